Background: an optimization exercise with open tools, aiming at small area, a short achievable clock period and few clock cycles per item. Do not read the settings as production practice.
The RTL was checked by simulation tests, not by an equivalence proof against the original design.
Runs are listed by start time; runs that overlapped did not see each other's results, and the first one shown may already differ from the original design.
The series may have gaps, and a smaller design here may also do less where the tests do not look.

==> design/flow/design.v <==
`default_nettype none
package rpc_pkg;
  localparam int CW    = 16;       
  localparam int ANG_W = 16;       
  localparam int NST   = 16;       
  localparam int XW    = 32;       
  localparam int YW    = 31;       
  localparam int ZW    = 33;       
  localparam logic [1:0] OP_RECT  = 2'd0;
  localparam logic [1:0] OP_POLAR = 2'd1;
  localparam logic signed [21:0] K_INV_Q20      = 22'sd636751;
  localparam logic signed [31:0] DEG_TO_RAD_Q36 = 32'sd1199381129;
  localparam logic signed [ZW-1:0] PI_Q30       = 33'sd3373259426;
  localparam logic [NST*32-1:0] ATAN_Q30 = {
    32'd32767,     32'd65535,     32'd131071,    32'd262143,
    32'd524287,    32'd1048575,   32'd2097149,   32'd4194282,
    32'd8388437,   32'd16775850,  32'd33543515,  32'd67021686,
    32'd133525158, 32'd263043836, 32'd497837829, 32'd843314856
  };
endpackage
`default_nettype wire
`default_nettype none
module rpc_pre (
  input  logic signed [15:0] b,
  output logic signed [16:0] r,
  output logic signed [13:0] rc,
  output logic               neg
);
  logic signed [16:0] bx, t;
  always_comb begin
    bx = {b[15], b};
    if (bx > 17'sd11520) r = bx - 17'sd23040;
    else if (bx <= -17'sd11520) r = bx + 17'sd23040;
    else r = bx;
    if (r > 17'sd5760) begin
      t = r - 17'sd11520; neg = 1'b1;
    end else if (r < -17'sd5760) begin
      t = r + 17'sd11520; neg = 1'b1;
    end else begin
      t = r; neg = 1'b0;
    end
    rc = t[13:0];
  end
endmodule
module rpc_add3 #(
  parameter int W = 40
) (
  input  logic [W-1:0] a,
  input  logic [W-1:0] b,
  input  logic [W-1:0] c,
  output logic [W-1:0] s
);
  logic [W-1:0] t, u;
  assign t = a ^ b ^ c;
  assign u = {(a[W-2:0] & b[W-2:0]) | (a[W-2:0] & c[W-2:0]) | (b[W-2:0] & c[W-2:0]), 1'b0};
  rpc_addsub #(.W(W)) u_add (.a (t), .b (u), .sub (1'b0), .s (s));
endmodule
module rpc_mul_ka (
  input  logic [15:0] u,
  output logic [39:0] s0,
  output logic [39:0] s1
);
  logic t0s, t0c, t1s, t1c, t2s, t2c, t3s, t3c;
  logic t4s, t4c, t5s, t5c, t6s, t6c, t7s, t7c;
  logic t8s, t8c, t9s, t9c, t10s, t10c, t11s, t11c;
  logic t12s, t12c, t13s, t13c, t14s, t14c, t15s, t15c;
  logic t16s, t16c, t17s, t17c, t18s, t18c, t19s, t19c;
  logic t20s, t20c, t21s, t21c, t22s, t22c, t23s, t23c;
  logic t24s, t24c, t25s, t25c, t26s, t26c, t27s, t27c;
  logic t28s, t28c, t29s, t29c, t30s, t30c, t31s, t31c;
  logic t32s, t32c, t33s, t33c, t34s, t34c, t35s, t35c;
  logic t36s, t36c, t37s, t37c, t38s, t38c, t39s, t39c;
  logic t40s, t40c, t41s, t41c, t42s, t42c, t43s, t43c;
  logic t44s, t44c, t45s, t45c, t46s, t46c, t47s, t47c;
  logic t48s, t48c, t49s, t49c, t50s, t50c, t51s, t51c;
  logic t52s, t52c, t53s, t53c, t54s, t54c, t55s, t55c;
  logic t56s, t56c, t57s, t57c, t58s, t58c, t59s, t59c;
  logic t60s, t60c, t61s, t61c, t62s, t62c, t63s, t63c;
  logic t64s, t64c, t65s, t65c, t66s, t66c, t67s, t67c;
  logic t68s, t68c, t69s, t69c, t70s, t70c, t71s, t71c;
  logic t72s, t72c, t73s, t73c, t74s, t74c, t75s, t75c;
  logic t76s, t76c, t77s, t77c, t78s, t78c, t79s, t79c;
  logic t80s, t80c, t81s, t81c, t82s, t82c, t83s, t83c;
  logic t84s, t84c, t85s, t85c, t86s, t86c, t87s, t87c;
  logic t88s, t88c, t89s, t89c, t90s, t90c, t91s, t91c;
  logic t92s, t92c, t93s, t93c, t94s, t94c, t95s, t95c;
  logic t96s, t96c, t97s, t97c, t98s, t98c, t99s, t99c;
  logic t100s, t100c, t101s, t101c, t102s, t102c, t103s, t103c;
  logic t104s, t104c;
  assign t0s = ~u[14] ^ u[10];
  assign t0c = ~u[14] & u[10];
  assign t1s = ~u[15] ^ u[11];
  assign t1c = ~u[15] & u[11];
  assign t2s = u[12] ^ u[10];
  assign t2c = u[12] & u[10];
  assign t3s = u[13] ^ u[11] ^ ~u[9];
  assign t3c = (u[13] & u[11]) | (u[13] & ~u[9]) | (u[11] & ~u[9]);
  assign t4s = u[14] ^ u[12] ^ ~u[10];
  assign t4c = (u[14] & u[12]) | (u[14] & ~u[10]) | (u[12] & ~u[10]);
  assign t5s = u[15] ^ u[13] ^ ~u[11];
  assign t5c = (u[15] & u[13]) | (u[15] & ~u[11]) | (u[13] & ~u[11]);
  assign t6s = ~u[8] ^ ~u[5];
  assign t6c = ~u[8] & ~u[5];
  assign t7s = u[14] ^ ~u[12] ^ ~u[9];
  assign t7c = (u[14] & ~u[12]) | (u[14] & ~u[9]) | (~u[12] & ~u[9]);
  assign t8s = ~u[6] ^ u[3];
  assign t8c = ~u[6] & u[3];
  assign t9s = u[15] ^ ~u[13] ^ ~u[10];
  assign t9c = (u[15] & ~u[13]) | (u[15] & ~u[10]) | (~u[13] & ~u[10]);
  assign t10s = ~u[7] ^ u[4];
  assign t10c = ~u[7] & u[4];
  assign t11s = ~u[14] ^ ~u[11] ^ ~u[8];
  assign t11c = (~u[14] & ~u[11]) | (~u[14] & ~u[8]) | (~u[11] & ~u[8]);
  assign t12s = ~u[15] ^ ~u[12];
  assign t12c = ~u[15] & ~u[12];
  assign t13s = ~u[8] ^ u[4];
  assign t13c = ~u[8] & u[4];
  assign t14s = ~u[9] ^ u[5];
  assign t14c = ~u[9] & u[5];
  assign t15s = ~u[10] ^ u[6];
  assign t15c = ~u[10] & u[6];
  assign t16s = ~u[11] ^ u[7] ^ u[5];
  assign t16c = (~u[11] & u[7]) | (~u[11] & u[5]) | (u[7] & u[5]);
  assign t17s = ~u[3] ^ ~u[0];
  assign t17c = ~u[3] & ~u[0];
  assign t18s = ~u[12] ^ u[8] ^ u[6];
  assign t18c = (~u[12] & u[8]) | (~u[12] & u[6]) | (u[8] & u[6]);
  assign t19s = ~u[4] ^ ~u[1];
  assign t19c = ~u[4] & ~u[1];
  assign t20s = ~u[13] ^ u[9] ^ u[7];
  assign t20c = (~u[13] & u[9]) | (~u[13] & u[7]) | (u[9] & u[7]);
  assign t21s = ~u[5] ^ ~u[2];
  assign t21c = ~u[5] & ~u[2];
  assign t22s = t0s ^ u[8] ^ ~u[6];
  assign t22c = (t0s & u[8]) | (t0s & ~u[6]) | (u[8] & ~u[6]);
  assign t23s = ~u[3] ^ ~u[0] ^ 1'b1;
  assign t23c = (~u[3] & ~u[0]) | (~u[3] & 1'b1) | (~u[0] & 1'b1);
  assign t24s = t1s ^ u[9] ^ ~u[7];
  assign t24c = (t1s & u[9]) | (t1s & ~u[7]) | (u[9] & ~u[7]);
  assign t25s = ~u[4] ^ ~u[1] ^ t0c;
  assign t25c = (~u[4] & ~u[1]) | (~u[4] & t0c) | (~u[1] & t0c);
  assign t26s = t2s ^ ~u[8] ^ ~u[5];
  assign t26c = (t2s & ~u[8]) | (t2s & ~u[5]) | (~u[8] & ~u[5]);
  assign t27s = ~u[2] ^ 1'b1 ^ t1c;
  assign t27c = (~u[2] & 1'b1) | (~u[2] & t1c) | (1'b1 & t1c);
  assign t28s = t3s ^ ~u[6] ^ ~u[3];
  assign t28c = (t3s & ~u[6]) | (t3s & ~u[3]) | (~u[6] & ~u[3]);
  assign t29s = u[0] ^ 1'b1 ^ t2c;
  assign t29c = (u[0] & 1'b1) | (u[0] & t2c) | (1'b1 & t2c);
  assign t30s = t4s ^ ~u[7] ^ ~u[4];
  assign t30c = (t4s & ~u[7]) | (t4s & ~u[4]) | (~u[7] & ~u[4]);
  assign t31s = u[1] ^ 1'b1 ^ t3c;
  assign t31c = (u[1] & 1'b1) | (u[1] & t3c) | (1'b1 & t3c);
  assign t32s = t5s ^ t6s ^ u[2];
  assign t32c = (t5s & t6s) | (t5s & u[2]) | (t6s & u[2]);
  assign t33s = u[0] ^ 1'b1 ^ t4c;
  assign t33c = (u[0] & 1'b1) | (u[0] & t4c) | (1'b1 & t4c);
  assign t34s = t7s ^ t8s ^ u[1];
  assign t34c = (t7s & t8s) | (t7s & u[1]) | (t8s & u[1]);
  assign t35s = 1'b1 ^ t5c ^ t6c;
  assign t35c = (1'b1 & t5c) | (1'b1 & t6c) | (t5c & t6c);
  assign t36s = t9s ^ t10s ^ u[2];
  assign t36c = (t9s & t10s) | (t9s & u[2]) | (t10s & u[2]);
  assign t37s = 1'b1 ^ t7c ^ t8c;
  assign t37c = (1'b1 & t7c) | (1'b1 & t8c) | (t7c & t8c);
  assign t38s = t11s ^ u[5] ^ u[3];
  assign t38c = (t11s & u[5]) | (t11s & u[3]) | (u[5] & u[3]);
  assign t39s = 1'b1 ^ t9c ^ t10c;
  assign t39c = (1'b1 & t9c) | (1'b1 & t10c) | (t9c & t10c);
  assign t40s = t12s ^ ~u[9] ^ u[6];
  assign t40c = (t12s & ~u[9]) | (t12s & u[6]) | (~u[9] & u[6]);
  assign t41s = u[4] ^ 1'b1 ^ t11c;
  assign t41c = (u[4] & 1'b1) | (u[4] & t11c) | (1'b1 & t11c);
  assign t42s = ~u[13] ^ ~u[10] ^ u[7];
  assign t42c = (~u[13] & ~u[10]) | (~u[13] & u[7]) | (~u[10] & u[7]);
  assign t43s = u[5] ^ t12c;
  assign t43c = u[5] & t12c;
  assign t44s = ~u[14] ^ ~u[11] ^ u[8];
  assign t44c = (~u[14] & ~u[11]) | (~u[14] & u[8]) | (~u[11] & u[8]);
  assign t45s = u[6] ^ 1'b1;
  assign t45c = u[6] & 1'b1;
  assign t46s = ~u[15] ^ ~u[12] ^ u[9];
  assign t46c = (~u[15] & ~u[12]) | (~u[15] & u[9]) | (~u[12] & u[9]);
  assign t47s = u[7] ^ 1'b1;
  assign t47c = u[7] & 1'b1;
  assign t48s = ~u[13] ^ u[10];
  assign t48c = ~u[13] & u[10];
  assign t49s = ~u[14] ^ u[11];
  assign t49c = ~u[14] & u[11];
  assign t50s = ~u[15] ^ u[12];
  assign t50c = ~u[15] & u[12];
  assign t51s = t13s ^ u[2];
  assign t51c = t13s & u[2];
  assign t52s = t14s ^ u[3] ^ ~u[1];
  assign t52c = (t14s & u[3]) | (t14s & ~u[1]) | (u[3] & ~u[1]);
  assign t53s = t15s ^ u[4] ^ ~u[2];
  assign t53c = (t15s & u[4]) | (t15s & ~u[2]) | (u[4] & ~u[2]);
  assign t54s = t16s ^ t17s ^ 1'b1;
  assign t54c = (t16s & t17s) | (t16s & 1'b1) | (t17s & 1'b1);
  assign t55s = t18s ^ t19s ^ t16c;
  assign t55c = (t18s & t19s) | (t18s & t16c) | (t19s & t16c);
  assign t56s = t20s ^ t21s ^ t18c;
  assign t56c = (t20s & t21s) | (t20s & t18c) | (t21s & t18c);
  assign t57s = t22s ^ t23s ^ t20c;
  assign t57c = (t22s & t23s) | (t22s & t20c) | (t23s & t20c);
  assign t58s = t24s ^ t25s ^ t22c;
  assign t58c = (t24s & t25s) | (t24s & t22c) | (t25s & t22c);
  assign t59s = t26s ^ t27s ^ t24c;
  assign t59c = (t26s & t27s) | (t26s & t24c) | (t27s & t24c);
  assign t60s = t28s ^ t29s ^ t26c;
  assign t60c = (t28s & t29s) | (t28s & t26c) | (t29s & t26c);
  assign t61s = t30s ^ t31s ^ t28c;
  assign t61c = (t30s & t31s) | (t30s & t28c) | (t31s & t28c);
  assign t62s = t32s ^ t33s ^ t30c;
  assign t62c = (t32s & t33s) | (t32s & t30c) | (t33s & t30c);
  assign t63s = t34s ^ t35s ^ t32c;
  assign t63c = (t34s & t35s) | (t34s & t32c) | (t35s & t32c);
  assign t64s = t36s ^ t37s ^ t34c;
  assign t64c = (t36s & t37s) | (t36s & t34c) | (t37s & t34c);
  assign t65s = t38s ^ t39s ^ t36c;
  assign t65c = (t38s & t39s) | (t38s & t36c) | (t39s & t36c);
  assign t66s = t40s ^ t41s ^ t38c;
  assign t66c = (t40s & t41s) | (t40s & t38c) | (t41s & t38c);
  assign t67s = t42s ^ t43s ^ t40c;
  assign t67c = (t42s & t43s) | (t42s & t40c) | (t43s & t40c);
  assign t68s = t44s ^ t45s ^ t42c;
  assign t68c = (t44s & t45s) | (t44s & t42c) | (t45s & t42c);
  assign t69s = t46s ^ t47s ^ t44c;
  assign t69c = (t46s & t47s) | (t46s & t44c) | (t47s & t44c);
  assign t70s = t48s ^ u[8] ^ t46c;
  assign t70c = (t48s & u[8]) | (t48s & t46c) | (u[8] & t46c);
  assign t71s = t49s ^ u[9] ^ 1'b1;
  assign t71c = (t49s & u[9]) | (t49s & 1'b1) | (u[9] & 1'b1);
  assign t72s = t50s ^ u[10] ^ 1'b1;
  assign t72c = (t50s & u[10]) | (t50s & 1'b1) | (u[10] & 1'b1);
  assign t73s = u[13] ^ u[11];
  assign t73c = u[13] & u[11];
  assign t74s = u[14] ^ u[12];
  assign t74c = u[14] & u[12];
  assign t75s = u[15] ^ u[13];
  assign t75c = u[15] & u[13];
  assign t76s = ~u[6] ^ u[2];
  assign t76c = ~u[6] & u[2];
  assign t77s = ~u[7] ^ u[3] ^ u[1];
  assign t77c = (~u[7] & u[3]) | (~u[7] & u[1]) | (u[3] & u[1]);
  assign t78s = t51s ^ ~u[0] ^ 1'b1;
  assign t78c = (t51s & ~u[0]) | (t51s & 1'b1) | (~u[0] & 1'b1);
  assign t79s = t52s ^ t13c ^ t51c;
  assign t79c = (t52s & t13c) | (t52s & t51c) | (t13c & t51c);
  assign t80s = t53s ^ t14c ^ t52c;
  assign t80c = (t53s & t14c) | (t53s & t52c) | (t14c & t52c);
  assign t81s = t54s ^ t15c ^ t53c;
  assign t81c = (t54s & t15c) | (t54s & t53c) | (t15c & t53c);
  assign t82s = t55s ^ t17c ^ t54c;
  assign t82c = (t55s & t17c) | (t55s & t54c) | (t17c & t54c);
  assign t83s = t56s ^ t19c ^ t55c;
  assign t83c = (t56s & t19c) | (t56s & t55c) | (t19c & t55c);
  assign t84s = t57s ^ t21c ^ t56c;
  assign t84c = (t57s & t21c) | (t57s & t56c) | (t21c & t56c);
  assign t85s = t58s ^ t23c ^ t57c;
  assign t85c = (t58s & t23c) | (t58s & t57c) | (t23c & t57c);
  assign t86s = t59s ^ t25c ^ t58c;
  assign t86c = (t59s & t25c) | (t59s & t58c) | (t25c & t58c);
  assign t87s = t60s ^ t27c ^ t59c;
  assign t87c = (t60s & t27c) | (t60s & t59c) | (t27c & t59c);
  assign t88s = t61s ^ t29c ^ t60c;
  assign t88c = (t61s & t29c) | (t61s & t60c) | (t29c & t60c);
  assign t89s = t62s ^ t31c ^ t61c;
  assign t89c = (t62s & t31c) | (t62s & t61c) | (t31c & t61c);
  assign t90s = t63s ^ t33c ^ t62c;
  assign t90c = (t63s & t33c) | (t63s & t62c) | (t33c & t62c);
  assign t91s = t64s ^ t35c ^ t63c;
  assign t91c = (t64s & t35c) | (t64s & t63c) | (t35c & t63c);
  assign t92s = t65s ^ t37c ^ t64c;
  assign t92c = (t65s & t37c) | (t65s & t64c) | (t37c & t64c);
  assign t93s = t66s ^ t39c ^ t65c;
  assign t93c = (t66s & t39c) | (t66s & t65c) | (t39c & t65c);
  assign t94s = t67s ^ t41c ^ t66c;
  assign t94c = (t67s & t41c) | (t67s & t66c) | (t41c & t66c);
  assign t95s = t68s ^ t43c ^ t67c;
  assign t95c = (t68s & t43c) | (t68s & t67c) | (t43c & t67c);
  assign t96s = t69s ^ t45c ^ t68c;
  assign t96c = (t69s & t45c) | (t69s & t68c) | (t45c & t68c);
  assign t97s = t70s ^ t47c ^ t69c;
  assign t97c = (t70s & t47c) | (t70s & t69c) | (t47c & t69c);
  assign t98s = t71s ^ t48c ^ t70c;
  assign t98c = (t71s & t48c) | (t71s & t70c) | (t48c & t70c);
  assign t99s = t72s ^ t49c ^ t71c;
  assign t99c = (t72s & t49c) | (t72s & t71c) | (t49c & t71c);
  assign t100s = t73s ^ t50c ^ t72c;
  assign t100c = (t73s & t50c) | (t73s & t72c) | (t50c & t72c);
  assign t101s = t74s ^ 1'b1 ^ t73c;
  assign t101c = (t74s & 1'b1) | (t74s & t73c) | (1'b1 & t73c);
  assign t102s = t75s ^ 1'b1 ^ t74c;
  assign t102c = (t75s & 1'b1) | (t75s & t74c) | (1'b1 & t74c);
  assign t103s = u[14] ^ 1'b1 ^ t75c;
  assign t103c = (u[14] & 1'b1) | (u[14] & t75c) | (1'b1 & t75c);
  assign t104s = u[15] ^ 1'b1;
  assign t104c = u[15] & 1'b1;
  assign s0[0] = ~u[0];
  assign s1[0] = 1'b1;
  assign s0[1] = ~u[1];
  assign s1[1] = 1'b0;
  assign s0[2] = ~u[2];
  assign s1[2] = 1'b0;
  assign s0[3] = ~u[3];
  assign s1[3] = 1'b0;
  assign s0[4] = ~u[4];
  assign s1[4] = u[0];
  assign s0[5] = ~u[5];
  assign s1[5] = u[1];
  assign s0[6] = t76s;
  assign s1[6] = u[0];
  assign s0[7] = t77s;
  assign s1[7] = t76c;
  assign s0[8] = t78s;
  assign s1[8] = t77c;
  assign s0[9] = t79s;
  assign s1[9] = t78c;
  assign s0[10] = t80s;
  assign s1[10] = t79c;
  assign s0[11] = t81s;
  assign s1[11] = t80c;
  assign s0[12] = t82s;
  assign s1[12] = t81c;
  assign s0[13] = t83s;
  assign s1[13] = t82c;
  assign s0[14] = t84s;
  assign s1[14] = t83c;
  assign s0[15] = t85s;
  assign s1[15] = t84c;
  assign s0[16] = t86s;
  assign s1[16] = t85c;
  assign s0[17] = t87s;
  assign s1[17] = t86c;
  assign s0[18] = t88s;
  assign s1[18] = t87c;
  assign s0[19] = t89s;
  assign s1[19] = t88c;
  assign s0[20] = t90s;
  assign s1[20] = t89c;
  assign s0[21] = t91s;
  assign s1[21] = t90c;
  assign s0[22] = t92s;
  assign s1[22] = t91c;
  assign s0[23] = t93s;
  assign s1[23] = t92c;
  assign s0[24] = t94s;
  assign s1[24] = t93c;
  assign s0[25] = t95s;
  assign s1[25] = t94c;
  assign s0[26] = t96s;
  assign s1[26] = t95c;
  assign s0[27] = t97s;
  assign s1[27] = t96c;
  assign s0[28] = t98s;
  assign s1[28] = t97c;
  assign s0[29] = t99s;
  assign s1[29] = t98c;
  assign s0[30] = t100s;
  assign s1[30] = t99c;
  assign s0[31] = t101s;
  assign s1[31] = t100c;
  assign s0[32] = t102s;
  assign s1[32] = t101c;
  assign s0[33] = t103s;
  assign s1[33] = t102c;
  assign s0[34] = t104s;
  assign s1[34] = t103c;
  assign s0[35] = 1'b1;
  assign s1[35] = t104c;
  assign s0[36] = 1'b1;
  assign s1[36] = 1'b0;
  assign s0[37] = 1'b1;
  assign s1[37] = 1'b0;
  assign s0[38] = 1'b1;
  assign s1[38] = 1'b0;
  assign s0[39] = 1'b1;
  assign s1[39] = 1'b0;
endmodule
module rpc_mul_cb (
  input  logic [15:0] u,
  output logic [49:0] s0,
  output logic [49:0] s1
);
  logic t0s, t0c, t1s, t1c, t2s, t2c, t3s, t3c;
  logic t4s, t4c, t5s, t5c, t6s, t6c, t7s, t7c;
  logic t8s, t8c, t9s, t9c, t10s, t10c, t11s, t11c;
  logic t12s, t12c, t13s, t13c, t14s, t14c, t15s, t15c;
  logic t16s, t16c, t17s, t17c, t18s, t18c, t19s, t19c;
  logic t20s, t20c, t21s, t21c, t22s, t22c, t23s, t23c;
  logic t24s, t24c, t25s, t25c, t26s, t26c, t27s, t27c;
  logic t28s, t28c, t29s, t29c, t30s, t30c, t31s, t31c;
  logic t32s, t32c, t33s, t33c, t34s, t34c, t35s, t35c;
  logic t36s, t36c, t37s, t37c, t38s, t38c, t39s, t39c;
  logic t40s, t40c, t41s, t41c, t42s, t42c, t43s, t43c;
  logic t44s, t44c, t45s, t45c, t46s, t46c, t47s, t47c;
  logic t48s, t48c, t49s, t49c, t50s, t50c, t51s, t51c;
  logic t52s, t52c, t53s, t53c, t54s, t54c, t55s, t55c;
  logic t56s, t56c, t57s, t57c, t58s, t58c, t59s, t59c;
  logic t60s, t60c, t61s, t61c, t62s, t62c, t63s, t63c;
  logic t64s, t64c, t65s, t65c, t66s, t66c, t67s, t67c;
  logic t68s, t68c, t69s, t69c, t70s, t70c, t71s, t71c;
  logic t72s, t72c, t73s, t73c, t74s, t74c, t75s, t75c;
  logic t76s, t76c, t77s, t77c, t78s, t78c, t79s, t79c;
  logic t80s, t80c, t81s, t81c, t82s, t82c, t83s, t83c;
  logic t84s, t84c, t85s, t85c, t86s, t86c, t87s, t87c;
  logic t88s, t88c, t89s, t89c, t90s, t90c, t91s, t91c;
  logic t92s, t92c, t93s, t93c, t94s, t94c, t95s, t95c;
  logic t96s, t96c, t97s, t97c, t98s, t98c, t99s, t99c;
  logic t100s, t100c, t101s, t101c, t102s, t102c, t103s, t103c;
  logic t104s, t104c, t105s, t105c, t106s, t106c, t107s, t107c;
  logic t108s, t108c, t109s, t109c, t110s, t110c, t111s, t111c;
  logic t112s, t112c, t113s, t113c, t114s, t114c, t115s, t115c;
  logic t116s, t116c, t117s, t117c, t118s, t118c, t119s, t119c;
  logic t120s, t120c, t121s, t121c, t122s, t122c, t123s, t123c;
  logic t124s, t124c, t125s, t125c, t126s, t126c, t127s, t127c;
  logic t128s, t128c;
  assign t0s = u[15] ^ u[11] ^ u[9];
  assign t0c = (u[15] & u[11]) | (u[15] & u[9]) | (u[11] & u[9]);
  assign t1s = u[12] ^ u[10];
  assign t1c = u[12] & u[10];
  assign t2s = u[13] ^ u[11];
  assign t2c = u[13] & u[11];
  assign t3s = u[14] ^ u[12];
  assign t3c = u[14] & u[12];
  assign t4s = u[15] ^ u[13];
  assign t4c = u[15] & u[13];
  assign t5s = u[14] ^ ~u[12] ^ u[10];
  assign t5c = (u[14] & ~u[12]) | (u[14] & u[10]) | (~u[12] & u[10]);
  assign t6s = u[15] ^ ~u[13];
  assign t6c = u[15] & ~u[13];
  assign t7s = u[11] ^ u[8] ^ u[4];
  assign t7c = (u[11] & u[8]) | (u[11] & u[4]) | (u[8] & u[4]);
  assign t8s = u[12] ^ u[9] ^ u[5];
  assign t8c = (u[12] & u[9]) | (u[12] & u[5]) | (u[9] & u[5]);
  assign t9s = u[13] ^ u[10] ^ u[6];
  assign t9c = (u[13] & u[10]) | (u[13] & u[6]) | (u[10] & u[6]);
  assign t10s = u[4] ^ ~u[2];
  assign t10c = u[4] & ~u[2];
  assign t11s = u[14] ^ u[11] ^ u[7];
  assign t11c = (u[14] & u[11]) | (u[14] & u[7]) | (u[11] & u[7]);
  assign t12s = u[5] ^ ~u[3] ^ u[1];
  assign t12c = (u[5] & ~u[3]) | (u[5] & u[1]) | (~u[3] & u[1]);
  assign t13s = u[15] ^ u[12] ^ u[8];
  assign t13c = (u[15] & u[12]) | (u[15] & u[8]) | (u[12] & u[8]);
  assign t14s = u[6] ^ ~u[4] ^ u[2];
  assign t14c = (u[6] & ~u[4]) | (u[6] & u[2]) | (~u[4] & u[2]);
  assign t15s = u[13] ^ u[9] ^ u[7];
  assign t15c = (u[13] & u[9]) | (u[13] & u[7]) | (u[9] & u[7]);
  assign t16s = ~u[5] ^ u[3] ^ u[0];
  assign t16c = (~u[5] & u[3]) | (~u[5] & u[0]) | (u[3] & u[0]);
  assign t17s = u[14] ^ u[10] ^ u[8];
  assign t17c = (u[14] & u[10]) | (u[14] & u[8]) | (u[10] & u[8]);
  assign t18s = ~u[6] ^ u[4] ^ u[1];
  assign t18c = (~u[6] & u[4]) | (~u[6] & u[1]) | (u[4] & u[1]);
  assign t19s = t0s ^ ~u[7] ^ u[5];
  assign t19c = (t0s & ~u[7]) | (t0s & u[5]) | (~u[7] & u[5]);
  assign t20s = u[2] ^ ~u[0] ^ 1'b1;
  assign t20c = (u[2] & ~u[0]) | (u[2] & 1'b1) | (~u[0] & 1'b1);
  assign t21s = t1s ^ ~u[8] ^ u[6];
  assign t21c = (t1s & ~u[8]) | (t1s & u[6]) | (~u[8] & u[6]);
  assign t22s = u[3] ^ ~u[1] ^ t0c;
  assign t22c = (u[3] & ~u[1]) | (u[3] & t0c) | (~u[1] & t0c);
  assign t23s = t2s ^ ~u[9] ^ u[7];
  assign t23c = (t2s & ~u[9]) | (t2s & u[7]) | (~u[9] & u[7]);
  assign t24s = u[4] ^ ~u[2] ^ t1c;
  assign t24c = (u[4] & ~u[2]) | (u[4] & t1c) | (~u[2] & t1c);
  assign t25s = t3s ^ ~u[10] ^ u[8];
  assign t25c = (t3s & ~u[10]) | (t3s & u[8]) | (~u[10] & u[8]);
  assign t26s = u[5] ^ ~u[3] ^ t2c;
  assign t26c = (u[5] & ~u[3]) | (u[5] & t2c) | (~u[3] & t2c);
  assign t27s = t4s ^ ~u[11] ^ u[9];
  assign t27c = (t4s & ~u[11]) | (t4s & u[9]) | (~u[11] & u[9]);
  assign t28s = u[6] ^ ~u[4] ^ t3c;
  assign t28c = (u[6] & ~u[4]) | (u[6] & t3c) | (~u[4] & t3c);
  assign t29s = t5s ^ u[7] ^ ~u[5];
  assign t29c = (t5s & u[7]) | (t5s & ~u[5]) | (u[7] & ~u[5]);
  assign t30s = ~u[0] ^ 1'b1 ^ t4c;
  assign t30c = (~u[0] & 1'b1) | (~u[0] & t4c) | (1'b1 & t4c);
  assign t31s = t6s ^ u[11] ^ u[8];
  assign t31c = (t6s & u[11]) | (t6s & u[8]) | (u[11] & u[8]);
  assign t32s = ~u[6] ^ ~u[1] ^ t5c;
  assign t32c = (~u[6] & ~u[1]) | (~u[6] & t5c) | (~u[1] & t5c);
  assign t33s = ~u[14] ^ u[12] ^ u[9];
  assign t33c = (~u[14] & u[12]) | (~u[14] & u[9]) | (u[12] & u[9]);
  assign t34s = ~u[7] ^ ~u[2] ^ t6c;
  assign t34c = (~u[7] & ~u[2]) | (~u[7] & t6c) | (~u[2] & t6c);
  assign t35s = ~u[15] ^ u[13] ^ u[10];
  assign t35c = (~u[15] & u[13]) | (~u[15] & u[10]) | (u[13] & u[10]);
  assign t36s = ~u[8] ^ ~u[3];
  assign t36c = ~u[8] & ~u[3];
  assign t37s = u[14] ^ u[11] ^ ~u[9];
  assign t37c = (u[14] & u[11]) | (u[14] & ~u[9]) | (u[11] & ~u[9]);
  assign t38s = ~u[4] ^ u[0] ^ 1'b1;
  assign t38c = (~u[4] & u[0]) | (~u[4] & 1'b1) | (u[0] & 1'b1);
  assign t39s = u[15] ^ u[12] ^ ~u[10];
  assign t39c = (u[15] & u[12]) | (u[15] & ~u[10]) | (u[12] & ~u[10]);
  assign t40s = ~u[5] ^ u[1] ^ 1'b1;
  assign t40c = (~u[5] & u[1]) | (~u[5] & 1'b1) | (u[1] & 1'b1);
  assign t41s = u[13] ^ ~u[11] ^ ~u[6];
  assign t41c = (u[13] & ~u[11]) | (u[13] & ~u[6]) | (~u[11] & ~u[6]);
  assign t42s = u[2] ^ 1'b1;
  assign t42c = u[2] & 1'b1;
  assign t43s = u[14] ^ ~u[12] ^ ~u[7];
  assign t43c = (u[14] & ~u[12]) | (u[14] & ~u[7]) | (~u[12] & ~u[7]);
  assign t44s = u[3] ^ u[0] ^ 1'b1;
  assign t44c = (u[3] & u[0]) | (u[3] & 1'b1) | (u[0] & 1'b1);
  assign t45s = u[15] ^ ~u[13] ^ ~u[8];
  assign t45c = (u[15] & ~u[13]) | (u[15] & ~u[8]) | (~u[13] & ~u[8]);
  assign t46s = u[4] ^ u[1] ^ 1'b1;
  assign t46c = (u[4] & u[1]) | (u[4] & 1'b1) | (u[1] & 1'b1);
  assign t47s = ~u[14] ^ ~u[9] ^ u[5];
  assign t47c = (~u[14] & ~u[9]) | (~u[14] & u[5]) | (~u[9] & u[5]);
  assign t48s = u[2] ^ 1'b1;
  assign t48c = u[2] & 1'b1;
  assign t49s = ~u[15] ^ ~u[10] ^ u[6];
  assign t49c = (~u[15] & ~u[10]) | (~u[15] & u[6]) | (~u[10] & u[6]);
  assign t50s = u[3] ^ 1'b1;
  assign t50c = u[3] & 1'b1;
  assign t51s = ~u[11] ^ u[7];
  assign t51c = ~u[11] & u[7];
  assign t52s = ~u[12] ^ u[8];
  assign t52c = ~u[12] & u[8];
  assign t53s = ~u[13] ^ u[9];
  assign t53c = ~u[13] & u[9];
  assign t54s = ~u[14] ^ u[10];
  assign t54c = ~u[14] & u[10];
  assign t55s = ~u[15] ^ u[11];
  assign t55c = ~u[15] & u[11];
  assign t56s = u[9] ^ u[6];
  assign t56c = u[9] & u[6];
  assign t57s = u[10] ^ u[7] ^ u[3];
  assign t57c = (u[10] & u[7]) | (u[10] & u[3]) | (u[7] & u[3]);
  assign t58s = t7s ^ u[2] ^ ~u[0];
  assign t58c = (t7s & u[2]) | (t7s & ~u[0]) | (u[2] & ~u[0]);
  assign t59s = t8s ^ u[3] ^ ~u[1];
  assign t59c = (t8s & u[3]) | (t8s & ~u[1]) | (u[3] & ~u[1]);
  assign t60s = t9s ^ t10s ^ u[0];
  assign t60c = (t9s & t10s) | (t9s & u[0]) | (t10s & u[0]);
  assign t61s = t11s ^ t12s ^ t9c;
  assign t61c = (t11s & t12s) | (t11s & t9c) | (t12s & t9c);
  assign t62s = t13s ^ t14s ^ t11c;
  assign t62c = (t13s & t14s) | (t13s & t11c) | (t14s & t11c);
  assign t63s = t15s ^ t16s ^ t13c;
  assign t63c = (t15s & t16s) | (t15s & t13c) | (t16s & t13c);
  assign t64s = t17s ^ t18s ^ t15c;
  assign t64c = (t17s & t18s) | (t17s & t15c) | (t18s & t15c);
  assign t65s = t19s ^ t20s ^ t17c;
  assign t65c = (t19s & t20s) | (t19s & t17c) | (t20s & t17c);
  assign t66s = t21s ^ t22s ^ t19c;
  assign t66c = (t21s & t22s) | (t21s & t19c) | (t22s & t19c);
  assign t67s = t23s ^ t24s ^ t21c;
  assign t67c = (t23s & t24s) | (t23s & t21c) | (t24s & t21c);
  assign t68s = t25s ^ t26s ^ t23c;
  assign t68c = (t25s & t26s) | (t25s & t23c) | (t26s & t23c);
  assign t69s = t27s ^ t28s ^ t25c;
  assign t69c = (t27s & t28s) | (t27s & t25c) | (t28s & t25c);
  assign t70s = t29s ^ t30s ^ t27c;
  assign t70c = (t29s & t30s) | (t29s & t27c) | (t30s & t27c);
  assign t71s = t31s ^ t32s ^ t29c;
  assign t71c = (t31s & t32s) | (t31s & t29c) | (t32s & t29c);
  assign t72s = t33s ^ t34s ^ t31c;
  assign t72c = (t33s & t34s) | (t33s & t31c) | (t34s & t31c);
  assign t73s = t35s ^ t36s ^ t33c;
  assign t73c = (t35s & t36s) | (t35s & t33c) | (t36s & t33c);
  assign t74s = t37s ^ t38s ^ t35c;
  assign t74c = (t37s & t38s) | (t37s & t35c) | (t38s & t35c);
  assign t75s = t39s ^ t40s ^ t37c;
  assign t75c = (t39s & t40s) | (t39s & t37c) | (t40s & t37c);
  assign t76s = t41s ^ t42s ^ t39c;
  assign t76c = (t41s & t42s) | (t41s & t39c) | (t42s & t39c);
  assign t77s = t43s ^ t44s ^ t41c;
  assign t77c = (t43s & t44s) | (t43s & t41c) | (t44s & t41c);
  assign t78s = t45s ^ t46s ^ t43c;
  assign t78c = (t45s & t46s) | (t45s & t43c) | (t46s & t43c);
  assign t79s = t47s ^ t48s ^ t45c;
  assign t79c = (t47s & t48s) | (t47s & t45c) | (t48s & t45c);
  assign t80s = t49s ^ t50s ^ t47c;
  assign t80c = (t49s & t50s) | (t49s & t47c) | (t50s & t47c);
  assign t81s = t51s ^ u[4] ^ t49c;
  assign t81c = (t51s & u[4]) | (t51s & t49c) | (u[4] & t49c);
  assign t82s = t52s ^ u[5] ^ 1'b1;
  assign t82c = (t52s & u[5]) | (t52s & 1'b1) | (u[5] & 1'b1);
  assign t83s = t53s ^ u[6] ^ 1'b1;
  assign t83c = (t53s & u[6]) | (t53s & 1'b1) | (u[6] & 1'b1);
  assign t84s = t54s ^ u[7] ^ 1'b1;
  assign t84c = (t54s & u[7]) | (t54s & 1'b1) | (u[7] & 1'b1);
  assign t85s = t55s ^ u[8] ^ 1'b1;
  assign t85c = (t55s & u[8]) | (t55s & 1'b1) | (u[8] & 1'b1);
  assign t86s = u[12] ^ u[9];
  assign t86c = u[12] & u[9];
  assign t87s = u[13] ^ u[10];
  assign t87c = u[13] & u[10];
  assign t88s = u[14] ^ u[11];
  assign t88c = u[14] & u[11];
  assign t89s = u[15] ^ u[12];
  assign t89c = u[15] & u[12];
  assign t90s = u[7] ^ u[4];
  assign t90c = u[7] & u[4];
  assign t91s = u[8] ^ u[5] ^ u[1];
  assign t91c = (u[8] & u[5]) | (u[8] & u[1]) | (u[5] & u[1]);
  assign t92s = t56s ^ u[2] ^ u[0];
  assign t92c = (t56s & u[2]) | (t56s & u[0]) | (u[2] & u[0]);
  assign t93s = t57s ^ u[1] ^ t56c;
  assign t93c = (t57s & u[1]) | (t57s & t56c) | (u[1] & t56c);
  assign t94s = t58s ^ 1'b1 ^ t57c;
  assign t94c = (t58s & 1'b1) | (t58s & t57c) | (1'b1 & t57c);
  assign t95s = t59s ^ t7c ^ t58c;
  assign t95c = (t59s & t7c) | (t59s & t58c) | (t7c & t58c);
  assign t96s = t60s ^ t8c ^ t59c;
  assign t96c = (t60s & t8c) | (t60s & t59c) | (t8c & t59c);
  assign t97s = t61s ^ t10c ^ t60c;
  assign t97c = (t61s & t10c) | (t61s & t60c) | (t10c & t60c);
  assign t98s = t62s ^ t12c ^ t61c;
  assign t98c = (t62s & t12c) | (t62s & t61c) | (t12c & t61c);
  assign t99s = t63s ^ t14c ^ t62c;
  assign t99c = (t63s & t14c) | (t63s & t62c) | (t14c & t62c);
  assign t100s = t64s ^ t16c ^ t63c;
  assign t100c = (t64s & t16c) | (t64s & t63c) | (t16c & t63c);
  assign t101s = t65s ^ t18c ^ t64c;
  assign t101c = (t65s & t18c) | (t65s & t64c) | (t18c & t64c);
  assign t102s = t66s ^ t20c ^ t65c;
  assign t102c = (t66s & t20c) | (t66s & t65c) | (t20c & t65c);
  assign t103s = t67s ^ t22c ^ t66c;
  assign t103c = (t67s & t22c) | (t67s & t66c) | (t22c & t66c);
  assign t104s = t68s ^ t24c ^ t67c;
  assign t104c = (t68s & t24c) | (t68s & t67c) | (t24c & t67c);
  assign t105s = t69s ^ t26c ^ t68c;
  assign t105c = (t69s & t26c) | (t69s & t68c) | (t26c & t68c);
  assign t106s = t70s ^ t28c ^ t69c;
  assign t106c = (t70s & t28c) | (t70s & t69c) | (t28c & t69c);
  assign t107s = t71s ^ t30c ^ t70c;
  assign t107c = (t71s & t30c) | (t71s & t70c) | (t30c & t70c);
  assign t108s = t72s ^ t32c ^ t71c;
  assign t108c = (t72s & t32c) | (t72s & t71c) | (t32c & t71c);
  assign t109s = t73s ^ t34c ^ t72c;
  assign t109c = (t73s & t34c) | (t73s & t72c) | (t34c & t72c);
  assign t110s = t74s ^ t36c ^ t73c;
  assign t110c = (t74s & t36c) | (t74s & t73c) | (t36c & t73c);
  assign t111s = t75s ^ t38c ^ t74c;
  assign t111c = (t75s & t38c) | (t75s & t74c) | (t38c & t74c);
  assign t112s = t76s ^ t40c ^ t75c;
  assign t112c = (t76s & t40c) | (t76s & t75c) | (t40c & t75c);
  assign t113s = t77s ^ t42c ^ t76c;
  assign t113c = (t77s & t42c) | (t77s & t76c) | (t42c & t76c);
  assign t114s = t78s ^ t44c ^ t77c;
  assign t114c = (t78s & t44c) | (t78s & t77c) | (t44c & t77c);
  assign t115s = t79s ^ t46c ^ t78c;
  assign t115c = (t79s & t46c) | (t79s & t78c) | (t46c & t78c);
  assign t116s = t80s ^ t48c ^ t79c;
  assign t116c = (t80s & t48c) | (t80s & t79c) | (t48c & t79c);
  assign t117s = t81s ^ t50c ^ t80c;
  assign t117c = (t81s & t50c) | (t81s & t80c) | (t50c & t80c);
  assign t118s = t82s ^ t51c ^ t81c;
  assign t118c = (t82s & t51c) | (t82s & t81c) | (t51c & t81c);
  assign t119s = t83s ^ t52c ^ t82c;
  assign t119c = (t83s & t52c) | (t83s & t82c) | (t52c & t82c);
  assign t120s = t84s ^ t53c ^ t83c;
  assign t120c = (t84s & t53c) | (t84s & t83c) | (t53c & t83c);
  assign t121s = t85s ^ t54c ^ t84c;
  assign t121c = (t85s & t54c) | (t85s & t84c) | (t54c & t84c);
  assign t122s = t86s ^ t55c ^ t85c;
  assign t122c = (t86s & t55c) | (t86s & t85c) | (t55c & t85c);
  assign t123s = t87s ^ 1'b1 ^ t86c;
  assign t123c = (t87s & 1'b1) | (t87s & t86c) | (1'b1 & t86c);
  assign t124s = t88s ^ 1'b1 ^ t87c;
  assign t124c = (t88s & 1'b1) | (t88s & t87c) | (1'b1 & t87c);
  assign t125s = t89s ^ 1'b1 ^ t88c;
  assign t125c = (t89s & 1'b1) | (t89s & t88c) | (1'b1 & t88c);
  assign t126s = u[13] ^ 1'b1 ^ t89c;
  assign t126c = (u[13] & 1'b1) | (u[13] & t89c) | (1'b1 & t89c);
  assign t127s = u[14] ^ 1'b1;
  assign t127c = u[14] & 1'b1;
  assign t128s = u[15] ^ 1'b1;
  assign t128c = u[15] & 1'b1;
  assign s0[0] = u[0];
  assign s1[0] = 1'b0;
  assign s0[1] = u[1];
  assign s1[1] = 1'b0;
  assign s0[2] = u[2];
  assign s1[2] = 1'b0;
  assign s0[3] = u[3];
  assign s1[3] = u[0];
  assign s0[4] = u[4];
  assign s1[4] = u[1];
  assign s0[5] = u[5];
  assign s1[5] = u[2];
  assign s0[6] = u[6];
  assign s1[6] = u[3];
  assign s0[7] = t90s;
  assign s1[7] = u[0];
  assign s0[8] = t91s;
  assign s1[8] = t90c;
  assign s0[9] = t92s;
  assign s1[9] = t91c;
  assign s0[10] = t93s;
  assign s1[10] = t92c;
  assign s0[11] = t94s;
  assign s1[11] = t93c;
  assign s0[12] = t95s;
  assign s1[12] = t94c;
  assign s0[13] = t96s;
  assign s1[13] = t95c;
  assign s0[14] = t97s;
  assign s1[14] = t96c;
  assign s0[15] = t98s;
  assign s1[15] = t97c;
  assign s0[16] = t99s;
  assign s1[16] = t98c;
  assign s0[17] = t100s;
  assign s1[17] = t99c;
  assign s0[18] = t101s;
  assign s1[18] = t100c;
  assign s0[19] = t102s;
  assign s1[19] = t101c;
  assign s0[20] = t103s;
  assign s1[20] = t102c;
  assign s0[21] = t104s;
  assign s1[21] = t103c;
  assign s0[22] = t105s;
  assign s1[22] = t104c;
  assign s0[23] = t106s;
  assign s1[23] = t105c;
  assign s0[24] = t107s;
  assign s1[24] = t106c;
  assign s0[25] = t108s;
  assign s1[25] = t107c;
  assign s0[26] = t109s;
  assign s1[26] = t108c;
  assign s0[27] = t110s;
  assign s1[27] = t109c;
  assign s0[28] = t111s;
  assign s1[28] = t110c;
  assign s0[29] = t112s;
  assign s1[29] = t111c;
  assign s0[30] = t113s;
  assign s1[30] = t112c;
  assign s0[31] = t114s;
  assign s1[31] = t113c;
  assign s0[32] = t115s;
  assign s1[32] = t114c;
  assign s0[33] = t116s;
  assign s1[33] = t115c;
  assign s0[34] = t117s;
  assign s1[34] = t116c;
  assign s0[35] = t118s;
  assign s1[35] = t117c;
  assign s0[36] = t119s;
  assign s1[36] = t118c;
  assign s0[37] = t120s;
  assign s1[37] = t119c;
  assign s0[38] = t121s;
  assign s1[38] = t120c;
  assign s0[39] = t122s;
  assign s1[39] = t121c;
  assign s0[40] = t123s;
  assign s1[40] = t122c;
  assign s0[41] = t124s;
  assign s1[41] = t123c;
  assign s0[42] = t125s;
  assign s1[42] = t124c;
  assign s0[43] = t126s;
  assign s1[43] = t125c;
  assign s0[44] = t127s;
  assign s1[44] = t126c;
  assign s0[45] = t128s;
  assign s1[45] = t127c;
  assign s0[46] = 1'b1;
  assign s1[46] = t128c;
  assign s0[47] = 1'b1;
  assign s1[47] = 1'b0;
  assign s0[48] = 1'b1;
  assign s1[48] = 1'b0;
  assign s0[49] = 1'b1;
  assign s1[49] = 1'b0;
endmodule
`default_nettype wire
`default_nettype none
module rpc_addsub #(
  parameter int W = 32
) (
  input  logic [W-1:0] a,
  input  logic [W-1:0] b,
  input  logic         sub,
  output logic [W-1:0] s
);
  logic [W-1:0] bb, p, g, gg, pp;
  always_comb begin
    bb = b ^ {W{sub}};
    p  = a ^ bb;
    g  = a & bb;
    gg = g;
    pp = p;
    gg[0] = g[0] | (p[0] & sub);
    for (int d = 1; d < W; d = d * 2)
      for (int i = 2 * d - 1; i < W; i = i + 2 * d) begin
        gg[i] = gg[i] | (pp[i] & gg[i-d]);
        pp[i] = pp[i] & pp[i-d];
      end
    for (int d = 16; d >= 1; d = d / 2)
      if (d < W)
        for (int i = 3 * d - 1; i < W; i = i + 2 * d) begin
          gg[i] = gg[i] | (pp[i] & gg[i-d]);
          pp[i] = pp[i] & pp[i-d];
        end
    s = p ^ {gg[W-2:0], sub};
  end
endmodule
module rpc_cordic #(
  parameter int K = 1
) (
  input  logic                          polar,
  input  logic                          ccw,
  input  logic                          nccw,      
  input  logic signed [rpc_pkg::XW-1:0] xi,
  input  logic signed [rpc_pkg::YW-1:0] yi,
  input  logic signed [rpc_pkg::ZW-1:0] zi,
  output logic signed [rpc_pkg::XW-1:0] xo,
  output logic signed [rpc_pkg::YW-1:0] yo,
  output logic signed [rpc_pkg::ZW-1:0] zo,
  output logic                          ccw_next,
  output logic                          nccw_next
);
  localparam logic [31:0] AT = rpc_pkg::ATAN_Q30[32*K +: 32];
  logic signed [rpc_pkg::XW-1:0] dx;
  logic signed [rpc_pkg::YW-1:0] dy;
  logic signed [rpc_pkg::ZW-1:0] at;
  assign dx  = rpc_pkg::XW'(yi >>> K);
  assign dy  = rpc_pkg::YW'(xi >>> K);
  assign at  = rpc_pkg::ZW'(AT);
  rpc_addsub #(.W(rpc_pkg::XW)) u_x (.a(xi), .b(dx), .sub(ccw),  .s(xo));
  rpc_addsub #(.W(rpc_pkg::YW)) u_y (.a(yi), .b(dy), .sub(nccw), .s(yo));
  rpc_addsub #(.W(rpc_pkg::ZW)) u_z (.a(zi), .b(at), .sub(ccw),  .s(zo));
  assign ccw_next  = polar ? !zo[rpc_pkg::ZW-1] : yo[rpc_pkg::YW-1];
  assign nccw_next = polar ? zo[rpc_pkg::ZW-1] : !yo[rpc_pkg::YW-1];
endmodule
`default_nettype wire
`default_nettype none
module rpc_post_round (
  input  logic signed [rpc_pkg::XW-1:0] x,
  input  logic signed [rpc_pkg::YW-1:0] y,
  input  logic signed [rpc_pkg::ZW-1:0] z,
  output logic signed [15:0]            zq,     
  output logic signed [15:0]            px,     
  output logic signed [15:0]            py      
);
  logic signed [rpc_pkg::XW-1:0] px_t;
  logic signed [rpc_pkg::YW-1:0] py_t;
  logic signed [rpc_pkg::ZW-1:0] z_t;
  logic [rpc_pkg::XW-1:0] xs8192;
  logic [rpc_pkg::YW-1:0] ys8192;
  logic [rpc_pkg::ZW-1:0] zs;
  rpc_addsub #(.W(rpc_pkg::XW)) u_ax2 (.a (x), .b (32'd8192), .sub (1'b0), .s (xs8192));
  rpc_addsub #(.W(rpc_pkg::YW)) u_ay  (.a (y), .b (31'd8192), .sub (1'b0), .s (ys8192));
  rpc_addsub #(.W(rpc_pkg::ZW)) u_az  (.a (z), .b (33'd65536), .sub (1'b0), .s (zs));
  always_comb begin
    z_t  = $signed(zs) >>> 17;
    zq   = z_t[15:0];      
    px_t = $signed(xs8192) >>> 14;
    py_t = $signed(ys8192) >>> 14;
    if (px_t > 32'sd32767) px = 16'sh7fff;
    else if (px_t < -32'sd32768) px = 16'sh8000;
    else px = px_t[15:0];
    if (py_t > 31'sd32767) py = 16'sh7fff;
    else if (py_t < -31'sd32768) py = 16'sh8000;
    else py = py_t[15:0];
  end
endmodule
module rpc_mul_kx (
  input  logic [20:0] u,
  input  logic e,           
  output logic [39:0] s0,
  output logic [39:0] s1
);
  logic t0s, t0c, t1s, t1c, t2s, t2c, t3s, t3c;
  logic t4s, t4c, t5s, t5c, t6s, t6c, t7s, t7c;
  logic t8s, t8c, t9s, t9c, t10s, t10c, t11s, t11c;
  logic t12s, t12c, t13s, t13c, t14s, t14c, t15s, t15c;
  logic t16s, t16c, t17s, t17c, t18s, t18c, t19s, t19c;
  logic t20s, t20c, t21s, t21c, t22s, t22c, t23s, t23c;
  logic t24s, t24c, t25s, t25c, t26s, t26c, t27s, t27c;
  logic t28s, t28c, t29s, t29c, t30s, t30c, t31s, t31c;
  logic t32s, t32c, t33s, t33c, t34s, t34c, t35s, t35c;
  logic t36s, t36c, t37s, t37c, t38s, t38c, t39s, t39c;
  logic t40s, t40c, t41s, t41c, t42s, t42c, t43s, t43c;
  logic t44s, t44c, t45s, t45c, t46s, t46c, t47s, t47c;
  logic t48s, t48c, t49s, t49c, t50s, t50c, t51s, t51c;
  logic t52s, t52c, t53s, t53c, t54s, t54c, t55s, t55c;
  logic t56s, t56c, t57s, t57c, t58s, t58c, t59s, t59c;
  logic t60s, t60c, t61s, t61c, t62s, t62c, t63s, t63c;
  logic t64s, t64c, t65s, t65c, t66s, t66c, t67s, t67c;
  logic t68s, t68c, t69s, t69c, t70s, t70c, t71s, t71c;
  logic t72s, t72c, t73s, t73c, t74s, t74c, t75s, t75c;
  logic t76s, t76c, t77s, t77c, t78s, t78c, t79s, t79c;
  logic t80s, t80c, t81s, t81c, t82s, t82c, t83s, t83c;
  logic t84s, t84c, t85s, t85c, t86s, t86c, t87s, t87c;
  logic t88s, t88c, t89s, t89c, t90s, t90c, t91s, t91c;
  logic t92s, t92c, t93s, t93c, t94s, t94c, t95s, t95c;
  logic t96s, t96c, t97s, t97c, t98s, t98c, t99s, t99c;
  logic t100s, t100c, t101s, t101c, t102s, t102c, t103s, t103c;
  logic t104s, t104c, t105s, t105c, t106s, t106c, t107s, t107c;
  logic t108s, t108c, t109s, t109c, t110s, t110c, t111s, t111c;
  logic t112s, t112c, t113s, t113c, t114s, t114c, t115s, t115c;
  logic t116s, t116c, t117s, t117c, t118s, t118c, t119s, t119c;
  logic t120s, t120c, t121s, t121c, t122s, t122c, t123s, t123c;
  logic t124s, t124c, t125s, t125c, t126s, t126c, t127s, t127c;
  logic t128s, t128c, t129s, t129c, t130s, t130c, t131s, t131c;
  logic t132s, t132c, t133s, t133c, t134s, t134c, t135s, t135c;
  logic t136s, t136c, t137s, t137c, t138s, t138c;
  assign t0s = ~u[14] ^ u[10];
  assign t0c = ~u[14] & u[10];
  assign t1s = e ^ ~u[15] ^ u[11];
  assign t1c = (e & ~u[15]) | (e & u[11]) | (~u[15] & u[11]);
  assign t2s = e ^ ~u[16] ^ u[12];
  assign t2c = (e & ~u[16]) | (e & u[12]) | (~u[16] & u[12]);
  assign t3s = ~u[17] ^ u[13] ^ u[11];
  assign t3c = (~u[17] & u[13]) | (~u[17] & u[11]) | (u[13] & u[11]);
  assign t4s = ~u[18] ^ u[14] ^ u[12];
  assign t4c = (~u[18] & u[14]) | (~u[18] & u[12]) | (u[14] & u[12]);
  assign t5s = e ^ ~u[19] ^ u[15];
  assign t5c = (e & ~u[19]) | (e & u[15]) | (~u[19] & u[15]);
  assign t6s = u[13] ^ ~u[11] ^ ~u[8];
  assign t6c = (u[13] & ~u[11]) | (u[13] & ~u[8]) | (~u[11] & ~u[8]);
  assign t7s = ~u[20] ^ u[16] ^ u[14];
  assign t7c = (~u[20] & u[16]) | (~u[20] & u[14]) | (u[16] & u[14]);
  assign t8s = ~u[12] ^ ~u[9] ^ ~u[6];
  assign t8c = (~u[12] & ~u[9]) | (~u[12] & ~u[6]) | (~u[9] & ~u[6]);
  assign t9s = u[17] ^ u[15] ^ ~u[13];
  assign t9c = (u[17] & u[15]) | (u[17] & ~u[13]) | (u[15] & ~u[13]);
  assign t10s = ~u[10] ^ ~u[7] ^ u[4];
  assign t10c = (~u[10] & ~u[7]) | (~u[10] & u[4]) | (~u[7] & u[4]);
  assign t11s = u[18] ^ u[16] ^ ~u[14];
  assign t11c = (u[18] & u[16]) | (u[18] & ~u[14]) | (u[16] & ~u[14]);
  assign t12s = ~u[11] ^ ~u[8] ^ u[5];
  assign t12c = (~u[11] & ~u[8]) | (~u[11] & u[5]) | (~u[8] & u[5]);
  assign t13s = u[19] ^ u[17] ^ ~u[15];
  assign t13c = (u[19] & u[17]) | (u[19] & ~u[15]) | (u[17] & ~u[15]);
  assign t14s = ~u[12] ^ ~u[9];
  assign t14c = ~u[12] & ~u[9];
  assign t15s = u[20] ^ u[18] ^ ~u[16];
  assign t15c = (u[20] & u[18]) | (u[20] & ~u[16]) | (u[18] & ~u[16]);
  assign t16s = ~u[13] ^ ~u[10];
  assign t16c = ~u[13] & ~u[10];
  assign t17s = u[19] ^ ~u[17] ^ ~u[14];
  assign t17c = (u[19] & ~u[17]) | (u[19] & ~u[14]) | (~u[17] & ~u[14]);
  assign t18s = u[20] ^ ~u[18];
  assign t18c = u[20] & ~u[18];
  assign t19s = e ^ ~u[8] ^ u[4];
  assign t19c = (e & ~u[8]) | (e & u[4]) | (~u[8] & u[4]);
  assign t20s = e ^ ~u[9] ^ u[5];
  assign t20c = (e & ~u[9]) | (e & u[5]) | (~u[9] & u[5]);
  assign t21s = e ^ ~u[10] ^ u[6];
  assign t21c = (e & ~u[10]) | (e & u[6]) | (~u[10] & u[6]);
  assign t22s = ~u[11] ^ u[7] ^ u[5];
  assign t22c = (~u[11] & u[7]) | (~u[11] & u[5]) | (u[7] & u[5]);
  assign t23s = ~u[3] ^ ~u[0];
  assign t23c = ~u[3] & ~u[0];
  assign t24s = e ^ ~u[12] ^ u[8];
  assign t24c = (e & ~u[12]) | (e & u[8]) | (~u[12] & u[8]);
  assign t25s = u[6] ^ ~u[4] ^ ~u[1];
  assign t25c = (u[6] & ~u[4]) | (u[6] & ~u[1]) | (~u[4] & ~u[1]);
  assign t26s = e ^ ~u[13] ^ u[9];
  assign t26c = (e & ~u[13]) | (e & u[9]) | (~u[13] & u[9]);
  assign t27s = u[7] ^ ~u[5] ^ ~u[2];
  assign t27c = (u[7] & ~u[5]) | (u[7] & ~u[2]) | (~u[5] & ~u[2]);
  assign t28s = t0s ^ u[8] ^ ~u[6];
  assign t28c = (t0s & u[8]) | (t0s & ~u[6]) | (u[8] & ~u[6]);
  assign t29s = ~u[3] ^ ~u[0] ^ 1'b1;
  assign t29c = (~u[3] & ~u[0]) | (~u[3] & 1'b1) | (~u[0] & 1'b1);
  assign t30s = t1s ^ u[9] ^ ~u[7];
  assign t30c = (t1s & u[9]) | (t1s & ~u[7]) | (u[9] & ~u[7]);
  assign t31s = ~u[4] ^ ~u[1] ^ t0c;
  assign t31c = (~u[4] & ~u[1]) | (~u[4] & t0c) | (~u[1] & t0c);
  assign t32s = t2s ^ u[10] ^ ~u[8];
  assign t32c = (t2s & u[10]) | (t2s & ~u[8]) | (u[10] & ~u[8]);
  assign t33s = ~u[5] ^ ~u[2] ^ t1c;
  assign t33c = (~u[5] & ~u[2]) | (~u[5] & t1c) | (~u[2] & t1c);
  assign t34s = t3s ^ ~u[9] ^ ~u[6];
  assign t34c = (t3s & ~u[9]) | (t3s & ~u[6]) | (~u[9] & ~u[6]);
  assign t35s = ~u[3] ^ u[0] ^ t2c;
  assign t35c = (~u[3] & u[0]) | (~u[3] & t2c) | (u[0] & t2c);
  assign t36s = t4s ^ ~u[10] ^ ~u[7];
  assign t36c = (t4s & ~u[10]) | (t4s & ~u[7]) | (~u[10] & ~u[7]);
  assign t37s = ~u[4] ^ u[1] ^ t3c;
  assign t37c = (~u[4] & u[1]) | (~u[4] & t3c) | (u[1] & t3c);
  assign t38s = t5s ^ t6s ^ ~u[5];
  assign t38c = (t5s & t6s) | (t5s & ~u[5]) | (t6s & ~u[5]);
  assign t39s = u[2] ^ u[0] ^ t4c;
  assign t39c = (u[2] & u[0]) | (u[2] & t4c) | (u[0] & t4c);
  assign t40s = t7s ^ t8s ^ u[3];
  assign t40c = (t7s & t8s) | (t7s & u[3]) | (t8s & u[3]);
  assign t41s = u[1] ^ t5c ^ t6c;
  assign t41c = (u[1] & t5c) | (u[1] & t6c) | (t5c & t6c);
  assign t42s = t9s ^ t10s ^ u[2];
  assign t42c = (t9s & t10s) | (t9s & u[2]) | (t10s & u[2]);
  assign t43s = 1'b1 ^ t7c ^ t8c;
  assign t43c = (1'b1 & t7c) | (1'b1 & t8c) | (t7c & t8c);
  assign t44s = t11s ^ t12s ^ u[3];
  assign t44c = (t11s & t12s) | (t11s & u[3]) | (t12s & u[3]);
  assign t45s = 1'b1 ^ t9c ^ t10c;
  assign t45c = (1'b1 & t9c) | (1'b1 & t10c) | (t9c & t10c);
  assign t46s = t13s ^ t14s ^ u[6];
  assign t46c = (t13s & t14s) | (t13s & u[6]) | (t14s & u[6]);
  assign t47s = u[4] ^ t11c ^ t12c;
  assign t47c = (u[4] & t11c) | (u[4] & t12c) | (t11c & t12c);
  assign t48s = t15s ^ t16s ^ u[7];
  assign t48c = (t15s & t16s) | (t15s & u[7]) | (t16s & u[7]);
  assign t49s = u[5] ^ t13c ^ t14c;
  assign t49c = (u[5] & t13c) | (u[5] & t14c) | (t13c & t14c);
  assign t50s = t17s ^ ~u[11] ^ u[8];
  assign t50c = (t17s & ~u[11]) | (t17s & u[8]) | (~u[11] & u[8]);
  assign t51s = u[6] ^ t15c ^ t16c;
  assign t51c = (u[6] & t15c) | (u[6] & t16c) | (t15c & t16c);
  assign t52s = t18s ^ ~u[15] ^ ~u[12];
  assign t52c = (t18s & ~u[15]) | (t18s & ~u[12]) | (~u[15] & ~u[12]);
  assign t53s = u[9] ^ u[7] ^ t17c;
  assign t53c = (u[9] & u[7]) | (u[9] & t17c) | (u[7] & t17c);
  assign t54s = ~u[19] ^ ~u[16] ^ ~u[13];
  assign t54c = (~u[19] & ~u[16]) | (~u[19] & ~u[13]) | (~u[16] & ~u[13]);
  assign t55s = u[10] ^ u[8] ^ t18c;
  assign t55c = (u[10] & u[8]) | (u[10] & t18c) | (u[8] & t18c);
  assign t56s = ~u[20] ^ ~u[17] ^ ~u[14];
  assign t56c = (~u[20] & ~u[17]) | (~u[20] & ~u[14]) | (~u[17] & ~u[14]);
  assign t57s = u[11] ^ u[9];
  assign t57c = u[11] & u[9];
  assign t58s = ~u[18] ^ ~u[15] ^ u[12];
  assign t58c = (~u[18] & ~u[15]) | (~u[18] & u[12]) | (~u[15] & u[12]);
  assign t59s = u[10] ^ 1'b1;
  assign t59c = u[10] & 1'b1;
  assign t60s = ~u[19] ^ ~u[16] ^ u[13];
  assign t60c = (~u[19] & ~u[16]) | (~u[19] & u[13]) | (~u[16] & u[13]);
  assign t61s = u[11] ^ 1'b1;
  assign t61c = u[11] & 1'b1;
  assign t62s = ~u[20] ^ ~u[17] ^ u[14];
  assign t62c = (~u[20] & ~u[17]) | (~u[20] & u[14]) | (~u[17] & u[14]);
  assign t63s = u[12] ^ 1'b1;
  assign t63c = u[12] & 1'b1;
  assign t64s = ~u[18] ^ u[15];
  assign t64c = ~u[18] & u[15];
  assign t65s = ~u[19] ^ u[16];
  assign t65c = ~u[19] & u[16];
  assign t66s = ~u[20] ^ u[17];
  assign t66c = ~u[20] & u[17];
  assign t67s = e ^ ~u[6];
  assign t67c = e & ~u[6];
  assign t68s = ~u[7] ^ u[3];
  assign t68c = ~u[7] & u[3];
  assign t69s = t19s ^ u[2] ^ ~u[0];
  assign t69c = (t19s & u[2]) | (t19s & ~u[0]) | (u[2] & ~u[0]);
  assign t70s = t20s ^ u[3] ^ ~u[1];
  assign t70c = (t20s & u[3]) | (t20s & ~u[1]) | (u[3] & ~u[1]);
  assign t71s = t21s ^ u[4] ^ ~u[2];
  assign t71c = (t21s & u[4]) | (t21s & ~u[2]) | (u[4] & ~u[2]);
  assign t72s = t22s ^ t23s ^ 1'b1;
  assign t72c = (t22s & t23s) | (t22s & 1'b1) | (t23s & 1'b1);
  assign t73s = t24s ^ t25s ^ t22c;
  assign t73c = (t24s & t25s) | (t24s & t22c) | (t25s & t22c);
  assign t74s = t26s ^ t27s ^ t24c;
  assign t74c = (t26s & t27s) | (t26s & t24c) | (t27s & t24c);
  assign t75s = t28s ^ t29s ^ t26c;
  assign t75c = (t28s & t29s) | (t28s & t26c) | (t29s & t26c);
  assign t76s = t30s ^ t31s ^ t28c;
  assign t76c = (t30s & t31s) | (t30s & t28c) | (t31s & t28c);
  assign t77s = t32s ^ t33s ^ t30c;
  assign t77c = (t32s & t33s) | (t32s & t30c) | (t33s & t30c);
  assign t78s = t34s ^ t35s ^ t32c;
  assign t78c = (t34s & t35s) | (t34s & t32c) | (t35s & t32c);
  assign t79s = t36s ^ t37s ^ t34c;
  assign t79c = (t36s & t37s) | (t36s & t34c) | (t37s & t34c);
  assign t80s = t38s ^ t39s ^ t36c;
  assign t80c = (t38s & t39s) | (t38s & t36c) | (t39s & t36c);
  assign t81s = t40s ^ t41s ^ t38c;
  assign t81c = (t40s & t41s) | (t40s & t38c) | (t41s & t38c);
  assign t82s = t42s ^ t43s ^ t40c;
  assign t82c = (t42s & t43s) | (t42s & t40c) | (t43s & t40c);
  assign t83s = t44s ^ t45s ^ t42c;
  assign t83c = (t44s & t45s) | (t44s & t42c) | (t45s & t42c);
  assign t84s = t46s ^ t47s ^ t44c;
  assign t84c = (t46s & t47s) | (t46s & t44c) | (t47s & t44c);
  assign t85s = t48s ^ t49s ^ t46c;
  assign t85c = (t48s & t49s) | (t48s & t46c) | (t49s & t46c);
  assign t86s = t50s ^ t51s ^ t48c;
  assign t86c = (t50s & t51s) | (t50s & t48c) | (t51s & t48c);
  assign t87s = t52s ^ t53s ^ t50c;
  assign t87c = (t52s & t53s) | (t52s & t50c) | (t53s & t50c);
  assign t88s = t54s ^ t55s ^ t52c;
  assign t88c = (t54s & t55s) | (t54s & t52c) | (t55s & t52c);
  assign t89s = t56s ^ t57s ^ t54c;
  assign t89c = (t56s & t57s) | (t56s & t54c) | (t57s & t54c);
  assign t90s = t58s ^ t59s ^ t56c;
  assign t90c = (t58s & t59s) | (t58s & t56c) | (t59s & t56c);
  assign t91s = t60s ^ t61s ^ t58c;
  assign t91c = (t60s & t61s) | (t60s & t58c) | (t61s & t58c);
  assign t92s = t62s ^ t63s ^ t60c;
  assign t92c = (t62s & t63s) | (t62s & t60c) | (t63s & t60c);
  assign t93s = t64s ^ u[13] ^ t62c;
  assign t93c = (t64s & u[13]) | (t64s & t62c) | (u[13] & t62c);
  assign t94s = t65s ^ u[14] ^ 1'b1;
  assign t94c = (t65s & u[14]) | (t65s & 1'b1) | (u[14] & 1'b1);
  assign t95s = t66s ^ u[15] ^ 1'b1;
  assign t95c = (t66s & u[15]) | (t66s & 1'b1) | (u[15] & 1'b1);
  assign t96s = u[18] ^ u[16];
  assign t96c = u[18] & u[16];
  assign t97s = u[19] ^ u[17];
  assign t97c = u[19] & u[17];
  assign t98s = u[20] ^ u[18];
  assign t98c = u[20] & u[18];
  assign t99s = e ^ ~u[0];
  assign t99c = e & ~u[0];
  assign t100s = e ^ ~u[1];
  assign t100c = e & ~u[1];
  assign t101s = e ^ ~u[2];
  assign t101c = e & ~u[2];
  assign t102s = e ^ ~u[3];
  assign t102c = e & ~u[3];
  assign t103s = ~u[4] ^ u[0];
  assign t103c = ~u[4] & u[0];
  assign t104s = ~u[5] ^ u[1];
  assign t104c = ~u[5] & u[1];
  assign t105s = t67s ^ u[2] ^ u[0];
  assign t105c = (t67s & u[2]) | (t67s & u[0]) | (u[2] & u[0]);
  assign t106s = t68s ^ u[1] ^ t67c;
  assign t106c = (t68s & u[1]) | (t68s & t67c) | (u[1] & t67c);
  assign t107s = t69s ^ 1'b1 ^ t68c;
  assign t107c = (t69s & 1'b1) | (t69s & t68c) | (1'b1 & t68c);
  assign t108s = t70s ^ t19c ^ t69c;
  assign t108c = (t70s & t19c) | (t70s & t69c) | (t19c & t69c);
  assign t109s = t71s ^ t20c ^ t70c;
  assign t109c = (t71s & t20c) | (t71s & t70c) | (t20c & t70c);
  assign t110s = t72s ^ t21c ^ t71c;
  assign t110c = (t72s & t21c) | (t72s & t71c) | (t21c & t71c);
  assign t111s = t73s ^ t23c ^ t72c;
  assign t111c = (t73s & t23c) | (t73s & t72c) | (t23c & t72c);
  assign t112s = t74s ^ t25c ^ t73c;
  assign t112c = (t74s & t25c) | (t74s & t73c) | (t25c & t73c);
  assign t113s = t75s ^ t27c ^ t74c;
  assign t113c = (t75s & t27c) | (t75s & t74c) | (t27c & t74c);
  assign t114s = t76s ^ t29c ^ t75c;
  assign t114c = (t76s & t29c) | (t76s & t75c) | (t29c & t75c);
  assign t115s = t77s ^ t31c ^ t76c;
  assign t115c = (t77s & t31c) | (t77s & t76c) | (t31c & t76c);
  assign t116s = t78s ^ t33c ^ t77c;
  assign t116c = (t78s & t33c) | (t78s & t77c) | (t33c & t77c);
  assign t117s = t79s ^ t35c ^ t78c;
  assign t117c = (t79s & t35c) | (t79s & t78c) | (t35c & t78c);
  assign t118s = t80s ^ t37c ^ t79c;
  assign t118c = (t80s & t37c) | (t80s & t79c) | (t37c & t79c);
  assign t119s = t81s ^ t39c ^ t80c;
  assign t119c = (t81s & t39c) | (t81s & t80c) | (t39c & t80c);
  assign t120s = t82s ^ t41c ^ t81c;
  assign t120c = (t82s & t41c) | (t82s & t81c) | (t41c & t81c);
  assign t121s = t83s ^ t43c ^ t82c;
  assign t121c = (t83s & t43c) | (t83s & t82c) | (t43c & t82c);
  assign t122s = t84s ^ t45c ^ t83c;
  assign t122c = (t84s & t45c) | (t84s & t83c) | (t45c & t83c);
  assign t123s = t85s ^ t47c ^ t84c;
  assign t123c = (t85s & t47c) | (t85s & t84c) | (t47c & t84c);
  assign t124s = t86s ^ t49c ^ t85c;
  assign t124c = (t86s & t49c) | (t86s & t85c) | (t49c & t85c);
  assign t125s = t87s ^ t51c ^ t86c;
  assign t125c = (t87s & t51c) | (t87s & t86c) | (t51c & t86c);
  assign t126s = t88s ^ t53c ^ t87c;
  assign t126c = (t88s & t53c) | (t88s & t87c) | (t53c & t87c);
  assign t127s = t89s ^ t55c ^ t88c;
  assign t127c = (t89s & t55c) | (t89s & t88c) | (t55c & t88c);
  assign t128s = t90s ^ t57c ^ t89c;
  assign t128c = (t90s & t57c) | (t90s & t89c) | (t57c & t89c);
  assign t129s = t91s ^ t59c ^ t90c;
  assign t129c = (t91s & t59c) | (t91s & t90c) | (t59c & t90c);
  assign t130s = t92s ^ t61c ^ t91c;
  assign t130c = (t92s & t61c) | (t92s & t91c) | (t61c & t91c);
  assign t131s = t93s ^ t63c ^ t92c;
  assign t131c = (t93s & t63c) | (t93s & t92c) | (t63c & t92c);
  assign t132s = t94s ^ t64c ^ t93c;
  assign t132c = (t94s & t64c) | (t94s & t93c) | (t64c & t93c);
  assign t133s = t95s ^ t65c ^ t94c;
  assign t133c = (t95s & t65c) | (t95s & t94c) | (t65c & t94c);
  assign t134s = t96s ^ t66c ^ t95c;
  assign t134c = (t96s & t66c) | (t96s & t95c) | (t66c & t95c);
  assign t135s = t97s ^ 1'b1 ^ t96c;
  assign t135c = (t97s & 1'b1) | (t97s & t96c) | (1'b1 & t96c);
  assign t136s = t98s ^ 1'b1 ^ t97c;
  assign t136c = (t98s & 1'b1) | (t98s & t97c) | (1'b1 & t97c);
  assign t137s = u[19] ^ 1'b1 ^ t98c;
  assign t137c = (u[19] & 1'b1) | (u[19] & t98c) | (1'b1 & t98c);
  assign t138s = u[20] ^ 1'b1;
  assign t138c = u[20] & 1'b1;
  assign s0[0] = t99s;
  assign s1[0] = 1'b1;
  assign s0[1] = t100s;
  assign s1[1] = t99c;
  assign s0[2] = t101s;
  assign s1[2] = t100c;
  assign s0[3] = t102s;
  assign s1[3] = t101c;
  assign s0[4] = t103s;
  assign s1[4] = t102c;
  assign s0[5] = t104s;
  assign s1[5] = t103c;
  assign s0[6] = t105s;
  assign s1[6] = t104c;
  assign s0[7] = t106s;
  assign s1[7] = t105c;
  assign s0[8] = t107s;
  assign s1[8] = t106c;
  assign s0[9] = t108s;
  assign s1[9] = t107c;
  assign s0[10] = t109s;
  assign s1[10] = t108c;
  assign s0[11] = t110s;
  assign s1[11] = t109c;
  assign s0[12] = t111s;
  assign s1[12] = t110c;
  assign s0[13] = t112s;
  assign s1[13] = t111c;
  assign s0[14] = t113s;
  assign s1[14] = t112c;
  assign s0[15] = t114s;
  assign s1[15] = t113c;
  assign s0[16] = t115s;
  assign s1[16] = t114c;
  assign s0[17] = t116s;
  assign s1[17] = t115c;
  assign s0[18] = t117s;
  assign s1[18] = t116c;
  assign s0[19] = t118s;
  assign s1[19] = t117c;
  assign s0[20] = t119s;
  assign s1[20] = t118c;
  assign s0[21] = t120s;
  assign s1[21] = t119c;
  assign s0[22] = t121s;
  assign s1[22] = t120c;
  assign s0[23] = t122s;
  assign s1[23] = t121c;
  assign s0[24] = t123s;
  assign s1[24] = t122c;
  assign s0[25] = t124s;
  assign s1[25] = t123c;
  assign s0[26] = t125s;
  assign s1[26] = t124c;
  assign s0[27] = t126s;
  assign s1[27] = t125c;
  assign s0[28] = t127s;
  assign s1[28] = t126c;
  assign s0[29] = t128s;
  assign s1[29] = t127c;
  assign s0[30] = t129s;
  assign s1[30] = t128c;
  assign s0[31] = t130s;
  assign s1[31] = t129c;
  assign s0[32] = t131s;
  assign s1[32] = t130c;
  assign s0[33] = t132s;
  assign s1[33] = t131c;
  assign s0[34] = t133s;
  assign s1[34] = t132c;
  assign s0[35] = t134s;
  assign s1[35] = t133c;
  assign s0[36] = t135s;
  assign s1[36] = t134c;
  assign s0[37] = t136s;
  assign s1[37] = t135c;
  assign s0[38] = t137s;
  assign s1[38] = t136c;
  assign s0[39] = t138s;
  assign s1[39] = t137c;
endmodule
`default_nettype wire
`default_nettype none
import rpc_pkg::*;
module rect_polar_converter (
  input  logic                                clk,
  input  logic                                rst_n,
  input  logic                                in_valid,
  output logic                                in_ready,
  input  logic [1:0]                          in_opcode,
  input  logic signed [rpc_pkg::CW-1:0]       in_operand_first,
  input  logic signed [rpc_pkg::CW-1:0]       in_operand_second,
  output logic                                out_valid,
  input  logic                                out_ready,
  output logic signed [rpc_pkg::CW-1:0]       out_x_out,
  output logic signed [rpc_pkg::CW-1:0]       out_y_out,
  output logic [rpc_pkg::CW-1:0]              out_magnitude,
  output logic signed [rpc_pkg::ANG_W-1:0]    out_angle_rad,
  output logic                                out_mode_error
);
  localparam int RING = 20;
  localparam int CNTW = 5;             
  localparam logic signed [ZW-1:0] AT0_Q30 = 33'sd843314856;
  logic               e_v;
  logic [1:0]         e_op;
  logic signed [15:0] e_a, e_b;
  logic signed [15:0] e_f1, e_f2, e_f3;
  logic               o_v, s_v;
  logic [CNTW-1:0]    blk_cnt;
  logic               blocked, recirc, deliver, pop, take;
  logic               in_ready_r;
  assign blocked  = (blk_cnt != '0);
  assign recirc   = e_v && (blocked || s_v);
  assign deliver  = e_v && !blocked && !s_v;
  assign pop      = o_v && out_ready;
  assign take     = in_valid && in_ready_r;
  assign in_ready = in_ready_r;
  logic               r0_v;
  logic [1:0]         r0_op;
  logic signed [15:0] r0_a, r0_b;
  always_ff @(posedge clk) begin
    r0_op <= recirc ? e_op : in_opcode;
    r0_a  <= recirc ? e_a  : in_operand_first;
    r0_b  <= recirc ? e_b  : in_operand_second;
  end
  logic [15:0] a_u, b_u;
  logic [39:0] ka0, ka1;
  logic [49:0] cb0, cb1;
  assign a_u = {~r0_a[15], r0_a[14:0]};
  assign b_u = {~r0_b[15], r0_b[14:0]};
  rpc_mul_ka u_mka (.u (a_u), .s0 (ka0), .s1 (ka1));
  rpc_mul_cb u_mcb (.u (b_u), .s0 (cb0), .s1 (cb1));
  logic signed [2:0]  n_q, n_j;
  logic               n_neg, n_ccw0;
  logic [39:0]        n_pa0;
  always_comb begin
    logic signed [16:0] bx, r, rc, a17, b17, ax, ay;
    logic signed [2:0]  w2, f;
    bx = r0_b;
    if (bx > 17'sd11520)        begin w2 = -3'sd2; r = bx - 17'sd23040; end
    else if (bx <= -17'sd11520) begin w2 =  3'sd2; r = bx + 17'sd23040; end
    else                        begin w2 =  3'sd0; r = bx;              end
    if (r > 17'sd5760)          begin f = -3'sd1; rc = r - 17'sd11520; end
    else if (r < -17'sd5760)    begin f =  3'sd1; rc = r + 17'sd11520; end
    else                        begin f =  3'sd0; rc = r;              end
    n_q   = w2 + f;
    n_neg = (f != 3'sd0);
    if (!r0_a[15])     n_j = w2;
    else if (r > 17'sd0) n_j = w2 - 3'sd1;
    else               n_j = w2 + 3'sd1;
    a17 = r0_a;
    b17 = r0_b;
    ax  = r0_a[15] ? -a17 : a17;
    ay  = r0_a[15] ? -b17 : b17;
    if (r0_op == OP_POLAR) n_ccw0 = !rc[16];
    else                   n_ccw0 = ay[16];
    if (r0_op != OP_POLAR) n_pa0 = {6'd0, ax, ay};
    else                   n_pa0 = ka0;
  end
  logic               r1_v;
  logic [1:0]         r1_op;
  logic signed [15:0] r1_a, r1_b;
  logic signed [2:0]  r1_q, r1_j;
  logic               r1_neg, r1_ccw0;
  logic [39:0]        r1_pa0, r1_pa1;
  logic [49:0]        r1_pb0, r1_pb1;
  always_ff @(posedge clk) begin
    r1_op   <= r0_op;
    r1_a    <= r0_a;
    r1_b    <= r0_b;
    r1_q    <= n_q;
    r1_j    <= n_j;
    r1_neg  <= n_neg;
    r1_ccw0 <= n_ccw0;
    r1_pa0  <= n_pa0;
    r1_pa1  <= ka1;
    r1_pb0  <= cb0;
    r1_pb1  <= cb1;
  end
  logic [39:0] sx0, sx1, sy0, sy1, kx, ky, px, py;
  logic [49:0] kz, kg, pz, pg;
  assign sx0 = r1_neg ? ~r1_pa0 : r1_pa0;
  assign sx1 = r1_neg ? ~r1_pa1 : r1_pa1;
  assign kx  = r1_neg ? 40'sd20865056802 : -40'sd20865056736;
  assign sy0 = (r1_ccw0 ^ r1_neg) ? r1_pa0 : ~r1_pa0;
  assign sy1 = (r1_ccw0 ^ r1_neg) ? r1_pa1 : ~r1_pa1;
  always_comb begin
    case ({r1_ccw0, r1_neg})
      2'b10:   ky = -40'sd20865056736;
      2'b11:   ky =  40'sd20865056802;
      2'b00:   ky =  40'sd20865056801;
      default: ky = -40'sd20865056737;
    endcase
    case ({r1_q, r1_ccw0})
      4'b1010: kz = -50'sd77297715001088;
      4'b1011: kz = -50'sd84206150301440;
      4'b1100: kz = -50'sd63480844395008;
      4'b1101: kz = -50'sd70389279695360;
      4'b1110: kz = -50'sd49663973788928;
      4'b1111: kz = -50'sd56572409089280;
      4'b0000: kz = -50'sd35847103182848;
      4'b0001: kz = -50'sd42755538483200;
      4'b0010: kz = -50'sd22030232576768;
      4'b0011: kz = -50'sd28938667877120;
      4'b0100: kz = -50'sd8213361970688;
      4'b0101: kz = -50'sd15121797271040;
      4'b0110: kz =  50'sd5603508635392;
      default: kz = -50'sd1304926664960;
    endcase
    case (r1_j)
      3'b101:  kg = -50'sd80751664217856;
      3'b110:  kg = -50'sd66934793611776;
      3'b111:  kg = -50'sd53117923005696;
      3'b000:  kg = -50'sd39301052399616;
      3'b001:  kg = -50'sd25484181793536;
      3'b010:  kg = -50'sd11667311187456;
      default: kg =  50'sd2149559418624;
    endcase
  end
  rpc_add3 #(.W(40)) u_apx (.a (sx0), .b (sx1), .c (kx), .s (px));
  rpc_add3 #(.W(40)) u_apy (.a (sy0), .b (sy1), .c (ky), .s (py));
  rpc_add3 #(.W(50)) u_apz (.a (r1_pb0), .b (r1_pb1), .c (kz), .s (pz));
  rpc_add3 #(.W(50)) u_apg (.a (r1_pb0), .b (r1_pb1), .c (kg), .s (pg));
  logic signed [XW-1:0] s1_x;
  logic signed [YW-1:0] s1_y;
  logic signed [ZW-1:0] s1_z;
  logic                 s1_ccw;
  always_comb begin
    logic signed [17:0] ax, ay, rx, ry;
    logic signed [ZW-1:0] z0;
    ax = $signed(r1_pa0[33:17]);
    ay = $signed(r1_pa0[16:0]);
    rx = ax + (r1_ccw0 ? -ay : ay);
    ry = ay + (r1_ccw0 ? ax : -ax);
    case ({r1_a[15], r1_b[15], r1_ccw0})
      3'b100:  z0 = PI_Q30 + AT0_Q30;
      3'b101:  z0 = PI_Q30 - AT0_Q30;
      3'b110:  z0 = -PI_Q30 + AT0_Q30;
      3'b111:  z0 = -PI_Q30 - AT0_Q30;
      3'b000, 3'b010: z0 = AT0_Q30;
      default: z0 = -AT0_Q30;
    endcase
    if (r1_op == OP_POLAR) begin
      s1_x = px[XW+5:6];
      s1_y = py[YW+5:6];
      s1_z = pz[ZW+11:12];
      s1_ccw = !pz[ZW+11];
    end else begin
      s1_x = {rx, 14'd0};
      s1_y = {ry[16:0], 14'd0};
      s1_z = z0;
      s1_ccw = ry[17];
    end
  end
  logic               c_v   [1:NST];
  logic [1:0]         c_op  [1:NST];
  logic signed [15:0] c_a   [1:NST];
  logic signed [15:0] c_b   [1:NST];
  logic               c_ccw [1:NST];
  logic               c_nccw [1:NST];
  logic signed [15:0] c_ang [1:NST];
  logic signed [XW-1:0] c_x [1:NST];
  logic signed [YW-1:0] c_y [1:NST];
  logic signed [ZW-1:0] c_z [1:NST];
  always_ff @(posedge clk) begin
    c_op[1]  <= r1_op;
    c_a[1]   <= r1_a;
    c_b[1]   <= r1_b;
    c_x[1]   <= s1_x;
    c_y[1]   <= s1_y;
    c_z[1]   <= s1_z;
    c_ccw[1] <= s1_ccw;
    c_nccw[1] <= !s1_ccw;
    c_ang[1] <= pg[44:29];
  end
  for (genvar k = 1; k < NST; k++) begin : g_rot
    logic signed [XW-1:0] xn;
    logic signed [YW-1:0] yn;
    logic signed [ZW-1:0] zn;
    logic                 cn, ncn;
    rpc_cordic #(.K(k)) u_rot (
      .polar (c_op[k] == OP_POLAR), .ccw (c_ccw[k]), .nccw (c_nccw[k]),
      .xi (c_x[k]), .yi (c_y[k]), .zi (c_z[k]),
      .xo (xn), .yo (yn), .zo (zn), .ccw_next (cn), .nccw_next (ncn)
    );
    always_ff @(posedge clk) begin
      c_op[k+1]  <= c_op[k];
      c_a[k+1]   <= c_a[k];
      c_b[k+1]   <= c_b[k];
      c_x[k+1]   <= xn;
      c_y[k+1]   <= yn;
      c_z[k+1]   <= zn;
      c_ccw[k+1] <= cn;
      c_nccw[k+1] <= ncn;
      c_ang[k+1] <= c_ang[k];
    end
    always_ff @(posedge clk) begin
      if (!rst_n) c_v[k+1] <= 1'b0;
      else        c_v[k+1] <= c_v[k];
    end
  end
  logic signed [15:0] q_zq, q_px, q_py;
  logic [39:0]        q_m0, q_m1;
  rpc_post_round u_round (
    .x (c_x[NST]), .y (c_y[NST]), .z (c_z[NST]),
    .zq (q_zq), .px (q_px), .py (q_py)
  );
  rpc_mul_kx u_mkx (.u (c_x[NST][30:10]), .e (c_x[NST][9]), .s0 (q_m0), .s1 (q_m1));
  logic               p1_v;
  logic [1:0]         p1_op;
  logic signed [15:0] p1_a, p1_b, p1_f1, p1_f2, p1_ang;
  logic [39:0]        p1_m0, p1_m1;
  always_ff @(posedge clk) begin
    p1_op  <= c_op[NST];
    p1_a   <= c_a[NST];
    p1_b   <= c_b[NST];
    p1_f2  <= q_py;
    p1_ang <= c_ang[NST];
    p1_f1  <= (c_op[NST] == OP_POLAR) ? q_px : q_zq;
    p1_m0  <= q_m0;
    p1_m1  <= q_m1;
  end
  logic [39:0] m_sum;
  rpc_addsub #(.W(40)) u_amag (.a (p1_m0), .b (p1_m1), .sub (1'b0), .s (m_sum));
  always_ff @(posedge clk) begin
    e_op <= p1_op;
    e_a  <= p1_a;
    e_b  <= p1_b;
    e_f1 <= p1_f1;
    e_f2 <= (p1_op == OP_POLAR) ? p1_f2 : m_sum[39:24];
    e_f3 <= p1_ang;
  end
  logic signed [15:0] d_x, d_y, d_ang;
  logic [15:0]        d_mag;
  logic               d_err;
  always_comb begin
    logic origin;
    origin = (e_a == '0) && (e_b == '0);
    d_x = '0; d_y = '0; d_mag = '0; d_ang = '0; d_err = 1'b0;
    case (e_op)
      OP_RECT: begin
        d_x   = e_a;
        d_y   = e_b;
        d_mag = origin ? '0 : e_f2;
        d_ang = origin ? '0 : e_f1;
      end
      OP_POLAR: begin
        d_x   = e_f1;
        d_y   = e_f2;
        d_mag = e_a[15] ? -e_a : e_a;
        d_ang = e_f3;
      end
      default: d_err = 1'b1;
    endcase
  end
  logic signed [15:0] o_x, o_y, o_ang, s_x, s_y, s_ang;
  logic [15:0]        o_mag, s_mag;
  logic               o_err, s_err;
  always_ff @(posedge clk) begin
    if (s_v) begin
      if (pop) begin
        o_x <= s_x; o_y <= s_y; o_mag <= s_mag; o_ang <= s_ang; o_err <= s_err;
      end
    end else if (deliver && (!o_v || pop)) begin
      o_x <= d_x; o_y <= d_y; o_mag <= d_mag; o_ang <= d_ang; o_err <= d_err;
    end
    if (deliver && o_v && !pop) begin
      s_x <= d_x; s_y <= d_y; s_mag <= d_mag; s_ang <= d_ang; s_err <= d_err;
    end
  end
  logic s_v_n;
  always_comb begin
    if (s_v) s_v_n = !pop;
    else     s_v_n = deliver && o_v && !pop;
  end
  always_ff @(posedge clk) begin
    if (!rst_n) begin
      r0_v       <= 1'b0;
      r1_v       <= 1'b0;
      c_v[1]     <= 1'b0;
      p1_v       <= 1'b0;
      e_v        <= 1'b0;
      o_v        <= 1'b0;
      s_v        <= 1'b0;
      blk_cnt    <= '0;
      in_ready_r <= 1'b1;
    end else begin
      logic [CNTW-1:0] cnt_n;
      r0_v   <= recirc || take;
      r1_v   <= r0_v;
      c_v[1] <= r1_v;
      p1_v   <= c_v[NST];
      e_v    <= p1_v;
      o_v    <= o_v ? (pop ? (s_v || deliver) : 1'b1) : deliver;
      s_v    <= s_v_n;
      if (recirc && !blocked) cnt_n = CNTW'(RING - 1);
      else if (blocked)       cnt_n = blk_cnt - 1'b1;
      else                    cnt_n = '0;
      blk_cnt    <= cnt_n;
      in_ready_r <= (cnt_n == '0) && !(p1_v && s_v_n);
    end
  end
  assign out_valid      = o_v;
  assign out_x_out      = o_x;
  assign out_y_out      = o_y;
  assign out_magnitude  = o_mag;
  assign out_angle_rad  = o_ang;
  assign out_mode_error = o_err;
endmodule
`default_nettype wire
==> design/flow/run.sh <==
#!/bin/bash
# synth_recipe.tcl (not shown) runs the flow's synth.tcl, then flattens the netlist and writes it again
# the make line also repeats each setting of config.mk as NAME=value (left out here)
make -C /OpenROAD-flow-scripts/flow DESIGN_CONFIG=/design/flow/config.mk WORK_HOME=/design/flow/orfs CLKGATE_MAP_FILE= SYNTH_SCRIPT=/design/flow/synth_recipe.tcl finish
==> design/flow/config.mk <==
export PLATFORM = sky130hd
export DESIGN_NAME = rect_polar_converter
export DESIGN_NICKNAME = rect_polar_converter
export VERILOG_FILES = /design/flow/design.v
export SDC_FILE = /design/flow/constraint.sdc
export NUM_CORES = 4
export LEC_CHECK = 0
export ABC_AREA = 1
export CAP_MARGIN = 20
export CORE_MARGIN = 2
export CORE_UTILIZATION = 40
export SETUP_SLACK_MARGIN = 5
export SLEW_MARGIN = 20
==> design/flow/constraint.sdc <==
create_clock -name core_clock -period 8.5 [get_ports {clk}]
set_input_delay 1.7000 -clock core_clock [delete_from_list [all_inputs] [get_ports {clk}]]
set_output_delay 1.7000 -clock core_clock [all_outputs]
set_load 0.01 [all_outputs]
==> results.json, run 1 <==
{
  "ant_nets": 0,
  "drc": 0,
  "r2r_slack_ns": 4.53,
  "use_met2_pct": 31.2,
  "syn_inst": 15356,
  "vias": 99983,
  "vias_per_cell": 4.67,
  "path_class": "register to register",
  "die_h_um": 624,
  "cts_tree": "built",
  "cpPeakStageDelay_ns": 0.49,
  "finalNetCount": 18977,
  "layout_common_cells": "inv_1, dfxtp_1, ha_1, nand2_1, fa_1",
  "hp-start": "c_a[9][0]",
  "drt_iter0_drc": 5163,
  "ctsHoldBuffers": 0,
  "worstPathArrival_ns": 4.81,
  "fmax_mhz": 252,
  "dpl.hpwl_um": 268000,
  "finalSetupViolations": 0,
  "gp_congestion": 0.899,
  "cts_root_buffer": "clkbuf_16",
  "critPathTopFamily": "adder cells",
  "gr-usage-met1_pct": 22.6,
  "wire_per_inst_um": 16.5,
  "antenna_found_initial": 8,
  "worst_pin_slew_ns": 0.996,
  "post-route-period-util_pct": 46.7,
  "grtUsageMet3_pct": 2.18,
  "cp.required_ns": 9.34,
  "cp_max_fo": 5,
  "synth_warnings": 27,
  "final_common_cell": "inv_1",
  "clk_latency_ns": 0.96,
  "cp.depth": 26,
  "fp.dieArea_um2": 390000,
  "grt_pass1_wl_um": 545000,
  "rsz0062_at_grt": "true",
  "synth_edf_count": 130,
  "r2r_start": "r1_j[0]",
  "syn_avg_cell_area_um2": 10.0,
  "grt_pass1_vias": 100149,
  "slew_violations": 0,
  "htreeDepth": 5,
  "finalClockSkew_ns": 0.110,
  "setup_tns_ns": 0,
  "core_area_um2": 383000,
  "dr.pass1.iters": 8,
  "drv_cap": 0,
  "initial_utilization_pct": 40.2,
  "hold_depth": 0,
  "r2r_cells": 26,
  "async_reset_ff_share_pct": 0,
  "synth-seq-cells": 2977,
  "hp-class": "register to register",
  "final_hold_viol_count": 0,
  "die_w_um": 624,
  "clock_path_buffers": 4,
  "fin_crit_ns": 3.97,
  "gr-max-usage-layer": "met2",
  "syn_nets": 18221,
  "grt_max_degree": 70,
  "ys_types": 63,
  "endpoint_kind": "register",
  "portBuffers": 104,
  "cts_sinks": 2977,
  "io-pin-count": 105,
  "grt_use_total_pct": 17.7,
  "synth_area_um2": 154000,
  "num_rows": 227,
  "slew_headroom_pct": 32.9,
  "area_growth_syn_to_layout_pct": 17.9,
  "synth-main-ff-cell": "dfxtp_1",
  "synth-seq-area-share_pct": 39.6,
  "critPathBufInv": 9,
  "overflow": 0,
  "cts.clk_slew.worst_paths_ns": 0.06,
  "cts_buffers": 318,
  "slowest_stage": "fa_1",
  "drive_above_1_share_pct": 12.2,
  "min_to": "c_a[10][0]",
  "status": "timing/DRC/antenna clean",
  "wl_um": 353000,
  "cp-start-kind": "register",
  "rr_endpoint": "c_ang[1][5]",
  "crit_path_frequent_cell": "inv_2"
}
## routing by layer
layer | part of all wire, % | wire, um
met1 | 44 | 154000
met2 | 50 | 175000
met3 | 3.9 | 13800
met4 | 2.9 | 10300
met5 | 0 | 0
## area by class of cell
cell class	instances	area (um2)
diodes	5	12.5
clock buffers	440	9180
clock inverters	127	1680
fillers	34969	201000
inverters	2911	11100
multi-input cells	9273	85600
flip-flops and latches	2977	61100
well taps	5038	6300
repair buffers	622	6340
repair inverters	9	66.3
## registers in the layout, summed over array words and instances (netlist names), 35 cells and up
register and count:
c_z 512, c_x 503, c_y 483, c_a 256
c_ang 256, c_b 256, p1_m0 40, p1_m1 39
r1_pb0 39, r1_pb1 37, r1_pa0 36, u_apz.c 35
## worst max path at each step
stage / start / endpoint / slack, ns
after floorplan: c_ccw[6] / c_x[7][31] / 4.61
after global routing: r1_j[0] / c_ang[1][5] / 4.36
after CTS: r1_j[1] / c_ang[1][10] / 4.64
after global placement: r1_ccw0 / c_y[1][29] / 3.88
final: r1_j[0] / c_ang[1][5] / 4.53
after detailed placement: r1_ccw0 / c_y[1][29] / 3.90
## synth_stat cells (all sizes together) (24+ instances only)
library cell | count | area, um2
a31oi | 157 | 982
xnor2 | 1006 | 8820
o21a | 62 | 465
a21oi | 572 | 2870
a21o | 210 | 1580
a21boi | 24 | 180
nor2 | 579 | 2190
nand3b | 24 | 180
fa | 1072 | 21500
dfxtp | 2847 | 57000
edfxtp | 130 | 3900
xor2 | 647 | 5690
a221oi | 99 | 867
a211oi | 27 | 203
nand4 | 110 | 688
nand2 | 1750 | 6610
ha | 1755 | 22000
or2 | 27 | 169
o211ai | 24 | 180
buf | 58 | 280
nand3 | 355 | 1800
o22ai | 36 | 225
clkbuf | 139 | 522
inv | 2907 | 10900
o21ai | 505 | 2530
nor3 | 100 | 500
## cell families (layout without fill, tap and decap cells)
family                   count (synthesis)  in the layout  synth area share [%]
AO/OA/AOI/OAI                         1799           1799                  7.01
XOR/XNOR                              1653           1654                  9.42
adder cells (fa/ha/maj)               2827           2827                  28.2
buffers and inverters                 3108           4109                  7.62
flip-flops                            2977           2977                  39.6
multiplexers                            29             29                 0.196
other                                    0              5                     0
AND/OR/NAND/NOR                       2963           2964                  7.96
## per-stage QoR
| stage | area, um2 | instances | hold WS, ns | util, % | setup slack (ns) |
|---|---|---|---|---|---|
| 6_report | 181000 | 21402 | 0.267 | 47.4 | 4.53 |
| 5_1_grt | 181000 | 21398 | 0.262 | 47.4 | 4.36 |
| 4_1_cts | 176000 | 21135 | 0.262 | 46.0 | 4.64 |
| 3_5_place_dp | 162000 | 20373 | 0.312 | 42.3 | 3.90 |
| 3_3_place_gp | 162000 | 20373 | 0.310 | 42.3 | 3.88 |
| 2_1_floorplan | 155000 | 15356 | 0.310 | - | 4.61 |
## worst reg2reg max path, cell delays in order, from the launching register on
cell and delay, ns:
dfxtp_4 0.38, inv_4 0.04, ha_4 0.15, nand2_2 0.05, inv_2 0.04, nor2_2 0.11, inv_2 0.06, nor2_4 0.13
inv_2 0.06, nor2_4 0.19, buf_6 0.13, nor3_4 0.05, fa_1 0.49, inv_2 0.05, ha_4 0.28, inv_4 0.04
o31ai_4 0.23, a21oi_1 0.10, nand2_1 0.09, nand2_1 0.07, nand2_2 0.09, nand3b_1 0.10, nand2_2 0.13, buf_6 0.12
inv_4 0.04, o31ai_4 0.17, fa_2 0.46
## repair_timing
item | in CTS | in global routing
pin swaps | 93 | 284
endpoints found under the setup margin | 818 | 404
cloned | 22 | 16
setup buffers | 173 | 245
gates resized for setup | 421 | 748
Testbench counts, summed over its fixed seeds: cycles 8,168, items 8,000.
Power of run 1 is not shown: default switching activity piles up to over one toggle a cycle in this logic, so the estimate is an artifact.
==> run 2: changes to the inputs <==
--- a/design/flow/design.v
+++ b/design/flow/design.v
@@ -5,3 +5,3 @@
   localparam int NST   = 16;       
-  localparam int XW    = 32;       
+  localparam int XW    = 31;       
   localparam int YW    = 31;       
@@ -829,3 +829,5 @@
   assign dx  = rpc_pkg::XW'(yi >>> K);
-  assign dy  = rpc_pkg::YW'(xi >>> K);
+  logic signed [rpc_pkg::XW:0] xe;
+  assign xe  = {polar & xi[rpc_pkg::XW-1], xi};
+  assign dy  = rpc_pkg::YW'(xe >>> K);
   assign at  = rpc_pkg::ZW'(AT);
@@ -853,3 +855,3 @@
   logic [rpc_pkg::ZW-1:0] zs;
-  rpc_addsub #(.W(rpc_pkg::XW)) u_ax2 (.a (x), .b (32'd8192), .sub (1'b0), .s (xs8192));
+  rpc_addsub #(.W(rpc_pkg::XW)) u_ax2 (.a (x), .b (31'd8192), .sub (1'b0), .s (xs8192));
   rpc_addsub #(.W(rpc_pkg::YW)) u_ay  (.a (y), .b (31'd8192), .sub (1'b0), .s (ys8192));
@@ -861,4 +863,4 @@
     py_t = $signed(ys8192) >>> 14;
-    if (px_t > 32'sd32767) px = 16'sh7fff;
-    else if (px_t < -32'sd32768) px = 16'sh8000;
+    if (px_t > 31'sd32767) px = 16'sh7fff;
+    else if (px_t < -31'sd32768) px = 16'sh8000;
     else px = px_t[15:0];
@@ -1269,2 +1271,215 @@
 endmodule
+module rpc_mul_ir (
+  input  logic [15:0] u,
+  output logic [29:0] s0,
+  output logic [29:0] s1
+);
+  logic t0s, t0c, t1s, t1c, t2s, t2c, t3s, t3c;
+  logic t4s, t4c, t5s, t5c, t6s, t6c, t7s, t7c;
+  logic t8s, t8c, t9s, t9c, t10s, t10c, t11s, t11c;
+  logic t12s, t12c, t13s, t13c, t14s, t14c, t15s, t15c;
+  logic t16s, t16c, t17s, t17c, t18s, t18c, t19s, t19c;
+  logic t20s, t20c, t21s, t21c, t22s, t22c, t23s, t23c;
+  logic t24s, t24c, t25s, t25c, t26s, t26c, t27s, t27c;
+  logic t28s, t28c, t29s, t29c, t30s, t30c, t31s, t31c;
+  logic t32s, t32c, t33s, t33c, t34s, t34c, t35s, t35c;
+  logic t36s, t36c, t37s, t37c, t38s, t38c, t39s, t39c;
+  logic t40s, t40c, t41s, t41c, t42s, t42c, t43s, t43c;
+  logic t44s, t44c, t45s, t45c, t46s, t46c, t47s, t47c;
+  logic t48s, t48c, t49s, t49c, t50s, t50c, t51s, t51c;
+  logic t52s, t52c, t53s, t53c, t54s, t54c, t55s, t55c;
+  logic t56s, t56c, t57s, t57c, t58s, t58c, t59s, t59c;
+  logic t60s, t60c, t61s, t61c, t62s, t62c, t63s, t63c;
+  logic t64s, t64c;
+  assign t0s = ~u[12] ^ u[10];
+  assign t0c = ~u[12] & u[10];
+  assign t1s = ~u[13] ^ u[11];
+  assign t1c = ~u[13] & u[11];
+  assign t2s = ~u[14] ^ u[12];
+  assign t2c = ~u[14] & u[12];
+  assign t3s = ~u[15] ^ u[13] ^ u[11];
+  assign t3c = (~u[15] & u[13]) | (~u[15] & u[11]) | (u[13] & u[11]);
+  assign t4s = u[14] ^ u[12];
+  assign t4c = u[14] & u[12];
+  assign t5s = ~u[9] ^ u[7] ^ u[5];
+  assign t5c = (~u[9] & u[7]) | (~u[9] & u[5]) | (u[7] & u[5]);
+  assign t6s = ~u[10] ^ u[8] ^ u[6];
+  assign t6c = (~u[10] & u[8]) | (~u[10] & u[6]) | (u[8] & u[6]);
+  assign t7s = ~u[11] ^ u[9] ^ u[7];
+  assign t7c = (~u[11] & u[9]) | (~u[11] & u[7]) | (u[9] & u[7]);
+  assign t8s = t0s ^ u[8] ^ u[6];
+  assign t8c = (t0s & u[8]) | (t0s & u[6]) | (u[8] & u[6]);
+  assign t9s = ~u[3] ^ u[0];
+  assign t9c = ~u[3] & u[0];
+  assign t10s = t1s ^ u[9] ^ u[7];
+  assign t10c = (t1s & u[9]) | (t1s & u[7]) | (u[9] & u[7]);
+  assign t11s = ~u[4] ^ u[1] ^ t0c;
+  assign t11c = (~u[4] & u[1]) | (~u[4] & t0c) | (u[1] & t0c);
+  assign t12s = t2s ^ u[10] ^ u[8];
+  assign t12c = (t2s & u[10]) | (t2s & u[8]) | (u[10] & u[8]);
+  assign t13s = ~u[5] ^ u[2] ^ t1c;
+  assign t13c = (~u[5] & u[2]) | (~u[5] & t1c) | (u[2] & t1c);
+  assign t14s = t3s ^ u[9] ^ ~u[6];
+  assign t14c = (t3s & u[9]) | (t3s & ~u[6]) | (u[9] & ~u[6]);
+  assign t15s = u[3] ^ 1'b1 ^ t2c;
+  assign t15c = (u[3] & 1'b1) | (u[3] & t2c) | (1'b1 & t2c);
+  assign t16s = t4s ^ u[10] ^ ~u[7];
+  assign t16c = (t4s & u[10]) | (t4s & ~u[7]) | (u[10] & ~u[7]);
+  assign t17s = u[4] ^ 1'b1 ^ t3c;
+  assign t17c = (u[4] & 1'b1) | (u[4] & t3c) | (1'b1 & t3c);
+  assign t18s = u[15] ^ u[13] ^ u[11];
+  assign t18c = (u[15] & u[13]) | (u[15] & u[11]) | (u[13] & u[11]);
+  assign t19s = ~u[8] ^ u[5] ^ t4c;
+  assign t19c = (~u[8] & u[5]) | (~u[8] & t4c) | (u[5] & t4c);
+  assign t20s = u[14] ^ u[12] ^ ~u[9];
+  assign t20c = (u[14] & u[12]) | (u[14] & ~u[9]) | (u[12] & ~u[9]);
+  assign t21s = u[6] ^ 1'b1;
+  assign t21c = u[6] & 1'b1;
+  assign t22s = u[15] ^ u[13] ^ ~u[10];
+  assign t22c = (u[15] & u[13]) | (u[15] & ~u[10]) | (u[13] & ~u[10]);
+  assign t23s = u[14] ^ ~u[11];
+  assign t23c = u[14] & ~u[11];
+  assign t24s = ~u[6] ^ u[4];
+  assign t24c = ~u[6] & u[4];
+  assign t25s = ~u[7] ^ u[5] ^ u[3];
+  assign t25c = (~u[7] & u[5]) | (~u[7] & u[3]) | (u[5] & u[3]);
+  assign t26s = ~u[8] ^ u[6] ^ u[4];
+  assign t26c = (~u[8] & u[6]) | (~u[8] & u[4]) | (u[6] & u[4]);
+  assign t27s = t5s ^ u[3] ^ ~u[0];
+  assign t27c = (t5s & u[3]) | (t5s & ~u[0]) | (u[3] & ~u[0]);
+  assign t28s = t6s ^ u[4] ^ ~u[1];
+  assign t28c = (t6s & u[4]) | (t6s & ~u[1]) | (u[4] & ~u[1]);
+  assign t29s = t7s ^ u[5] ^ ~u[2];
+  assign t29c = (t7s & u[5]) | (t7s & ~u[2]) | (u[5] & ~u[2]);
+  assign t30s = t8s ^ t9s ^ 1'b1;
+  assign t30c = (t8s & t9s) | (t8s & 1'b1) | (t9s & 1'b1);
+  assign t31s = t10s ^ t11s ^ t8c;
+  assign t31c = (t10s & t11s) | (t10s & t8c) | (t11s & t8c);
+  assign t32s = t12s ^ t13s ^ t10c;
+  assign t32c = (t12s & t13s) | (t12s & t10c) | (t13s & t10c);
+  assign t33s = t14s ^ t15s ^ t12c;
+  assign t33c = (t14s & t15s) | (t14s & t12c) | (t15s & t12c);
+  assign t34s = t16s ^ t17s ^ t14c;
+  assign t34c = (t16s & t17s) | (t16s & t14c) | (t17s & t14c);
+  assign t35s = t18s ^ t19s ^ t16c;
+  assign t35c = (t18s & t19s) | (t18s & t16c) | (t19s & t16c);
+  assign t36s = t20s ^ t21s ^ t18c;
+  assign t36c = (t20s & t21s) | (t20s & t18c) | (t21s & t18c);
+  assign t37s = t22s ^ u[7] ^ t20c;
+  assign t37c = (t22s & u[7]) | (t22s & t20c) | (u[7] & t20c);
+  assign t38s = t23s ^ u[8] ^ 1'b1;
+  assign t38c = (t23s & u[8]) | (t23s & 1'b1) | (u[8] & 1'b1);
+  assign t39s = u[15] ^ ~u[12] ^ u[9];
+  assign t39c = (u[15] & ~u[12]) | (u[15] & u[9]) | (~u[12] & u[9]);
+  assign t40s = ~u[13] ^ u[10];
+  assign t40c = ~u[13] & u[10];
+  assign t41s = ~u[14] ^ u[11];
+  assign t41c = ~u[14] & u[11];
+  assign t42s = ~u[4] ^ u[2];
+  assign t42c = ~u[4] & u[2];
+  assign t43s = ~u[5] ^ u[3] ^ u[1];
+  assign t43c = (~u[5] & u[3]) | (~u[5] & u[1]) | (u[3] & u[1]);
+  assign t44s = t24s ^ u[2] ^ u[0];
+  assign t44c = (t24s & u[2]) | (t24s & u[0]) | (u[2] & u[0]);
+  assign t45s = t25s ^ u[1] ^ t24c;
+  assign t45c = (t25s & u[1]) | (t25s & t24c) | (u[1] & t24c);
+  assign t46s = t26s ^ u[2] ^ t25c;
+  assign t46c = (t26s & u[2]) | (t26s & t25c) | (u[2] & t25c);
+  assign t47s = t27s ^ 1'b1 ^ t26c;
+  assign t47c = (t27s & 1'b1) | (t27s & t26c) | (1'b1 & t26c);
+  assign t48s = t28s ^ t5c ^ t27c;
+  assign t48c = (t28s & t5c) | (t28s & t27c) | (t5c & t27c);
+  assign t49s = t29s ^ t6c ^ t28c;
+  assign t49c = (t29s & t6c) | (t29s & t28c) | (t6c & t28c);
+  assign t50s = t30s ^ t7c ^ t29c;
+  assign t50c = (t30s & t7c) | (t30s & t29c) | (t7c & t29c);
+  assign t51s = t31s ^ t9c ^ t30c;
+  assign t51c = (t31s & t9c) | (t31s & t30c) | (t9c & t30c);
+  assign t52s = t32s ^ t11c ^ t31c;
+  assign t52c = (t32s & t11c) | (t32s & t31c) | (t11c & t31c);
+  assign t53s = t33s ^ t13c ^ t32c;
+  assign t53c = (t33s & t13c) | (t33s & t32c) | (t13c & t32c);
+  assign t54s = t34s ^ t15c ^ t33c;
+  assign t54c = (t34s & t15c) | (t34s & t33c) | (t15c & t33c);
+  assign t55s = t35s ^ t17c ^ t34c;
+  assign t55c = (t35s & t17c) | (t35s & t34c) | (t17c & t34c);
+  assign t56s = t36s ^ t19c ^ t35c;
+  assign t56c = (t36s & t19c) | (t36s & t35c) | (t19c & t35c);
+  assign t57s = t37s ^ t21c ^ t36c;
+  assign t57c = (t37s & t21c) | (t37s & t36c) | (t21c & t36c);
+  assign t58s = t38s ^ t22c ^ t37c;
+  assign t58c = (t38s & t22c) | (t38s & t37c) | (t22c & t37c);
+  assign t59s = t39s ^ t23c ^ t38c;
+  assign t59c = (t39s & t23c) | (t39s & t38c) | (t23c & t38c);
+  assign t60s = t40s ^ 1'b1 ^ t39c;
+  assign t60c = (t40s & 1'b1) | (t40s & t39c) | (1'b1 & t39c);
+  assign t61s = t41s ^ 1'b1 ^ t40c;
+  assign t61c = (t41s & 1'b1) | (t41s & t40c) | (1'b1 & t40c);
+  assign t62s = ~u[15] ^ u[12] ^ t41c;
+  assign t62c = (~u[15] & u[12]) | (~u[15] & t41c) | (u[12] & t41c);
+  assign t63s = u[13] ^ 1'b1;
+  assign t63c = u[13] & 1'b1;
+  assign t64s = u[14] ^ 1'b1;
+  assign t64c = u[14] & 1'b1;
+  assign s0[0] = ~u[0];
+  assign s1[0] = 1'b1;
+  assign s0[1] = ~u[1];
+  assign s1[1] = 1'b0;
+  assign s0[2] = ~u[2];
+  assign s1[2] = u[0];
+  assign s0[3] = ~u[3];
+  assign s1[3] = u[1];
+  assign s0[4] = t42s;
+  assign s1[4] = u[0];
+  assign s0[5] = t43s;
+  assign s1[5] = t42c;
+  assign s0[6] = t44s;
+  assign s1[6] = t43c;
+  assign s0[7] = t45s;
+  assign s1[7] = t44c;
+  assign s0[8] = t46s;
+  assign s1[8] = t45c;
+  assign s0[9] = t47s;
+  assign s1[9] = t46c;
+  assign s0[10] = t48s;
+  assign s1[10] = t47c;
+  assign s0[11] = t49s;
+  assign s1[11] = t48c;
+  assign s0[12] = t50s;
+  assign s1[12] = t49c;
+  assign s0[13] = t51s;
+  assign s1[13] = t50c;
+  assign s0[14] = t52s;
+  assign s1[14] = t51c;
+  assign s0[15] = t53s;
+  assign s1[15] = t52c;
+  assign s0[16] = t54s;
+  assign s1[16] = t53c;
+  assign s0[17] = t55s;
+  assign s1[17] = t54c;
+  assign s0[18] = t56s;
+  assign s1[18] = t55c;
+  assign s0[19] = t57s;
+  assign s1[19] = t56c;
+  assign s0[20] = t58s;
+  assign s1[20] = t57c;
+  assign s0[21] = t59s;
+  assign s1[21] = t58c;
+  assign s0[22] = t60s;
+  assign s1[22] = t59c;
+  assign s0[23] = t61s;
+  assign s1[23] = t60c;
+  assign s0[24] = t62s;
+  assign s1[24] = t61c;
+  assign s0[25] = t63s;
+  assign s1[25] = t62c;
+  assign s0[26] = t64s;
+  assign s1[26] = t63c;
+  assign s0[27] = u[15];
+  assign s1[27] = t64c;
+  assign s0[28] = 1'b1;
+  assign s1[28] = 1'b0;
+  assign s0[29] = 1'b1;
+  assign s1[29] = 1'b0;
+endmodule
 `default_nettype wire
@@ -1436,3 +1651,3 @@
     end else begin
-      s1_x = {rx, 14'd0};
+      s1_x = {rx[16:0], 14'd0};
       s1_y = {ry[16:0], 14'd0};
@@ -1448,3 +1663,2 @@
   logic               c_nccw [1:NST];
-  logic signed [15:0] c_ang [1:NST];
   logic signed [XW-1:0] c_x [1:NST];
@@ -1455,3 +1669,3 @@
     c_a[1]   <= r1_a;
-    c_b[1]   <= r1_b;
+    c_b[1]   <= (r1_op == OP_POLAR) ? pg[44:29] : r1_b;
     c_x[1]   <= s1_x;
@@ -1461,3 +1675,2 @@
     c_nccw[1] <= !s1_ccw;
-    c_ang[1] <= pg[44:29];
   end
@@ -1482,3 +1695,2 @@
       c_nccw[k+1] <= ncn;
-      c_ang[k+1] <= c_ang[k];
     end
@@ -1498,3 +1710,3 @@
   logic [1:0]         p1_op;
-  logic signed [15:0] p1_a, p1_b, p1_f1, p1_f2, p1_ang;
+  logic signed [15:0] p1_a, p1_b, p1_f1, p1_f2;
   logic [39:0]        p1_m0, p1_m1;
@@ -1505,3 +1717,2 @@
     p1_f2  <= q_py;
-    p1_ang <= c_ang[NST];
     p1_f1  <= (c_op[NST] == OP_POLAR) ? q_px : q_zq;
@@ -1510,2 +1721,12 @@
   end
+  logic [15:0] g_u;
+  logic [29:0] g0, g1, gk, gr;
+  assign g_u = {~p1_b[15], p1_b[14:0]};
+  rpc_mul_ir u_mir (.u (g_u), .s0 (g0), .s1 (g1));
+  always_comb begin
+    if (!p1_a[15])                       gk = 30'd0;
+    else if (!p1_b[15] && p1_b != 16'd0) gk = -30'sd94371840;    
+    else                                 gk = 30'sd94371840;
+  end
+  rpc_add3 #(.W(30)) u_air (.a (g0), .b (g1), .c (gk), .s (gr));
   logic [39:0] m_sum;
@@ -1515,6 +1736,6 @@
     e_a  <= p1_a;
-    e_b  <= p1_b;
+    e_b  <= (p1_op == OP_POLAR) ? gr[28:13] : p1_b;
     e_f1 <= p1_f1;
     e_f2 <= (p1_op == OP_POLAR) ? p1_f2 : m_sum[39:24];
-    e_f3 <= p1_ang;
+    e_f3 <= p1_b;
   end
==> results.json, run 2 <==
{
  "top_regs": "c_z (512), c_x (487), c_y (483)",
  "layout_common_cells": "inv_1, dfxtp_1, ha_1, nand2_1, fa_1",
  "slew_violations": 0,
  "overflow": 0,
  "drc": 0,
  "finalClockSkew_ns": 0.0609,
  "final_hold_viol_count": 0,
  "endpoint_kind": "register",
  "cts_buffers": 294,
  "cts_root_buffer": "clkbuf_16",
  "path_class": "register to register",
  "setup_tns_ns": 0,
  "place_area_um2": 158000,
  "r2r_cells": 20,
  "clk_latency_ns": 0.90,
  "grt_pass1_wl_um": 555000,
  "met3_wirelength_um": 15800,
  "yosysTopAreaCell": "dfxtp_1",
  "finalSetupViolations": 0,
  "num_rows": 225,
  "cts.clk_slew.worst_paths_ns": 0.06,
  "synth-seq-area-share_pct": 36.6,
  "finalNetCount": 18909,
  "ctsHoldBuffers": 0,
  "cts_sinks": 2689,
  "cp-start-kind": "register",
  "status": "timing/DRC/antenna clean",
  "cp_max_fo": 7,
  "core_area_um2": 375000,
  "htreeDepth": 5,
  "grt_max_degree": 73,
  "synth_top_area_share_pct": 34.0,
  "wl_um": 357000,
  "synthMostInstantiatedCell": "inv_1",
  "post-route-period-util_pct": 53.9,
  "gp_congestion": 0.911,
  "syn_inst": 15323,
  "ys_types": 72,
  "synth_area_um2": 151000,
  "r2r_start": "p1_b[14]",
  "fp.dieArea_um2": 381000,
  "synth_edf_count": 130,
  "hold_depth": 0,
  "grt_pass1_vias": 101145,
  "final_common_cell": "inv_1",
  "top_layer": "met4",
  "slew_headroom_pct": 36.3,
  "fin_crit_ns": 4.58,
  "worstPathArrival_ns": 5.36,
  "worst_pin_slew_ns": 0.946,
  "area_growth_syn_to_layout_pct": 16.4,
  "wl_met1_um": 153000,
  "cts_tree": "built",
  "vias": 99930,
  "ant_nets": 0,
  "drive_above_1_share_pct": 10.2,
  "wire_per_inst_um": 16.9,
  "largest_reg_flops": 512,
  "dpl.hpwl_um": 273000,
  "hp-class": "register to register",
  "rsz0062_at_grt": "true",
  "synth-main-ff-cell": "dfxtp_1",
  "wl_met2_um": 177000,
  "die_h_um": 617,
  "dr.pass1.iters": 5,
  "synth_common_cells": "inv_1, dfxtp_1, ha_1",
  "antenna_found_initial": 16,
  "die_w_um": 617,
  "io-pin-count": 105,
  "cp.required_ns": 9.28,
  "fmax_mhz": 218,
  "portBuffers": 104,
  "synth_warnings": 25,
  "async_reset_ff_share_pct": 0,
  "drv_cap": 0,
  "vias_per_cell": 4.72,
  "initial_utilization_pct": 40.1,
  "syn_avg_cell_area_um2": 9.82,
  "grt_use_total_pct": 18.4,
  "rr_endpoint": "e_b[13]",
  "synth.area.top_cells": "dfxtp_1, ha_1, fa_1",
  "r2r_slack_ns": 3.92,
  "timing.hold.ws_ns": 0.311,
  "drt_iter0_drc": 5407,
  "synth-seq-cells": 2689,
  "syn_nets": 18292,
  "design_area_um2": 175000,
  "largest-register": "c_z",
  "hp-start": "c_b[11][12]",
  "min_to": "c_b[12][12]",
  "clock_path_buffers": 4
}
[run 2: cell count changes after synthesis, sizes merged, moves of 27 or more]
| cell | previous run | this run |
|---|---|---|
| a21o | 210 | 237 |
| a21oi | 572 | 620 |
| dfxtp | 2847 | 2559 |
| fa | 1072 | 1115 |
| ha | 1755 | 1816 |
| nand2 | 1750 | 1822 |
[run 2: layer usage]
metal	GRT usage [%]	vias to the layer above
met5	0	-
met4	5.43	0
met3	2.48	600
met2	33.0	1743
met1	23.0	47748
li1	-	49839
[run 2: how the worst max path moves through the flow]
stage | from | to | slack (ns) | cells past startpoint
floorplan | p1_b[13] | e_b[13] | 4.11 | 19
global placement | r1_ccw0 | c_y[1][25] | 3.50 | 21
detailed placement | r1_ccw0 | c_y[1][25] | 3.49 | 21
CTS | p1_b[11] | e_b[13] | 3.90 | 19
global route | p1_b[11] | e_b[13] | 3.70 | 19
finish | p1_b[14] | e_b[13] | 3.92 | 20
[run 2: stage by stage]
stage / setup slack, ns / utilization, % / instances
2_1_floorplan: 4.11 / - / 15323
3_3_place_gp: 3.50 / 42.2 / 20278
3_5_place_dp: 3.49 / 42.2 / 20278
4_1_cts: 3.90 / 45.7 / 20982
5_1_grt: 3.70 / 46.7 / 21169
6_report: 3.92 / 46.7 / 21172
[run 2: cell families (layout without fill, tap and decap cells)]
logic type      Yosys count  in the layout  share of synthesized area (%)
fa+ha+maj              2931           2931                           29.9
buf+inv                3136           3984                           7.87
compound gates         1866           1866                           7.46
flops                  2689           2689                           36.6
xor+xnor               1634           1634                           9.52
mux                      20             20                          0.133
other cells               0              5                              0
simple gates           3047           3049                           8.48
[run 2: worst max-delay path, cell delays in order (launching register included)]
cell,delay [ns]
dfxtp_4,0.40
inv_2,0.08
ha_1,0.32
fa_1,0.49
inv_1,0.05
fa_1,0.49
fa_1,0.55
inv_1,0.07
ha_4,0.25
ha_1,0.32
nand2_4,0.07
nor3_4,0.15
nand3_2,0.12
nand2_4,0.11
a21oi_4,0.07
o21ai_4,0.19
nand3_1,0.09
nand2_1,0.08
fa_2,0.42
nand2_1,0.07
o21ai_1,0.06
[run 2: layout make-up]
class                      count  area, um2
tap                         4994       6250
clock buffer                 416       8730
multi-input combinational   9500      86700
clock inverter               113       1490
antenna                        5       12.5
timing repair inverter        10       73.8
timing repair buffer         515       5490
sequential                  2689      55300
fill                       34940     200000
inverter                    2930      11200
[run 2: timing repair]
action                     CTS  global route
gates cloned                16            13
setup buffers              159           171
setup endpoints to repair  933           428
pin swaps                  101           182
resized for setup          421           531
Testbench counts for the RTL of run 2, summed over its fixed seeds: cycles 8,168, items 8,000.
Power of run 2 is left out for the same reason.
==> run 3: changes to the inputs <==
--- a/design/flow/design.v
+++ b/design/flow/design.v
@@ -1566,3 +1566,3 @@
   logic signed [2:0]  r1_q, r1_j;
-  logic               r1_neg, r1_ccw0;
+  logic               r1_neg, r1_ccw0, r1_invy;
   logic [39:0]        r1_pa0, r1_pa1;
@@ -1577,2 +1577,3 @@
     r1_ccw0 <= n_ccw0;
+    r1_invy <= !(n_ccw0 ^ n_neg);
     r1_pa0  <= n_pa0;
@@ -1583,3 +1584,3 @@
   logic [39:0] sx0, sx1, sy0, sy1, kx, ky, px, py;
-  logic [49:0] kz, kg, pz, pg;
+  logic [49:0] kz, kg, pz;
   assign sx0 = r1_neg ? ~r1_pa0 : r1_pa0;
@@ -1587,4 +1588,4 @@
   assign kx  = r1_neg ? 40'sd20865056802 : -40'sd20865056736;
-  assign sy0 = (r1_ccw0 ^ r1_neg) ? r1_pa0 : ~r1_pa0;
-  assign sy1 = (r1_ccw0 ^ r1_neg) ? r1_pa1 : ~r1_pa1;
+  assign sy0 = r1_invy ? ~r1_pa0 : r1_pa0;
+  assign sy1 = r1_invy ? ~r1_pa1 : r1_pa1;
   always_comb begin
@@ -1625,3 +1626,10 @@
   rpc_add3 #(.W(50)) u_apz (.a (r1_pb0), .b (r1_pb1), .c (kz), .s (pz));
-  rpc_add3 #(.W(50)) u_apg (.a (r1_pb0), .b (r1_pb1), .c (kg), .s (pg));
+  logic [49:0] gt, gu;
+  logic [29:0] gl;
+  logic [15:0] gh;
+  assign gt = r1_pb0 ^ r1_pb1 ^ kg;
+  assign gu = {(r1_pb0[48:0] & r1_pb1[48:0]) | (r1_pb0[48:0] & kg[48:0])
+               | (r1_pb1[48:0] & kg[48:0]), 1'b0};
+  rpc_addsub #(.W(30)) u_apgl (.a ({1'b0, gt[28:0]}), .b ({1'b0, gu[28:0]}), .sub (1'b0), .s (gl));
+  rpc_addsub #(.W(16)) u_apgh (.a (gt[44:29]), .b (gu[44:29]), .sub (1'b0), .s (gh));
   logic signed [XW-1:0] s1_x;
@@ -1661,2 +1669,3 @@
   logic signed [15:0] c_b   [1:NST];
+  logic               c_bc;
   logic               c_ccw [1:NST];
@@ -1669,3 +1678,4 @@
     c_a[1]   <= r1_a;
-    c_b[1]   <= (r1_op == OP_POLAR) ? pg[44:29] : r1_b;
+    c_b[1]   <= (r1_op == OP_POLAR) ? gh : r1_b;
+    c_bc     <= (r1_op == OP_POLAR) && gl[29];
     c_x[1]   <= s1_x;
@@ -1689,3 +1699,4 @@
       c_a[k+1]   <= c_a[k];
-      c_b[k+1]   <= c_b[k];
+      if (k == 1) c_b[k+1] <= c_b[k] + {15'd0, c_bc};
+      else        c_b[k+1] <= c_b[k];
       c_x[k+1]   <= xn;
--- a/design/flow/config.mk
+++ b/design/flow/config.mk
@@ -10,3 +10,3 @@
 export CORE_MARGIN = 2
-export CORE_UTILIZATION = 40
+export CORE_UTILIZATION = 55
 export SETUP_SLACK_MARGIN = 5
==> results.json, run 3 <==
{
  "largest_reg_flops": 512,
  "grt_pass1_wl_um": 595000,
  "fmax_mhz": 221,
  "gp_congestion": 0.948,
  "fin_crit_ns": 4.53,
  "synth_top_area_share_pct": 34.1,
  "status": "timing/DRC/antenna clean",
  "top_regs": "c_z (512), c_x (487), c_y (483)",
  "crit_path_frequent_cell": "fa_1",
  "portBuffers": 104,
  "critPathTopFamily": "adder cells",
  "post-route-period-util_pct": 53.3,
  "synthMostInstantiatedCell": "inv_1",
  "place_ws_ns": 3.60,
  "endpoint_kind": "register",
  "critPathBufInv": 4,
  "synth-seq-cells": 2691,
  "num_rows": 191,
  "cp.depth": 19,
  "ys_types": 63,
  "die_w_um": 527,
  "synth_area_um2": 150000,
  "slew_headroom_pct": 14.0,
  "gr-usage-met1_pct": 34.8,
  "drv_cap": 0,
  "cp_max_fo": 3,
  "gr-max-usage-layer": "met2",
  "finish.utilization_pct": 63.8,
  "nFillCells": 22175,
  "cp.required_ns": 9.34,
  "final_common_cell": "inv_1",
  "final_hold_viol_count": 0,
  "slew_violations": 0,
  "r2r_cells": 19,
  "wire_per_inst_um": 19.6,
  "grt_max_degree": 70,
  "vias": 102426,
  "largest-register": "c_z",
  "grt_use_total_pct": 27.5,
  "place_area_um2": 156000,
  "slowest_stage": "fa_1",
  "use_met2_pct": 47.7,
  "synth_warnings": 26,
  "layout_common_cells": "inv_1, dfxtp_1, ha_1, nand2_1, fa_1",
  "synth_common_cells": "inv_1, dfxtp_1, ha_1",
  "htreeDepth": 5,
  "cts_sinks": 2691,
  "worstPathArrival_ns": 5.37,
  "initial_utilization_pct": 55.4,
  "path_class": "register to register",
  "ant_nets": 0,
  "hp-class": "register to register",
  "syn_avg_cell_area_um2": 9.89,
  "synth-seq-area-share_pct": 36.7,
  "dr.pass1.iters": 7,
  "overflow": 0,
  "cp-start-kind": "register",
  "finalNetCount": 18798,
  "die_h_um": 527,
  "setup_tns_ns": 0,
  "syn_inst": 15196,
  "drc": 0,
  "synth_edf_count": 130,
  "worst_pin_slew_ns": 1.28,
  "drt_iter0_drc": 6205,
  "grtUsageMet3_pct": 3.61,
  "dpl.hpwl_um": 300000,
  "cts_buffers": 295,
  "cts.clk_slew.worst_paths_ns": 0.06,
  "cts_tree": "built",
  "grt_pass1_vias": 107390,
  "antenna_found_initial": 23,
  "worstPathCellList": "fa_1 > inv_2 > fa_1 > inv_2 > fa_1 > inv_1 > fa_1 > inv_2 > ha_4 > ha_4 > a21oi_4 > o21ai_2 > a221oi_2 > nand2_4 > nand3_2 > nand2_2 > fa_2 > nand2_1 > o21ai_1",
  "synth.area.top_cells": "dfxtp_1, fa_1, ha_1",
  "ctsHoldBuffers": 0,
  "finalSetupViolations": 0,
  "async_reset_ff_share_pct": 0,
  "postLayoutSetupSlackWorst_ns": 3.97,
  "area_growth_syn_to_layout_pct": 15.1,
  "hold_depth": 0,
  "io-pin-count": 105,
  "finalClockSkew_ns": 0.0372,
  "rsz0062_at_grt": "true",
  "clk_latency_ns": 0.91,
  "design_area_um2": 173000,
  "syn_nets": 18158,
  "synth-main-ff-cell": "dfxtp_1",
  "core_area_um2": 271000,
  "drive_above_1_share_pct": 10.3,
  "yosysTopAreaCell": "dfxtp_1",
  "cts_root_buffer": "clkbuf_16",
  "vias_per_cell": 5.21,
  "wl_um": 385000,
  "cpPeakStageDelay_ns": 0.55,
  "clock_path_buffers": 4,
  "fp.dieArea_um2": 278000
}
[run 3: cell types whose count changed in the layout (fill, tap and decap cells not counted), sizes merged, moves of 27 or more]
cell / previous run / this run
nand2: 1823 / 1769
ha: 1816 / 1786
nand3: 353 / 323
a21oi: 620 / 576
xnor2: 985 / 1012
nor2: 557 / 505
xor2: 649 / 678
[run 3: stage by stage]
stage          instances  hold WS (ns)
2_1_floorplan      15196         0.309
3_3_place_gp       18722         0.310
3_5_place_dp       18722         0.312
4_1_cts            19467         0.299
5_1_grt            19649         0.302
6_report           19649         0.313
[run 3: path summary, 6_finish.rpt]
| kind | from | to | slack (ns) |
|---|---|---|---|
| setup / recovery | p1_b[15] | e_b[13] | 3.97 |
| hold / removal | c_b[14][4] | c_b[15][4] | 0.31 |
| setup reg to reg | p1_b[15] | e_b[13] | 3.97 |
| hold reg to reg | c_b[14][4] | c_b[15][4] | 0.31 |
[run 3: worst reg2reg max path: cells and delay by family, from the launching register on]
kind / cells / cell delay [ns]
adders and majority gates: 7 / 2.95
AOI/OAI and AO/OA: 4 / 0.66
DFF: 1 / 0.35
and+or+nand+nor: 4 / 0.31
buffers and inverters: 4 / 0.19
[run 3: repair_timing]
item / 4_1_cts / 5_1_grt
setup buffers: 193 / 162
endpoints found under the setup margin: 920 / 457
cloned: 16 / 15
pin swaps: 115 / 177
gates resized for setup: 484 / 475
[run 3: logic make-up (layout without fill, tap and decap cells)]
logic type	count (synthesis)	count (layout)	share of synthesized area (%)
flip-flops	2691	2691	36.7
other	0	4	0
buffers and inverters	3113	3990	7.81
AND/OR/NAND/NOR	2920	2922	8.12
XOR/XNOR	1690	1690	9.85
adder cells (fa/ha/maj)	2924	2924	30.0
AO/OA/AOI/OAI	1838	1838	7.36
multiplexers	20	20	0.133
[run 3: area by class of cell]
cell class	instances	area, um2	area share, %
antenna	4	10.0	0.00578
clock buffer	396	8330	4.81
timing repair buffer	540	5540	3.20
clock inverter	140	1800	1.04
inverter	2902	11100	6.42
sequential	2691	55400	32.0
multi-input combinational	9394	86300	49.9
timing repair inverter	12	83.8	0.0484
tap	3570	4470	2.58
[run 3: layer usage]
layer  wire length [um]  vias to the layer above  part of all wire [%]
met2             187000                     2250                    49
met1             162000                    49998                    42
li1                   -                    49435                     -
met5                  0                        -                     0
met3              19700                      743                   5.1
met4              16100                        0                   4.2
Testbench counts for the RTL of run 3, summed over its fixed seeds: cycles 8,168, items 8,000.
Power of run 3 is left out for the same reason.
==> run 4: changes to the inputs <==
--- a/design/flow/design.v
+++ b/design/flow/design.v
@@ -1565,3 +1565,4 @@
   logic signed [15:0] r1_a, r1_b;
-  logic signed [2:0]  r1_q, r1_j;
+  logic [13:0]        r1_qh;       
+  logic [6:0]         r1_jh;       
   logic               r1_neg, r1_ccw0, r1_invy;
@@ -1573,4 +1574,23 @@
     r1_b    <= r0_b;
-    r1_q    <= n_q;
-    r1_j    <= n_j;
+    r1_qh[0] <= ({n_q, n_ccw0} == 4'd10);
+    r1_qh[1] <= ({n_q, n_ccw0} == 4'd11);
+    r1_qh[2] <= ({n_q, n_ccw0} == 4'd12);
+    r1_qh[3] <= ({n_q, n_ccw0} == 4'd13);
+    r1_qh[4] <= ({n_q, n_ccw0} == 4'd14);
+    r1_qh[5] <= ({n_q, n_ccw0} == 4'd15);
+    r1_qh[6] <= ({n_q, n_ccw0} == 4'd0);
+    r1_qh[7] <= ({n_q, n_ccw0} == 4'd1);
+    r1_qh[8] <= ({n_q, n_ccw0} == 4'd2);
+    r1_qh[9] <= ({n_q, n_ccw0} == 4'd3);
+    r1_qh[10] <= ({n_q, n_ccw0} == 4'd4);
+    r1_qh[11] <= ({n_q, n_ccw0} == 4'd5);
+    r1_qh[12] <= ({n_q, n_ccw0} == 4'd6);
+    r1_qh[13] <= ({n_q, n_ccw0} == 4'd7);
+    r1_jh[0] <= (n_j == 3'd5);
+    r1_jh[1] <= (n_j == 3'd6);
+    r1_jh[2] <= (n_j == 3'd7);
+    r1_jh[3] <= (n_j == 3'd0);
+    r1_jh[4] <= (n_j == 3'd1);
+    r1_jh[5] <= (n_j == 3'd2);
+    r1_jh[6] <= (n_j == 3'd3);
     r1_neg  <= n_neg;
@@ -1597,30 +1617,33 @@
     endcase
-    case ({r1_q, r1_ccw0})
-      4'b1010: kz = -50'sd77297715001088;
-      4'b1011: kz = -50'sd84206150301440;
-      4'b1100: kz = -50'sd63480844395008;
-      4'b1101: kz = -50'sd70389279695360;
-      4'b1110: kz = -50'sd49663973788928;
-      4'b1111: kz = -50'sd56572409089280;
-      4'b0000: kz = -50'sd35847103182848;
-      4'b0001: kz = -50'sd42755538483200;
-      4'b0010: kz = -50'sd22030232576768;
-      4'b0011: kz = -50'sd28938667877120;
-      4'b0100: kz = -50'sd8213361970688;
-      4'b0101: kz = -50'sd15121797271040;
-      4'b0110: kz =  50'sd5603508635392;
-      default: kz = -50'sd1304926664960;
-    endcase
-    case (r1_j)
-      3'b101:  kg = -50'sd80751664217856;
-      3'b110:  kg = -50'sd66934793611776;
-      3'b111:  kg = -50'sd53117923005696;
-      3'b000:  kg = -50'sd39301052399616;
-      3'b001:  kg = -50'sd25484181793536;
-      3'b010:  kg = -50'sd11667311187456;
-      default: kg =  50'sd2149559418624;
-    endcase
-  end
-  rpc_add3 #(.W(40)) u_apx (.a (sx0), .b (sx1), .c (kx), .s (px));
-  rpc_add3 #(.W(40)) u_apy (.a (sy0), .b (sy1), .c (ky), .s (py));
+    kz = '0;
+    if (r1_qh[0]) kz = kz | 50'h3b9b2b927c900;   
+    if (r1_qh[1]) kz = kz | 50'h3b36a3a52c900;   
+    if (r1_qh[2]) kz = kz | 50'h3c643b6d1de00;   
+    if (r1_qh[3]) kz = kz | 50'h3bffb37fcde00;   
+    if (r1_qh[4]) kz = kz | 50'h3d2d4b47bf300;   
+    if (r1_qh[5]) kz = kz | 50'h3cc8c35a6f300;   
+    if (r1_qh[6]) kz = kz | 50'h3df65b2260800;   
+    if (r1_qh[7]) kz = kz | 50'h3d91d33510800;   
+    if (r1_qh[8]) kz = kz | 50'h3ebf6afd01d00;   
+    if (r1_qh[9]) kz = kz | 50'h3e5ae30fb1d00;   
+    if (r1_qh[10]) kz = kz | 50'h3f887ad7a3200;   
+    if (r1_qh[11]) kz = kz | 50'h3f23f2ea53200;   
+    if (r1_qh[12]) kz = kz | 50'h00518ab244700;   
+    if (r1_qh[13]) kz = kz | 50'h3fed02c4f4700;   
+    kg = '0;
+    if (r1_jh[0]) kg = kg | 50'h3b68e89bd4100;   
+    if (r1_jh[1]) kg = kg | 50'h3c31f87675600;   
+    if (r1_jh[2]) kg = kg | 50'h3cfb085116b00;   
+    if (r1_jh[3]) kg = kg | 50'h3dc4182bb8000;   
+    if (r1_jh[4]) kg = kg | 50'h3e8d280659500;   
+    if (r1_jh[5]) kg = kg | 50'h3f5637e0faa00;   
+    if (r1_jh[6]) kg = kg | 50'h001f47bb9bf00;   
+  end
+  logic [39:0] xt, xu, yt, yu;
+  assign xt = sx0 ^ sx1 ^ kx;
+  assign xu = {(sx0[38:0] & sx1[38:0]) | (sx0[38:0] & kx[38:0]) | (sx1[38:0] & kx[38:0]), 1'b0};
+  assign yt = sy0 ^ sy1 ^ ky;
+  assign yu = {(sy0[38:0] & sy1[38:0]) | (sy0[38:0] & ky[38:0]) | (sy1[38:0] & ky[38:0]), 1'b0};
+  assign px = xt + xu;
+  assign py = yt + yu;
   rpc_add3 #(.W(50)) u_apz (.a (r1_pb0), .b (r1_pb1), .c (kz), .s (pz));
@@ -1719,3 +1742,11 @@
   rpc_mul_kx u_mkx (.u (c_x[NST][30:10]), .e (c_x[NST][9]), .s0 (q_m0), .s1 (q_m1));
+  logic [15:0] g_u;
+  logic [29:0] g0, g1;
+  logic [13:0] grl;
+  assign g_u = {~c_b[NST][15], c_b[NST][14:0]};
+  rpc_mul_ir u_mir (.u (g_u), .s0 (g0), .s1 (g1));
+  rpc_addsub #(.W(14)) u_airl (.a ({1'b0, g0[12:0]}), .b ({1'b0, g1[12:0]}), .sub (1'b0), .s (grl));
   logic               p1_v;
+  logic [15:0]        p1_rh0, p1_rh1;
+  logic               p1_rc;
   logic [1:0]         p1_op;
@@ -1731,13 +1762,14 @@
     p1_m1  <= q_m1;
+    p1_rh0 <= g0[28:13];
+    p1_rh1 <= g1[28:13];
+    p1_rc  <= grl[13];
   end
-  logic [15:0] g_u;
-  logic [29:0] g0, g1, gk, gr;
-  assign g_u = {~p1_b[15], p1_b[14:0]};
-  rpc_mul_ir u_mir (.u (g_u), .s0 (g0), .s1 (g1));
+  logic signed [15:0] r_rep;
+  logic [15:0]        gkh;
   always_comb begin
-    if (!p1_a[15])                       gk = 30'd0;
-    else if (!p1_b[15] && p1_b != 16'd0) gk = -30'sd94371840;    
-    else                                 gk = 30'sd94371840;
+    if (!p1_a[15])                       gkh = 16'd0;
+    else if (!p1_b[15] && p1_b != 16'd0) gkh = -16'sd11520;
+    else                                 gkh = 16'sd11520;
   end
-  rpc_add3 #(.W(30)) u_air (.a (g0), .b (g1), .c (gk), .s (gr));
+  assign r_rep = p1_rh0 + p1_rh1 + gkh + {15'd0, p1_rc};
   logic [39:0] m_sum;
@@ -1747,3 +1779,3 @@
     e_a  <= p1_a;
-    e_b  <= (p1_op == OP_POLAR) ? gr[28:13] : p1_b;
+    e_b  <= (p1_op == OP_POLAR) ? r_rep : p1_b;
     e_f1 <= p1_f1;
==> results.json, run 4 <==
{
  "status": "timing/DRC/antenna clean",
  "synth_common_cells": "inv_1, dfxtp_1, nand2_1",
  "dp.cells": 19702,
  "cts_buffers": 297,
  "grt_max_degree": 71,
  "fin_crit_ns": 3.72,
  "synth.area.top_cells": "dfxtp_1, fa_1, ha_1",
  "core_area_um2": 277000,
  "layout_common_cells": "inv_1, dfxtp_1, nand2_1, ha_1, fa_1",
  "grt_use_total_pct": 26.2,
  "wl_um": 375000,
  "finalClockSkew_ns": 0.0747,
  "area_growth_syn_to_layout_pct": 13.3,
  "synth_edf_count": 130,
  "multi_input_area_um2": 87100,
  "fp.dieArea_um2": 283000,
  "met3_wirelength_um": 17300,
  "synth-seq-cells": 2703,
  "antenna_found_initial": 14,
  "wl_met2_um": 172000,
  "wl_met1_um": 176000,
  "die_w_um": 532,
  "endpoint_kind": "register",
  "hp-class": "register to register",
  "vias": 103858,
  "synthMostInstantiatedCell": "inv_1",
  "top_regs": "c_z (512), c_x (487), c_y (483)",
  "clk_latency_ns": 0.91,
  "final_hold_viol_count": 0,
  "portBuffers": 104,
  "final_common_cell": "inv_1",
  "nFillCells": 23640,
  "dpl.hpwl_um": 293000,
  "gp_congestion": 0.936,
  "syn_nets": 18942,
  "dr.pass1.iters": 5,
  "worst_pin_slew_ns": 0.958,
  "drt_iter0_drc": 6516,
  "wire_per_inst_um": 18.3,
  "synth-main-ff-cell": "dfxtp_1",
  "cts_root_buffer": "clkbuf_16",
  "initial_utilization_pct": 55.4,
  "grt_pass1_vias": 103548,
  "seq_area_um2": 55600,
  "ant_nets": 0,
  "rsz0062_at_grt": "true",
  "synth-seq-area-share_pct": 36.2,
  "cp-start-kind": "register",
  "drv_cap": 0,
  "drive_above_1_share_pct": 7.85,
  "drc": 0,
  "die_h_um": 532,
  "top_layer": "met5",
  "synth_top_area_share_pct": 33.6,
  "finalNetCount": 19442,
  "overflow": 0,
  "grt_pass1_wl_um": 582000,
  "final_cells": 20491,
  "cts_tree": "built",
  "yosysTopAreaCell": "dfxtp_1",
  "largest-register": "c_z",
  "cts_sinks": 2703,
  "slew_violations": 0,
  "cp_max_fo": 4,
  "htreeDepth": 5,
  "clock_path_buffers": 4,
  "worstPathArrival_ns": 4.43,
  "synth_warnings": 27,
  "cts.clk_slew.worst_paths_ns": 0.06,
  "vias_per_cell": 5.07,
  "post-route-period-util_pct": 43.7,
  "cp.required_ns": 9.21,
  "synth_area_um2": 153000,
  "finalSetupViolations": 0,
  "syn_inst": 16037,
  "path_class": "register to register",
  "syn_avg_cell_area_um2": 9.55,
  "ys_types": 66,
  "ctsHoldBuffers": 0,
  "io-pin-count": 105,
  "num_rows": 193,
  "largest_reg_flops": 512,
  "setup_tns_ns": 0,
  "async_reset_ff_share_pct": 0,
  "slew_headroom_pct": 35.7,
  "fmax_mhz": 269
}
==> run 4: changes by cell type after synthesis, sizes merged, moves of 71 or more <==
cell   before   now
nand3     322   428
inv      2901  3154
nor2      505   662
nand2    1768  2028
a21oi     576   679
a31oi     166   237
==> run 4: cell families (layout without fill, tap and decap cells) <==
family          Yosys count  in the layout  share of synthesized area, %
simple gates           3465           3465                          9.48
buf+inv                3357           4099                          8.29
fa+ha+maj              2867           2867                          28.8
flops                  2703           2703                          36.2
compound gates         1980           1980                          7.71
xor+xnor               1645           1645                          9.40
mux                      20             20                         0.131
other cells               0              7                             0
==> run 4: layout make-up <==
class	instances	share of cell area, %
antenna	7	0.0101
clock buffer	404	4.83
clock inverter	137	1.07
inverter	3157	6.90
multi-input combinational	9977	50.2
sequential	2703	32.0
tap	3705	2.67
timing repair buffer	392	2.28
timing repair inverter	9	0.0360
==> run 4: routing by layer <==
metal  vias to the layer above  global-route usage (%)
li1                      51742                       -
met1                     49572                    36.8
met2                      2006                    43.1
met3                       534                    2.84
met4                         4                    6.97
met5                         -                       0
==> run 4: what timing repair did <==
action | in CTS | in global routing
setup buffers | 114 | 107
pin swaps | 39 | 100
hold endpoints to repair | 0 | 0
endpoints found under the setup margin | 822 | 424
resized for setup | 325 | 411
cloned | 13 | 7
==> run 4: through the flow <==
step                worst slack, ns  util, %  instance area [um2]  hold WS (ns)
global placement               3.50     57.3               159000         0.309
finish                         4.78     62.7               174000         0.280
CTS                            4.86     61.8               171000         0.276
global route                   4.62     62.7               174000         0.269
detailed placement             3.46     57.3               159000         0.312
floorplan                      4.68        -               153000         0.310
==> run 4: final timing paths <==
check	start	endpoint	slack, ns	depth (start not counted)
hold reg to reg	c_a[4][11]	c_a[5][11]	0.28	0
setup / recovery	r1_qh[3]	c_z[1][27]	4.78	23
setup reg to reg	r1_qh[3]	c_z[1][27]	4.78	23
hold / removal	c_a[4][11]	c_a[5][11]	0.28	0
==> run 4: critical path: stages, from the launching register on <==
cell	delay (ns)
dfxtp_4	0.36
nor2_4	0.12
buf_6	0.13
buf_4	0.14
nand2_2	0.11
nor2_1	0.28
fa_1	0.46
inv_1	0.07
ha_1	0.22
nand2_1	0.11
o21ai_2	0.07
a21oi_2	0.13
nand2_2	0.11
inv_2	0.10
o21ai_4	0.08
nand3_1	0.09
nand2_1	0.07
nand3_1	0.07
nand2_1	0.07
nand3_1	0.08
nand2_1	0.07
fa_2	0.37
xnor2_2	0.18
a21oi_1	0.08
Testbench counts for the RTL of run 4, summed over its fixed seeds: cycles 8,168, items 8,000.
Power of run 4 is left out for the same reason.
==> run 5: changes to the inputs <==
--- a/design/flow/design.v
+++ b/design/flow/design.v
@@ -1562,2 +1562,21 @@
   end
+  logic [44:0] n_kz;
+  always_comb begin
+    case ({n_q, n_ccw0})
+      4'd10: n_kz = 45'h19b2b927c900;
+      4'd11: n_kz = 45'h136a3a52c900;
+      4'd12: n_kz = 45'h0643b6d1de00;
+      4'd13: n_kz = 45'h1ffb37fcde00;
+      4'd14: n_kz = 45'h12d4b47bf300;
+      4'd15: n_kz = 45'h0c8c35a6f300;
+      4'd0: n_kz = 45'h1f65b2260800;
+      4'd1: n_kz = 45'h191d33510800;
+      4'd2: n_kz = 45'h0bf6afd01d00;
+      4'd3: n_kz = 45'h05ae30fb1d00;
+      4'd4: n_kz = 45'h1887ad7a3200;
+      4'd5: n_kz = 45'h123f2ea53200;
+      4'd6: n_kz = 45'h0518ab244700;
+      default: n_kz = 45'h1ed02c4f4700;
+    endcase
+  end
   logic               r1_v;
@@ -1565,3 +1584,3 @@
   logic signed [15:0] r1_a, r1_b;
-  logic [13:0]        r1_qh;       
+  logic [44:0]        r1_kz;
   logic [6:0]         r1_jh;       
@@ -1574,16 +1593,2 @@
     r1_b    <= r0_b;
-    r1_qh[0] <= ({n_q, n_ccw0} == 4'd10);
-    r1_qh[1] <= ({n_q, n_ccw0} == 4'd11);
-    r1_qh[2] <= ({n_q, n_ccw0} == 4'd12);
-    r1_qh[3] <= ({n_q, n_ccw0} == 4'd13);
-    r1_qh[4] <= ({n_q, n_ccw0} == 4'd14);
-    r1_qh[5] <= ({n_q, n_ccw0} == 4'd15);
-    r1_qh[6] <= ({n_q, n_ccw0} == 4'd0);
-    r1_qh[7] <= ({n_q, n_ccw0} == 4'd1);
-    r1_qh[8] <= ({n_q, n_ccw0} == 4'd2);
-    r1_qh[9] <= ({n_q, n_ccw0} == 4'd3);
-    r1_qh[10] <= ({n_q, n_ccw0} == 4'd4);
-    r1_qh[11] <= ({n_q, n_ccw0} == 4'd5);
-    r1_qh[12] <= ({n_q, n_ccw0} == 4'd6);
-    r1_qh[13] <= ({n_q, n_ccw0} == 4'd7);
     r1_jh[0] <= (n_j == 3'd5);
@@ -1597,2 +1602,3 @@
     r1_ccw0 <= n_ccw0;
+    r1_kz   <= n_kz;
     r1_invy <= !(n_ccw0 ^ n_neg);
@@ -1604,3 +1610,4 @@
   logic [39:0] sx0, sx1, sy0, sy1, kx, ky, px, py;
-  logic [49:0] kz, kg, pz;
+  logic [49:0] kg;
+  logic [44:0] pz, zt, zu;
   assign sx0 = r1_neg ? ~r1_pa0 : r1_pa0;
@@ -1617,17 +1624,2 @@
     endcase
-    kz = '0;
-    if (r1_qh[0]) kz = kz | 50'h3b9b2b927c900;   
-    if (r1_qh[1]) kz = kz | 50'h3b36a3a52c900;   
-    if (r1_qh[2]) kz = kz | 50'h3c643b6d1de00;   
-    if (r1_qh[3]) kz = kz | 50'h3bffb37fcde00;   
-    if (r1_qh[4]) kz = kz | 50'h3d2d4b47bf300;   
-    if (r1_qh[5]) kz = kz | 50'h3cc8c35a6f300;   
-    if (r1_qh[6]) kz = kz | 50'h3df65b2260800;   
-    if (r1_qh[7]) kz = kz | 50'h3d91d33510800;   
-    if (r1_qh[8]) kz = kz | 50'h3ebf6afd01d00;   
-    if (r1_qh[9]) kz = kz | 50'h3e5ae30fb1d00;   
-    if (r1_qh[10]) kz = kz | 50'h3f887ad7a3200;   
-    if (r1_qh[11]) kz = kz | 50'h3f23f2ea53200;   
-    if (r1_qh[12]) kz = kz | 50'h00518ab244700;   
-    if (r1_qh[13]) kz = kz | 50'h3fed02c4f4700;   
     kg = '0;
@@ -1648,3 +1640,6 @@
   assign py = yt + yu;
-  rpc_add3 #(.W(50)) u_apz (.a (r1_pb0), .b (r1_pb1), .c (kz), .s (pz));
+  assign zt = r1_pb0[44:0] ^ r1_pb1[44:0] ^ r1_kz;
+  assign zu = {(r1_pb0[43:0] & r1_pb1[43:0]) | (r1_pb0[43:0] & r1_kz[43:0])
+               | (r1_pb1[43:0] & r1_kz[43:0]), 1'b0};
+  assign pz = zt + zu;
   logic [49:0] gt, gu;
==> results.json, run 5 <==
{
  "status": "timing/DRC/antenna clean",
  "syn_nets": 18873,
  "post-route-period-util_pct": 40.9,
  "hp-start": "c_a[8][15]",
  "worst_pin_slew_ns": 1.08,
  "portBuffers": 104,
  "num_rows": 193,
  "cts_buffers": 298,
  "critPathBufInv": 6,
  "layout_common_cells": "inv_1, dfxtp_1, nand2_1, ha_1, fa_1",
  "cts_tree": "built",
  "fmax_mhz": 288,
  "hp-class": "register to register",
  "cp_max_fo": 18,
  "finalNetCount": 19429,
  "r2r_start": "r1_neg",
  "synth-seq-cells": 2724,
  "synth_warnings": 26,
  "syn_inst": 15971,
  "drv_cap": 0,
  "drive_above_1_share_pct": 8.36,
  "vias": 104463,
  "grt_use_total_pct": 28.7,
  "critPathTopFamily": "adder cells",
  "drc": 0,
  "synth.area.top_cells": "dfxtp_1, ha_1, fa_1",
  "cpPeakStageDelay_ns": 0.50,
  "finalSetupViolations": 0,
  "slowest_stage": "fa_1",
  "yosysTopAreaCell": "dfxtp_1",
  "path_class": "register to register",
  "r2r_slack_ns": 5.03,
  "wl_um": 412000,
  "synth-seq-area-share_pct": 36.4,
  "min_to": "c_a[9][15]",
  "initial_utilization_pct": 55.4,
  "r2r_cells": 21,
  "rsz0062_at_grt": "true",
  "top_regs": "c_z (512), c_x (487), c_y (483)",
  "area_growth_syn_to_layout_pct": 13.7,
  "antenna_found_initial": 19,
  "die_w_um": 532,
  "fp.dieArea_um2": 283000,
  "hold_depth": 0,
  "syn_avg_cell_area_um2": 9.60,
  "synth_edf_count": 130,
  "io-pin-count": 105,
  "finalClockSkew_ns": 0.114,
  "synth-main-ff-cell": "dfxtp_1",
  "clock_path_buffers": 4,
  "gp_congestion": 0.952,
  "cts_root_buffer": "clkbuf_16",
  "die_h_um": 532,
  "fin_crit_ns": 3.47,
  "ant_nets": 0,
  "drt_iter0_drc": 6196,
  "largest-register": "c_z",
  "ctsHoldBuffers": 0,
  "cp-start-kind": "register",
  "synthMostInstantiatedCell": "inv_1",
  "slew_violations": 0,
  "rr_endpoint": "c_y[1][30]",
  "dr.pass1.iters": 8,
  "final_common_cell": "inv_1",
  "clk_latency_ns": 0.95,
  "vias_per_cell": 5.10,
  "final_hold_viol_count": 0,
  "grt_pass1_vias": 104168,
  "worstPathArrival_ns": 4.24,
  "htreeDepth": 5,
  "dpl.hpwl_um": 326000,
  "synth_common_cells": "inv_1, dfxtp_1, nand2_1",
  "cts.clk_slew.worst_paths_ns": 0.07,
  "wire_per_inst_um": 20.1,
  "ys_types": 67,
  "synth_area_um2": 153000,
  "async_reset_ff_share_pct": 0,
  "grt_pass1_wl_um": 620000,
  "largest_reg_flops": 512,
  "cts_sinks": 2724,
  "cp.depth": 21,
  "grt_max_degree": 71,
  "slew_headroom_pct": 27.8,
  "overflow": 0,
  "cp.required_ns": 9.27,
  "core_area_um2": 277000,
  "setup_tns_ns": 0,
  "endpoint_kind": "register",
  "worstPathCellList": "buf_12 > inv_6 > ha_4 > buf_4 > clkinvlp_4 > buf_4 > fa_1 > ha_4 > nand2_1 > inv_1 > nand2_2 > nor3_4 > nand3_2 > nand2_4 > nand2_2 > nand2_2 > nand2_2 > nand2_1 > nand2_1 > nand3_1 > nand2_1",
  "synth_top_area_share_pct": 33.9
}
==> run 5: cell count changes after synthesis, sizes merged, moves of 39 or more <==
cell / delta
nor2: -130
inv: -95
a21oi: +74
o21ai: +73
a31oi: -55
o21a: +54
nor3: +41
nand3: -39
==> run 5: kinds of logic after synthesis <==
kind of cell	count (synthesis)	synth area share, %
AOI/OAI and AO/OA	2126	8.27
DFF	2724	36.4
and+or+nand+nor	3324	9.08
xor gates and xnor gates	1638	9.36
adders and majority gates	2864	28.7
buffers and inverters	3275	8.05
muxes	20	0.131
==> run 5: metal layers <==
layer / track usage [%] / part of all wire (%) / vias to the layer above
met5: 0 / 0.017 / -
met4: 12.2 / 5.2 / 10
met3: 3.94 / 5.2 / 741
met2: 48.5 / 47 / 2422
met1: 36.9 / 42 / 49399
li1: - / - / 51891
==> run 5: repair_timing <==
action / CTS / global route
cloned: 12 / 14
gates resized for setup: 334 / 370
setup buffers: 122 / 126
pin swaps: 31 / 99
setup endpoints to repair: 949 / 415
endpoints found under the hold margin: 0 / 0
==> run 5: layout make-up <==
type | count | area [um2]
Tap cell | 3705 | 4640
Sequential cell | 2724 | 56000
Multi-Input combinational cell | 9973 | 87100
Clock inverter | 129 | 1550
Timing Repair Buffer | 461 | 4740
Antenna cell | 11 | 27.5
Clock buffer | 407 | 8660
Timing Repair inverter | 8 | 52.6
Inverter | 3061 | 11600
Fill cell | 23718 | 103000
==> run 5: per-stage QoR <==
step                      instance area [um2]  hold WS (ns)  setup WS (ns)  cells  util, %
after floorplan                        154000         0.310           4.82  15971        -
after global placement                 159000         0.310           3.55  19658     57.5
after detailed placement               159000         0.312           3.60  19658     57.5
after CTS                              172000         0.239           4.96  20328     62.0
after global routing                   174000         0.242           4.82  20474     62.9
final                                  174000         0.223           5.03  20479     63.0
==> run 5: worst max path at each step <==
| stage | startpoint | endpoint | slack [ns] |
|---|---|---|---|
| global route | r1_pb0[29] | c_b[1][15] | 4.82 |
| CTS | r1_ccw0 | c_y[1][20] | 4.96 |
| finish | r1_neg | c_y[1][30] | 5.03 |
| floorplan | c_ccw[9] | c_z[10][31] | 4.82 |
| global placement | r1_neg | c_y[1][20] | 3.55 |
| detailed placement | r1_neg | c_y[1][20] | 3.60 |
Testbench counts for the RTL of run 5, summed over its fixed seeds: cycles 8,168, items 8,000.
Power of run 5 is left out for the same reason.
==> run 6: changes to the inputs <==
--- a/design/flow/config.mk
+++ b/design/flow/config.mk
@@ -11,2 +11,3 @@
 export CORE_UTILIZATION = 55
+export CTS_BUF_LIST = sky130_fd_sc_hd__clkbuf_8
 export SETUP_SLACK_MARGIN = 5
==> results.json, run 6 <==
{
  "dr.pass1.iters": 5,
  "synth_common_cells": "inv_1, dfxtp_1, nand2_1",
  "largest_reg_flops": 512,
  "gp_congestion": 0.952,
  "design_area_um2": 174000,
  "grt_pass1_vias": 105117,
  "finalClockSkew_ns": 0.0928,
  "io-pin-count": 105,
  "slew_violations": 0,
  "ant_nets": 0,
  "status": "timing/DRC/antenna clean",
  "worst_pin_slew_ns": 1.17,
  "ys_types": 67,
  "dp.cells": 19658,
  "drv_cap": 0,
  "endpoint_kind": "register",
  "die_h_um": 532,
  "rsz0062_at_grt": "true",
  "portBuffers": 104,
  "final_common_cell": "inv_1",
  "cp.required_ns": 9.39,
  "async_reset_ff_share_pct": 0,
  "wl_um": 411000,
  "fp.dieArea_um2": 283000,
  "dpl.hpwl_um": 326000,
  "synth_top_area_share_pct": 33.9,
  "htreeDepth": 5,
  "grt_pass1_wl_um": 620000,
  "synth.area.top_cells": "dfxtp_1, ha_1, fa_1",
  "fmax_mhz": 287,
  "synth_warnings": 26,
  "synth_area_um2": 153000,
  "cts_sinks": 2724,
  "vias_per_cell": 5.07,
  "synth-main-ff-cell": "dfxtp_1",
  "synth-seq-cells": 2724,
  "drc": 0,
  "core_area_um2": 277000,
  "nFillCells": 23946,
  "drt_iter0_drc": 6229,
  "hp-class": "register to register",
  "syn_nets": 18873,
  "vias": 105081,
  "finalNetCount": 19544,
  "clk_latency_ns": 1.12,
  "post-route-period-util_pct": 41.0,
  "slew_headroom_pct": 20.9,
  "timing.hold.ws_ns": 0.245,
  "synth_edf_count": 130,
  "synth-seq-area-share_pct": 36.4,
  "finalSetupViolations": 0,
  "ctsHoldBuffers": 0,
  "seq_area_um2": 56000,
  "initial_utilization_pct": 55.4,
  "num_rows": 193,
  "cts_tree": "built",
  "synthMostInstantiatedCell": "inv_1",
  "final_hold_viol_count": 0,
  "fin_crit_ns": 3.49,
  "top_regs": "c_z (512), c_x (487), c_y (483)",
  "yosysTopAreaCell": "dfxtp_1",
  "grt_max_degree": 71,
  "grt_use_total_pct": 28.7,
  "cts_buffers": 445,
  "cts_root_buffer": "clkbuf_8",
  "syn_avg_cell_area_um2": 9.60,
  "drive_above_1_share_pct": 9.47,
  "worstPathArrival_ns": 4.38,
  "cp-start-kind": "register",
  "place_area_um2": 159000,
  "overflow": 0,
  "wire_per_inst_um": 19.8,
  "clock_path_buffers": 4,
  "r2r_slack_ns": 5.01,
  "multi_input_area_um2": 86900,
  "cts.clk_slew.worst_paths_ns": 0.06,
  "die_w_um": 532,
  "final_cells": 20740,
  "setup_tns_ns": 0,
  "antenna_found_initial": 26,
  "path_class": "register to register",
  "area_growth_syn_to_layout_pct": 13.2,
  "cp_max_fo": 6,
  "syn_inst": 15971,
  "largest-register": "c_z",
  "layout_common_cells": "inv_1, dfxtp_1, nand2_1, ha_1, fa_1"
}
[run 6: repair_timing]
item / 4_1_cts / 5_1_grt
endpoints found under the setup margin: 950 / 402
pin swaps: 27 / 95
setup buffers: 110 / 107
hold endpoints to repair: 0 / 0
cloned: 11 / 14
gates resized for setup: 527 / 327
[run 6: kinds of logic after synthesis]
group                    after synthesis  synth area share, %
AO/OA/AOI/OAI                       2126                 8.27
XOR/XNOR                            1638                 9.36
adder cells (fa/ha/maj)             2864                 28.7
buffers and inverters               3275                 8.05
flip-flops                          2724                 36.4
multiplexers                          20                0.131
AND/OR/NAND/NOR                     3324                 9.08
[run 6: metal layers]
metal	vias to the layer above	global-route usage [%]	part of all wire, %
met5	-	0	0.013
met4	8	12.8	5.2
li1	52205	-	-
met1	49515	36.5	42
met2	2531	48.3	47
met3	822	4.29	5.5
[run 6: metrics by stage]
stage          utilization, %  setup slack (ns)
4_1_cts                  61.8              4.95
2_1_floorplan               -              4.82
6_report                 62.7              5.01
3_3_place_gp             57.5              3.55
3_5_place_dp             57.5              3.60
5_1_grt                  62.7              4.81
[run 6: layout make-up]
type,count,area share (%)
repair inverters,7,0.0259
repair buffers,429,2.44
clock inverters,265,1.37
multi-input cells,9974,50.1
inverters,3061,6.70
clock buffers,558,4.42
flip-flops and latches,2724,32.3
well taps,3705,2.67
diodes,17,0.0245
[run 6: worst paths after layout]
check / start / to / depth (start not counted)
max: r1_neg / c_x[1][17] / 14
max reg2reg: r1_neg / c_x[1][17] / 14
min: c_a[1][6] / c_a[2][6] / 0
min reg2reg: c_a[1][6] / c_a[2][6] / 0
[run 6: critical path, cell delays in order (launching register included)]
cell,delay (ns)
dfxtp_4,0.38
buf_12,0.14
buf_4,0.16
xor2_1,0.23
ha_1,0.27
ha_1,0.35
nand2_1,0.09
o21ai_0,0.22
a21oi_2,0.10
o21ai_1,0.33
nand2_1,0.14
o21ai_0,0.35
or2_2,0.18
nand3_1,0.07
o21ai_0,0.32
Power of run 6 is left out for the same reason.
==> run 7: changes to the inputs <==
--- a/design/flow/design.v
+++ b/design/flow/design.v
@@ -1503,3 +1503,3 @@
 );
-  localparam int RING = 20;
+  localparam int RING = 19;
   localparam int CNTW = 5;             
@@ -1737,2 +1737,4 @@
   rpc_mul_kx u_mkx (.u (c_x[NST][30:10]), .e (c_x[NST][9]), .s0 (q_m0), .s1 (q_m1));
+  logic [24:0] q_ml;
+  rpc_addsub #(.W(25)) u_aml (.a ({1'b0, q_m0[23:0]}), .b ({1'b0, q_m1[23:0]}), .sub (1'b0), .s (q_ml));
   logic [15:0] g_u;
@@ -1748,3 +1750,4 @@
   logic signed [15:0] p1_a, p1_b, p1_f1, p1_f2;
-  logic [39:0]        p1_m0, p1_m1;
+  logic [15:0]        p1_m0, p1_m1;
+  logic               p1_mc;
   always_ff @(posedge clk) begin
@@ -1755,4 +1758,5 @@
     p1_f1  <= (c_op[NST] == OP_POLAR) ? q_px : q_zq;
-    p1_m0  <= q_m0;
-    p1_m1  <= q_m1;
+    p1_m0  <= q_m0[39:24];
+    p1_m1  <= q_m1[39:24];
+    p1_mc  <= q_ml[24];
     p1_rh0 <= g0[28:13];
@@ -1769,12 +1773,11 @@
   assign r_rep = p1_rh0 + p1_rh1 + gkh + {15'd0, p1_rc};
-  logic [39:0] m_sum;
-  rpc_addsub #(.W(40)) u_amag (.a (p1_m0), .b (p1_m1), .sub (1'b0), .s (m_sum));
-  always_ff @(posedge clk) begin
-    e_op <= p1_op;
-    e_a  <= p1_a;
-    e_b  <= (p1_op == OP_POLAR) ? r_rep : p1_b;
-    e_f1 <= p1_f1;
-    e_f2 <= (p1_op == OP_POLAR) ? p1_f2 : m_sum[39:24];
-    e_f3 <= p1_b;
-  end
+  logic [15:0] m_sum;
+  assign m_sum = p1_m0 + p1_m1 + {15'd0, p1_mc};
+  assign e_v  = p1_v;
+  assign e_op = p1_op;
+  assign e_a  = p1_a;
+  assign e_b  = (p1_op == OP_POLAR) ? r_rep : p1_b;
+  assign e_f1 = p1_f1;
+  assign e_f2 = (p1_op == OP_POLAR) ? p1_f2 : m_sum;
+  assign e_f3 = p1_b;
   logic signed [15:0] d_x, d_y, d_ang;
@@ -1784,3 +1787,3 @@
     logic origin;
-    origin = (e_a == '0) && (e_b == '0);
+    origin = (p1_a == '0) && (p1_b == '0);
     d_x = '0; d_y = '0; d_mag = '0; d_ang = '0; d_err = 1'b0;
@@ -1828,3 +1831,2 @@
       p1_v       <= 1'b0;
-      e_v        <= 1'b0;
       o_v        <= 1'b0;
@@ -1839,3 +1841,2 @@
       p1_v   <= c_v[NST];
-      e_v    <= p1_v;
       o_v    <= o_v ? (pop ? (s_v || deliver) : 1'b1) : deliver;
@@ -1846,3 +1847,3 @@
       blk_cnt    <= cnt_n;
-      in_ready_r <= (cnt_n == '0) && !(p1_v && s_v_n);
+      in_ready_r <= (cnt_n == '0) && !(c_v[NST] && s_v_n);
     end
--- a/design/flow/config.mk
+++ b/design/flow/config.mk
@@ -11,3 +11,2 @@
 export CORE_UTILIZATION = 55
-export CTS_BUF_LIST = sky130_fd_sc_hd__clkbuf_8
 export SETUP_SLACK_MARGIN = 5
==> results.json, run 7 <==
{
  "grt_max_degree": 70,
  "htreeDepth": 5,
  "dr.pass1.iters": 6,
  "yosysTopAreaCell": "dfxtp_1",
  "status": "timing/DRC/antenna clean",
  "initial_utilization_pct": 55.2,
  "rr_endpoint": "p1_mc",
  "grt_use_total_pct": 27.1,
  "critPathTopFamily": "adder cells",
  "worstPathCellList": "clkinvlp_4 > fa_1 > inv_2 > fa_1 > inv_2 > fa_1 > inv_1 > fa_1 > ha_4 > nand4_1 > nor3_2 > o21ai_2 > nand3_1",
  "final_hold_viol_count": 0,
  "ys_types": 67,
  "synth_area_um2": 151000,
  "vias": 103079,
  "design_area_um2": 173000,
  "critPathBufInv": 4,
  "cts_sinks": 2595,
  "io-pin-count": 105,
  "postLayoutSetupSlackWorst_ns": 5.01,
  "num_rows": 192,
  "synth-main-ff-cell": "dfxtp_1",
  "synth_warnings": 26,
  "slowest_stage": "fa_1",
  "grt_pass1_wl_um": 584000,
  "setup.worst_path.end": "p1_mc",
  "core_area_um2": 274000,
  "endpoint_kind": "register",
  "multi_input_area_um2": 87800,
  "syn_avg_cell_area_um2": 9.48,
  "wl_um": 385000,
  "gp_congestion": 0.979,
  "place_ws_ns": 3.41,
  "cp-start-kind": "register",
  "synth_common_cells": "inv_1, dfxtp_1, nand2_1",
  "clk_latency_ns": 0.92,
  "die_w_um": 528,
  "setup_tns_ns": 0,
  "fp.dieArea_um2": 279000,
  "crit_path_frequent_cell": "fa_1",
  "r2r_slack_ns": 5.01,
  "worstPathArrival_ns": 4.32,
  "cp.required_ns": 9.33,
  "startpoint": "c_x[16][27]",
  "clock_path_buffers": 4,
  "drt_iter0_drc": 5749,
  "drive_above_1_share_pct": 9.25,
  "r2r_start": "c_x[16][27]",
  "place_area_um2": 157000,
  "layout_common_cells": "inv_1, dfxtp_1, nand2_1, ha_1, fa_1",
  "synth.area.top_cells": "dfxtp_1, ha_1, fa_1",
  "synth_top_area_share_pct": 32.6,
  "antenna_found_initial": 13,
  "dpl.hpwl_um": 301000,
  "largest_reg_flops": 512,
  "syn_inst": 15953,
  "grt_pass1_vias": 102611,
  "finalSetupViolations": 0,
  "cts_tree": "built",
  "overflow": 0,
  "cpPeakStageDelay_ns": 0.57,
  "finalNetCount": 19439,
  "syn_nets": 18850,
  "largest-register": "c_z",
  "cts.clk_slew.worst_paths_ns": 0.06,
  "seq_area_um2": 53500,
  "r2r_cells": 13,
  "portBuffers": 104,
  "path_class": "register to register",
  "fin_crit_ns": 3.49,
  "slew_violations": 0,
  "cp_max_fo": 4,
  "finalClockSkew_ns": 0.0377,
  "wire_per_inst_um": 18.9,
  "fmax_mhz": 286,
  "rsz0062_at_grt": "true",
  "cts_root_buffer": "clkbuf_16",
  "hp-start": "c_a[6][4]",
  "final_common_cell": "inv_1",
  "nFillCells": 23261,
  "slew_headroom_pct": 30.1,
  "hp-class": "register to register",
  "area_growth_syn_to_layout_pct": 14.2,
  "cp.depth": 13,
  "top_regs": "c_z (512), c_x (487), c_y (483)",
  "drc": 0,
  "cts_buffers": 287,
  "async_reset_ff_share_pct": 0,
  "finish.utilization_pct": 63.1,
  "synth-seq-area-share_pct": 35.2,
  "synth_edf_count": 130,
  "die_h_um": 528,
  "synthMostInstantiatedCell": "inv_1",
  "worst_pin_slew_ns": 1.05,
  "ant_nets": 0,
  "drv_cap": 0,
  "vias_per_cell": 5.06,
  "post-route-period-util_pct": 41.1,
  "ctsHoldBuffers": 0,
  "synth-seq-cells": 2595
}
run 7: cells by family (layout without fill, tap and decap cells):
kind of cell | count (synthesis) | count (layout) | synth area share [%]
xor+xnor | 1648 | 1648 | 9.55
simple gates | 3320 | 3323 | 9.11
buf+inv | 3318 | 4136 | 8.28
other cells | 0 | 15 | 0
flops | 2595 | 2595 | 35.2
fa+ha+maj | 2859 | 2859 | 29.0
mux | 21 | 21 | 0.139
compound gates | 2192 | 2192 | 8.66
run 7: worst min-delay path by stage:
stage / cells after the start / slack (ns) / end
4_1_cts: 0 / 0.31 / c_a[7][4]
3_5_place_dp: 0 / 0.31 / c_a[12][1]
2_1_floorplan: 0 / 0.31 / c_a[10][0]
3_3_place_gp: 0 / 0.31 / c_a[12][6]
6_report: 0 / 0.31 / c_a[7][4]
5_1_grt: 0 / 0.32 / c_a[7][11]
run 7: layer usage:
layer / track usage [%] / wire, um / up-vias
met5: 0 / 13 / -
met2: 47.7 / 189000 / 2172
met1: 33.0 / 159000 / 48360
met4: 11.5 / 19300 / 2
li1: - / - / 51836
met3: 3.62 / 17800 / 709
run 7: layout make-up:
type	instances	area share, %
Tap cell	3589	2.60
Multi-Input combinational cell	10043	50.8
Clock buffer	410	4.92
Clock inverter	111	0.803
Timing Repair inverter	6	0.0217
Sequential cell	2595	31.0
Inverter	3102	6.85
Timing Repair Buffer	507	2.98
Antenna cell	15	0.0217
run 7: what timing repair did:
action                                  CTS  global route
gates resized for setup                 385           445
hold endpoints to repair                  0             0
pin swaps                                56           169
cloned                                   12            17
setup buffers                           145           144
endpoints found under the setup margin  914           433
run 7: metrics by stage:
stage / hold slack (ns) / std cells
CTS: 0.313 / 20202
global placement: 0.310 / 19524
floorplan: 0.310 / 15953
global route: 0.322 / 20374
detailed placement: 0.312 / 19524
finish: 0.311 / 20378
Testbench counts for the RTL of run 7, summed over its fixed seeds: cycles 8,160, items 8,000.
Power of run 7 is left out for the same reason.
==> run 8: changes to the inputs <==
==> design/flow/flow/run.sh (new file) <==
#!/bin/bash
# The standard layout (standard.sh, unchanged), run with ORFS's
# full/half-adder extraction turned off: with ADDER_MAP_FILE empty, ORFS's
# synthesis skips extract_fa and leaves all adder logic to abc, which maps
# the CORDIC adders to faster and smaller gates than the fa/ha cells. The
# synthesis script, its register mapping and every later step are the standard flow's.
set -euo pipefail
ADDER_MAP_FILE= bash standard.sh > standard.log 2>&1
==> design/flow/standard.sh (new file) <==
#!/bin/bash
# synth_recipe.tcl (not shown) runs the flow's synth.tcl, then flattens the netlist and writes it again
# the make line also repeats each setting of config.mk as NAME=value (left out here)
make -C /OpenROAD-flow-scripts/flow DESIGN_CONFIG=/design/flow/config.mk WORK_HOME=/design/flow/orfs CLKGATE_MAP_FILE= SYNTH_SCRIPT=/design/flow/synth_recipe.tcl "${@:-finish}"
removed: design/flow/run.sh
==> results.json, run 8 <==
{
  "status": "timing/DRC/antenna clean",
  "grt_pass1_vias": 120282,
  "synth-main-ff-cell": "dfxtp_1",
  "num_rows": 193,
  "fin_crit_ns": 3.45,
  "crit_path_frequent_cell": "inv_1",
  "vias_per_cell": 5.04,
  "cp_max_fo": 7,
  "portBuffers": 104,
  "drive_above_1_share_pct": 6.64,
  "largest-register": "c_z",
  "synth.area.top_cells": "dfxtp_1, nand2_1, xor2_1",
  "worstPathArrival_ns": 4.24,
  "synth_warnings": 26,
  "nFillCells": 26482,
  "ys_types": 85,
  "setup_tns_ns": 0,
  "final_hold_viol_count": 0,
  "cts.clk_slew.worst_paths_ns": 0.06,
  "synth-seq-cells": 2595,
  "multi_input_area_um2": 85100,
  "gp_congestion": 1.05,
  "synth-compound-area-share_pct": 9.60,
  "synth_area_um2": 152000,
  "synthXorXnorAreaFrac_pct": 16.6,
  "dr.pass1.iters": 6,
  "rsz0062_at_grt": "true",
  "final_common_cell": "nand2_1",
  "synthAdderAreaFrac_pct": 0.480,
  "cts_root_buffer": "clkbuf_16",
  "antenna_found_initial": 22,
  "slew_headroom_pct": 22.4,
  "layout_common_cells": "nand2_1, inv_1, dfxtp_1, nor2_1, xor2_1",
  "top_regs": "c_z (512), c_x (487), c_y (483)",
  "wire_per_inst_um": 16.9,
  "drc": 0,
  "syn_avg_cell_area_um2": 6.86,
  "synth_edf_count": 130,
  "synth-seq-area-share_pct": 35.0,
  "cts_tree": "built",
  "finish.utilization_pct": 60.4,
  "ctsHoldBuffers": 0,
  "fp.dieArea_um2": 281000,
  "die_w_um": 530,
  "design_area_um2": 167000,
  "synthMostInstantiatedCell": "nand2_1",
  "yosysTopAreaCell": "dfxtp_1",
  "synthMuxAreaShare_pct": 0.00740,
  "cts_sinks": 2595,
  "dp.cells": 25617,
  "drv_cap": 0,
  "hp-class": "register to register",
  "seq_area_um2": 53300,
  "grt_use_total_pct": 30.7,
  "finalSetupViolations": 0,
  "synth_comb_area_leader": "simple AND/OR/NAND/NOR gates",
  "overflow": 0,
  "cpPeakStageDelay_ns": 0.86,
  "path_class": "register to register",
  "synth_top_area_share_pct": 32.4,
  "fmax_mhz": 290,
  "finalClockSkew_ns": 0.0635,
  "io-pin-count": 105,
  "dpl.hpwl_um": 354000,
  "area_growth_syn_to_layout_pct": 9.47,
  "synth_simple_gate_area_share_pct": 29.2,
  "async_reset_ff_share_pct": 0,
  "final_cells": 26201,
  "syn_nets": 22202,
  "post-route-period-util_pct": 40.6,
  "grt_max_degree": 78,
  "htreeDepth": 5,
  "place_area_um2": 156000,
  "syn_inst": 22164,
  "die_h_um": 530,
  "core_area_um2": 276000,
  "cp-start-kind": "register",
  "clock_path_buffers": 4,
  "cp.required_ns": 9.29,
  "largest_reg_flops": 512,
  "cts_buffers": 290,
  "grt_pass1_wl_um": 672000,
  "initial_utilization_pct": 55.2,
  "vias": 132068,
  "drt_iter0_drc": 9928,
  "worstPathCellList": "inv_1 > o21ai_0 > nor2_1 > nor2_2 > inv_1 > nor2_1 > inv_1 > o21bai_1 > a21boi_0 > nand3_1 > nand2_1 > nand3_1 > nand2_1",
  "clk_latency_ns": 0.93,
  "ant_nets": 0,
  "slowest_stage": "dfxtp_1",
  "synth_common_cells": "nand2_1, inv_1, dfxtp_1",
  "finalNetCount": 22286,
  "endpoint_kind": "register",
  "slew_violations": 0,
  "wl_um": 444000,
  "worst_pin_slew_ns": 1.16
}
==> run 8: cell types whose count changed after synthesis, moves of 308 or more <==
cell,previous run,this run
or2_2,41,462
o21ai_0,568,981
nand2_1,1999,6589
ha_1,1777,0
xor2_1,662,1564
nand3_1,363,892
xnor2_1,986,1294
nor2_1,589,2091
fa_1,1082,0
==> run 8: layer usage <==
layer / up-vias / share of wire (%) / track usage (%)
li1: 68820 / - / -
met1: 59174 / 45 / 40.5
met2: 3279 / 45 / 50.7
met3: 781 / 6.2 / 4.41
met4: 14 / 4.0 / 11.4
met5: - / 0.021 / 0
==> run 8: through the flow <==
stage	setup WS (ns)	hold slack, ns
finish	5.05	0.314
global route	4.93	0.320
CTS	4.98	0.318
detailed placement	4.51	0.312
global placement	4.49	0.309
floorplan	5.05	0.310
==> run 8: cell families (layout without fill, tap and decap cells) <==
family                     Yosys count  in the layout
adders and majority gates           73             73
other                                0             15
DFF                               2595           2595
xor gates and xnor gates          2868           2868
muxes                                1              1
AOI/OAI and AO/OA                 2553           2553
and+or+nand+nor                  10697          10697
buffers and inverters             3377           3694
==> run 8: layout make-up <==
cell class	instances	area share, %
multi-input combinational	16192	51.1
timing repair buffer	227	1.34
timing repair inverter	3	0.00902
tap	3705	2.78
clock buffer	380	4.91
clock inverter	145	1.12
antenna	15	0.0225
inverter	2939	6.67
sequential	2595	32.0
==> run 8: critical path: cells and delay by family (launching register included) <==
family                 cells  cell delay (ns)
AOI/OAI and AO/OA          3             0.96
and+or+nand+nor            7             1.01
buffers and inverters      3             0.47
DFF                        1             0.86
==> run 8: worst paths after layout <==
path | startpoint | to | slack [ns] | cells past startpoint
worst min-delay path | c_b[7][0] | c_b[8][0] | 0.31 | 0
worst max register to register | r1_pa0[26] | c_x[1][27] | 5.05 | 13
worst min register to register | c_b[7][0] | c_b[8][0] | 0.31 | 0
worst max-delay path | r1_pa0[26] | c_x[1][27] | 5.05 | 13
==> run 8: timing repair <==
item / 4_1_cts / 5_1_grt
gates resized for setup: 103 / 138
setup buffers: 9 / 31
setup endpoints to repair: 275 / 298
pin swaps: 1 / 3
cloned: 2 / 1
Power of run 8 is left out for the same reason.
==> run 9: changes to the inputs <==
--- a/design/flow/design.v
+++ b/design/flow/design.v
@@ -814,3 +814,2 @@
   input  logic                          ccw,
-  input  logic                          nccw,      
   input  logic signed [rpc_pkg::XW-1:0] xi,
@@ -821,4 +820,3 @@
   output logic signed [rpc_pkg::ZW-1:0] zo,
-  output logic                          ccw_next,
-  output logic                          nccw_next
+  output logic                          ccw_next
 );
@@ -834,6 +832,5 @@
   rpc_addsub #(.W(rpc_pkg::XW)) u_x (.a(xi), .b(dx), .sub(ccw),  .s(xo));
-  rpc_addsub #(.W(rpc_pkg::YW)) u_y (.a(yi), .b(dy), .sub(nccw), .s(yo));
+  rpc_addsub #(.W(rpc_pkg::YW)) u_y (.a(yi), .b(dy), .sub(!ccw), .s(yo));
   rpc_addsub #(.W(rpc_pkg::ZW)) u_z (.a(zi), .b(at), .sub(ccw),  .s(zo));
   assign ccw_next  = polar ? !zo[rpc_pkg::ZW-1] : yo[rpc_pkg::YW-1];
-  assign nccw_next = polar ? zo[rpc_pkg::ZW-1] : !yo[rpc_pkg::YW-1];
 endmodule
@@ -1562,21 +1559,2 @@
   end
-  logic [44:0] n_kz;
-  always_comb begin
-    case ({n_q, n_ccw0})
-      4'd10: n_kz = 45'h19b2b927c900;
-      4'd11: n_kz = 45'h136a3a52c900;
-      4'd12: n_kz = 45'h0643b6d1de00;
-      4'd13: n_kz = 45'h1ffb37fcde00;
-      4'd14: n_kz = 45'h12d4b47bf300;
-      4'd15: n_kz = 45'h0c8c35a6f300;
-      4'd0: n_kz = 45'h1f65b2260800;
-      4'd1: n_kz = 45'h191d33510800;
-      4'd2: n_kz = 45'h0bf6afd01d00;
-      4'd3: n_kz = 45'h05ae30fb1d00;
-      4'd4: n_kz = 45'h1887ad7a3200;
-      4'd5: n_kz = 45'h123f2ea53200;
-      4'd6: n_kz = 45'h0518ab244700;
-      default: n_kz = 45'h1ed02c4f4700;
-    endcase
-  end
   logic               r1_v;
@@ -1584,3 +1562,3 @@
   logic signed [15:0] r1_a, r1_b;
-  logic [44:0]        r1_kz;
+  logic [13:0]        r1_qh;       
   logic [6:0]         r1_jh;       
@@ -1602,3 +1580,16 @@
     r1_ccw0 <= n_ccw0;
-    r1_kz   <= n_kz;
+    r1_qh[0] <= ({n_q, n_ccw0} == 4'd10);
+    r1_qh[1] <= ({n_q, n_ccw0} == 4'd11);
+    r1_qh[2] <= ({n_q, n_ccw0} == 4'd12);
+    r1_qh[3] <= ({n_q, n_ccw0} == 4'd13);
+    r1_qh[4] <= ({n_q, n_ccw0} == 4'd14);
+    r1_qh[5] <= ({n_q, n_ccw0} == 4'd15);
+    r1_qh[6] <= ({n_q, n_ccw0} == 4'd0);
+    r1_qh[7] <= ({n_q, n_ccw0} == 4'd1);
+    r1_qh[8] <= ({n_q, n_ccw0} == 4'd2);
+    r1_qh[9] <= ({n_q, n_ccw0} == 4'd3);
+    r1_qh[10] <= ({n_q, n_ccw0} == 4'd4);
+    r1_qh[11] <= ({n_q, n_ccw0} == 4'd5);
+    r1_qh[12] <= ({n_q, n_ccw0} == 4'd6);
+    r1_qh[13] <= ({n_q, n_ccw0} == 4'd7);
     r1_invy <= !(n_ccw0 ^ n_neg);
@@ -1611,3 +1602,3 @@
   logic [49:0] kg;
-  logic [44:0] pz, zt, zu;
+  logic [44:0] kz, pz, zt, zu;
   assign sx0 = r1_neg ? ~r1_pa0 : r1_pa0;
@@ -1624,2 +1615,17 @@
     endcase
+    kz = '0;
+    if (r1_qh[0]) kz = kz | 45'h19b2b927c900;
+    if (r1_qh[1]) kz = kz | 45'h136a3a52c900;
+    if (r1_qh[2]) kz = kz | 45'h0643b6d1de00;
+    if (r1_qh[3]) kz = kz | 45'h1ffb37fcde00;
+    if (r1_qh[4]) kz = kz | 45'h12d4b47bf300;
+    if (r1_qh[5]) kz = kz | 45'h0c8c35a6f300;
+    if (r1_qh[6]) kz = kz | 45'h1f65b2260800;
+    if (r1_qh[7]) kz = kz | 45'h191d33510800;
+    if (r1_qh[8]) kz = kz | 45'h0bf6afd01d00;
+    if (r1_qh[9]) kz = kz | 45'h05ae30fb1d00;
+    if (r1_qh[10]) kz = kz | 45'h1887ad7a3200;
+    if (r1_qh[11]) kz = kz | 45'h123f2ea53200;
+    if (r1_qh[12]) kz = kz | 45'h0518ab244700;
+    if (r1_qh[13]) kz = kz | 45'h1ed02c4f4700;
     kg = '0;
@@ -1640,5 +1646,5 @@
   assign py = yt + yu;
-  assign zt = r1_pb0[44:0] ^ r1_pb1[44:0] ^ r1_kz;
-  assign zu = {(r1_pb0[43:0] & r1_pb1[43:0]) | (r1_pb0[43:0] & r1_kz[43:0])
-               | (r1_pb1[43:0] & r1_kz[43:0]), 1'b0};
+  assign zt = r1_pb0[44:0] ^ r1_pb1[44:0] ^ kz;
+  assign zu = {(r1_pb0[43:0] & r1_pb1[43:0]) | (r1_pb0[43:0] & kz[43:0])
+               | (r1_pb1[43:0] & kz[43:0]), 1'b0};
   assign pz = zt + zu;
@@ -1689,3 +1695,2 @@
   logic               c_ccw [1:NST];
-  logic               c_nccw [1:NST];
   logic signed [XW-1:0] c_x [1:NST];
@@ -1702,3 +1707,2 @@
     c_ccw[1] <= s1_ccw;
-    c_nccw[1] <= !s1_ccw;
   end
@@ -1708,7 +1712,7 @@
     logic signed [ZW-1:0] zn;
-    logic                 cn, ncn;
+    logic                 cn;
     rpc_cordic #(.K(k)) u_rot (
-      .polar (c_op[k] == OP_POLAR), .ccw (c_ccw[k]), .nccw (c_nccw[k]),
+      .polar (c_op[k] == OP_POLAR), .ccw (c_ccw[k]),
       .xi (c_x[k]), .yi (c_y[k]), .zi (c_z[k]),
-      .xo (xn), .yo (yn), .zo (zn), .ccw_next (cn), .nccw_next (ncn)
+      .xo (xn), .yo (yn), .zo (zn), .ccw_next (cn)
     );
@@ -1723,3 +1727,2 @@
       c_ccw[k+1] <= cn;
-      c_nccw[k+1] <= ncn;
     end
@@ -1746,8 +1749,6 @@
   logic               p1_v;
-  logic [15:0]        p1_rh0, p1_rh1;
-  logic               p1_rc;
+  logic [15:0]        p1_h0, p1_h1;
+  logic               p1_c;
   logic [1:0]         p1_op;
   logic signed [15:0] p1_a, p1_b, p1_f1, p1_f2;
-  logic [15:0]        p1_m0, p1_m1;
-  logic               p1_mc;
   always_ff @(posedge clk) begin
@@ -1756,10 +1757,14 @@
     p1_b   <= c_b[NST];
-    p1_f2  <= q_py;
-    p1_f1  <= (c_op[NST] == OP_POLAR) ? q_px : q_zq;
-    p1_m0  <= q_m0[39:24];
-    p1_m1  <= q_m1[39:24];
-    p1_mc  <= q_ml[24];
-    p1_rh0 <= g0[28:13];
-    p1_rh1 <= g1[28:13];
-    p1_rc  <= grl[13];
+    p1_h1  <= g1[28:13];
+    if (c_op[NST] == OP_POLAR) begin
+      p1_f1 <= q_px;
+      p1_f2 <= q_py;
+      p1_h0 <= g0[28:13];
+      p1_c  <= grl[13];
+    end else begin
+      p1_f1 <= q_zq;
+      p1_f2 <= q_m0[39:24];
+      p1_h0 <= q_m1[39:24];
+      p1_c  <= q_ml[24];
+    end
   end
@@ -1772,5 +1777,5 @@
   end
-  assign r_rep = p1_rh0 + p1_rh1 + gkh + {15'd0, p1_rc};
+  assign r_rep = p1_h0 + p1_h1 + gkh + {15'd0, p1_c};
   logic [15:0] m_sum;
-  assign m_sum = p1_m0 + p1_m1 + {15'd0, p1_mc};
+  assign m_sum = p1_f2 + p1_h0 + {15'd0, p1_c};
   assign e_v  = p1_v;
==> results.json, run 9 <==
{
  "worstPathCellList": "clkdlybuf4s50_1",
  "slowest_stage": "clkdlybuf4s50_1",
  "synth-seq-area-share_pct": 34.7,
  "largest_reg_flops": 512,
  "drive_above_1_share_pct": 6.99,
  "finalClockSkew_ns": 0.0399,
  "drt_iter0_drc": 9262,
  "fin_crit_ns": 3.44,
  "syn_avg_cell_area_um2": 6.88,
  "initial_utilization_pct": 55.3,
  "post-route-period-util_pct": 40.5,
  "cp-start-kind": "register",
  "syn_nets": 21798,
  "setup_tns_ns": 0,
  "r2r_slack_ns": 5.09,
  "fp.dieArea_um2": 276000,
  "die_w_um": 526,
  "syn_inst": 21760,
  "place_ws_ns": 4.52,
  "endpoint_kind": "primary output",
  "synth_common_cells": "nand2_1, inv_1, dfxtp_1",
  "grt_pass1_wl_um": 637000,
  "htreeDepth": 5,
  "cts.clk_slew.worst_paths_ns": 0.06,
  "yosysTopAreaCell": "dfxtp_1",
  "gp_congestion": 0.981,
  "async_reset_ff_share_pct": 0,
  "cts_buffers": 283,
  "wire_per_inst_um": 16.1,
  "num_rows": 191,
  "synthMostInstantiatedCell": "nand2_1",
  "drc": 0,
  "fmax_mhz": 291,
  "overflow": 0,
  "status": "timing/DRC/antenna clean",
  "synth_area_um2": 150000,
  "r2r_start": "r1_qh[11]",
  "hold_depth": 0,
  "ant_nets": 0,
  "setup.worst_path.end": "out_magnitude[7]",
  "slew_violations": 0,
  "antenna_found_initial": 11,
  "rr_endpoint": "c_z[1][15]",
  "ys_types": 93,
  "cts_sinks": 2527,
  "postLayoutSetupSlackWorst_ns": 5.06,
  "worst_pin_slew_ns": 0.978,
  "layout_common_cells": "nand2_1, inv_1, dfxtp_1, nor2_1, xor2_1",
  "drv_cap": 0,
  "die_h_um": 526,
  "hp-class": "register to register",
  "io-pin-count": 105,
  "clock_path_buffers": 4,
  "final_hold_viol_count": 0,
  "synth_top_area_share_pct": 32.0,
  "final_common_cell": "nand2_1",
  "slew_headroom_pct": 34.8,
  "critPathBufInv": 1,
  "r2r_cells": 17,
  "startpoint": "o_mag[7]",
  "synth-seq-cells": 2527,
  "area_growth_syn_to_layout_pct": 9.37,
  "top_regs": "c_z (512), c_x (487), c_y (483)",
  "synth-main-ff-cell": "dfxtp_1",
  "grt_pass1_vias": 118621,
  "dr.pass1.iters": 9,
  "cpPeakStageDelay_ns": 0.53,
  "vias_per_cell": 5.03,
  "worstPathArrival_ns": 1.74,
  "cts_tree": "built",
  "cts_root_buffer": "clkbuf_16",
  "synth_warnings": 24,
  "wl_um": 413000,
  "largest-register": "c_z",
  "path_class": "register to primary output",
  "cp.required_ns": 6.80,
  "finalSetupViolations": 0,
  "clk_latency_ns": 0.90,
  "critPathTopFamily": "buffers and inverters",
  "synth.area.top_cells": "dfxtp_1, nand2_1, xor2_1",
  "core_area_um2": 271000,
  "grt_max_degree": 69,
  "rsz0062_at_grt": "true",
  "cp.depth": 1,
  "cp_max_fo": 1,
  "synth_edf_count": 130,
  "vias": 128995,
  "dpl.hpwl_um": 325000,
  "grt_use_total_pct": 28.7,
  "portBuffers": 104,
  "finalNetCount": 21890
}
run 9: layout make-up:
type	count	area, um2
Fill cell	25860	107000
Multi-Input combinational cell	15744	83500
Sequential cell	2527	52000
Inverter	3064	11600
Clock buffer	379	8050
Tap cell	3570	4470
Timing Repair Buffer	230	2520
Clock inverter	126	1650
Timing Repair inverter	2	10.0
Antenna cell	4	10.0
run 9: repair_timing:
action                                  CTS  global route
cloned                                    2             2
hold buffers                              0             0
pin swaps                                 0             2
setup buffers                            11            53
endpoints found under the setup margin  405           370
gates resized for setup                 101           124
run 9: cell families (layout without fill, tap and decap cells):
| kind of cell | count (synthesis) | count (layout) | synth area share, % |
|---|---|---|---|
| xor gates and xnor gates | 2851 | 2851 | 16.8 |
| DFF | 2527 | 2527 | 34.7 |
| muxes | 1 | 1 | 0.00752 |
| other | 0 | 4 | 0 |
| buffers and inverters | 3489 | 3801 | 9.72 |
| AOI/OAI and AO/OA | 2501 | 2501 | 9.71 |
| adders and majority gates | 78 | 78 | 0.523 |
| and+or+nand+nor | 10313 | 10313 | 28.6 |
run 9: metrics by stage:
step / instances / utilization (%) / instance area, um2 / hold WS, ns
2_1_floorplan: 21760 / - / 150000 / 0.310
3_3_place_gp: 25069 / 56.4 / 153000 / 0.310
3_5_place_dp: 25069 / 56.4 / 153000 / 0.312
4_1_cts: 25587 / 60.1 / 163000 / 0.307
5_1_grt: 25643 / 60.5 / 164000 / 0.314
6_report: 25646 / 60.5 / 164000 / 0.306
run 9: worst min-delay path by stage:
| stage | start | to | slack (ns) |
|---|---|---|---|
| final | c_a[8][8] | c_a[9][8] | 0.31 |
| after global routing | c_a[8][8] | c_a[9][8] | 0.31 |
| after detailed placement | c_a[5][1] | c_a[6][1] | 0.31 |
| after global placement | c_a[10][8] | c_a[11][8] | 0.31 |
| after floorplan | c_a[9][0] | c_a[10][0] | 0.31 |
| after CTS | c_a[10][4] | c_a[11][4] | 0.31 |
run 9: per-layer routing:
metal  GRT usage [%]  part of all wire [%]
met5               0                     0
met4            9.82                   3.7
met3            3.38                   5.6
met2            48.3                    46
met1            38.0                    45
run 9: worst reg2reg max path: stages, from the launching register on:
cell,delay (ns)
dfxtp_1,0.32
inv_1,0.25
nand2_1,0.16
nor3_2,0.32
nand2_1,0.08
o21ai_0,0.16
or2_1,0.19
nand2_1,0.13
nor2_1,0.30
nand2_1,0.18
o21ai_1,0.33
a21oi_2,0.14
inv_2,0.09
nand2_1,0.04
nand2_1,0.08
xor2_1,0.27
nand2_1,0.11
nand2_1,0.14
Testbench counts for the RTL of run 9, summed over its fixed seeds: cycles 8,160, items 8,000.
Power of run 9 is left out for the same reason.
==> run 10: changes to the inputs <==
==> design/flow/run.sh (new file) <==
#!/bin/bash
# synth_recipe.tcl (not shown) runs the flow's synth.tcl, then flattens the netlist and writes it again
# the make line also repeats each setting of config.mk as NAME=value (left out here)
make -C /OpenROAD-flow-scripts/flow DESIGN_CONFIG=/design/flow/config.mk WORK_HOME=/design/flow/orfs CLKGATE_MAP_FILE= SYNTH_SCRIPT=/design/flow/synth_recipe.tcl finish
removed: design/flow/flow/run.sh
removed: design/flow/standard.sh
==> results.json, run 10 <==
{
  "synth_edf_count": 130,
  "fp.dieArea_um2": 278000,
  "portBuffers": 104,
  "slew_headroom_pct": 23.5,
  "rsz0062_at_grt": "true",
  "ys_types": 76,
  "synth-main-ff-cell": "dfxtp_1",
  "place_ws_ns": 3.56,
  "antenna_found_initial": 11,
  "clock_path_buffers": 4,
  "top_regs": "c_z (512), c_x (487), c_y (483)",
  "cts_sinks": 2527,
  "cts_tree": "built",
  "wl_um": 386000,
  "postLayoutSetupSlackWorst_ns": 4.79,
  "synth_common_cells": "inv_1, dfxtp_1, nand2_1",
  "synthMostInstantiatedCell": "inv_1",
  "synth-seq-area-share_pct": 34.4,
  "timing.hold.ws_ns": 0.298,
  "num_rows": 192,
  "io-pin-count": 105,
  "layout_common_cells": "inv_1, dfxtp_1, nand2_1, ha_1, fa_1",
  "cp.required_ns": 9.30,
  "drv_cap": 0,
  "path_class": "register to register",
  "drive_above_1_share_pct": 9.38,
  "synth_warnings": 24,
  "yosysTopAreaCell": "dfxtp_1",
  "cts_root_buffer": "clkbuf_16",
  "endpoint_kind": "register",
  "grt_use_total_pct": 27.3,
  "finish.utilization_pct": 63.1,
  "largest-register": "c_z",
  "ant_nets": 0,
  "post-route-period-util_pct": 43.7,
  "die_w_um": 528,
  "cts_buffers": 282,
  "core_area_um2": 273000,
  "hp-class": "register to register",
  "largest_reg_flops": 512,
  "clk_latency_ns": 0.91,
  "dr.pass1.iters": 6,
  "finalNetCount": 19615,
  "fin_crit_ns": 3.71,
  "final_common_cell": "inv_1",
  "worstPathArrival_ns": 4.51,
  "status": "timing/DRC/antenna clean",
  "overflow": 0,
  "cts.clk_slew.worst_paths_ns": 0.06,
  "drc": 0,
  "grt_pass1_wl_um": 589000,
  "drt_iter0_drc": 6581,
  "setup_tns_ns": 0,
  "slew_violations": 0,
  "cp-start-kind": "register",
  "synth.area.top_cells": "dfxtp_1, ha_1, fa_1",
  "vias_per_cell": 5.11,
  "synth-seq-cells": 2527,
  "syn_avg_cell_area_um2": 9.32,
  "vias": 105054,
  "syn_inst": 16169,
  "area_growth_syn_to_layout_pct": 14.4,
  "dpl.hpwl_um": 303000,
  "final_hold_viol_count": 0,
  "initial_utilization_pct": 55.2,
  "synth_top_area_share_pct": 31.8,
  "worst_pin_slew_ns": 1.14,
  "cp_max_fo": 3,
  "fmax_mhz": 269,
  "finalClockSkew_ns": 0.0500,
  "die_h_um": 528,
  "synth_area_um2": 151000,
  "grt_pass1_vias": 104009,
  "wire_per_inst_um": 18.8,
  "finalSetupViolations": 0,
  "syn_nets": 19056,
  "grt_max_degree": 69,
  "async_reset_ff_share_pct": 0,
  "gp_congestion": 0.981,
  "htreeDepth": 5
}
==> run 10: layout make-up <==
cell class                      instances  area (um2)
Antenna cell                            7        17.5
Clock buffer                          379        8040
Clock inverter                        132        1740
Fill cell                           23358      101000
Inverter                             3280       12500
Multi-Input combinational cell      10156       88700
Sequential cell                      2527       52100
Tap cell                             3589        4490
Timing Repair Buffer                  472        4800
Timing Repair inverter                  9        55.1
==> run 10: cell families after synthesis <==
logic type,Yosys count,synth area share (%)
buf+inv,3486,8.75
xor+xnor,1638,9.52
simple gates,3528,9.82
fa+ha+maj,2849,29.0
mux,13,0.0863
compound gates,2128,8.38
flops,2527,34.4
==> run 10: stage by stage <==
step | area, um2 | std cells
3_3_place_gp | 157000 | 19718
4_1_cts | 169000 | 20370
3_5_place_dp | 157000 | 19718
2_1_floorplan | 152000 | 16169
5_1_grt | 172000 | 20547
6_report | 172000 | 20551
==> run 10: final timing paths <==
path | start | end | slack, ns | cells after the start
setup / recovery | c_x[16][29] | p1_c | 4.79 | 14
hold / removal | c_b[11][0] | c_b[12][0] | 0.30 | 0
setup reg to reg | c_x[16][29] | p1_c | 4.79 | 14
hold reg to reg | c_b[11][0] | c_b[12][0] | 0.30 | 0
==> run 10: critical path, stage by stage, from the launching register on <==
cell and delay [ns]:
dfxtp_4 0.39, buf_6 0.13, inv_6 0.03, fa_1 0.47
inv_1 0.05, fa_1 0.49, fa_1 0.57, inv_2 0.04
fa_1 0.49, inv_2 0.05, ha_4 0.22, buf_4 0.14
a2111oi_4 0.33, a22o_1 0.17, inv_1 0.04
==> run 10: timing repair <==
| item | in CTS | in global routing |
|---|---|---|
| resized for setup | 360 | 529 |
| setup endpoints to repair | 989 | 402 |
| pin swaps | 57 | 178 |
| setup buffers | 127 | 158 |
| hold buffers | 0 | 0 |
| gates cloned | 14 | 16 |
==> run 10: routing by layer <==
layer	global-route usage (%)	up-vias	part of all wire, %
met5	0	-	0
met4	7.63	0	3.1
met3	4.12	574	5.5
met2	45.8	2233	47
met1	36.4	49942	44
li1	-	52305	-
Power of run 10 is left out for the same reason.

==> static timing again, ports no longer ideal <==
Ports are ideal in the flow. The routed layouts listed here were re-timed in OpenROAD.
Step 1 sets driving cells, clkbuf_16 on the clock port and buf_2 on the other inputs (assumed; they add their load-dependent delay and slew).
Step 2, shift: input delay + t, output delay - t, t = (earliest + latest rising clock arrival at the registers) / 2. This alone moves slack from input paths to output paths.
Three values: no drivers, after step 1, after step 2; two values: the first two.
| run | shift t [ns] | slack for setup (ns) | hold WS [ns] | worst setup path after step 2 | cell pins on the clock port's net |
|---|---|---|---|---|---|
| run 1 | 1.023 | 4.532 / 4.532 / 4.518 | 0.267 / 0.267 / 0.267 | input to register | 1 |
| run 2 | 0.991 | 3.916 / 3.916 / 3.916 | 0.311 / 0.311 / 0.311 | register to register | 1 |
| run 3 | 0.978 | 3.968 / 3.968 / 3.968 | 0.313 / 0.313 / 0.313 | register to register | 1 |
| run 4 | 0.968 | 4.784 / 4.784 / 4.423 | 0.280 / 0.280 / 0.280 | input to register | 1 |
| run 5 | 1.015 | 5.025 / 4.959 / 4.495 | 0.223 / 0.223 / 0.223 | input to register | 1 |
| run 6 | 1.191 | 5.011 / 4.911 / 4.524 | 0.245 / 0.245 / 0.245 | input to register | 1 |
| run 7 | 0.992 | 5.006 / 4.983 / 4.128 | 0.311 / 0.311 / 0.311 | input to register | 1 |
| run 8 | 0.994 | 5.050 / 4.964 / 4.702 | 0.314 / 0.314 / 0.314 | input to register | 1 |
| run 9 | 0.985 | 5.061 / 4.957 / 4.728 | 0.306 / 0.306 / 0.306 | input to register | 1 |
| run 10 | 0.985 | 4.785 / 4.785 / 4.588 | 0.298 / 0.298 / 0.298 | input to register | 1 |
After both steps every run listed still meets setup and hold. The setup slack of run 7, which loses most, moves by -0.023 ns with the drivers and by -0.878 ns with both steps.
